Source: an optimization exercise on an open RTL-to-GDS flow (aim: small area). Production flows keep margins and buffers that such runs may drop. RTL that was checked went through simulation tests only; none was proved equivalent to the original. Order is by start time. A run may have started before the one above it ended, and the first run may already hold edits. The series may have gaps, and a smaller design here may also do less where the tests do not look. The RTL of runs 3 and 8 was laid out without a check of its function.

--- design/flow/design.v ---
package caseu_pkg;
  localparam int unsigned DataW = 32;
  localparam int unsigned NumRegs = 16;
  localparam int unsigned RegAddrW = 4;
  localparam logic [RegAddrW-1:0] REG_LR = 4'd14;
  localparam logic [RegAddrW-1:0] REG_PC = 4'd15;
  typedef enum logic [1:0] {
    FUNC_DP  = 2'd0,
    FUNC_MUL = 2'd1,
    FUNC_BR  = 2'd2,
    FUNC_LDR = 2'd3
  } func_e;
  typedef enum logic [3:0] {
    OP_AND = 4'd0,
    OP_EOR = 4'd1,
    OP_SUB = 4'd2,
    OP_RSB = 4'd3,
    OP_ADD = 4'd4,
    OP_TST = 4'd8,
    OP_TEQ = 4'd9,
    OP_CMP = 4'd10,
    OP_ORR = 4'd12,
    OP_MOV = 4'd13
  } opcode_e;
  typedef enum logic [1:0] {
    SH_LSL = 2'd0,
    SH_LSR = 2'd1,
    SH_ASR = 2'd2,
    SH_ROR = 2'd3
  } shift_e;
  typedef enum logic [3:0] {
    COND_EQ = 4'd0,
    COND_NE = 4'd1,
    COND_CS = 4'd2,
    COND_CC = 4'd3,
    COND_MI = 4'd4,
    COND_PL = 4'd5,
    COND_VS = 4'd6,
    COND_VC = 4'd7,
    COND_HI = 4'd8,
    COND_LS = 4'd9,
    COND_GE = 4'd10,
    COND_LT = 4'd11,
    COND_GT = 4'd12,
    COND_LE = 4'd13,
    COND_AL = 4'd14,
    COND_NV = 4'd15
  } cond_e;
  typedef struct packed {
    logic [1:0]          func;
    logic [3:0]          cond;
    logic [3:0]          opcode;
    logic                imm_operand;
    logic                set_flags;
    logic [RegAddrW-1:0] reg_n;
    logic [RegAddrW-1:0] reg_d;
    logic [11:0]         operand2;
    logic                accumulate_or_link;
    logic [23:0]         branch_offset;
    logic [DataW-1:0]    load_value;
  } req_t;
  typedef struct packed {
    logic                executed;
    logic                wrote_register;
    logic [RegAddrW-1:0] dest_reg;
    logic [DataW-1:0]    result;
    logic                flag_n;
    logic                flag_z;
    logic                flag_c;
    logic                flag_v;
    logic                flush;
  } rsp_t;
  typedef struct packed {
    logic                en;
    logic [RegAddrW-1:0] addr;
    logic [DataW-1:0]    data;
    logic                link_en;
    logic [DataW-1:0]    link_data;
  } wr_t;
  function automatic logic cond_pass(input logic [3:0] c, input logic [3:0] f);
    logic n;
    logic z;
    logic cf;
    logic v;
    logic pass;
    n  = f[3];
    z  = f[2];
    cf = f[1];
    v  = f[0];
    case (c)
      4'd0: pass = z;
      4'd1: pass = !z;
      4'd2: pass = cf;
      4'd3: pass = !cf;
      4'd4: pass = n;
      4'd5: pass = !n;
      4'd6: pass = v;
      4'd7: pass = !v;
      4'd8: pass = cf && !z;
      4'd9: pass = !cf || z;
      4'd10: pass = (n == v);
      4'd11: pass = (n != v);
      4'd12: pass = !z && (n == v);
      4'd13: pass = z || (n != v);
      4'd14: pass = 1'b1;
      default: pass = 1'b0;
    endcase
    cond_pass = pass;
  endfunction
endpackage
module caseu_shifter (
  input  logic [caseu_pkg::DataW-1:0] value_i,
  input  logic [1:0]                  type_i,
  input  logic [7:0]                  amount_i,
  input  logic                        carry_i,
  output logic [caseu_pkg::DataW-1:0] value_o,
  output logic                        carry_o
);
  logic [32:0]        lsl_w;
  logic [32:0]        lsr_w;
  logic signed [32:0] asr_w;
  logic [63:0]        ror_w;
  logic               big;
  logic               eq32;
  always_comb begin
    lsl_w = {1'b0, value_i} << amount_i[4:0];
    lsr_w = {value_i, 1'b0} >> amount_i[4:0];
    asr_w = $signed({value_i, 1'b0}) >>> amount_i[4:0];
    ror_w = {value_i, value_i} >> amount_i[4:0];
    big   = (amount_i[7:5] != 3'd0);
    eq32  = (amount_i == 8'd32);
    value_o = value_i;
    carry_o = carry_i;
    if (amount_i != 8'd0) begin
      case (type_i)
        caseu_pkg::SH_LSL: begin
          if (!big) begin
            value_o = lsl_w[31:0];
            carry_o = lsl_w[32];
          end else begin
            value_o = '0;
            carry_o = eq32 & value_i[0];
          end
        end
        caseu_pkg::SH_LSR: begin
          if (!big) begin
            value_o = lsr_w[32:1];
            carry_o = lsr_w[0];
          end else begin
            value_o = '0;
            carry_o = eq32 & value_i[31];
          end
        end
        caseu_pkg::SH_ASR: begin
          if (!big) begin
            value_o = asr_w[32:1];
            carry_o = asr_w[0];
          end else begin
            value_o = {32{value_i[31]}};
            carry_o = value_i[31];
          end
        end
        default: begin
          if (amount_i[4:0] == 5'd0) begin
            value_o = value_i;
            carry_o = value_i[31];
          end else begin
            value_o = ror_w[31:0];
            carry_o = ror_w[31];
          end
        end
      endcase
    end
  end
endmodule
module caseu_exec (
  input  caseu_pkg::req_t              req_i,
  input  logic [3:0]                   flags_i,
  input  logic [caseu_pkg::DataW-1:0]  rn_data_i,
  input  logic [caseu_pkg::DataW-1:0]  rm_data_i,
  input  logic [caseu_pkg::DataW-1:0]  rs_data_i,
  input  logic [caseu_pkg::DataW-1:0]  pc_data_i,
  output caseu_pkg::rsp_t              rsp_o,
  output caseu_pkg::wr_t               wr_o,
  output logic [3:0]                   flags_o
);
  logic [caseu_pkg::DataW-1:0] sh_in;
  logic [1:0]                  sh_type;
  logic [7:0]                  sh_amt;
  logic [caseu_pkg::DataW-1:0] b;
  logic                        sh_carry;
  logic [caseu_pkg::DataW:0]   sub_ab;
  logic [caseu_pkg::DataW:0]   sub_ba;
  logic [caseu_pkg::DataW:0]   add_ab;
  logic [caseu_pkg::DataW-1:0] prod;
  logic [caseu_pkg::DataW-1:0] br_off;
  logic                        pass;
  logic                        dp_valid;
  logic                        dp_write;
  logic                        carry;
  logic [caseu_pkg::DataW-1:0] res;
  logic                        executed;
  always_comb begin
    if (req_i.imm_operand) begin
      sh_in   = {24'd0, req_i.operand2[7:0]};
      sh_type = caseu_pkg::SH_ROR;
      sh_amt  = {3'd0, req_i.operand2[11:8], 1'b0};
    end else begin
      sh_in   = rm_data_i;
      sh_type = req_i.operand2[6:5];
      sh_amt  = req_i.operand2[4] ? rs_data_i[7:0] : {3'd0, req_i.operand2[11:7]};
    end
  end
  caseu_shifter u_shifter (
    .value_i  (sh_in),
    .type_i   (sh_type),
    .amount_i (sh_amt),
    .carry_i  (flags_i[1]),
    .value_o  (b),
    .carry_o  (sh_carry)
  );
  assign sub_ab = {1'b0, rn_data_i} - {1'b0, b};
  assign sub_ba = {1'b0, b} - {1'b0, rn_data_i};
  assign add_ab = {1'b0, rn_data_i} + {1'b0, b};
  assign prod   = rm_data_i * rs_data_i;
  assign br_off = {{6{req_i.branch_offset[23]}}, req_i.branch_offset, 2'b00};
  assign pass   = caseu_pkg::cond_pass(req_i.cond, flags_i);
  always_comb begin
    dp_valid = 1'b1;
    dp_write = 1'b1;
    carry    = sh_carry;
    res      = '0;
    case (req_i.opcode)
      caseu_pkg::OP_AND: res = rn_data_i & b;
      caseu_pkg::OP_EOR: res = rn_data_i ^ b;
      caseu_pkg::OP_SUB: begin
        res   = sub_ab[31:0];
        carry = ~sub_ab[32];
      end
      caseu_pkg::OP_RSB: begin
        res   = sub_ba[31:0];
        carry = ~sub_ba[32];
      end
      caseu_pkg::OP_ADD: begin
        res   = add_ab[31:0];
        carry = add_ab[32];
      end
      caseu_pkg::OP_TST: begin
        res      = rn_data_i & b;
        dp_write = 1'b0;
      end
      caseu_pkg::OP_TEQ: begin
        res      = rn_data_i ^ b;
        dp_write = 1'b0;
      end
      caseu_pkg::OP_CMP: begin
        res      = sub_ab[31:0];
        carry    = ~sub_ab[32];
        dp_write = 1'b0;
      end
      caseu_pkg::OP_ORR: res = rn_data_i | b;
      caseu_pkg::OP_MOV: res = b;
      default: begin
        dp_valid = 1'b0;
        dp_write = 1'b0;
      end
    endcase
    wr_o      = '0;
    flags_o   = flags_i;
    executed  = 1'b0;
    rsp_o     = '0;
    if (pass) begin
      case (req_i.func)
        caseu_pkg::FUNC_DP: begin
          if (dp_valid) begin
            executed    = 1'b1;
            rsp_o.result = res;
            wr_o.en     = dp_write;
            wr_o.addr   = req_i.reg_d;
            wr_o.data   = res;
            if (req_i.set_flags) begin
              flags_o = {res[31], res == '0, carry, flags_i[0]};
            end
          end
        end
        caseu_pkg::FUNC_MUL: begin
          executed     = 1'b1;
          rsp_o.result = prod + (req_i.accumulate_or_link ? rn_data_i : '0);
          wr_o.en      = 1'b1;
          wr_o.addr    = req_i.reg_d;
          wr_o.data    = rsp_o.result;
          if (req_i.set_flags) begin
            flags_o = {rsp_o.result[31], rsp_o.result == '0, flags_i[1:0]};
          end
        end
        caseu_pkg::FUNC_BR: begin
          executed       = 1'b1;
          rsp_o.result   = pc_data_i + br_off;
          wr_o.en        = 1'b1;
          wr_o.addr      = caseu_pkg::REG_PC;
          wr_o.data      = rsp_o.result;
          wr_o.link_en   = req_i.accumulate_or_link;
          wr_o.link_data = pc_data_i - 32'd4;
        end
        default: begin
          executed     = 1'b1;
          rsp_o.result = req_i.load_value;
          wr_o.en      = 1'b1;
          wr_o.addr    = req_i.reg_d;
          wr_o.data    = req_i.load_value;
        end
      endcase
    end
    rsp_o.executed       = executed;
    rsp_o.wrote_register = wr_o.en;
    rsp_o.dest_reg       = wr_o.en ? wr_o.addr : '0;
    rsp_o.flag_n         = flags_o[3];
    rsp_o.flag_z         = flags_o[2];
    rsp_o.flag_c         = flags_o[1];
    rsp_o.flag_v         = flags_o[0];
    rsp_o.flush          = wr_o.en && (wr_o.addr == caseu_pkg::REG_PC);
  end
endmodule
module caseu_regfile (
  input  logic                           clk_i,
  input  logic                           rst_ni,
  input  logic [caseu_pkg::RegAddrW-1:0] rn_addr_i,
  input  logic [caseu_pkg::RegAddrW-1:0] rm_addr_i,
  input  logic [caseu_pkg::RegAddrW-1:0] rs_addr_i,
  output logic [caseu_pkg::DataW-1:0]    rn_data_o,
  output logic [caseu_pkg::DataW-1:0]    rm_data_o,
  output logic [caseu_pkg::DataW-1:0]    rs_data_o,
  output logic [caseu_pkg::DataW-1:0]    pc_data_o,
  input  caseu_pkg::wr_t                 wr_i
);
  logic [caseu_pkg::DataW-1:0] rf_q [caseu_pkg::NumRegs];
  assign rn_data_o = rf_q[rn_addr_i];
  assign rm_data_o = rf_q[rm_addr_i];
  assign rs_data_o = rf_q[rs_addr_i];
  assign pc_data_o = rf_q[caseu_pkg::REG_PC];
  always_ff @(posedge clk_i or negedge rst_ni) begin
    if (!rst_ni) begin
      for (int i = 0; i < caseu_pkg::NumRegs; i++) begin
        rf_q[i] <= '0;
      end
    end else begin
      if (wr_i.en) begin
        rf_q[wr_i.addr] <= wr_i.data;
      end
      if (wr_i.link_en) begin
        rf_q[caseu_pkg::REG_LR] <= wr_i.link_data;
      end
    end
  end
endmodule
module cond_alu_shift_mult_branch_execute_unit (
  input  logic        clk_i,
  input  logic        rst_ni,
  input  logic        exe_valid_i,
  output logic        exe_ready_o,
  input  logic [1:0]  exe_func_i,
  input  logic [3:0]  exe_cond_i,
  input  logic [3:0]  exe_opcode_i,
  input  logic        exe_imm_operand_i,
  input  logic        exe_set_flags_i,
  input  logic [3:0]  exe_reg_n_i,
  input  logic [3:0]  exe_reg_d_i,
  input  logic [11:0] exe_operand2_i,
  input  logic        exe_accumulate_or_link_i,
  input  logic [23:0] exe_branch_offset_i,
  input  logic [31:0] exe_load_value_i,
  output logic        res_valid_o,
  input  logic        res_ready_i,
  output logic        res_executed_o,
  output logic        res_wrote_register_o,
  output logic [3:0]  res_dest_reg_o,
  output logic [31:0] res_result_o,
  output logic        res_flag_n_o,
  output logic        res_flag_z_o,
  output logic        res_flag_c_o,
  output logic        res_flag_v_o,
  output logic        res_flush_o
);
  caseu_pkg::req_t               req_d;
  caseu_pkg::req_t               req_q;
  logic                          req_valid_q;
  caseu_pkg::rsp_t               rsp_d;
  caseu_pkg::rsp_t               rsp_q;
  logic                          rsp_valid_q;
  caseu_pkg::wr_t                wr_raw;
  caseu_pkg::wr_t                wr;
  logic [3:0]                    flags_d;
  logic [3:0]                    flags_q;
  logic [caseu_pkg::DataW-1:0]   rn_data;
  logic [caseu_pkg::DataW-1:0]   rm_data;
  logic [caseu_pkg::DataW-1:0]   rs_data;
  logic [caseu_pkg::DataW-1:0]   pc_data;
  logic                          out_free;
  logic                          fire;
  logic                          accept;
  assign out_free    = !rsp_valid_q || res_ready_i;
  assign fire        = req_valid_q && out_free;
  assign exe_ready_o = !req_valid_q || out_free;
  assign accept      = exe_valid_i && exe_ready_o;
  always_comb begin
    req_d.func               = exe_func_i;
    req_d.cond               = exe_cond_i;
    req_d.opcode             = exe_opcode_i;
    req_d.imm_operand        = exe_imm_operand_i;
    req_d.set_flags          = exe_set_flags_i;
    req_d.reg_n              = exe_reg_n_i;
    req_d.reg_d              = exe_reg_d_i;
    req_d.operand2           = exe_operand2_i;
    req_d.accumulate_or_link = exe_accumulate_or_link_i;
    req_d.branch_offset      = exe_branch_offset_i;
    req_d.load_value         = exe_load_value_i;
  end
  always_ff @(posedge clk_i or negedge rst_ni) begin
    if (!rst_ni) begin
      req_valid_q <= 1'b0;
    end else if (accept) begin
      req_valid_q <= 1'b1;
    end else if (fire) begin
      req_valid_q <= 1'b0;
    end
  end
  always_ff @(posedge clk_i) begin
    if (accept) begin
      req_q <= req_d;
    end
  end
  caseu_regfile u_regfile (
    .clk_i     (clk_i),
    .rst_ni    (rst_ni),
    .rn_addr_i (req_q.reg_n),
    .rm_addr_i (req_q.operand2[3:0]),
    .rs_addr_i (req_q.operand2[11:8]),
    .rn_data_o (rn_data),
    .rm_data_o (rm_data),
    .rs_data_o (rs_data),
    .pc_data_o (pc_data),
    .wr_i      (wr)
  );
  caseu_exec u_exec (
    .req_i     (req_q),
    .flags_i   (flags_q),
    .rn_data_i (rn_data),
    .rm_data_i (rm_data),
    .rs_data_i (rs_data),
    .pc_data_i (pc_data),
    .rsp_o     (rsp_d),
    .wr_o      (wr_raw),
    .flags_o   (flags_d)
  );
  always_comb begin
    wr         = wr_raw;
    wr.en      = wr_raw.en && fire;
    wr.link_en = wr_raw.link_en && fire;
  end
  always_ff @(posedge clk_i or negedge rst_ni) begin
    if (!rst_ni) begin
      flags_q <= '0;
    end else if (fire) begin
      flags_q <= flags_d;
    end
  end
  always_ff @(posedge clk_i or negedge rst_ni) begin
    if (!rst_ni) begin
      rsp_valid_q <= 1'b0;
    end else if (fire) begin
      rsp_valid_q <= 1'b1;
    end else if (res_ready_i) begin
      rsp_valid_q <= 1'b0;
    end
  end
  always_ff @(posedge clk_i) begin
    if (fire) begin
      rsp_q <= rsp_d;
    end
  end
  assign res_valid_o          = rsp_valid_q;
  assign res_executed_o       = rsp_q.executed;
  assign res_wrote_register_o = rsp_q.wrote_register;
  assign res_dest_reg_o       = rsp_q.dest_reg;
  assign res_result_o         = rsp_q.result;
  assign res_flag_n_o         = rsp_q.flag_n;
  assign res_flag_z_o         = rsp_q.flag_z;
  assign res_flag_c_o         = rsp_q.flag_c;
  assign res_flag_v_o         = rsp_q.flag_v;
  assign res_flush_o          = rsp_q.flush;
endmodule
--- design/flow/run.sh ---
#!/bin/bash
# synth_recipe.tcl (not shown) runs the flow's synth.tcl, then flattens the netlist and writes it again
# the make line also repeats each setting of config.mk as NAME=value (left out here)
make -C /OpenROAD-flow-scripts/flow DESIGN_CONFIG=/design/flow/config.mk WORK_HOME=/design/flow/orfs CLKGATE_MAP_FILE= SYNTH_SCRIPT=/design/flow/synth_recipe.tcl finish
--- design/flow/config.mk ---
export PLATFORM = sky130hd
export DESIGN_NAME = cond_alu_shift_mult_branch_execute_unit
export DESIGN_NICKNAME = cond_alu_shift_mult_branch_execute_unit
export VERILOG_FILES = /design/flow/design.v
export SDC_FILE = /design/flow/constraint.sdc
export NUM_CORES = 4
export LEC_CHECK = 0
export CAP_MARGIN = 20
export CORE_MARGIN = 2
export CORE_UTILIZATION = 35
export SLEW_MARGIN = 20
--- design/flow/constraint.sdc ---
create_clock -name core_clock -period 20.0 [get_ports {clk_i}]
set_input_delay 4.0000 -clock core_clock [delete_from_list [all_inputs] [get_ports {clk_i}]]
set_output_delay 4.0000 -clock core_clock [all_outputs]
set_load 0.01 [all_outputs]
==> impl_metrics.env, run 1 <==
export IMPL_required_ps=20660
export IMPL_wirelength_mm=392
export IMPL_yosysMostFrequentCell="nand2_1"
export IMPL_setup_tns_ps=0
export IMPL_grt_pass1_vias=68800
export IMPL_drive_gt1_frac=0.120
export IMPL_syn_area_um2=68000
export IMPL_vias=71200
export IMPL_max_freq_mhz=76.4
export IMPL_crit_arrival_ps=13750
export IMPL_gr_usage_all_layers=0.386
export IMPL_cts_sinks=648
export IMPL_worst_setup_path_start_kind="flip-flop"
export IMPL_synth_edff_count=131
export IMPL_initial_core_util=0.352
export IMPL_min_period_ps=13090
export IMPL_finClkSkew_ps=57.1
export IMPL_core_area_um2=193000
export IMPL_drt_iter0_drc=11900
export IMPL_grt_max_degree=163
export IMPL_finalCritPeriodShare=0.654
export IMPL_grt_pass1_wl_mm=542
export IMPL_postCtsSetupBuffers=0
export IMPL_dieWidth_um=445
export IMPL_nets=8535
export IMPL_syn_nets=8676
export IMPL_top_layer_used="met5"
export IMPL_die_h_um=445
export IMPL_worst_pin_slew_ps=1360
export IMPL_hpwl_mm=273
export IMPL_drt_first_pass_iters=8
export IMPL_yosys_warnings=5
export IMPL_synthToLayoutAreaGrowth_pct=10.7
export IMPL_crit_path_end_kind="flip-flop"
export IMPL_ant_nets=0
export IMPL_critical_path_max_stage_delay_ps=820
export IMPL_timing_critical_path_mode_cell="fa_1"
export IMPL_slew_violations=0
export IMPL_cts_buffers=75
export IMPL_criticalPathCategory="reg -> reg"
export IMPL_ys_types=122
export IMPL_cts_buffer_depth=3
export IMPL_globalplace_congestion=1.09
export IMPL_avgSynthCellArea_um2=8.65
export IMPL_vias_per_cell=6.89
export IMPL_slew_headroom=0.0820
export IMPL_remaining_drc_errors=0
export IMPL_hold_viol=0
export IMPL_critPathSlowestCell="nor4_1"
export IMPL_cts_tree="built"
export IMPL_min_path_type="reg -> reg"
export IMPL_antenna_found_initial=30
export IMPL_yosys_top_cells_count="nand2_1, inv_1, nor2_1"
export IMPL_rows=161
export IMPL_synth_seq_area_share=0.248
export IMPL_rsz0062_at_grt="no"
export IMPL_overflow=0
export IMPL_cts_htree_levels=3
export IMPL_synth_top_flop_cell="dfrtp_1"
export IMPL_post_synth_main_area_contributors="dfrtp_1, fa_1, edfxtp_1, nand2_1, mux2_2"
export IMPL_met1_length_mm=139
export IMPL_final_setup_viol_count=0
export IMPL_wire_per_inst_um=38.0
export IMPL_port_buffers=136
export IMPL_maxCapViolCount=0
export IMPL_ys_seq_elements=648
export IMPL_crit_fanout=56
export IMPL_status="timing/DRC/antenna clean"
export IMPL_num_io_pins=138
export IMPL_cts_root_buffer="clkbuf_16"
export IMPL_clock_latency_ps=750
export IMPL_cts_hold_buf=0
export IMPL_synth_top_cell_by_area="dfrtp_1"
export IMPL_wl_met2_mm=159
export IMPL_met3WireLength_mm=55.0
export IMPL_dieArea_um2=198000
export IMPL_async_flop_share=0.798
export IMPL_synth_top_area_frac=0.190
export IMPL_syn_inst=7859
export IMPL_cts_resized_gates=0
export IMPL_path_clk_slew_ps=70
-- routing by layer --
layer	up-vias	track usage
li1	28000	-
met1	35300	0.457
met2	5966	0.548
met3	1901	0.160
met4	20	0.307
met5	-	0.00659
-- placed cells by master (no fill, tap or decap), types with 42 or more instances in the layout --
cell type / instances
nand2_1: 947
a21o_1: 56
ha_1: 282
dfrtp_1: 517
nor3_1: 124
a31oi_1: 46
a221oi_1: 129
clkdlybuf4s50_1: 135
fa_1: 442
buf_4: 266
xnor2_1: 108
o22ai_1: 69
nand2b_1: 66
and2_1: 112
a21oi_1: 366
a22o_1: 111
edfxtp_1: 131
a22oi_1: 331
nor2_1: 542
nand4_1: 87
inv_1: 629
xor2_1: 42
o22a_1: 63
mux2i_1: 132
a211oi_1: 68
nand3_1: 159
o211ai_1: 60
nor2b_1: 47
nand3b_1: 43
clkbuf_16: 76
o31ai_1: 128
o21ai_0: 294
mux2_2: 319
-- layout make-up --
cell class / count / area, µm²
clock buffer: 101 / 2140
multi-input combinational: 5947 / 46700
inverter: 638 / 2390
clock inverter: 37 / 428
tap: 2526 / 3160
sequential: 648 / 16900
fill: 19500 / 118000
antenna: 25 / 62.6
timing repair buffer: 408 / 3470
-- per-stage QoR --
stage                     cells  cell area (µm²)  hold WS [ps]   util  setup WS [ps]
after floorplan            7859            68000           457      -          10210
after global placement    10200            72500           473  0.376           7160
after detailed placement  10200            72500           487  0.376           7440
after CTS                 10300            75100           504  0.390           7430
after global routing      10300            75200           542  0.390           6760
final                     10300            75200           497  0.390           6910
-- path summary, 6_finish.rpt --
check | endpoint | depth (start not counted) | from | slack (ps)
max | flags_q[2] | 37 | req_q[58] | 6910
min | rsp_valid_q | 1 | req_valid_q | 500
max reg2reg | flags_q[2] | 37 | req_q[58] | 6910
min reg2reg | rsp_valid_q | 1 | req_valid_q | 500
max in group asynchronous | u_regfile.rf_q[5][5] | 4 | rst_ni | 14000
min in group asynchronous | u_regfile.rf_q[3][19] | 1 | rst_ni | 3290
-- flip-flops by register name, indices dropped and copies added, names as in the netlist --
name,cells
req_valid_q,1
rsp_q,42
req_q,89
rsp_valid_q,1
flags_q,3
u_regfile.rf_q,512
-- cell families (layout without fill, tap and decap cells) --
kind of cell | Yosys count | after routing | synth area share
AND/OR/NAND/NOR | 2413 | 2413 | 0.166
AO/OA/AOI/OAI | 2189 | 2189 | 0.231
buffers and inverters | 1264 | 1184 | 0.0753
adder cells (fa/ha/maj) | 724 | 724 | 0.182
flip-flops | 648 | 648 | 0.248
multiplexers | 469 | 469 | 0.0774
XOR/XNOR | 151 | 151 | 0.0197
other | 1 | 26 | 0.0000552
-- critical path, delay by kind of cell (launching register included) --
kind	cells	cell delay, ps
DFF	1	340
buffers and inverters	9	1910
AOI/OAI and AO/OA	8	1720
and+or+nand+nor	10	4170
xor gates and xnor gates	1	320
adders and majority gates	9	4440
Power of run 1 is not shown: the default activity estimate is doubtful for this run.
==> run 2: changes to the inputs <==
==> design/flow/design.v (replaced) <==
package caseu_pkg;
  localparam int unsigned DataW = 32;
  localparam int unsigned NumRegs = 16;
  localparam int unsigned RegAddrW = 4;
  localparam logic [RegAddrW-1:0] REG_LR = 4'd14;
  localparam logic [RegAddrW-1:0] REG_PC = 4'd15;
  typedef enum logic [1:0] {
    FUNC_DP  = 2'd0,
    FUNC_MUL = 2'd1,
    FUNC_BR  = 2'd2,
    FUNC_LDR = 2'd3
  } func_e;
  typedef enum logic [3:0] {
    OP_AND = 4'd0,
    OP_EOR = 4'd1,
    OP_SUB = 4'd2,
    OP_RSB = 4'd3,
    OP_ADD = 4'd4,
    OP_TST = 4'd8,
    OP_TEQ = 4'd9,
    OP_CMP = 4'd10,
    OP_ORR = 4'd12,
    OP_MOV = 4'd13
  } opcode_e;
  typedef enum logic [1:0] {
    SH_LSL = 2'd0,
    SH_LSR = 2'd1,
    SH_ASR = 2'd2,
    SH_ROR = 2'd3
  } shift_e;
  typedef enum logic [3:0] {
    COND_EQ = 4'd0,
    COND_NE = 4'd1,
    COND_CS = 4'd2,
    COND_CC = 4'd3,
    COND_MI = 4'd4,
    COND_PL = 4'd5,
    COND_VS = 4'd6,
    COND_VC = 4'd7,
    COND_HI = 4'd8,
    COND_LS = 4'd9,
    COND_GE = 4'd10,
    COND_LT = 4'd11,
    COND_GT = 4'd12,
    COND_LE = 4'd13,
    COND_AL = 4'd14,
    COND_NV = 4'd15
  } cond_e;
  typedef struct packed {
    logic [1:0]          func;
    logic [3:0]          cond;
    logic [3:0]          opcode;
    logic                imm_operand;
    logic                set_flags;
    logic [RegAddrW-1:0] reg_n;
    logic [RegAddrW-1:0] reg_d;
    logic [11:0]         operand2;
    logic                accumulate_or_link;
    logic [23:0]         branch_offset;
    logic [DataW-1:0]    load_value;
  } req_t;
  typedef struct packed {
    logic                executed;
    logic                wrote_register;
    logic [RegAddrW-1:0] dest_reg;
    logic [DataW-1:0]    result;
    logic                flag_n;
    logic                flag_z;
    logic                flag_c;
    logic                flag_v;
    logic                flush;
  } rsp_t;
  typedef struct packed {
    logic                en;
    logic [RegAddrW-1:0] addr;
    logic [DataW-1:0]    data;
    logic                link_en;
    logic [DataW-1:0]    link_data;
  } wr_t;
  function automatic logic cond_pass(input logic [3:0] c, input logic [3:0] f);
    logic n;
    logic z;
    logic cf;
    logic v;
    logic pass;
    n  = f[3];
    z  = f[2];
    cf = f[1];
    v  = f[0];
    case (c)
      4'd0: pass = z;
      4'd1: pass = !z;
      4'd2: pass = cf;
      4'd3: pass = !cf;
      4'd4: pass = n;
      4'd5: pass = !n;
      4'd6: pass = v;
      4'd7: pass = !v;
      4'd8: pass = cf && !z;
      4'd9: pass = !cf || z;
      4'd10: pass = (n == v);
      4'd11: pass = (n != v);
      4'd12: pass = !z && (n == v);
      4'd13: pass = z || (n != v);
      4'd14: pass = 1'b1;
      default: pass = 1'b0;
    endcase
    cond_pass = pass;
  endfunction
endpackage
module cond_alu_shift_mult_branch_execute_unit (
  input  logic        clk_i,
  input  logic        rst_ni,
  input  logic        exe_valid_i,
  output logic        exe_ready_o,
  input  logic [1:0]  exe_func_i,
  input  logic [3:0]  exe_cond_i,
  input  logic [3:0]  exe_opcode_i,
  input  logic        exe_imm_operand_i,
  input  logic        exe_set_flags_i,
  input  logic [3:0]  exe_reg_n_i,
  input  logic [3:0]  exe_reg_d_i,
  input  logic [11:0] exe_operand2_i,
  input  logic        exe_accumulate_or_link_i,
  input  logic [23:0] exe_branch_offset_i,
  input  logic [31:0] exe_load_value_i,
  output logic        res_valid_o,
  input  logic        res_ready_i,
  output logic        res_executed_o,
  output logic        res_wrote_register_o,
  output logic [3:0]  res_dest_reg_o,
  output logic [31:0] res_result_o,
  output logic        res_flag_n_o,
  output logic        res_flag_z_o,
  output logic        res_flag_c_o,
  output logic        res_flag_v_o,
  output logic        res_flush_o
);
  localparam logic [1:0] PH_IDLE = 2'd0;
  localparam logic [1:0] PH_PRE  = 2'd1;
  localparam logic [1:0] PH_ALU  = 2'd2;
  logic [4:0]  c_q;
  logic [1:0]  ph_q;
  logic        clr_q;
  logic        rv_q;
  logic [3:0]  fl_q;       
  logic        last;
  logic        in_pre;
  logic        in_alu;
  assign last   = (c_q == 5'd31);
  assign in_pre = (ph_q == PH_PRE);
  assign in_alu = (ph_q == PH_ALU);
  logic [3:0]  op;
  logic [11:0] o2;
  logic        is_dp, is_mul, is_br, is_ld;
  logic        dp_ok, dp_wr, logic_op, pass, exec, wr_main, need_pre;
  logic [3:0]  target;
  assign op     = exe_opcode_i;
  assign o2     = exe_operand2_i;
  assign is_dp  = (exe_func_i == 2'd0);
  assign is_mul = (exe_func_i == 2'd1);
  assign is_br  = (exe_func_i == 2'd2);
  assign is_ld  = (exe_func_i == 2'd3);
  always_comb begin
    dp_ok    = 1'b1;
    dp_wr    = 1'b1;
    logic_op = 1'b0;
    case (op)
      4'd0, 4'd1, 4'd12, 4'd13: logic_op = 1'b1;
      4'd2, 4'd3, 4'd4:         ;
      4'd8, 4'd9: begin
        logic_op = 1'b1;
        dp_wr    = 1'b0;
      end
      4'd10: dp_wr = 1'b0;
      default: begin
        dp_ok = 1'b0;
        dp_wr = 1'b0;
      end
    endcase
  end
  assign pass     = caseu_pkg::cond_pass(exe_cond_i, fl_q);
  assign exec     = pass && (!is_dp || dp_ok);
  assign wr_main  = exec && (!is_dp || dp_wr);
  assign need_pre = exec && (is_dp || is_mul || (is_br && exe_accumulate_or_link_i));
  assign target   = is_br ? 4'd15 : exe_reg_d_i;
  logic go;
  assign go          = exe_valid_i && (!rv_q || res_ready_i);
  assign exe_ready_o = in_alu && last;
  always_ff @(posedge clk_i or negedge rst_ni) begin
    if (!rst_ni) begin
      c_q   <= 5'd0;
      ph_q  <= PH_IDLE;
      clr_q <= 1'b1;
      rv_q  <= 1'b0;
    end else begin
      c_q <= c_q + 5'd1;
      if (last) begin
        clr_q <= 1'b0;
        case (ph_q)
          PH_IDLE: if (go) ph_q <= need_pre ? PH_PRE : PH_ALU;
          PH_PRE:  ph_q <= PH_ALU;
          default: ph_q <= PH_IDLE;
        endcase
      end
      if (exe_ready_o && exe_valid_i) rv_q <= 1'b1;
      else if (res_ready_i)           rv_q <= 1'b0;
    end
  end
  logic [15:0][31:0] rf_q;
  logic [15:0]       head;
  logic [15:0]       rin;
  logic [15:0]       we;
  logic              wd;
  logic [3:0]        ax;
  logic              xh, yh;
  always_comb begin
    for (int i = 0; i < 16; i++) head[i] = rf_q[i][0];
  end
  assign ax = is_br ? 4'd15 : (in_pre ? o2[3:0] : exe_reg_n_i);
  assign xh = head[ax];
  assign yh = head[o2[11:8]];
  always_comb begin
    for (int i = 0; i < 16; i++) rin[i] = !clr_q && (we[i] ? wd : head[i]);
  end
  always_ff @(posedge clk_i) begin
    for (int i = 0; i < 16; i++) rf_q[i] <= {rin[i], rf_q[i][31:1]};
  end
  logic [7:0]  kreg_q;
  logic        sign_q;
  logic [7:0]  k8;
  logic [1:0]  ty;
  logic [4:0]  k5;
  logic        kz, big, eq32;
  logic [4:0]  tap;
  logic [31:0] p_q;
  logic        rot;
  logic        lo_ok;    
  logic        hi_ok;    
  logic        bsh;
  always_ff @(posedge clk_i) begin
    if (in_pre && c_q[4:3] == 2'd0) kreg_q <= {yh, kreg_q[7:1]};
    if (in_pre && last)             sign_q <= xh;
  end
  always_comb begin
    if (exe_imm_operand_i) begin
      k8 = {3'd0, o2[11:8], 1'b0};
      ty = 2'd3;
    end else begin
      k8 = o2[4] ? kreg_q : {3'd0, o2[11:7]};
      ty = o2[6:5];
    end
  end
  assign k5    = k8[4:0];
  assign kz    = (k8 == 8'd0);
  assign big   = (k8[7:5] != 3'd0);
  assign eq32  = (k8 == 8'd32);
  assign tap   = (ty == 2'd0) ? (5'd0 - k5) : k5;
  assign rot   = p_q[tap];
  assign lo_ok = (c_q >= k5);
  assign hi_ok = (c_q <= ~k5);
  always_comb begin
    case (ty)
      2'd0:    bsh = rot & lo_ok & !big;
      2'd1:    bsh = rot & hi_ok & !big;
      2'd2:    bsh = (hi_ok && !big) ? rot : sign_q;
      default: bsh = rot;
    endcase
  end
  logic [31:0] r_q;
  logic        r_we;
  logic [4:0]  r_idx;
  logic        r_din;
  logic        rbit;
  assign r_we  = in_alu || (in_pre && is_mul);
  assign r_idx = in_alu ? ~c_q : c_q;
  assign r_din = in_alu ? (exec && rbit) : xh;
  always_ff @(posedge clk_i) begin
    for (int s = 0; s < 32; s++) begin
      if (r_we && r_idx == s) r_q[s] <= r_din;
    end
  end
  logic        bm;
  logic [31:0] ab;
  logic [32:0] psum;
  logic        ptop;
  logic        immser;
  assign bm     = in_alu && is_mul && yh;
  assign ab     = r_q & {32{bm}};
  assign psum   = {1'b0, p_q} + {1'b0, ab};
  assign immser = (c_q[4:3] == 2'd0) && o2[c_q[2:0]];
  always_comb begin
    ptop = 1'b0;
    if (in_pre && is_dp)  ptop = exe_imm_operand_i ? immser : xh;
    if (in_alu && is_dp)  ptop = psum[0];
    if (in_alu && is_mul) ptop = psum[32];
  end
  always_ff @(posedge clk_i) begin
    p_q <= {ptop, psum[31:1]};
  end
  logic [31:0] offx;
  logic        a, b, inva, invb, cin, x, y, s, co;
  logic        cy_q, zf_q;
  logic        arith;
  assign offx = {{6{exe_branch_offset_i[23]}}, exe_branch_offset_i, 2'b00};
  always_comb begin
    a = xh;
    b = bsh;
    if (in_pre) begin
      b = (c_q[4:1] != 4'd0);                        
    end else begin
      case (exe_func_i)
        2'd1: begin
          a = exe_accumulate_or_link_i && xh;
          b = psum[0];
        end
        2'd2:    b = offx[c_q];
        2'd3:    b = exe_load_value_i[c_q];
        default: b = bsh;
      endcase
    end
  end
  assign arith = !(is_dp && logic_op) || in_pre;
  assign inva  = is_dp && (op == 4'd3) && !in_pre;
  assign invb  = is_dp && (op == 4'd2 || op == 4'd10) && !in_pre;
  assign cin   = (c_q == 5'd0) ? (inva || invb) : cy_q;
  assign x     = a ^ inva;
  assign y     = b ^ invb;
  assign s     = x ^ y ^ cin;
  assign co    = (x && y) || (x && cin) || (y && cin);
  always_comb begin
    rbit = s;
    if (is_ld) rbit = b;
    else if (is_dp) begin
      case (op)
        4'd0, 4'd8: rbit = a & b;
        4'd1, 4'd9: rbit = a ^ b;
        4'd12:      rbit = a | b;
        4'd13:      rbit = b;
        default:    rbit = s;
      endcase
    end
  end
  logic shc0, shc;
  assign shc0 = kz ? fl_q[1] : ((!big || eq32) && rot);
  always_comb begin
    if (kz || ty == 2'd0)           shc = cy_q;
    else if (ty == 2'd2 && big)     shc = sign_q;
    else if (ty == 2'd1 && big && !eq32) shc = 1'b0;
    else                            shc = rot;
  end
  always_ff @(posedge clk_i) begin
    if (arith)              cy_q <= co;
    else if (c_q == 5'd0)   cy_q <= shc0;
    zf_q <= ((c_q == 5'd0) || zf_q) && !rbit;
  end
  always_comb begin
    we = '0;
    wd = in_pre ? s : rbit;
    if (in_alu && wr_main) we[target] = 1'b1;
    if (in_pre && is_br)   we[14]     = 1'b1;
  end
  logic       accept;
  logic       ex_q, wr_q;
  logic [3:0] dst_q;
  assign accept = exe_ready_o && exe_valid_i;
  always_ff @(posedge clk_i or negedge rst_ni) begin
    if (!rst_ni) begin
      fl_q <= 4'd0;
    end else if (accept && exec && exe_set_flags_i && !is_br && !is_ld) begin
      fl_q[3] <= rbit;
      fl_q[2] <= zf_q && !rbit;
      if (is_dp) fl_q[1] <= logic_op ? shc : co;
    end
  end
  always_ff @(posedge clk_i) begin
    if (accept) begin
      ex_q  <= exec;
      wr_q  <= wr_main;
      dst_q <= wr_main ? target : 4'd0;
    end
  end
  assign res_valid_o          = rv_q;
  assign res_executed_o       = ex_q;
  assign res_wrote_register_o = wr_q;
  assign res_dest_reg_o       = dst_q;
  assign res_flag_n_o         = fl_q[3];
  assign res_flag_z_o         = fl_q[2];
  assign res_flag_c_o         = fl_q[1];
  assign res_flag_v_o         = fl_q[0];
  assign res_flush_o          = wr_q && (dst_q == 4'd15);
  always_comb begin
    for (int i = 0; i < 32; i++) res_result_o[i] = r_q[31 - i];
  end
endmodule
==> run 2 against run 1 <==
  * Non-clock buffer count shrank 260
  * First-iteration DRC count shrank 95%
  * Count of clock-buffer cells in the layout shrank 27
  * Synthesized cell count shrank 82%
  * Clock skew shrank 25 ps
  * Worst hold slack lost 190 ps
  * Design area shrank 70%
  * Register-to-register slack gained 7100 ps
  * Sequential cell count shrank 43
  * Highest routed layer unchanged
  * Still clean
  * Setup slack gained 3300 ps
  * Sequential share of layout area grew 34 points
==> impl_metrics.env, run 2 <==
export IMPL_async_flop_share=0.0198
export IMPL_dieWidth_um=232
export IMPL_crit_start="exe_imm_operand_i"
export IMPL_wirelength_mm=39.3
export IMPL_path_clk_slew_ps=60
export IMPL_synth_top_flop_cell="dfxtp_1"
export IMPL_cts_hold_buf=0
export IMPL_slew_headroom=0.278
export IMPL_layout_cells_non_filler=2302
export IMPL_r2r_start="kreg_q[0]"
export IMPL_cts_buffers=54
export IMPL_setup_tns_ps=0
export IMPL_antenna_found_initial=4
export IMPL_core_area_um2=51400
export IMPL_finalCritPeriodShare=0.491
export IMPL_postCtsSetupBuffers=0
export IMPL_port_buffers=136
export IMPL_synth_top_area_frac=0.599
export IMPL_ant_nets=0
export IMPL_required_ps=20280
export IMPL_drt_first_pass_iters=5
export IMPL_grt_pass1_vias=10500
export IMPL_yosys_warnings=1
export IMPL_largest_register="rf_q"
export IMPL_rr_worst_depth=17
export IMPL_rows=83
export IMPL_overflow=0
export IMPL_status="timing/DRC/antenna clean"
export IMPL_synth_seq_area_share=0.694
export IMPL_vias=10600
export IMPL_fin_hold_ws_ps=312
export IMPL_initial_core_util=0.354
export IMPL_cts_root_buffer="clkbuf_16"
export IMPL_dieArea_um2=53900
export IMPL_cts_buffer_depth=3
export IMPL_hpwl_mm=27.8
export IMPL_synthToLayoutAreaGrowth_pct=22.2
export IMPL_max_freq_mhz=102
export IMPL_die_h_um=232
export IMPL_cts_htree_levels=2
export IMPL_ys_seq_elements=605
export IMPL_criticalPathCategory="in -> reg"
export IMPL_wire_per_inst_um=17.1
export IMPL_whs_path_depth=0
export IMPL_syn_inst=1407
export IMPL_worstHoldStart="rf_q[250]"
export IMPL_cts_tree="built"
export IMPL_syn_nets=1554
export IMPL_hold_viol=0
export IMPL_drive_gt1_frac=0.0964
export IMPL_reg_top3="rf_q x512, p_q x32, r_q x32"
export IMPL_maxCapViolCount=0
export IMPL_slew_violations=0
export IMPL_clock_latency_ps=610
export IMPL_cts_resized_gates=0
export IMPL_nets=1721
export IMPL_worst_r2r_setup_slack_ps=14010
export IMPL_yosysMostFrequentCell="dfxtp_1"
export IMPL_final_common_cell="dfxtp_1"
export IMPL_ys_types=90
export IMPL_reg2reg_to="r_q[20]"
export IMPL_grt_pass1_wl_mm=60.9
export IMPL_syn_area_um2=18200
export IMPL_globalplace_congestion=0.867
export IMPL_final_setup_viol_count=0
export IMPL_num_io_pins=138
export IMPL_remaining_drc_errors=0
export IMPL_gr_usage_all_layers=0.148
export IMPL_cts_sinks=605
export IMPL_min_period_ps=9820
export IMPL_crit_arrival_ps=10100
export IMPL_finClkSkew_ps=32.0
export IMPL_crit_path_end_kind="flip-flop"
export IMPL_drt_iter0_drc=598
export IMPL_dp_cells=2198
export IMPL_grt_max_degree=33
export IMPL_holdPathEnd="rf_q[249]"
export IMPL_final_cell_mix="dfxtp_1, clkdlybuf4s50_1, nor2_1"
export IMPL_crit_fanout=32
export IMPL_synth_top_cell_by_area="dfxtp_1"
export IMPL_yosys_top_cells_count="dfxtp_1, nor2_1, nand2_1"
export IMPL_avgSynthCellArea_um2=13.0
export IMPL_post_synth_main_area_contributors="dfxtp_1, edfxtp_1, ha_1, mux4_2, nor2_1"
export IMPL_largest_register_ffs=512
export IMPL_worst_pin_slew_ps=1080
export IMPL_rsz0062_at_grt="no"
export IMPL_vias_per_cell=4.62
export IMPL_worst_setup_path_start_kind="primary input"
export IMPL_synth_edff_count=48
export IMPL_min_path_type="reg -> reg"
## run 2: stage by stage
step | setup slack, ps | util | instance area [µm²]
floorplan | 10590 | - | 18200
global placement | 9510 | 0.395 | 20300
detailed placement | 9320 | 0.396 | 20300
CTS | 9960 | 0.433 | 22200
global route | 9790 | 0.433 | 22300
finish | 10180 | 0.433 | 22300
## run 2: area by class of cell
type	count	area, µm²
Clock buffer	74	1580
Multi-Input combinational cell	732	5270
Inverter	33	124
Clock inverter	27	334
Timing Repair Buffer	148	1450
Sequential cell	605	12700
Tap cell	680	851
Fill cell	4728	29100
Antenna cell	3	7.51
## run 2: worst max-delay path: stages
cell and delay (ps):
clkdlybuf4s50_1 720, nor2_1 720, inv_1 430, ha_1 460
nor2_2 100, or2_1 360, a2111oi_0 560, a2111oi_2 80
a22oi_2 290, nand3_1 150, o21ai_2 260, xnor2_1 130
fa_1 530, inv_1 50, o32a_1 370, nor3b_2 200
o21ai_4 660
## run 2: kinds of logic after synthesis
family	synth area share
flip-flops	0.694
AND/OR/NAND/NOR	0.107
AO/OA/AOI/OAI	0.0770
buffers and inverters	0.0172
multiplexers	0.0459
adder cells (fa/ha/maj)	0.0379
XOR/XNOR	0.0203
other	0.000206
## run 2: routing by layer
metal / global-route usage / part of all wire / wire [µm]
met1: 0.194 / 0.46 / 18000
met2: 0.241 / 0.47 / 18400
met3: 0.0307 / 0.047 / 1840
met4: 0.0517 / 0.026 / 1020
met5: 0 / 0.00094 / 37
## run 2: worst max path at each step
stage	end	slack, ps	depth (start not counted)
after global routing	r_q[21]	9790	17
final	r_q[20]	10180	17
after detailed placement	r_q[0]	9320	17
after CTS	r_q[23]	9960	17
after floorplan	r_q[0]	10590	18
after global placement	r_q[0]	9510	17
Power of run 2 is not shown: the default activity estimate is doubtful for this run.
==> run 3: changes to the inputs <==
--- a/design/flow/design.v
+++ b/design/flow/design.v
@@ -280,29 +280,31 @@
       if (r_we && r_idx == s) r_q[s] <= r_din;
     end
   end
-  logic        bm;
+  logic        bm, lm, om, im;
+  logic [31:0] offx;
   logic [31:0] ab;
   logic [32:0] psum;
   logic        ptop;
-  logic        immser;
+  assign offx   = {{6{exe_branch_offset_i[23]}}, exe_branch_offset_i, 2'b00};
   assign bm     = in_alu && is_mul && yh;
-  assign ab     = r_q & {32{bm}};
+  assign lm     = in_alu && is_ld && (c_q == 5'd0);
+  assign om     = in_alu && is_br && (c_q == 5'd0);
+  assign im     = in_pre && is_dp && exe_imm_operand_i && (c_q == 5'd0);
+  assign ab     = (r_q & {32{bm}}) | (exe_load_value_i & {32{lm}}) | (offx & {32{om}})
+                | ({24'd0, o2[7:0]} & {32{im}});
   assign psum   = {1'b0, p_q} + {1'b0, ab};
-  assign immser = (c_q[4:3] == 2'd0) && o2[c_q[2:0]];
   always_comb begin
     ptop = 1'b0;
-    if (in_pre && is_dp)  ptop = exe_imm_operand_i ? immser : xh;
+    if (in_pre && is_dp)  ptop = exe_imm_operand_i ? psum[0] : xh;
     if (in_alu && is_dp)  ptop = psum[0];
     if (in_alu && is_mul) ptop = psum[32];
   end
   always_ff @(posedge clk_i) begin
     p_q <= {ptop, psum[31:1]};
   end
-  logic [31:0] offx;
   logic        a, b, inva, invb, cin, x, y, s, co;
   logic        cy_q, zf_q;
   logic        arith;
-  assign offx = {{6{exe_branch_offset_i[23]}}, exe_branch_offset_i, 2'b00};
   always_comb begin
     a = xh;
     b = bsh;
@@ -314,9 +316,8 @@
           a = exe_accumulate_or_link_i && xh;
           b = psum[0];
         end
-        2'd2:    b = offx[c_q];
-        2'd3:    b = exe_load_value_i[c_q];
-        default: b = bsh;
+        2'd2, 2'd3: b = psum[0];
+        default:    b = bsh;
       endcase
     end
   end
--- a/design/flow/config.mk
+++ b/design/flow/config.mk
@@ -8,4 +8,5 @@
 export CAP_MARGIN = 20
 export CORE_MARGIN = 2
 export CORE_UTILIZATION = 35
+export CTS_BUF_LIST = sky130_fd_sc_hd__clkbuf_4
 export SLEW_MARGIN = 20
==> run 3 against run 2 <==
  * Maximum frequency grew 3.0%
  * Critical path depth grew 2
  * Global-route usage shrank 0.38 points
  * Critical path type unchanged
==> impl_metrics.env, run 3 <==
export IMPL_status="timing/DRC/antenna clean"
export IMPL_initial_core_util=0.353
export IMPL_remaining_drc_errors=0
export IMPL_cts_sinks=605
export IMPL_cts_htree_levels=4
export IMPL_port_buffers=136
export IMPL_vias_per_cell=4.57
export IMPL_holdPathEnd="rf_q[44]"
export IMPL_synth_top_flop_cell="dfxtp_1"
export IMPL_worst_pin_slew_ps=1070
export IMPL_grt_max_degree=33
export IMPL_dp_cells=2139
export IMPL_worst_r2r_setup_slack_ps=14100
export IMPL_yosys_warnings=1
export IMPL_setup_tns_ps=0
export IMPL_path_delay_family="simple AND/OR/NAND/NOR gates"
export IMPL_yosys_top_cells_count="dfxtp_1, nor2_1, nand2_1"
export IMPL_crit_path_end_kind="flip-flop"
export IMPL_synth_top_cell_by_area="dfxtp_1"
export IMPL_ant_nets=0
export IMPL_crit_cells=19
export IMPL_critical_path_max_stage_delay_ps=680
export IMPL_critPathSlowestCell="clkdlybuf4s50_1"
export IMPL_hpwl_mm=25.9
export IMPL_syn_area_um2=17700
export IMPL_drive_gt1_frac=0.155
export IMPL_r2r_start="kreg_q[0]"
export IMPL_top_layer_used="met4"
export IMPL_cts_buffer_depth=3
export IMPL_crit_buf_inv=3
export IMPL_vias=10900
export IMPL_synth_seq_area_share=0.716
export IMPL_final_setup_viol_count=0
export IMPL_gr_usage_all_layers=0.144
export IMPL_avgSynthCellArea_um2=13.0
export IMPL_die_h_um=229
export IMPL_syn_inst=1360
export IMPL_nets=1757
export IMPL_cts_buffers=141
export IMPL_drt_iter0_drc=579
export IMPL_wl_met2_mm=16.6
export IMPL_criticalPathCategory="in -> reg"
export IMPL_met1_length_mm=17.1
export IMPL_final_cell_mix="dfxtp_1, clkbuf_4, clkdlybuf4s50_1"
export IMPL_cts_hold_buf=0
export IMPL_finClkSkew_ps=47.1
export IMPL_cts_tree="built"
export IMPL_synthToLayoutAreaGrowth_pct=22.8
export IMPL_yosysMostFrequentCell="dfxtp_1"
export IMPL_post_synth_main_area_contributors="dfxtp_1, edfxtp_1, ha_1, nor2_1, nand2_1"
export IMPL_crit_fanout=32
export IMPL_met3WireLength_mm=2.45
export IMPL_num_io_pins=138
export IMPL_async_flop_share=0.0198
export IMPL_grt_pass1_vias=11000
export IMPL_overflow=0
export IMPL_dieArea_um2=52300
export IMPL_largest_register_ffs=512
export IMPL_path_clk_slew_ps=70
export IMPL_maxCapViolCount=0
export IMPL_ys_seq_elements=605
export IMPL_core_area_um2=50000
export IMPL_crit_arrival_ps=10010
export IMPL_finalCritPeriodShare=0.477
export IMPL_rr_worst_depth=18
export IMPL_worst_setup_path_start_kind="primary input"
export IMPL_required_ps=20480
export IMPL_wirelength_mm=37.1
export IMPL_cts_resized_gates=0
export IMPL_slew_violations=0
export IMPL_syn_nets=1507
export IMPL_clock_latency_ps=800
export IMPL_max_freq_mhz=105
export IMPL_min_period_ps=9530
export IMPL_postCtsSetupBuffers=0
export IMPL_rsz0062_at_grt="no"
export IMPL_worstHoldStart="rf_q[45]"
export IMPL_whs_path_depth=0
export IMPL_synth_top_area_frac=0.618
export IMPL_rows=82
export IMPL_reg2reg_to="r_q[29]"
export IMPL_synth_edff_count=48
export IMPL_nFillCells=4671
export IMPL_ys_types=75
export IMPL_grt_pass1_wl_mm=58.5
export IMPL_final_common_cell="dfxtp_1"
export IMPL_antenna_found_initial=2
export IMPL_min_path_type="reg -> reg"
export IMPL_layout_cells_non_filler=2385
export IMPL_wire_per_inst_um=15.5
export IMPL_cts_root_buffer="clkbuf_4"
export IMPL_dieWidth_um=229
export IMPL_globalplace_congestion=0.859
export IMPL_hold_viol=0
export IMPL_largest_register="rf_q"
export IMPL_crit_chain="clkdlybuf4s50_1 > mux2i_1 > nor2_1 > inv_1 > ha_1 > nor2_2 > or2_1 > mux4_2 > mux2_2 > o32ai_1 > nor4_1 > o31a_1 > inv_1 > xnor2_1 > fa_1 > nor3b_1 > nor2_1 > o211a_4 > o21ai_4"
export IMPL_drt_first_pass_iters=5
export IMPL_slew_headroom=0.284
export IMPL_reg_top3="rf_q x512, p_q x32, r_q x32"
==> run 3: area by class of cell <==
cell class	count	area, µm²	area share
diodes	4	10.0	0.000461
inverters	28	105	0.00484
clock buffers	210	1580	0.0727
flip-flops and latches	605	12700	0.583
well taps	672	841	0.0388
multi-input cells	692	4750	0.219
clock inverters	32	349	0.0161
repair buffers	142	1410	0.0648
==> run 3: kinds of logic (layout without fill, tap and decap cells) <==
group	count (synthesis)	count (layout)	share of synthesized area
and+or+nand+nor	337	337	0.0901
xor gates and xnor gates	35	35	0.0178
buffers and inverters	63	412	0.0159
other	1	5	0.000212
muxes	41	41	0.0290
DFF	605	605	0.716
adders and majority gates	54	54	0.0391
AOI/OAI and AO/OA	224	224	0.0915
==> run 3: layer usage <==
layer | global-route usage | vias up
met5 | 0 | -
met4 | 0.0645 | 0
met3 | 0.0479 | 68
met1 | 0.185 | 5158
li1 | - | 5328
met2 | 0.220 | 343
==> run 3: stage by stage <==
stage	worst slack [ps]	area, µm²	hold slack, ps	utilization
detailed placement	9340	19800	312	0.395
CTS	10210	21700	282	0.434
finish	10470	21700	291	0.434
global route	10140	21700	284	0.434
global placement	9530	19700	310	0.395
floorplan	10370	17700	310	-
==> run 3: worst reg2reg max path, cell delays in order (launching register included) <==
cell	delay (ps)
edfxtp_1	320
mux2i_1	60
nor2_1	300
inv_1	240
ha_1	350
nor2_2	140
or2_1	620
mux4_2	590
mux2_2	270
o32ai_1	210
nor4_1	130
o31a_1	320
inv_1	100
xnor2_1	90
fa_1	540
nor3b_1	290
nor2_1	110
o211a_4	230
o21ai_4	640
==> run 3: worst max-delay path by stage <==
stage	from	endpoint	slack, ps
3_3_place_gp	exe_imm_operand_i	r_q[20]	9530
5_1_grt	exe_imm_operand_i	r_q[30]	10140
3_5_place_dp	exe_operand2_i[4]	r_q[20]	9340
2_1_floorplan	exe_operand2_i[8]	r_q[0]	10370
6_report	exe_operand2_i[4]	r_q[29]	10470
4_1_cts	exe_operand2_i[4]	r_q[30]	10210
Power of run 3 is not shown: the default activity estimate is doubtful for this run.
==> run 4: changes to the inputs <==
--- a/design/flow/design.v
+++ b/design/flow/design.v
@@ -292,7 +292,13 @@
   assign im     = in_pre && is_dp && exe_imm_operand_i && (c_q == 5'd0);
   assign ab     = (r_q & {32{bm}}) | (exe_load_value_i & {32{lm}}) | (offx & {32{om}})
                 | ({24'd0, o2[7:0]} & {32{im}});
-  assign psum   = {1'b0, p_q} + {1'b0, ab};
+  logic [32:0] pc;
+  assign pc[0] = 1'b0;
+  for (genvar k = 0; k < 32; k++) begin : g_padd
+    assign psum[k]  = p_q[k] ^ ab[k] ^ pc[k];
+    assign pc[k+1]  = (p_q[k] & ab[k]) | (pc[k] & (p_q[k] ^ ab[k]));
+  end
+  assign psum[32] = pc[32];
   always_comb begin
     ptop = 1'b0;
     if (in_pre && is_dp)  ptop = exe_imm_operand_i ? psum[0] : xh;
==> design/flow/flow/run.sh (new file) <==
#!/bin/bash
# Standard ORFS layout; the ports get buf_1 buffers and CTS inserts no dummy loads.
set -euo pipefail
bash standard.sh \
  'BUFFER_PORTS_ARGS=-buffer_cell sky130_fd_sc_hd__buf_1' \
  'CTS_ARGS=-sink_clustering_enable -repair_clock_nets -dont_use_dummy_load -buf_list {sky130_fd_sc_hd__clkbuf_8 sky130_fd_sc_hd__clkbuf_16} -sink_clustering_size 24 -sink_clustering_max_diameter 80' \
  finish > flow_make.log 2>&1
==> design/flow/standard.sh (new file) <==
#!/bin/bash
# synth_recipe.tcl (not shown) runs the flow's synth.tcl, then flattens the netlist and writes it again
# the make line also repeats each setting of config.mk as NAME=value (left out here)
make -C /OpenROAD-flow-scripts/flow DESIGN_CONFIG=/design/flow/config.mk WORK_HOME=/design/flow/orfs CLKGATE_MAP_FILE= SYNTH_SCRIPT=/design/flow/synth_recipe.tcl "${@:-finish}"
--- a/design/flow/config.mk
+++ b/design/flow/config.mk
@@ -8,5 +8,4 @@
 export CAP_MARGIN = 20
 export CORE_MARGIN = 2
 export CORE_UTILIZATION = 35
-export CTS_BUF_LIST = sky130_fd_sc_hd__clkbuf_4
 export SLEW_MARGIN = 20
removed: design/flow/run.sh
==> run 4 against run 3 <==
  * Still clean
  * Core utilization decreased by 3.8 points
  * Clock skew increased by 45 ps
  * Count of clock-buffer cells in the layout decreased by 180
  * Via count decreased by 17%
  * Synthesized cell count decreased by 12%
  * Critical path depth increased by 23
  * Wire length decreased by 14%
  * Setup slack got worse by 7900 ps
  * Critical endpoint is now p_q[30]
  * Largest cell class unchanged
==> impl_metrics.env, run 4 <==
export IMPL_status="timing/DRC/antenna clean"
export IMPL_crit_fanout=17
export IMPL_path_clk_slew_ps=100
export IMPL_critical_path_max_stage_delay_ps=580
export IMPL_dieWidth_um=223
export IMPL_layout_cells_non_filler=1960
export IMPL_core_area_um2=47600
export IMPL_critPathSlowestCell="buf_1"
export IMPL_cts_root_buffer="clkbuf_16"
export IMPL_rows=80
export IMPL_r2r_start="c_q[3]"
export IMPL_syn_area_um2=16900
export IMPL_cts_sinks=605
export IMPL_rsz0062_at_grt="no"
export IMPL_yosysMostFrequentCell="dfxtp_1"
export IMPL_min_path_type="reg -> reg"
export IMPL_dieArea_um2=49900
export IMPL_cts_hold_buf=0
export IMPL_gr_usage_all_layers=0.127
export IMPL_largest_register_ffs=512
export IMPL_vias=8999
export IMPL_worst_setup_path_start_kind="primary input"
export IMPL_nets=1491
export IMPL_synth_top_flop_cell="dfxtp_1"
export IMPL_cts_resized_gates=0
export IMPL_die_h_um=223
export IMPL_overflow=0
export IMPL_grt_max_degree=33
export IMPL_remaining_drc_errors=0
export IMPL_reg2reg_to="p_q[30]"
export IMPL_drt_first_pass_iters=5
export IMPL_largest_register="rf_q"
export IMPL_dp_cells=1927
export IMPL_finClkSkew_ps=91.8
export IMPL_worstHoldStart="rf_q[459]"
export IMPL_final_cell_mix="dfxtp_1, buf_1, inv_1"
export IMPL_synth_seq_area_share=0.751
export IMPL_worst_r2r_setup_slack_ps=5280
export IMPL_ys_types=70
export IMPL_syn_inst=1198
export IMPL_drive_gt1_frac=0.0514
export IMPL_yosys_top_cells_count="dfxtp_1, inv_1, nor2_1"
export IMPL_holdPathEnd="rf_q[458]"
export IMPL_yosys_warnings=1
export IMPL_ant_nets=0
export IMPL_cts_tree="built"
export IMPL_slew_headroom=0.297
export IMPL_synth_edff_count=48
export IMPL_drt_iter0_drc=697
export IMPL_ys_seq_elements=605
export IMPL_globalplace_congestion=0.869
export IMPL_cts_buffers=30
export IMPL_crit_arrival_ps=17980
export IMPL_crit_path_end_kind="flip-flop"
export IMPL_min_period_ps=17480
export IMPL_async_flop_share=0.0198
export IMPL_hpwl_mm=23.0
export IMPL_port_buffers=136
export IMPL_maxCapViolCount=0
export IMPL_postCtsSetupBuffers=0
export IMPL_setup_tns_ps=0
export IMPL_initial_core_util=0.354
export IMPL_synth_top_cell_by_area="dfxtp_1"
export IMPL_worst_pin_slew_ps=1050
export IMPL_grt_pass1_wl_mm=49.1
export IMPL_vias_per_cell=4.59
export IMPL_cts_buffer_depth=3
export IMPL_whs_path_depth=0
export IMPL_finalCritPeriodShare=0.874
export IMPL_slew_violations=0
export IMPL_synth_top_area_frac=0.647
export IMPL_post_synth_main_area_contributors="dfxtp_1, edfxtp_1, fa_1, inv_1, nor2_1"
export IMPL_rr_worst_depth=41
export IMPL_criticalPathCategory="in -> reg"
export IMPL_clock_latency_ps=620
export IMPL_final_common_cell="dfxtp_1"
export IMPL_timing_critical_path_mode_cell="fa_1"
export IMPL_hold_viol=0
export IMPL_wirelength_mm=32.0
export IMPL_syn_nets=1345
export IMPL_antenna_found_initial=6
export IMPL_num_io_pins=138
export IMPL_required_ps=20510
export IMPL_wire_per_inst_um=16.3
export IMPL_crit_start="exe_imm_operand_i"
export IMPL_max_freq_mhz=57.2
export IMPL_reg_top3="rf_q x512, p_q x32, r_q x32"
export IMPL_fin_hold_ws_ps=232
export IMPL_synthToLayoutAreaGrowth_pct=11.9
export IMPL_avgSynthCellArea_um2=14.1
export IMPL_cts_htree_levels=1
export IMPL_grt_pass1_vias=8587
export IMPL_final_setup_viol_count=0
run 4: cells by family (layout without fill, tap and decap cells):
family | after synthesis | count (layout) | synth area share
other cells | 1 | 4 | 0.000222
compound gates | 144 | 144 | 0.0653
xor+xnor | 12 | 12 | 0.00668
mux | 38 | 38 | 0.0311
simple gates | 226 | 226 | 0.0648
buf+inv | 118 | 262 | 0.0271
flops | 605 | 605 | 0.751
fa+ha+maj | 54 | 54 | 0.0543
run 4: layout make-up:
class                   count  area (µm²)
fillers                  4491       28800
flip-flops and latches    605       12700
multi-input cells         475        3780
well taps                 615         769
clock buffers              30         751
repair buffers            144         574
inverters                  88         330
diodes                      3        7.51
run 4: worst max-delay path, delay by kind of cell:
kind / cells / cell delay [ps]
AO/OA/AOI/OAI: 1 / 80
buffers and inverters: 7 / 1410
AND/OR/NAND/NOR: 2 / 500
adder cells (fa/ha/maj): 32 / 12010
run 4: layer usage:
metal,global-route usage,vias up,part of all wire
met5,0,-,0.0011
met4,0.0314,4,0.020
met3,0.0299,46,0.073
met2,0.184,269,0.41
met1,0.189,4376,0.49
li1,-,4304,-
run 4: worst max path at each step:
stage / endpoint / depth (start not counted)
floorplan: p_q[30] / 44
CTS: p_q[30] / 42
global route: p_q[30] / 42
global placement: p_q[30] / 42
detailed placement: p_q[30] / 42
finish: p_q[30] / 42
run 4: stage by stage:
step | setup slack (ps) | cell area (µm²) | utilization
floorplan | 2600 | 16900 | -
global placement | 2150 | 18100 | 0.380
finish | 2520 | 18900 | 0.396
detailed placement | 1950 | 18100 | 0.380
global route | 2000 | 18900 | 0.396
CTS | 2600 | 18900 | 0.396
Power of run 4 is not shown: the default activity estimate is doubtful for this run.
==> run 5: changes to the inputs <==
==> design/flow/flow/run.sh (replaced) <==
#!/bin/bash
# Standard ORFS layout; the ports get buf_1 buffers and CTS inserts no dummy loads.
set -euo pipefail
bash standard.sh \
  'BUFFER_PORTS_ARGS=-buffer_cell sky130_fd_sc_hd__buf_1' \
  'CTS_ARGS=-sink_clustering_enable -repair_clock_nets -dont_use_dummy_load -buf_list sky130_fd_sc_hd__clkbuf_16' \
  finish > flow_make.log 2>&1
==> run 5 against run 4 <==
  * Still clean on timing, DRC and antenna
  * Design area increased by 3.2%
  * Maximum frequency down 0.47%
  * Worst hold slack improved by 2.7 ps
  * Critical path depth unchanged
  * Die area stayed put
  * Wire length grew 1.6%
  * Non-clock buffer count unchanged
  * Global-route usage rose by 0.32 points
  * Register-to-register slack is essentially flat
  * Largest cell class unchanged
==> impl_metrics.env, run 5 <==
export IMPL_synthToLayoutAreaGrowth_pct=15.5
export IMPL_rsz0062_at_grt="no"
export IMPL_drive_gt1_frac=0.0681
export IMPL_initial_core_util=0.354
export IMPL_nFillCells=4432
export IMPL_syn_nets=1345
export IMPL_grt_max_degree=33
export IMPL_clock_latency_ps=590
export IMPL_yosys_warnings=1
export IMPL_crit_start="exe_imm_operand_i"
export IMPL_worst_r2r_setup_slack_ps=5270
export IMPL_setup_tns_ps=0
export IMPL_avgSynthCellArea_um2=14.1
export IMPL_path_delay_family="adder cells"
export IMPL_synth_top_area_frac=0.647
export IMPL_synth_top_flop_cell="dfxtp_1"
export IMPL_cts_tree="built"
export IMPL_cts_htree_levels=2
export IMPL_postCtsSetupBuffers=0
export IMPL_grt_pass1_wl_mm=50.0
export IMPL_post_synth_main_area_contributors="dfxtp_1, edfxtp_1, fa_1, inv_1, nor2_1"
export IMPL_final_common_cell="dfxtp_1"
export IMPL_max_freq_mhz=57.0
export IMPL_crit_fanout=17
export IMPL_worst_pin_slew_ps=1090
export IMPL_reg2reg_to="p_q[30]"
export IMPL_worst_setup_path_start_kind="primary input"
export IMPL_required_ps=20430
export IMPL_crit_path_end_kind="flip-flop"
export IMPL_syn_area_um2=16900
export IMPL_ys_seq_elements=605
export IMPL_rows=80
export IMPL_reg_top3="rf_q x512, p_q x32, r_q x32"
export IMPL_crit_arrival_ps=17990
export IMPL_cts_root_buffer="clkbuf_16"
export IMPL_largest_register_ffs=512
export IMPL_cts_buffer_depth=3
export IMPL_rr_worst_depth=41
export IMPL_yosys_top_cells_count="dfxtp_1, inv_1, nor2_1"
export IMPL_criticalPathCategory="in -> reg"
export IMPL_finalCritPeriodShare=0.878
export IMPL_overflow=0
export IMPL_crit_buf_inv=7
export IMPL_min_path_type="reg -> reg"
export IMPL_hpwl_mm=23.0
export IMPL_slew_headroom=0.271
export IMPL_cts_hold_buf=0
export IMPL_yosysMostFrequentCell="dfxtp_1"
export IMPL_drt_first_pass_iters=7
export IMPL_die_h_um=223
export IMPL_final_setup_viol_count=0
export IMPL_cts_buffers=54
export IMPL_critPathSlowestCell="buf_1"
export IMPL_ys_types=70
export IMPL_hold_viol=0
export IMPL_synth_edff_count=48
export IMPL_nets=1515
export IMPL_crit_end="p_q[30]"
export IMPL_antenna_found_initial=6
export IMPL_dieArea_um2=49900
export IMPL_syn_inst=1198
export IMPL_dieWidth_um=223
export IMPL_slew_violations=0
export IMPL_ant_nets=0
export IMPL_remaining_drc_errors=0
export IMPL_drt_iter0_drc=692
export IMPL_grt_pass1_vias=8854
export IMPL_vias=9190
export IMPL_gr_usage_all_layers=0.130
export IMPL_timing_critical_path_mode_cell="fa_1"
export IMPL_worst_slack_ps=2440
export IMPL_path_clk_slew_ps=60
export IMPL_wire_per_inst_um=16.4
export IMPL_r2r_start="c_q[3]"
export IMPL_final_cell_mix="dfxtp_1, buf_1, inv_1"
export IMPL_num_io_pins=138
export IMPL_status="timing/DRC/antenna clean"
export IMPL_synth_seq_area_share=0.751
export IMPL_globalplace_congestion=0.869
export IMPL_largest_register="rf_q"
export IMPL_async_flop_share=0.0198
export IMPL_synth_top_cell_by_area="dfxtp_1"
export IMPL_finClkSkew_ps=94.3
export IMPL_maxCapViolCount=0
export IMPL_wirelength_mm=32.5
export IMPL_cts_resized_gates=0
export IMPL_place_ws_ps=1950
export IMPL_vias_per_cell=4.63
export IMPL_core_area_um2=47600
export IMPL_critical_path_max_stage_delay_ps=580
export IMPL_cts_sinks=605
export IMPL_crit_cells=42
export IMPL_port_buffers=136
export IMPL_min_period_ps=17560
run 5: cell counts after synthesis:
No cell type changed its count.
run 5: cell families (layout without fill, tap and decap cells):
group / count (synthesis) / after routing / share of synthesized area
AOI/OAI and AO/OA: 144 / 144 / 0.0653
xor gates and xnor gates: 12 / 12 / 0.00668
adders and majority gates: 54 / 54 / 0.0543
buffers and inverters: 118 / 286 / 0.0271
DFF: 605 / 605 / 0.751
muxes: 38 / 38 / 0.0311
other: 1 / 4 / 0.000222
and+or+nand+nor: 226 / 226 / 0.0648
run 5: how the worst min path moves through the flow:
| stage | startpoint | endpoint | slack [ps] | cells after the start |
|---|---|---|---|---|
| floorplan | rf_q[1] | rf_q[0] | 310 | 0 |
| global placement | rf_q[97] | rf_q[96] | 310 | 0 |
| detailed placement | rf_q[129] | rf_q[128] | 310 | 0 |
| CTS | rf_q[36] | rf_q[35] | 230 | 0 |
| global route | rf_q[36] | rf_q[35] | 230 | 0 |
| finish | rf_q[36] | rf_q[35] | 230 | 0 |
run 5: metal layers:
layer / GRT usage / up-vias / share of wire
met5: 0 / - / 0.0010
met4: 0.0424 / 4 / 0.022
met3: 0.0350 / 63 / 0.072
met2: 0.187 / 270 / 0.42
met1: 0.189 / 4490 / 0.49
li1: - / 4363 / -
run 5: area by class of cell:
cell class	count	area, µm²	area share
Sequential cell	605	12700	0.650
Multi-Input combinational cell	475	3780	0.194
Clock buffer	54	1350	0.0694
Tap cell	615	769	0.0395
Timing Repair Buffer	144	574	0.0295
Inverter	88	330	0.0170
Antenna cell	3	7.51	0.000386
run 5: per-stage QoR:
step                utilization  instances  cell area, µm²  hold slack, ps
floorplan                     -       1198           16900             310
global placement          0.380       1926           18100             310
detailed placement        0.380       1927           18100             312
CTS                       0.408       1981           19500             228
global route              0.409       1984           19500             233
finish                    0.409       1984           19500             235
Power of run 5 is not shown: the default activity estimate is doubtful for this run.
==> run 6: changes to the inputs <==
==> design/flow/flow/run.sh (replaced) <==
#!/bin/bash
# Standard ORFS layout; the ports get buf_1 buffers and CTS inserts no dummy loads.
set -euo pipefail
bash standard.sh \
  'BUFFER_PORTS_ARGS=-buffer_cell sky130_fd_sc_hd__buf_1' \
  'CTS_ARGS=-sink_clustering_enable -repair_clock_nets -dont_use_dummy_load -buf_list sky130_fd_sc_hd__clkbuf_8 -sink_clustering_size 20 -sink_clustering_max_diameter 60' \
  finish > flow_make.log 2>&1
--- a/design/flow/config.mk
+++ b/design/flow/config.mk
@@ -7,5 +7,5 @@
 export LEC_CHECK = 0
 export CAP_MARGIN = 20
 export CORE_MARGIN = 2
-export CORE_UTILIZATION = 35
+export CORE_UTILIZATION = 70
 export SLEW_MARGIN = 20
==> run 6 against run 5 <==
  * Critical path depth did not move
  * Setup slack got worse by 200 ps
  * Design area fell by 6.3%
  * Die area fell by 49%
  * Highest routed layer is now met4
  * Synthesized cell count did not move
  * Sequential cell count did not move
  * Wire length fell by 4.9%
  * Register-to-register slack improved by 60 ps
  * Final cell count fell by 16%
  * Sequential share of layout area rose by 4.4 points
  * Still clean
  * First-iteration DRC count rose by 11%
==> impl_metrics.env, run 6 <==
export IMPL_dieWidth_um=159
export IMPL_grt_pass1_vias=9180
export IMPL_vias=9150
export IMPL_avgSynthCellArea_um2=14.1
export IMPL_rr_worst_depth=42
export IMPL_largest_register_ffs=512
export IMPL_critPathSlowestCell="buf_1"
export IMPL_met1_length_mm=13.4
export IMPL_drt_iter0_drc=768
export IMPL_async_flop_share=0.0198
export IMPL_globalplace_congestion=0.907
export IMPL_worst_r2r_setup_slack_ps=5330
export IMPL_synthToLayoutAreaGrowth_pct=8.21
export IMPL_antenna_cells=0
export IMPL_cts_buffer_depth=3
export IMPL_drt_first_pass_iters=8
export IMPL_synth_edff_count=48
export IMPL_ys_types=70
export IMPL_cts_htree_levels=2
export IMPL_die_h_um=159
export IMPL_syn_inst=1198
export IMPL_reg_top3="rf_q x512, p_q x32, r_q x32"
export IMPL_final_setup_viol_count=0
export IMPL_final_cell_mix="dfxtp_1, buf_1, inv_1"
export IMPL_cts_buffers=38
export IMPL_yosysMostFrequentCell="dfxtp_1"
export IMPL_final_common_cell="dfxtp_1"
export IMPL_finalCritPeriodShare=0.888
export IMPL_crit_fanout=17
export IMPL_ant_nets=0
export IMPL_finClkSkew_ps=60.4
export IMPL_clock_latency_ps=560
export IMPL_wl_met2_mm=14.3
export IMPL_initial_core_util=0.716
export IMPL_slew_headroom=0.302
export IMPL_gr_usage_all_layers=0.244
export IMPL_grt_max_degree=33
export IMPL_synth_seq_area_share=0.751
export IMPL_status="timing/DRC/antenna clean"
export IMPL_yosys_top_cells_count="dfxtp_1, inv_1, nor2_1"
export IMPL_post_synth_main_area_contributors="dfxtp_1, edfxtp_1, fa_1, inv_1, nor2_1"
export IMPL_reg2reg_to="p_q[30]"
export IMPL_synth_top_area_frac=0.647
export IMPL_crit_path_end_kind="flip-flop"
export IMPL_critical_path_max_stage_delay_ps=570
export IMPL_ys_seq_elements=605
export IMPL_postCtsSetupBuffers=0
export IMPL_rows=56
export IMPL_yosys_warnings=1
export IMPL_synth_top_flop_cell="dfxtp_1"
export IMPL_worst_pin_slew_ps=1050
export IMPL_max_freq_mhz=56.3
export IMPL_num_io_pins=138
export IMPL_syn_nets=1345
export IMPL_dieArea_um2=25300
export IMPL_hold_viol=0
export IMPL_holdPathEnd="rf_q[14]"
export IMPL_syn_area_um2=16900
export IMPL_r2r_start="c_q[3]"
export IMPL_slew_violations=0
export IMPL_criticalPathCategory="in -> reg"
export IMPL_cts_sinks=605
export IMPL_wire_per_inst_um=18.6
export IMPL_port_buffers=136
export IMPL_antenna_found_initial=0
export IMPL_met3WireLength_mm=2.44
export IMPL_core_area_um2=23500
export IMPL_whs_path_depth=0
export IMPL_remaining_drc_errors=0
export IMPL_overflow=0
export IMPL_timing_critical_path_mode_cell="fa_1"
export IMPL_required_ps=20410
export IMPL_wirelength_mm=30.9
export IMPL_nets=1497
export IMPL_cts_hold_buf=0
export IMPL_cts_resized_gates=0
export IMPL_maxCapViolCount=0
export IMPL_hpwl_mm=21.8
export IMPL_setup_tns_ps=0
export IMPL_largest_register="rf_q"
export IMPL_vias_per_cell=5.49
export IMPL_top_layer_used="met4"
export IMPL_cts_root_buffer="clkbuf_8"
export IMPL_path_clk_slew_ps=110
export IMPL_worstHoldStart="rf_q[15]"
export IMPL_drive_gt1_frac=0.0556
export IMPL_crit_arrival_ps=18170
export IMPL_synth_top_cell_by_area="dfxtp_1"
export IMPL_grt_pass1_wl_mm=48.4
export IMPL_min_path_type="reg -> reg"
export IMPL_min_period_ps=17760
export IMPL_rsz0062_at_grt="no"
export IMPL_worst_setup_path_start_kind="primary input"
export IMPL_cts_tree="built"
## run 6: cell count changes in the layout (fill, tap and decap cells not counted)
cell,previous run,this run
clkbuf_16,54,0
clkbuf_8,0,38
diode_2,3,0
buf_4,7,5
## run 6: per-stage QoR
stage | hold slack [ps] | instance area, µm² | cells | worst slack [ps] | util
after floorplan | 310 | 16900 | 1198 | 2600 | -
after global routing | 291 | 18200 | 1667 | 1750 | 0.775
after CTS | 294 | 18200 | 1666 | 2320 | 0.774
after detailed placement | 312 | 17700 | 1628 | 1810 | 0.752
after global placement | 310 | 17700 | 1628 | 2120 | 0.752
final | 288 | 18200 | 1667 | 2240 | 0.775
## run 6: worst max-delay path by stage
| stage | from | to | slack [ps] | cells past startpoint |
|---|---|---|---|---|
| detailed placement | exe_imm_operand_i | p_q[30] | 1810 | 42 |
| finish | exe_imm_operand_i | p_q[30] | 2240 | 42 |
| global placement | exe_imm_operand_i | p_q[30] | 2120 | 42 |
| floorplan | exe_operand2_i[8] | p_q[30] | 2600 | 44 |
| global route | exe_imm_operand_i | p_q[30] | 1750 | 42 |
| CTS | exe_imm_operand_i | p_q[30] | 2320 | 42 |
## run 6: worst max-delay path, delay by kind of cell
| kind | cells | cell delay, ps |
|---|---|---|
| fa+ha+maj | 32 | 12240 |
| buf+inv | 7 | 1410 |
| simple gates | 2 | 430 |
| compound gates | 1 | 90 |
## run 6: cell type report
class                   count  area (µm²)
well taps                 319         399
fillers                  1498        5300
multi-input cells         475        3780
repair buffers            142         559
inverters                  88         330
flip-flops and latches    605       12700
clock buffers              38         523
## run 6: cell families after synthesis
logic type | synth area share
AO/OA/AOI/OAI | 0.0653
flip-flops | 0.751
XOR/XNOR | 0.00668
multiplexers | 0.0311
AND/OR/NAND/NOR | 0.0648
other | 0.000222
buffers and inverters | 0.0271
adder cells (fa/ha/maj) | 0.0543
## run 6: per-layer routing
metal / track usage / vias up
met3: 0.0516 / 65
met4: 0.0752 / 0
met5: 0 / -
li1: - / 4300
met2: 0.396 / 421
met1: 0.335 / 4364
Power of run 6 is not shown: the default activity estimate is doubtful for this run.
==> run 7: changes to the inputs <==
==> design/flow/flow/run.sh (replaced) <==
#!/bin/bash
# Standard ORFS layout; the ports get buf_1 buffers and CTS inserts no dummy loads.
set -euo pipefail
bash standard.sh \
  'BUFFER_PORTS_ARGS=-buffer_cell sky130_fd_sc_hd__buf_1' \
  'CTS_ARGS=-sink_clustering_enable -repair_clock_nets -dont_use_dummy_load -buf_list {sky130_fd_sc_hd__clkbuf_4 sky130_fd_sc_hd__clkbuf_8} -sink_clustering_size 12 -sink_clustering_max_diameter 40' \
  finish > flow_make.log 2>&1
==> run 7 against run 6 <==
  * Critical path depth stayed put
  * Setup slack lost 7.3 ps
  * Worst hold slack better by 1.4 ps
  * First-iteration DRC count is 3.5% lower
  * Core utilization rose by 1.3 points
  * Maximum frequency hardly changed
  * Die area is the same
  * Global-route usage increased by 0.79 points
  * Design area increased by 1.7%
  * Register-to-register slack gained 80 ps
  * Non-clock buffer count unchanged
  * Critical endpoint unchanged
==> impl_metrics.env, run 7 <==
export IMPL_cts_hold_buf=0
export IMPL_synth_edff_count=48
export IMPL_rows=56
export IMPL_crit_arrival_ps=18190
export IMPL_critical_path_max_stage_delay_ps=590
export IMPL_worst_setup_path_start_kind="primary input"
export IMPL_cts_tree="built"
export IMPL_synth_top_flop_cell="dfxtp_1"
export IMPL_final_common_cell="dfxtp_1"
export IMPL_yosys_top_cells_count="dfxtp_1, inv_1, nor2_1"
export IMPL_cts_buffers=60
export IMPL_synth_top_area_frac=0.647
export IMPL_cts_root_buffer="clkbuf_8"
export IMPL_critPathSlowestCell="buf_1"
export IMPL_finClkSkew_ps=76.3
export IMPL_worst_pin_slew_ps=1020
export IMPL_drt_iter0_drc=741
export IMPL_max_freq_mhz=56.3
export IMPL_reg_top3="rf_q x512, p_q x32, r_q x32"
export IMPL_dieWidth_um=159
export IMPL_port_buffers=136
export IMPL_num_io_pins=138
export IMPL_synthToLayoutAreaGrowth_pct=10.0
export IMPL_avgSynthCellArea_um2=14.1
export IMPL_yosys_warnings=1
export IMPL_grt_pass1_wl_mm=49.9
export IMPL_hpwl_mm=21.8
export IMPL_wirelength_mm=31.7
export IMPL_crit_fanout=17
export IMPL_hold_viol=0
export IMPL_initial_core_util=0.716
export IMPL_yosysMostFrequentCell="dfxtp_1"
export IMPL_postCtsSetupBuffers=0
export IMPL_wire_per_inst_um=18.8
export IMPL_ys_types=70
export IMPL_crit_path_end_kind="flip-flop"
export IMPL_cts_buffer_depth=3
export IMPL_status="timing/DRC/antenna clean"
export IMPL_cts_htree_levels=2
export IMPL_finalCritPeriodShare=0.888
export IMPL_globalplace_congestion=0.907
export IMPL_core_area_um2=23500
export IMPL_timing_critical_path_mode_cell="fa_1"
export IMPL_path_clk_slew_ps=70
export IMPL_dieArea_um2=25300
export IMPL_antenna_found_initial=0
export IMPL_post_synth_main_area_contributors="dfxtp_1, edfxtp_1, fa_1, inv_1, nor2_1"
export IMPL_vias=9284
export IMPL_synth_top_cell_by_area="dfxtp_1"
export IMPL_setup_tns_ps=0
export IMPL_slew_headroom=0.321
export IMPL_cts_sinks=605
export IMPL_largest_register_ffs=512
export IMPL_die_h_um=159
export IMPL_slew_violations=0
export IMPL_overflow=0
export IMPL_grt_max_degree=33
export IMPL_required_ps=20420
export IMPL_ant_nets=0
export IMPL_min_period_ps=17770
export IMPL_remaining_drc_errors=0
export IMPL_min_path_type="reg -> reg"
export IMPL_drt_first_pass_iters=6
export IMPL_final_cell_mix="dfxtp_1, buf_1, inv_1"
export IMPL_syn_inst=1198
export IMPL_syn_nets=1345
export IMPL_ys_seq_elements=605
export IMPL_vias_per_cell=5.50
export IMPL_rsz0062_at_grt="no"
export IMPL_antenna_cells=0
export IMPL_clock_latency_ps=610
export IMPL_cts_resized_gates=0
export IMPL_nets=1519
export IMPL_async_flop_share=0.0198
export IMPL_final_setup_viol_count=0
export IMPL_synth_seq_area_share=0.751
export IMPL_largest_register="rf_q"
export IMPL_grt_pass1_vias=9483
export IMPL_gr_usage_all_layers=0.252
export IMPL_syn_area_um2=16900
export IMPL_maxCapViolCount=0
export IMPL_drive_gt1_frac=0.0708
export IMPL_criticalPathCategory="in -> reg"
export IMPL_fin_hold_ws_ps=289
==> run 7: cell counts after synthesis <==
No cell type changed its count.
==> run 7: routing by layer <==
| metal | vias to the layer above | track usage | share of wire |
|---|---|---|---|
| li1 | 4355 | - | - |
| met1 | 4415 | 0.333 | 0.42 |
| met2 | 434 | 0.409 | 0.47 |
| met3 | 80 | 0.0636 | 0.084 |
| met4 | 0 | 0.0884 | 0.029 |
| met5 | - | 0 | 0 |
==> run 7: cell families (layout without fill, tap and decap cells) <==
logic type,count (synthesis),after routing,share of synthesized area
compound gates,144,144,0.0653
xor+xnor,12,12,0.00668
buf+inv,118,290,0.0271
fa+ha+maj,54,54,0.0543
other cells,1,1,0.000222
simple gates,226,226,0.0648
mux,38,38,0.0311
flops,605,605,0.751
==> run 7: area by class of cell <==
class	instances	area, µm²
clock buffers	60	826
repair buffers	142	559
well taps	319	399
flip-flops and latches	605	12700
fillers	1425	5000
multi-input cells	475	3780
inverters	88	330
==> run 7: stage by stage <==
stage	utilization	instances	setup WS (ps)	area [µm²]
after floorplan	-	1198	2600	16900
after global placement	0.752	1628	2120	17700
after detailed placement	0.752	1628	1810	17700
after CTS	0.787	1688	2320	18500
after global routing	0.788	1689	1730	18500
final	0.788	1689	2230	18500
==> run 7: path summary, 6_finish.rpt <==
| check | startpoint | endpoint | slack, ps | cells after the start |
|---|---|---|---|---|
| worst min-delay path | rf_q[386] | rf_q[385] | 290 | 0 |
| worst max register to register | c_q[3] | p_q[30] | 5410 | 42 |
| max in group asynchronous | rst_ni | c_q[4] | 16020 | 1 |
| worst max-delay path | exe_imm_operand_i | p_q[30] | 2230 | 42 |
| min in group asynchronous | rst_ni | fl_q[2] | 3470 | 1 |
| worst min register to register | rf_q[386] | rf_q[385] | 290 | 0 |
==> run 7: critical path, delay by kind of cell <==
family | cells | cell delay, ps
fa+ha+maj | 32 | 12230
compound gates | 1 | 90
buf+inv | 7 | 1430
simple gates | 2 | 440
Power of run 7 is not shown: the default activity estimate is doubtful for this run.
==> run 8: changes to the inputs <==
--- a/design/flow/design.v
+++ b/design/flow/design.v
@@ -238,10 +238,9 @@
   logic        lo_ok;    
   logic        hi_ok;    
   logic        bsh;
-  always_ff @(posedge clk_i) begin
-    if (in_pre && c_q[4:3] == 2'd0) kreg_q <= {yh, kreg_q[7:1]};
-    if (in_pre && last)             sign_q <= xh;
-  end
+  logic [8:0] m_q;
+  assign kreg_q = m_q[7:0];
+  assign sign_q = m_q[8];
   always_comb begin
     if (exe_imm_operand_i) begin
       k8 = {3'd0, o2[11:8], 1'b0};
@@ -370,6 +369,9 @@
   logic       accept;
   logic       ex_q, wr_q;
   logic [3:0] dst_q;
+  assign ex_q  = m_q[5];
+  assign wr_q  = m_q[4];
+  assign dst_q = m_q[3:0];
   assign accept = exe_ready_o && exe_valid_i;
   always_ff @(posedge clk_i or negedge rst_ni) begin
     if (!rst_ni) begin
@@ -381,11 +383,9 @@
     end
   end
   always_ff @(posedge clk_i) begin
-    if (accept) begin
-      ex_q  <= exec;
-      wr_q  <= wr_main;
-      dst_q <= wr_main ? target : 4'd0;
-    end
+    if (in_pre && c_q[4:3] == 2'd0) m_q[7:0] <= {yh, m_q[7:1]};
+    else if (accept)                m_q[5:0] <= {exec, wr_main, wr_main ? target : 4'd0};
+    if (in_pre && last)             m_q[8]   <= xh;
   end
   assign res_valid_o          = rv_q;
   assign res_executed_o       = ex_q;
==> design/flow/flow/run.sh (replaced) <==
#!/bin/bash
# Standard ORFS layout; the ports get buf_1 buffers and CTS inserts no dummy loads.
set -euo pipefail
bash standard.sh \
  'BUFFER_PORTS_ARGS=-buffer_cell sky130_fd_sc_hd__buf_1' \
  'CTS_ARGS=-sink_clustering_enable -repair_clock_nets -dont_use_dummy_load -buf_list sky130_fd_sc_hd__clkbuf_8 -sink_clustering_size 20 -sink_clustering_max_diameter 60' \
  finish > flow_make.log 2>&1
==> run 8 against run 7 <==
  * Non-clock buffer count grew 1
  * Die area rose by 1.3%
  * Sequential cell count decreased by 6
  * Critical path type unchanged
  * Highest routed layer is now met5
==> impl_metrics.env, run 8 <==
export IMPL_status="timing/DRC/antenna clean"
export IMPL_cts_root_buffer="clkbuf_8"
export IMPL_cts_hold_buf=0
export IMPL_cts_tree="built"
export IMPL_synth_top_cell_by_area="dfxtp_1"
export IMPL_whs_path_depth=0
export IMPL_die_h_um=160
export IMPL_avgSynthCellArea_um2=13.8
export IMPL_finalCritPeriodShare=0.881
export IMPL_crit_fanout=32
export IMPL_path_clk_slew_ps=100
export IMPL_crit_cells=43
export IMPL_max_freq_mhz=56.8
export IMPL_required_ps=20380
export IMPL_dieWidth_um=160
export IMPL_finClkSkew_ps=135
export IMPL_maxCapViolCount=0
export IMPL_largest_register="rf_q"
export IMPL_reg_top3="rf_q x512, p_q x32, r_q x32"
export IMPL_synth_edff_count=42
export IMPL_num_io_pins=138
export IMPL_drt_first_pass_iters=12
export IMPL_synth_seq_area_share=0.730
export IMPL_gr_usage_all_layers=0.266
export IMPL_globalplace_congestion=0.878
export IMPL_clock_latency_ps=600
export IMPL_path_delay_family="adder cells"
export IMPL_final_setup_viol_count=0
export IMPL_rsz0062_at_grt="no"
export IMPL_setup_tns_ps=0
export IMPL_cts_htree_levels=2
export IMPL_crit_path_end_kind="flip-flop"
export IMPL_crit_buf_inv=7
export IMPL_synth_compound_area_frac=0.0717
export IMPL_grt_max_degree=33
export IMPL_synth_fa_ha_area_frac=0.0536
export IMPL_min_path_type="reg -> reg"
export IMPL_min_period_ps=17620
export IMPL_cts_buffers=40
export IMPL_synthSimpleGateAreaFrac=0.0747
export IMPL_nFillCells=1423
export IMPL_rr_worst_depth=44
export IMPL_synth_top_flop_cell="dfxtp_1"
export IMPL_vias_per_cell=5.57
export IMPL_timing_critical_path_mode_cell="fa_1"
export IMPL_syn_area_um2=17100
export IMPL_vias=9512
export IMPL_synthToLayoutAreaGrowth_pct=7.76
export IMPL_wirelength_mm=33.7
export IMPL_yosysMostFrequentCell="dfxtp_1"
export IMPL_ant_nets=0
export IMPL_worst_setup_path_start_kind="primary input"
export IMPL_hold_viol=0
export IMPL_port_buffers=136
export IMPL_async_flop_share=0.0200
export IMPL_criticalPathCategory="in -> reg"
export IMPL_syn_inst=1242
export IMPL_ys_seq_elements=599
export IMPL_largest_register_ffs=512
export IMPL_synth_xor_area_frac=0.00666
export IMPL_ys_types=75
export IMPL_initial_core_util=0.707
export IMPL_hpwl_mm=23.7
export IMPL_worst_pin_slew_ps=960
export IMPL_syn_nets=1389
export IMPL_cts_buffer_depth=3
export IMPL_seqCellArea_um2=12500
export IMPL_nets=1531
export IMPL_yosys_warnings=1
export IMPL_post_synth_main_area_contributors="dfxtp_1, edfxtp_1, fa_1, inv_1, dfrtp_1"
export IMPL_antenna_found_initial=3
export IMPL_cts_sinks=599
export IMPL_synth_comb_area_leader="simple AND/OR/NAND/NOR gates"
export IMPL_rows=57
export IMPL_final_common_cell="dfxtp_1"
export IMPL_core_area_um2=24200
export IMPL_drive_gt1_frac=0.0608
export IMPL_remaining_drc_errors=0
export IMPL_grt_pass1_vias=9493
export IMPL_critical_path_max_stage_delay_ps=440
export IMPL_postCtsSetupBuffers=0
export IMPL_final_cell_mix="dfxtp_1, buf_1, inv_1"
export IMPL_overflow=0
export IMPL_yosys_top_cells_count="dfxtp_1, inv_1, nor2_1"
export IMPL_cts_resized_gates=0
export IMPL_wire_per_inst_um=19.7
export IMPL_multi_input_area_um2=4110
export IMPL_slew_headroom=0.360
export IMPL_synthMuxAreaShare=0.0334
export IMPL_grt_pass1_wl_mm=52.3
export IMPL_drt_iter0_drc=969
export IMPL_dieArea_um2=25700
export IMPL_synth_top_area_frac=0.638
export IMPL_slew_violations=0
export IMPL_crit_arrival_ps=17990
export IMPL_critPathSlowestCell="fa_1"
run 8: cell count changes after synthesis, sizes merged, moves of 6 or more:
cell	before	now
nor2	77	69
nand3b	3	14
nor4	10	4
nand3	17	24
edfxtp	48	42
o31ai	6	16
buf	5	14
inv	88	81
a211oi	18	4
nand2	47	58
nor3	24	16
o41ai	0	6
run 8: layout make-up:
cell class / count / share of cell area
flip-flops and latches: 599 / 0.677
multi-input cells: 519 / 0.223
repair buffers: 143 / 0.0306
clock buffers: 40 / 0.0299
well taps: 324 / 0.0220
inverters: 81 / 0.0165
diodes: 2 / 0.000272
run 8: worst paths after layout:
check,startpoint,end,slack [ps]
worst max-delay path,exe_operand2_i[8],p_q[30],2380
worst min-delay path,rf_q[314],rf_q[313],250
worst max register to register,c_q[1],p_q[30],4930
worst min register to register,rf_q[314],rf_q[313],250
max in group asynchronous,rst_ni,c_q[2],15790
min in group asynchronous,rst_ni,ph_q[1],3550
run 8: kinds of logic after synthesis:
family,Yosys count
AOI/OAI and AO/OA,158
and+or+nand+nor,252
adders and majority gates,54
other,1
DFF,599
buffers and inverters,124
muxes,41
xor gates and xnor gates,13
run 8: per-layer routing:
| metal | vias up | wire length [µm] | GRT usage |
|---|---|---|---|
| met5 | - | 13 | 0 |
| met4 | 2 | 1080 | 0.0946 |
| met3 | 82 | 2550 | 0.0561 |
| met2 | 418 | 15400 | 0.420 |
| met1 | 4561 | 14700 | 0.370 |
| li1 | 4449 | - | - |
run 8: per-stage QoR:
stage	hold WS [ps]	std cells	setup slack, ps	instance area (µm²)	util
finish	246	1708	2380	18400	0.762
global route	239	1707	1960	18400	0.762
CTS	248	1706	2460	18400	0.761
detailed placement	312	1666	1930	17900	0.739
global placement	311	1666	2150	17900	0.739
floorplan	310	1242	2490	17100	-
Power of run 8 is not shown: the default activity estimate is doubtful for this run.
==> run 9: changes to the inputs <==
--- a/design/flow/design.v
+++ b/design/flow/design.v
@@ -238,9 +238,10 @@
   logic        lo_ok;    
   logic        hi_ok;    
   logic        bsh;
-  logic [8:0] m_q;
-  assign kreg_q = m_q[7:0];
-  assign sign_q = m_q[8];
+  always_ff @(posedge clk_i) begin
+    if (in_pre && c_q[4:3] == 2'd0) kreg_q <= {yh, kreg_q[7:1]};
+    if (in_pre && last)             sign_q <= xh;
+  end
   always_comb begin
     if (exe_imm_operand_i) begin
       k8 = {3'd0, o2[11:8], 1'b0};
@@ -369,9 +370,6 @@
   logic       accept;
   logic       ex_q, wr_q;
   logic [3:0] dst_q;
-  assign ex_q  = m_q[5];
-  assign wr_q  = m_q[4];
-  assign dst_q = m_q[3:0];
   assign accept = exe_ready_o && exe_valid_i;
   always_ff @(posedge clk_i or negedge rst_ni) begin
     if (!rst_ni) begin
@@ -383,9 +381,11 @@
     end
   end
   always_ff @(posedge clk_i) begin
-    if (in_pre && c_q[4:3] == 2'd0) m_q[7:0] <= {yh, m_q[7:1]};
-    else if (accept)                m_q[5:0] <= {exec, wr_main, wr_main ? target : 4'd0};
-    if (in_pre && last)             m_q[8]   <= xh;
+    if (accept) begin
+      ex_q  <= exec;
+      wr_q  <= wr_main;
+      dst_q <= wr_main ? target : 4'd0;
+    end
   end
   assign res_valid_o          = rv_q;
   assign res_executed_o       = ex_q;
==> design/flow/flow/run.sh (replaced) <==
#!/bin/bash
# Standard ORFS layout with three changes:
#  - synthesis maps the logic with flow/abc_area.script (through flow/my_synth.tcl,
#    which is synth_recipe.tcl plus an abc wrapper); registers are untouched
#  - the ports get buf_1 buffers
#  - CTS uses clkbuf_8 with small sink clusters and inserts no dummy loads
set -euo pipefail
export MY_ABC_SCRIPT=$PWD/flow/abc_area.script
bash standard.sh \
  "SYNTH_SCRIPT=$PWD/flow/my_synth.tcl" \
  'BUFFER_PORTS_ARGS=-buffer_cell sky130_fd_sc_hd__buf_1' \
  'CTS_ARGS=-sink_clustering_enable -repair_clock_nets -dont_use_dummy_load -buf_list sky130_fd_sc_hd__clkbuf_8 -sink_clustering_size 20 -sink_clustering_max_diameter 60' \
  finish > flow_make.log 2>&1
==> design/flow/flow/abc_area.script (new file) <==
strash
&get -n
&st
&syn2
&dch -f
&put
amap
topo
dnsize -c
==> design/flow/flow/my_synth.tcl (new file) <==
proc synth {args} { yosys synth -nofsm -noshare {*}$args }
# map the logic with the abc script named by MY_ABC_SCRIPT instead of ORFS's
proc abc {args} {
  set i [lsearch -exact $args -script]
  if { $i >= 0 && [info exists ::env(MY_ABC_SCRIPT)] } {
    lset args [expr {$i + 1}] $::env(MY_ABC_SCRIPT)
  }
  yosys abc {*}$args
}
source $::env(SCRIPTS_DIR)/synth.tcl
# left out here: clear keep_hierarchy, flatten, clean up, hide names made inside functions, write 1_2_yosys.v
==> run 9 against run 8 <==
  * Still clean
  * Clock skew is 86 ps lower
  * Sequential cell count up 6
  * Via count is 5.1% lower
  * First-iteration DRC count shrank 9.8%
  * Setup slack worse by 75 ps
==> impl_metrics.env, run 9 <==
export IMPL_crit_path_end_kind="flip-flop"
export IMPL_synth_edff_count=48
export IMPL_reg_top3="rf_q x512, p_q x32, r_q x32"
export IMPL_nets=1497
export IMPL_final_cell_mix="dfxtp_1, buf_1, clkinv_1"
export IMPL_status="timing/DRC/antenna clean"
export IMPL_slew_violations=0
export IMPL_syn_nets=1318
export IMPL_synth_top_flop_cell="dfxtp_1"
export IMPL_cts_hold_buf=0
export IMPL_final_util=0.780
export IMPL_grt_max_degree=33
export IMPL_dp_cells=1625
export IMPL_min_period_ps=17690
export IMPL_cts_sinks=605
export IMPL_timing_critical_path_mode_cell="fa_1"
export IMPL_cts_tree="built"
export IMPL_num_io_pins=138
export IMPL_worst_setup_path_start_kind="primary input"
export IMPL_wirelength_mm=30.6
export IMPL_ant_nets=0
export IMPL_setup_tns_ps=0
export IMPL_drive_gt1_frac=0.0356
export IMPL_critPathSlowestCell="fa_1"
export IMPL_postCtsSetupBuffers=0
export IMPL_synth_seq_area_share=0.776
export IMPL_cts_resized_gates=0
export IMPL_crit_arrival_ps=18130
export IMPL_max_freq_mhz=56.5
export IMPL_slew_headroom=0.230
export IMPL_finClkSkew_ps=49.4
export IMPL_min_path_type="reg -> reg"
export IMPL_gr_usage_all_layers=0.253
export IMPL_dieWidth_um=157
export IMPL_avgSynthCellArea_um2=13.9
export IMPL_cts_buffer_depth=3
export IMPL_final_common_cell="dfxtp_1"
export IMPL_dieArea_um2=24500
export IMPL_hpwl_mm=21.0
export IMPL_initial_core_util=0.716
export IMPL_finalInstanceArea_um2=17800
export IMPL_synth_top_cell_by_area="dfxtp_1"
export IMPL_grt_pass1_wl_mm=46.8
export IMPL_rows=55
export IMPL_dpl_cell_area_um2=17300
export IMPL_grt_pass1_vias=8769
export IMPL_maxCapViolCount=0
export IMPL_cts_root_buffer="clkbuf_8"
export IMPL_remaining_drc_errors=0
export IMPL_hold_viol=0
export IMPL_finalCritPeriodShare=0.885
export IMPL_drt_iter0_drc=874
export IMPL_syn_inst=1171
export IMPL_vias=9024
export IMPL_crit_fanout=32
export IMPL_rsz0062_at_grt="no"
export IMPL_seqCellArea_um2=12700
export IMPL_die_h_um=157
export IMPL_ys_types=47
export IMPL_required_ps=20440
export IMPL_ys_seq_elements=605
export IMPL_yosys_warnings=1
export IMPL_multi_input_area_um2=3190
export IMPL_criticalPathCategory="in -> reg"
export IMPL_drt_first_pass_iters=6
export IMPL_largest_register="rf_q"
export IMPL_wire_per_inst_um=18.4
export IMPL_synthToLayoutAreaGrowth_pct=8.96
export IMPL_layout_cells_non_filler=1662
export IMPL_critical_path_max_stage_delay_ps=410
export IMPL_overflow=0
export IMPL_port_buffers=136
export IMPL_final_setup_viol_count=0
export IMPL_post_synth_main_area_contributors="dfxtp_1, edfxtp_1, fa_1, clkinv_1, nor2_1"
export IMPL_clock_latency_ps=560
export IMPL_nFillCells=1303
export IMPL_path_clk_slew_ps=110
export IMPL_cts_buffers=36
export IMPL_core_area_um2=22800
export IMPL_synth_top_area_frac=0.669
export IMPL_async_flop_share=0.0198
export IMPL_yosys_top_cells_count="dfxtp_1, clkinv_1, nor2_1"
export IMPL_largest_register_ffs=512
export IMPL_yosysMostFrequentCell="dfxtp_1"
export IMPL_vias_per_cell=5.43
export IMPL_antenna_found_initial=4
export IMPL_worst_pin_slew_ps=1150
export IMPL_globalplace_congestion=0.903
export IMPL_syn_area_um2=16300
export IMPL_cts_htree_levels=2
## run 9: cell count changes after synthesis, moves of 11 or more
cell,change
clkinv_1,+126
inv_1,-79
nor2_1,+46
nand2_1,-35
o22ai_1,+34
clkbuf_1,-29
mux2i_1,-25
a221oi_1,+23
nand3_1,-18
nand2b_1,-15
a211oi_1,+13
nand3b_1,-13
nor2b_1,-12
or2_0,+11
## run 9: final timing paths
kind	start	to	cells after the start	slack (ps)
setup / recovery	exe_operand2_i[9]	p_q[31]	48	2310
hold / removal	rf_q[489]	rf_q[488]	0	310
setup reg to reg	ph_q[0]	p_q[31]	44	4690
hold reg to reg	rf_q[489]	rf_q[488]	0	310
max in group asynchronous	rst_ni	c_q[2]	1	16090
min in group asynchronous	rst_ni	fl_q[3]	1	3440
## run 9: kinds of logic (layout without fill, tap and decap cells)
kind of cell,Yosys count,count (layout),synth area share
buf+inv,127,304,0.0295
other cells,1,2,0.000230
simple gates,193,193,0.0517
flops,605,605,0.776
compound gates,191,191,0.0863
fa+ha+maj,54,54,0.0562
## run 9: routing by layer
| layer | track usage | up-vias | share of wire |
|---|---|---|---|
| met5 | 0 | - | 0.0011 |
| met1 | 0.347 | 4250 | 0.43 |
| li1 | - | 4317 | - |
| met4 | 0.0852 | 6 | 0.030 |
| met3 | 0.0667 | 76 | 0.089 |
| met2 | 0.398 | 375 | 0.45 |
## run 9: metrics by stage
stage	hold slack, ps	worst slack [ps]
detailed placement	312	1850
finish	306	2310
floorplan	310	1930
global placement	310	2110
CTS	309	2380
global route	303	1680
## run 9: critical path, delay by kind of cell
family,cells,cell delay (ps)
compound gates,5,720
fa+ha+maj,32,11820
buf+inv,9,1170
simple gates,2,400
## run 9: cell type report
cell class,instances,share of cell area
Clock buffer,36,0.0279
Inverter,126,0.0266
Sequential cell,605,0.712
Tap cell,313,0.0220
Timing Repair Buffer,142,0.0313
Antenna cell,1,0.000141
Multi-Input combinational cell,439,0.180
Power of run 9 is not shown: the default activity estimate is doubtful for this run.
==> run 10: changes to the inputs <==
--- a/design/flow/design.v
+++ b/design/flow/design.v
@@ -217,11 +217,11 @@
   always_comb begin
     for (int i = 0; i < 16; i++) head[i] = rf_q[i][0];
   end
-  assign ax = is_br ? 4'd15 : (in_pre ? o2[3:0] : exe_reg_n_i);
-  assign xh = head[ax];
+  assign ax = in_pre ? o2[3:0] : exe_reg_n_i;
+  assign xh = is_br ? head[15] : head[ax];
   assign yh = head[o2[11:8]];
   always_comb begin
-    for (int i = 0; i < 16; i++) rin[i] = !clr_q && (we[i] ? wd : head[i]);
+    for (int i = 0; i < 16; i++) rin[i] = (we[i] || clr_q) ? wd : head[i];
   end
   always_ff @(posedge clk_i) begin
     for (int i = 0; i < 16; i++) rf_q[i] <= {rin[i], rf_q[i][31:1]};
@@ -234,14 +234,15 @@
   logic        kz, big, eq32;
   logic [4:0]  tap;
   logic [31:0] p_q;
+  logic [31:0] pn_q;    
+  assign p_q = ~pn_q;
   logic        rot;
   logic        lo_ok;    
   logic        hi_ok;    
   logic        bsh;
-  always_ff @(posedge clk_i) begin
-    if (in_pre && c_q[4:3] == 2'd0) kreg_q <= {yh, kreg_q[7:1]};
-    if (in_pre && last)             sign_q <= xh;
-  end
+  logic [8:0] m_q;
+  assign kreg_q = m_q[7:0];
+  assign sign_q = m_q[8];
   always_comb begin
     if (exe_imm_operand_i) begin
       k8 = {3'd0, o2[11:8], 1'b0};
@@ -306,7 +307,7 @@
     if (in_alu && is_mul) ptop = psum[32];
   end
   always_ff @(posedge clk_i) begin
-    p_q <= {ptop, psum[31:1]};
+    pn_q <= ~{ptop, psum[31:1]};
   end
   logic        a, b, inva, invb, cin, x, y, s, co;
   logic        cy_q, zf_q;
@@ -363,13 +364,16 @@
   end
   always_comb begin
     we = '0;
-    wd = in_pre ? s : rbit;
+    wd = !clr_q && (in_pre ? s : rbit);
     if (in_alu && wr_main) we[target] = 1'b1;
     if (in_pre && is_br)   we[14]     = 1'b1;
   end
   logic       accept;
   logic       ex_q, wr_q;
   logic [3:0] dst_q;
+  assign ex_q  = m_q[5];
+  assign wr_q  = m_q[4];
+  assign dst_q = m_q[3:0];
   assign accept = exe_ready_o && exe_valid_i;
   always_ff @(posedge clk_i or negedge rst_ni) begin
     if (!rst_ni) begin
@@ -381,11 +385,9 @@
     end
   end
   always_ff @(posedge clk_i) begin
-    if (accept) begin
-      ex_q  <= exec;
-      wr_q  <= wr_main;
-      dst_q <= wr_main ? target : 4'd0;
-    end
+    if (in_pre && c_q[4:3] == 2'd0) m_q[7:0] <= {yh, m_q[7:1]};
+    else if (accept)                m_q[5:0] <= {exec, wr_main, wr_main ? target : 4'd0};
+    if (in_pre && last)             m_q[8]   <= xh;
   end
   assign res_valid_o          = rv_q;
   assign res_executed_o       = ex_q;
==> run 10 against run 9 <==
  * Still clean
  * Via count about the same
  * Non-clock buffer count up 5
  * Sequential share of layout area up 0.20 points
  * Core utilization down 0.63 points
  * Design area down 1.7%
  * Setup slack worse by 1300 ps
  * Global-route usage down 0.33 points
  * Wire length down 2.5%
  * Register-to-register slack worse by 990 ps
==> impl_metrics.env, run 10 <==
export IMPL_critical_path_max_stage_delay_ps=440
export IMPL_nFillCells=1326
export IMPL_remaining_drc_errors=0
export IMPL_avgSynthCellArea_um2=14.0
export IMPL_worst_slack_ps=1030
export IMPL_timing_critical_path_mode_cell="fa_1"
export IMPL_synth_top_flop_cell="dfxtp_1"
export IMPL_crit_arrival_ps=19380
export IMPL_worst_r2r_setup_slack_ps=3700
export IMPL_max_freq_mhz=52.7
export IMPL_antenna_found_initial=7
export IMPL_worst_setup_path_start_kind="primary input"
export IMPL_finClkSkew_ps=74.6
export IMPL_yosys_top_cells_count="dfxtp_1, nor2_1, clkinv_1"
export IMPL_wire_per_inst_um=18.5
export IMPL_min_period_ps=18970
export IMPL_fin_hold_ws_ps=301
export IMPL_cts_buffers=37
export IMPL_yosysMostFrequentCell="dfxtp_1"
export IMPL_syn_inst=1142
export IMPL_path_delay_family="adder cells"
export IMPL_reg_top3="rf_q x512, pn_q x32, r_q x32"
export IMPL_synth_edff_count=42
export IMPL_grt_pass1_wl_mm=46.3
export IMPL_rows=55
export IMPL_hold_viol=0
export IMPL_gr_usage_all_layers=0.250
export IMPL_post_synth_main_area_contributors="dfxtp_1, edfxtp_1, fa_1, nor2_1, o22ai_1"
export IMPL_initial_core_util=0.709
export IMPL_crit_path_end_kind="flip-flop"
export IMPL_final_setup_viol_count=0
export IMPL_worst_pin_slew_ps=1140
export IMPL_place_ws_ps=445
export IMPL_hpwl_mm=20.7
export IMPL_drt_iter0_drc=843
export IMPL_yosys_warnings=1
export IMPL_critPathSlowestCell="fa_1"
export IMPL_synthToLayoutAreaGrowth_pct=9.08
export IMPL_crit_fanout=31
export IMPL_cts_hold_buf=0
export IMPL_async_flop_share=0.0200
export IMPL_cts_sinks=599
export IMPL_dieWidth_um=155
export IMPL_rsz0062_at_grt="no"
export IMPL_status="timing/DRC/antenna clean"
export IMPL_grt_pass1_vias=8747
export IMPL_ys_seq_elements=599
export IMPL_cts_resized_gates=0
export IMPL_syn_area_um2=16000
export IMPL_crit_buf_inv=5
export IMPL_core_area_um2=22600
export IMPL_largest_register_ffs=512
export IMPL_layout_cells_non_filler=1612
export IMPL_overflow=0
export IMPL_maxCapViolCount=0
export IMPL_nets=1471
export IMPL_dieArea_um2=24100
export IMPL_cts_root_buffer="clkbuf_8"
export IMPL_cts_tree="built"
export IMPL_vias=9027
export IMPL_vias_per_cell=5.60
export IMPL_synth_seq_area_share=0.779
export IMPL_port_buffers=136
export IMPL_dp_cells=1569
export IMPL_setup_tns_ps=0
export IMPL_num_io_pins=138
export IMPL_criticalPathCategory="in -> reg"
export IMPL_seqCellArea_um2=12500
export IMPL_finalCritPeriodShare=0.948
export IMPL_cts_buffer_depth=3
export IMPL_syn_nets=1290
export IMPL_synth_top_area_frac=0.682
export IMPL_final_common_cell="dfxtp_1"
export IMPL_slew_headroom=0.242
export IMPL_ant_nets=0
export IMPL_ys_types=47
export IMPL_cts_htree_levels=2
export IMPL_min_path_type="reg -> reg"
export IMPL_required_ps=20420
export IMPL_die_h_um=155
export IMPL_largest_register="rf_q"
export IMPL_globalplace_congestion=0.880
export IMPL_clock_latency_ps=560
export IMPL_postCtsSetupBuffers=0
export IMPL_path_clk_slew_ps=110
export IMPL_slew_violations=0
export IMPL_drive_gt1_frac=0.0394
export IMPL_grt_max_degree=33
export IMPL_synth_top_cell_by_area="dfxtp_1"
export IMPL_multi_input_area_um2=3230
export IMPL_drt_first_pass_iters=8
export IMPL_wirelength_mm=29.8
export IMPL_final_cell_mix="dfxtp_1, buf_1, nor2_1"
==> run 10: layer usage <==
| layer | share of wire | vias up | track usage |
|---|---|---|---|
| met1 | 0.43 | 4256 | 0.343 |
| met4 | 0.030 | 4 | 0.0957 |
| met3 | 0.078 | 89 | 0.0579 |
| li1 | - | 4277 | - |
| met2 | 0.46 | 401 | 0.394 |
| met5 | 0.00091 | - | 0 |
==> run 10: worst paths after layout <==
| path | startpoint | endpoint | cells past startpoint |
|---|---|---|---|
| max in group asynchronous | rst_ni | c_q[1] | 1 |
| worst min-delay path | rf_q[2] | rf_q[1] | 0 |
| min in group asynchronous | rst_ni | fl_q[2] | 1 |
| worst min register to register | rf_q[2] | rf_q[1] | 0 |
| worst max-delay path | exe_operand2_i[8] | pn_q[31] | 43 |
| worst max register to register | ph_q[1] | pn_q[31] | 43 |
==> run 10: cell families after synthesis <==
logic type / after synthesis / synth area share
AO/OA/AOI/OAI: 216 / 0.0923
buffers and inverters: 82 / 0.0204
other: 1 / 0.000234
flip-flops: 599 / 0.779
AND/OR/NAND/NOR: 189 / 0.0499
adder cells (fa/ha/maj): 55 / 0.0580
==> run 10: layout make-up <==
type / instances / area share
diodes: 6 / 0.000860
clock buffers: 37 / 0.0292
inverters: 77 / 0.0166
multi-input cells: 461 / 0.185
flip-flops and latches: 599 / 0.714
well taps: 285 / 0.0204
repair buffers: 147 / 0.0340
==> run 10: stage by stage <==
stage / cell area (µm²) / util
final: 17500 / 0.774
after global routing: 17500 / 0.773
after CTS: 17400 / 0.773
after detailed placement: 16900 / 0.750
after global placement: 16900 / 0.750
after floorplan: 16000 / -
Power of run 10 is not shown: the default activity estimate is doubtful for this run.
==> run 11: changes to the inputs <==
--- a/design/flow/flow/run.sh
+++ b/design/flow/flow/run.sh
@@ -9,5 +9,5 @@
 bash standard.sh \
   "SYNTH_SCRIPT=$PWD/flow/my_synth.tcl" \
   'BUFFER_PORTS_ARGS=-buffer_cell sky130_fd_sc_hd__buf_1' \
-  'CTS_ARGS=-sink_clustering_enable -repair_clock_nets -dont_use_dummy_load -buf_list sky130_fd_sc_hd__clkbuf_8 -sink_clustering_size 20 -sink_clustering_max_diameter 60' \
+  'CTS_ARGS=-sink_clustering_enable -repair_clock_nets -dont_use_dummy_load -buf_list sky130_fd_sc_hd__clkbuf_8 -sink_clustering_size 26 -sink_clustering_max_diameter 50' \
   finish > flow_make.log 2>&1
--- a/design/flow/config.mk
+++ b/design/flow/config.mk
@@ -7,5 +7,5 @@
 export LEC_CHECK = 0
 export CAP_MARGIN = 20
 export CORE_MARGIN = 2
-export CORE_UTILIZATION = 70
+export CORE_UTILIZATION = 85
 export SLEW_MARGIN = 20
==> run 11 against run 10 <==
  * The flow now stops in 3_5_place_dp
  * Area after synthesis unchanged
  * Synthesized cell count unchanged
==> impl_metrics.env, run 11 <==
export IMPL_synth_edff_count=42
export IMPL_yosys_top_cells_count="dfxtp_1, nor2_1, clkinv_1"
export IMPL_die_h_um=141
export IMPL_synth_top_area_frac=0.682
export IMPL_synth_compound_area_frac=0.0923
export IMPL_syn_inst=1142
export IMPL_synth_top_flop_cell="dfxtp_1"
export IMPL_status="did not finish"
export IMPL_syn_area_um2=16000
export IMPL_yosys_warnings=1
export IMPL_rows=50
export IMPL_post_synth_main_area_contributors="dfxtp_1, edfxtp_1, fa_1, nor2_1, o22ai_1"
export IMPL_hpwl_mm=30.8
export IMPL_synthMuxAreaShare=0
export IMPL_ys_types=47
export IMPL_synth_top_cell_by_area="dfxtp_1"
export IMPL_num_io_pins=138
export IMPL_synth_seq_area_share=0.779
export IMPL_synth_fa_ha_area_frac=0.0580
export IMPL_dieWidth_um=141
export IMPL_error="[ERROR DPL-0033] detailed placement checks failed during check placement."
export IMPL_avgSynthCellArea_um2=14.0
export IMPL_synth_xor_area_frac=0
export IMPL_ys_seq_elements=599
export IMPL_synthSimpleGateAreaFrac=0.0499
export IMPL_synth_comb_area_leader="compound AO/OA/AOI/OAI gates"
export IMPL_haltStage="3_5_place_dp"
export IMPL_yosysMostFrequentCell="dfxtp_1"
export IMPL_async_flop_share=0.0200
export IMPL_syn_nets=1290
export IMPL_globalplace_congestion=0.954
export IMPL_port_buffers=136
export IMPL_initial_core_util=0.862
## run 11: cells by family after synthesis
logic type	Yosys count
buffers and inverters	82
DFF	599
AOI/OAI and AO/OA	216
and+or+nand+nor	189
adders and majority gates	55
other	1
## run 11: worst max-delay path by stage
| stage | start | end | slack, ps | cells past startpoint |
|---|---|---|---|---|
| floorplan | exe_func_i[1] | pn_q[31] | 630 | 40 |
| global placement | exe_func_i[1] | pn_q[31] | 770 | 42 |
## run 11: through the flow
| step | hold WS (ps) | setup slack (ps) | cell area, µm² |
|---|---|---|---|
| 3_3_place_gp | 311 | 768 | 16900 |
| 2_1_floorplan | 310 | 633 | 16000 |
==> run 12: changes to the inputs <==
--- a/design/flow/flow/run.sh
+++ b/design/flow/flow/run.sh
@@ -9,5 +9,5 @@
 bash standard.sh \
   "SYNTH_SCRIPT=$PWD/flow/my_synth.tcl" \
   'BUFFER_PORTS_ARGS=-buffer_cell sky130_fd_sc_hd__buf_1' \
-  'CTS_ARGS=-sink_clustering_enable -repair_clock_nets -dont_use_dummy_load -buf_list sky130_fd_sc_hd__clkbuf_8 -sink_clustering_size 26 -sink_clustering_max_diameter 50' \
+  'CTS_ARGS=-sink_clustering_enable -repair_clock_nets -dont_use_dummy_load -buf_list sky130_fd_sc_hd__clkbuf_16 -sink_clustering_size 40 -sink_clustering_max_diameter 55' \
   finish > flow_make.log 2>&1
--- a/design/flow/config.mk
+++ b/design/flow/config.mk
@@ -7,5 +7,5 @@
 export LEC_CHECK = 0
 export CAP_MARGIN = 20
 export CORE_MARGIN = 2
-export CORE_UTILIZATION = 85
+export CORE_UTILIZATION = 70
 export SLEW_MARGIN = 20
==> run 12 against run 11 <==
  * Now clean on timing, DRC and antenna
  * Synthesized cell count unchanged
  * Area after synthesis unchanged
==> impl_metrics.env, run 12 <==
export IMPL_worst_pin_slew_ps=1140
export IMPL_hpwl_mm=20.7
export IMPL_crit_fanout=31
export IMPL_vias=9347
export IMPL_fin_hold_ws_ps=251
export IMPL_min_path_type="reg -> reg"
export IMPL_synth_edff_count=42
export IMPL_grt_max_degree=41
export IMPL_async_flop_share=0.0200
export IMPL_wire_per_inst_um=21.1
export IMPL_synthToLayoutAreaGrowth_pct=10.4
export IMPL_critical_path_max_stage_delay_ps=440
export IMPL_max_freq_mhz=52.2
export IMPL_syn_nets=1290
export IMPL_synth_top_flop_cell="dfxtp_1"
export IMPL_dieWidth_um=155
export IMPL_vias_per_cell=5.83
export IMPL_largest_register_ffs=512
export IMPL_worst_setup_path_start_kind="primary input"
export IMPL_rows=55
export IMPL_cts_buffer_depth=3
export IMPL_largest_register="rf_q"
export IMPL_synth_top_cell_by_area="dfxtp_1"
export IMPL_postCtsSetupBuffers=0
export IMPL_avgSynthCellArea_um2=14.0
export IMPL_ys_types=47
export IMPL_ant_nets=0
export IMPL_port_buffers=136
export IMPL_synth_compound_area_frac=0.0923
export IMPL_crit_arrival_ps=19570
export IMPL_core_area_um2=22600
export IMPL_gr_usage_all_layers=0.281
export IMPL_nets=1463
export IMPL_overflow=0
export IMPL_status="timing/DRC/antenna clean"
export IMPL_die_h_um=155
export IMPL_cts_buffers=29
export IMPL_yosysMostFrequentCell="dfxtp_1"
export IMPL_cts_resized_gates=0
export IMPL_required_ps=20420
export IMPL_post_synth_main_area_contributors="dfxtp_1, edfxtp_1, fa_1, nor2_1, o22ai_1"
export IMPL_worstHoldStart="rf_q[275]"
export IMPL_final_common_cell="dfxtp_1"
export IMPL_cts_tree="built"
export IMPL_cts_sinks=599
export IMPL_criticalPathCategory="in -> reg"
export IMPL_critPathSlowestCell="fa_1"
export IMPL_yosys_warnings=1
export IMPL_syn_area_um2=16000
export IMPL_rsz0062_at_grt="no"
export IMPL_initial_core_util=0.709
export IMPL_cts_root_buffer="clkbuf_16"
export IMPL_finClkSkew_ps=96.4
export IMPL_maxCapViolCount=0
export IMPL_grt_pass1_wl_mm=51.5
export IMPL_crit_path_end_kind="flip-flop"
export IMPL_synth_seq_area_share=0.779
export IMPL_drt_iter0_drc=1010
export IMPL_whs_path_depth=0
export IMPL_rr_worst_depth=43
export IMPL_finalCritPeriodShare=0.957
export IMPL_synthSimpleGateAreaFrac=0.0499
export IMPL_num_io_pins=138
export IMPL_crit_start="exe_operand2_i[8]"
export IMPL_synth_top_area_frac=0.682
export IMPL_cts_htree_levels=1
export IMPL_clock_latency_ps=610
export IMPL_wirelength_mm=33.8
export IMPL_antenna_found_initial=8
export IMPL_slew_headroom=0.239
export IMPL_path_clk_slew_ps=130
export IMPL_synth_comb_area_leader="compound AO/OA/AOI/OAI gates"
export IMPL_synthMuxAreaShare=0
export IMPL_grt_pass1_vias=9174
export IMPL_synth_fa_ha_area_frac=0.0580
export IMPL_setup_tns_ps=0
export IMPL_syn_inst=1142
export IMPL_min_period_ps=19150
export IMPL_hold_viol=0
export IMPL_dp_cells=1569
export IMPL_slew_violations=0
export IMPL_yosys_top_cells_count="dfxtp_1, nor2_1, clkinv_1"
export IMPL_remaining_drc_errors=0
export IMPL_r2r_start="ph_q[1]"
export IMPL_dieArea_um2=24100
export IMPL_reg_top3="rf_q x512, pn_q x32, r_q x32"
export IMPL_ys_seq_elements=599
export IMPL_timing_critical_path_mode_cell="fa_1"
export IMPL_final_setup_viol_count=0
export IMPL_drive_gt1_frac=0.0335
export IMPL_layout_cells_non_filler=1603
export IMPL_synth_xor_area_frac=0
export IMPL_cts_hold_buf=0
export IMPL_drt_first_pass_iters=8
export IMPL_final_cell_mix="dfxtp_1, buf_1, nor2_1"
export IMPL_globalplace_congestion=0.880
==> run 12: kinds of logic after synthesis <==
kind of cell	Yosys count
other cells	1
buf+inv	82
flops	599
fa+ha+maj	55
compound gates	216
simple gates	189
==> run 12: final cells by class <==
type | instances | area, µm²
clock buffer | 29 | 726
multi-input combinational | 461 | 3230
fill | 1259 | 4900
timing repair buffer | 147 | 593
antenna | 5 | 12.5
sequential | 599 | 12500
tap | 285 | 357
inverter | 77 | 289
==> run 12: worst max-delay path, delay by kind of cell <==
| family | cells | cell delay (ps) |
|---|---|---|
| fa+ha+maj | 31 | 13010 |
| simple gates | 1 | 290 |
| compound gates | 6 | 1270 |
| buf+inv | 5 | 960 |
==> run 12: metal layers <==
metal  share of wire  vias up  track usage
li1                -     4265            -
met1            0.40     4456        0.373
met2            0.47      485        0.458
met3           0.077      139       0.0543
met4           0.050        2        0.125
met5         0.00038        -            0
==> run 12: final timing paths <==
path | end | slack (ps)
worst max-delay path | pn_q[31] | 850
min in group asynchronous | c_q[0] | 3530
worst max register to register | pn_q[31] | 3690
worst min register to register | rf_q[274] | 250
max in group asynchronous | c_q[1] | 15830
worst min-delay path | rf_q[274] | 250
==> run 12: metrics by stage <==
| step | setup WS, ps | utilization | area [µm²] |
|---|---|---|---|
| 4_1_cts | 866 | 0.783 | 17700 |
| 6_report | 854 | 0.783 | 17700 |
| 3_5_place_dp | 445 | 0.750 | 16900 |
| 3_3_place_gp | 716 | 0.750 | 16900 |
| 5_1_grt | 261 | 0.783 | 17700 |
| 2_1_floorplan | 633 | - | 16000 |
Power of run 12 is not shown: the default activity estimate is doubtful for this run.
==> run 13: changes to the inputs <==
--- a/design/flow/design.v
+++ b/design/flow/design.v
@@ -227,7 +227,6 @@
     for (int i = 0; i < 16; i++) rf_q[i] <= {rin[i], rf_q[i][31:1]};
   end
   logic [7:0]  kreg_q;
-  logic        sign_q;
   logic [7:0]  k8;
   logic [1:0]  ty;
   logic [4:0]  k5;
@@ -238,11 +237,9 @@
   assign p_q = ~pn_q;
   logic        rot;
   logic        lo_ok;    
-  logic        hi_ok;    
   logic        bsh;
-  logic [8:0] m_q;
+  logic [7:0] m_q;
   assign kreg_q = m_q[7:0];
-  assign sign_q = m_q[8];
   always_comb begin
     if (exe_imm_operand_i) begin
       k8 = {3'd0, o2[11:8], 1'b0};
@@ -256,18 +253,12 @@
   assign kz    = (k8 == 8'd0);
   assign big   = (k8[7:5] != 3'd0);
   assign eq32  = (k8 == 8'd32);
-  assign tap   = (ty == 2'd0) ? (5'd0 - k5) : k5;
+  logic asr_big;
+  assign asr_big = (ty == 2'd2) && big;
+  assign tap   = asr_big ? 5'd31 : ((ty == 2'd0) ? (5'd0 - k5) : k5);
   assign rot   = p_q[tap];
   assign lo_ok = (c_q >= k5);
-  assign hi_ok = (c_q <= ~k5);
-  always_comb begin
-    case (ty)
-      2'd0:    bsh = rot & lo_ok & !big;
-      2'd1:    bsh = rot & hi_ok & !big;
-      2'd2:    bsh = (hi_ok && !big) ? rot : sign_q;
-      default: bsh = rot;
-    endcase
-  end
+  assign bsh   = rot && !(big && !ty[1]) && (ty != 2'd0 || lo_ok);
   logic [31:0] r_q;
   logic        r_we;
   logic [4:0]  r_idx;
@@ -303,7 +294,7 @@
   always_comb begin
     ptop = 1'b0;
     if (in_pre && is_dp)  ptop = exe_imm_operand_i ? psum[0] : xh;
-    if (in_alu && is_dp)  ptop = psum[0];
+    if (in_alu && is_dp)  ptop = (ty == 2'd2) ? psum[31] : ((ty == 2'd1) ? 1'b0 : psum[0]);
     if (in_alu && is_mul) ptop = psum[32];
   end
   always_ff @(posedge clk_i) begin
@@ -349,17 +340,16 @@
       endcase
     end
   end
-  logic shc0, shc;
-  assign shc0 = kz ? fl_q[1] : ((!big || eq32) && rot);
-  always_comb begin
-    if (kz || ty == 2'd0)           shc = cy_q;
-    else if (ty == 2'd2 && big)     shc = sign_q;
-    else if (ty == 2'd1 && big && !eq32) shc = 1'b0;
-    else                            shc = rot;
-  end
+  logic shc_pre, shc0, shc;
+  assign shc_pre = kz ? fl_q[1]
+                 : ((ty == 2'd1) && big && !eq32) ? 1'b0
+                 : ((k5 == 5'd0) || asr_big) ? xh : rot;
+  assign shc0    = kz ? fl_q[1] : ((!big || eq32) && rot);
+  assign shc     = cy_q;
   always_ff @(posedge clk_i) begin
-    if (arith)              cy_q <= co;
-    else if (c_q == 5'd0)   cy_q <= shc0;
+    if (in_pre && is_dp && last)                  cy_q <= shc_pre;
+    else if (arith)                               cy_q <= co;
+    else if (c_q == 5'd0 && ty == 2'd0)           cy_q <= shc0;
     zf_q <= ((c_q == 5'd0) || zf_q) && !rbit;
   end
   always_comb begin
@@ -387,7 +377,6 @@
   always_ff @(posedge clk_i) begin
     if (in_pre && c_q[4:3] == 2'd0) m_q[7:0] <= {yh, m_q[7:1]};
     else if (accept)                m_q[5:0] <= {exec, wr_main, wr_main ? target : 4'd0};
-    if (in_pre && last)             m_q[8]   <= xh;
   end
   assign res_valid_o          = rv_q;
   assign res_executed_o       = ex_q;
--- a/design/flow/flow/run.sh
+++ b/design/flow/flow/run.sh
@@ -9,5 +9,5 @@
 bash standard.sh \
   "SYNTH_SCRIPT=$PWD/flow/my_synth.tcl" \
   'BUFFER_PORTS_ARGS=-buffer_cell sky130_fd_sc_hd__buf_1' \
-  'CTS_ARGS=-sink_clustering_enable -repair_clock_nets -dont_use_dummy_load -buf_list sky130_fd_sc_hd__clkbuf_16 -sink_clustering_size 40 -sink_clustering_max_diameter 55' \
+  'CTS_ARGS=-sink_clustering_enable -repair_clock_nets -dont_use_dummy_load -buf_list sky130_fd_sc_hd__clkbuf_8 -sink_clustering_size 20 -sink_clustering_max_diameter 60' \
   finish > flow_make.log 2>&1
==> run 13 against run 12 <==
  * Clock skew fell by 2.4 ps
  * Synthesized cell count shrank 1.5%
  * Sequential share of layout area grew 1.0 points
  * Non-clock buffer count fell by 1
  * Worst hold slack improved by 24 ps
  * Count of clock-buffer cells in the layout is 9 higher
  * Sequential cell count is 1 lower
  * Global-route usage shrank 2.0 points
  * Still clean
  * First-iteration DRC count decreased by 16%
==> impl_metrics.env, run 13 <==
export IMPL_synth_seq_area_share=0.782
export IMPL_post_synth_main_area_contributors="dfxtp_1, edfxtp_1, fa_1, nor2_1, clkinv_1"
export IMPL_crit_path_end_kind="flip-flop"
export IMPL_num_io_pins=138
export IMPL_critical_path_max_stage_delay_ps=480
export IMPL_min_period_ps=19210
export IMPL_vias_per_cell=5.69
export IMPL_cts_tree="built"
export IMPL_syn_area_um2=15900
export IMPL_cts_htree_levels=2
export IMPL_yosys_top_cells_count="dfxtp_1, nor2_1, clkinv_1"
export IMPL_setup_tns_ps=0
export IMPL_ant_nets=0
export IMPL_remaining_drc_errors=0
export IMPL_drt_iter0_drc=847
export IMPL_dieWidth_um=155
export IMPL_cts_buffers=38
export IMPL_status="timing/DRC/antenna clean"
export IMPL_async_flop_share=0.0201
export IMPL_die_h_um=155
export IMPL_wire_per_inst_um=19.6
export IMPL_dpl_cell_area_um2=16800
export IMPL_crit_start="exe_operand2_i[9]"
export IMPL_grt_max_degree=33
export IMPL_synth_top_cell_by_area="dfxtp_1"
export IMPL_core_area_um2=22500
export IMPL_place_ws_ps=151
export IMPL_worst_setup_path_start_kind="primary input"
export IMPL_rsz0062_at_grt="no"
export IMPL_nFillCells=1285
export IMPL_cts_root_buffer="clkbuf_8"
export IMPL_clock_latency_ps=580
export IMPL_antenna_found_initial=3
export IMPL_synth_edff_count=41
export IMPL_final_setup_viol_count=0
export IMPL_slew_violations=0
export IMPL_wirelength_mm=31.2
export IMPL_dp_cells=1551
export IMPL_synth_top_area_frac=0.686
export IMPL_largest_register_ffs=512
export IMPL_hpwl_mm=22.1
export IMPL_hold_viol=0
export IMPL_max_freq_mhz=52.1
export IMPL_vias=9053
export IMPL_slew_headroom=0.269
export IMPL_maxCapViolCount=0
export IMPL_postCtsSetupBuffers=0
export IMPL_final_cell_mix="dfxtp_1, buf_1, nor2_1"
export IMPL_yosys_warnings=1
export IMPL_cts_buffer_depth=3
export IMPL_nets=1448
export IMPL_globalplace_congestion=0.913
export IMPL_criticalPathCategory="in -> reg"
export IMPL_min_path_type="reg -> reg"
export IMPL_port_buffers=136
export IMPL_drive_gt1_frac=0.0429
export IMPL_reg_top3="rf_q x512, pn_q x32, r_q x32"
export IMPL_worst_slack_ps=791
export IMPL_grt_pass1_wl_mm=47.9
export IMPL_synth_top_flop_cell="dfxtp_1"
export IMPL_ys_types=46
export IMPL_timing_critical_path_mode_cell="fa_1"
export IMPL_rows=55
export IMPL_drt_first_pass_iters=6
export IMPL_cts_sinks=598
export IMPL_finClkSkew_ps=94.0
export IMPL_gr_usage_all_layers=0.262
export IMPL_overflow=0
export IMPL_dieArea_um2=24000
export IMPL_worstHoldStart="rf_q[430]"
export IMPL_largest_register="rf_q"
export IMPL_r2r_start="c_q[1]"
export IMPL_worst_pin_slew_ps=1100
export IMPL_yosysMostFrequentCell="dfxtp_1"
export IMPL_syn_nets=1267
export IMPL_syn_inst=1125
export IMPL_grt_pass1_vias=8785
export IMPL_required_ps=20360
export IMPL_ys_seq_elements=598
export IMPL_avgSynthCellArea_um2=14.1
export IMPL_synthToLayoutAreaGrowth_pct=9.21
export IMPL_final_common_cell="dfxtp_1"
export IMPL_initial_core_util=0.707
export IMPL_finalCritPeriodShare=0.960
export IMPL_layout_cells_non_filler=1592
export IMPL_crit_fanout=10
export IMPL_critPathSlowestCell="fa_1"
export IMPL_finalInstanceArea_um2=17400
export IMPL_path_clk_slew_ps=110
export IMPL_crit_arrival_ps=19570
==> run 13: critical path: cells and delay by family <==
kind	cells	cell delay (ps)
compound gates	6	1220
fa+ha+maj	32	13320
buf+inv	6	680
simple gates	2	370
==> run 13: timing repair <==
action | CTS | global route
hold buffers | 0 | 0
gates resized for setup | 0 | 3
endpoints found under the setup margin | 0 | 1
==> run 13: area by class of cell <==
type	count	area, µm²	area share
diodes	3	7.51	0.000432
clock buffers	38	523	0.0301
inverters	74	278	0.0160
multi-input cells	448	3180	0.183
flip-flops and latches	598	12400	0.716
well taps	285	357	0.0205
repair buffers	146	587	0.0338
==> run 13: final timing paths <==
| path | end | cells past startpoint | slack (ps) |
|---|---|---|---|
| max reg2reg | pn_q[31] | 43 | 3850 |
| max in group asynchronous | rv_q | 1 | 15860 |
| max | pn_q[31] | 46 | 790 |
| min reg2reg | rf_q[429] | 0 | 280 |
| min in group asynchronous | c_q[3] | 1 | 3520 |
| min | rf_q[429] | 0 | 280 |
==> run 13: routing by layer <==
layer	GRT usage	up-vias	wire, µm	part of all wire
li1	-	4223	-	-
met1	0.362	4279	13300	0.43
met2	0.407	452	13900	0.45
met3	0.0653	99	2840	0.091
met4	0.0983	0	1120	0.036
met5	0	-	0	0
==> run 13: metrics by stage <==
| step | hold slack (ps) | util |
|---|---|---|
| global placement | 309 | 0.748 |
| CTS | 268 | 0.771 |
| global route | 264 | 0.772 |
| detailed placement | 312 | 0.748 |
| floorplan | 310 | - |
| finish | 275 | 0.772 |
==> run 13: kinds of logic (layout without fill, tap and decap cells) <==
logic type,Yosys count,after routing,synth area share
simple gates,196,196,0.0544
buf+inv,79,258,0.0198
fa+ha+maj,49,49,0.0536
other cells,1,4,0.000236
flops,598,598,0.782
compound gates,202,202,0.0898
Power of run 13 is not shown: the default activity estimate is doubtful for this run.
==> run 14: changes to the inputs <==
--- a/design/flow/design.v
+++ b/design/flow/design.v
@@ -226,7 +226,6 @@
   always_ff @(posedge clk_i) begin
     for (int i = 0; i < 16; i++) rf_q[i] <= {rin[i], rf_q[i][31:1]};
   end
-  logic [7:0]  kreg_q;
   logic [7:0]  k8;
   logic [1:0]  ty;
   logic [4:0]  k5;
@@ -238,14 +237,13 @@
   logic        rot;
   logic        lo_ok;    
   logic        bsh;
-  logic [7:0] m_q;
-  assign kreg_q = m_q[7:0];
+  logic [1:0] kx_q;
   always_comb begin
     if (exe_imm_operand_i) begin
       k8 = {3'd0, o2[11:8], 1'b0};
       ty = 2'd3;
     end else begin
-      k8 = o2[4] ? kreg_q : {3'd0, o2[11:7]};
+      k8 = o2[4] ? {kx_q, res_executed_o, res_wrote_register_o, res_dest_reg_o} : {3'd0, o2[11:7]};
       ty = o2[6:5];
     end
   end
@@ -359,11 +357,6 @@
     if (in_pre && is_br)   we[14]     = 1'b1;
   end
   logic       accept;
-  logic       ex_q, wr_q;
-  logic [3:0] dst_q;
-  assign ex_q  = m_q[5];
-  assign wr_q  = m_q[4];
-  assign dst_q = m_q[3:0];
   assign accept = exe_ready_o && exe_valid_i;
   always_ff @(posedge clk_i or negedge rst_ni) begin
     if (!rst_ni) begin
@@ -375,18 +368,17 @@
     end
   end
   always_ff @(posedge clk_i) begin
-    if (in_pre && c_q[4:3] == 2'd0) m_q[7:0] <= {yh, m_q[7:1]};
-    else if (accept)                m_q[5:0] <= {exec, wr_main, wr_main ? target : 4'd0};
+    if (in_pre && c_q[4:3] == 2'd0)
+      {kx_q, res_executed_o, res_wrote_register_o, res_dest_reg_o} <= {yh, kx_q, res_executed_o, res_wrote_register_o, res_dest_reg_o[3:1]};
+    else if (accept)
+      {res_executed_o, res_wrote_register_o, res_dest_reg_o} <= {exec, wr_main, wr_main ? target : 4'd0};
   end
   assign res_valid_o          = rv_q;
-  assign res_executed_o       = ex_q;
-  assign res_wrote_register_o = wr_q;
-  assign res_dest_reg_o       = dst_q;
   assign res_flag_n_o         = fl_q[3];
   assign res_flag_z_o         = fl_q[2];
   assign res_flag_c_o         = fl_q[1];
   assign res_flag_v_o         = fl_q[0];
-  assign res_flush_o          = wr_q && (dst_q == 4'd15);
+  assign res_flush_o          = res_wrote_register_o && (res_dest_reg_o == 4'd15);
   always_comb begin
     for (int i = 0; i < 32; i++) res_result_o[i] = r_q[31 - i];
   end
==> run 14 against run 13 <==
  * Sequential share of layout area increased by 0.21 points
  * Global-route usage is 0.19 points lower
  * Area after synthesis down 0.50%
  * Worst hold slack improved by 26 ps
  * Sequential cell count unchanged
  * First-iteration DRC count rose by 0.12%
  * Maximum frequency grew 0.12%
  * Non-clock buffer count up 2
  * Register-to-register slack lost 590 ps
  * Critical path type unchanged
  * Core utilization barely moved
==> impl_metrics.env, run 14 <==
export IMPL_worst_pin_slew_ps=1040
export IMPL_cts_root_buffer="clkbuf_8"
export IMPL_hold_viol=0
export IMPL_required_ps=20370
export IMPL_synth_compound_area_frac=0.0927
export IMPL_finClkSkew_ps=75.0
export IMPL_vias=8987
export IMPL_synth_top_cell_by_area="dfxtp_1"
export IMPL_port_buffers=136
export IMPL_num_io_pins=138
export IMPL_cts_resized_gates=0
export IMPL_hpwl_mm=21.6
export IMPL_yosys_top_cells_count="dfxtp_1, nor2_1, clkinv_1"
export IMPL_vias_per_cell=5.67
export IMPL_yosysMostFrequentCell="dfxtp_1"
export IMPL_cts_sinks=598
export IMPL_min_period_ps=19190
export IMPL_critPathSlowestCell="fa_1"
export IMPL_cts_htree_levels=2
export IMPL_finalCritPeriodShare=0.959
export IMPL_crit_arrival_ps=19560
export IMPL_synth_top_flop_cell="dfxtp_1"
export IMPL_place_ws_ps=295
export IMPL_initial_core_util=0.706
export IMPL_timing_critical_path_mode_cell="fa_1"
export IMPL_rows=55
export IMPL_crit_path_end_kind="flip-flop"
export IMPL_cts_hold_buf=0
export IMPL_ys_types=46
export IMPL_synth_comb_area_leader="compound AO/OA/AOI/OAI gates"
export IMPL_antenna_cells=0
export IMPL_largest_register_ffs=512
export IMPL_dieWidth_um=154
export IMPL_dieArea_um2=23800
export IMPL_cts_buffer_depth=3
export IMPL_critical_path_max_stage_delay_ps=490
export IMPL_seqCellArea_um2=12400
export IMPL_synth_xor_area_frac=0
export IMPL_crit_fanout=31
export IMPL_criticalPathCategory="in -> reg"
export IMPL_ant_nets=0
export IMPL_drt_iter0_drc=848
export IMPL_grt_max_degree=33
export IMPL_syn_area_um2=15800
export IMPL_syn_nets=1256
export IMPL_dpl_cell_area_um2=16800
export IMPL_grt_pass1_vias=9093
export IMPL_synth_seq_area_share=0.786
export IMPL_path_clk_slew_ps=100
export IMPL_final_setup_viol_count=0
export IMPL_reg_top3="rf_q x512, pn_q x32, r_q x32"
export IMPL_nFillCells=1268
export IMPL_synthToLayoutAreaGrowth_pct=9.44
export IMPL_slew_violations=0
export IMPL_rsz0062_at_grt="no"
export IMPL_min_path_type="reg -> reg"
export IMPL_final_common_cell="dfxtp_1"
export IMPL_overflow=0
export IMPL_setup_tns_ps=0
export IMPL_maxCapViolCount=0
export IMPL_gr_usage_all_layers=0.260
export IMPL_avgSynthCellArea_um2=14.2
export IMPL_multi_input_area_um2=3120
export IMPL_postCtsSetupBuffers=0
export IMPL_drt_first_pass_iters=6
export IMPL_cts_buffers=38
export IMPL_synth_top_area_frac=0.689
export IMPL_worst_setup_path_start_kind="primary input"
export IMPL_grt_pass1_wl_mm=47.9
export IMPL_largest_register="rf_q"
export IMPL_slew_headroom=0.305
export IMPL_clock_latency_ps=560
export IMPL_synth_fa_ha_area_frac=0.0539
export IMPL_async_flop_share=0.0201
export IMPL_synthMuxAreaShare=0
export IMPL_die_h_um=154
export IMPL_worst_slack_ps=814
export IMPL_status="timing/DRC/antenna clean"
export IMPL_globalplace_congestion=0.898
export IMPL_core_area_um2=22400
export IMPL_wire_per_inst_um=19.4
export IMPL_post_synth_main_area_contributors="dfxtp_1, edfxtp_1, fa_1, nor2_1, a221oi_1"
export IMPL_final_cell_mix="dfxtp_1, buf_1, nor2_1"
export IMPL_drive_gt1_frac=0.0416
export IMPL_yosys_warnings=1
export IMPL_synth_edff_count=41
export IMPL_syn_inst=1114
export IMPL_cts_tree="built"
export IMPL_worst_r2r_setup_slack_ps=3260
export IMPL_finalInstanceArea_um2=17300
export IMPL_ys_seq_elements=598
export IMPL_remaining_drc_errors=0
export IMPL_max_freq_mhz=52.1
export IMPL_wirelength_mm=30.7
export IMPL_nets=1443
export IMPL_antenna_found_initial=0
export IMPL_synthSimpleGateAreaFrac=0.0488
-- run 14: cell count changes after synthesis, moves of 3 or more --
cell       before  now
o22ai_1        28   33
o311ai_0        5    2
a22o_1          1    4
nor2b_1        17    2
a2111oi_0       6    2
a221oi_1       31   34
o21ai_0        35   39
buf_4           5    1
-- run 14: layout make-up --
| type | count | area share |
|---|---|---|
| clock buffers | 38 | 0.0302 |
| inverters | 75 | 0.0163 |
| multi-input cells | 440 | 0.180 |
| flip-flops and latches | 598 | 0.718 |
| well taps | 285 | 0.0206 |
| repair buffers | 148 | 0.0349 |
-- run 14: logic make-up after synthesis --
kind of cell | after synthesis
flip-flops | 598
buffers and inverters | 76
AO/OA/AOI/OAI | 210
AND/OR/NAND/NOR | 180
adder cells (fa/ha/maj) | 49
other | 1
-- run 14: critical path, delay by kind of cell --
| kind | cells | cell delay, ps |
|---|---|---|
| buffers and inverters | 5 | 760 |
| AO/OA/AOI/OAI | 8 | 1190 |
| adder cells (fa/ha/maj) | 31 | 13090 |
| AND/OR/NAND/NOR | 3 | 500 |
-- run 14: path summary, 6_finish.rpt --
check,to,cells after the start,from
max reg2reg,pn_q[31],47,ph_q[0]
max in group asynchronous,fl_q[1],1,rst_ni
min in group asynchronous,ph_q[1],1,rst_ni
min,rf_q[8],0,rf_q[9]
max,pn_q[31],47,exe_operand2_i[9]
min reg2reg,rf_q[8],0,rf_q[9]
-- run 14: metrics by stage --
step,hold WS (ps),cells,util
2_1_floorplan,310,1114,-
3_3_place_gp,310,1546,0.749
3_5_place_dp,312,1546,0.749
4_1_cts,301,1584,0.772
5_1_grt,288,1584,0.772
6_report,301,1584,0.772
-- run 14: per-layer routing --
layer,GRT usage,part of all wire,vias up
met4,0.0913,0.031,0
li1,-,-,4208
met2,0.430,0.47,427
met5,0,0,-
met1,0.354,0.43,4266
met3,0.0440,0.069,86
Power of run 14 is not shown: the default activity estimate is doubtful for this run.
==> run 15: changes to the inputs <==
--- a/design/flow/flow/run.sh
+++ b/design/flow/flow/run.sh
@@ -9,5 +9,5 @@
 bash standard.sh \
   "SYNTH_SCRIPT=$PWD/flow/my_synth.tcl" \
   'BUFFER_PORTS_ARGS=-buffer_cell sky130_fd_sc_hd__buf_1' \
-  'CTS_ARGS=-sink_clustering_enable -repair_clock_nets -dont_use_dummy_load -buf_list sky130_fd_sc_hd__clkbuf_8 -sink_clustering_size 20 -sink_clustering_max_diameter 60' \
+  'CTS_ARGS=-sink_clustering_enable -repair_clock_nets -dont_use_dummy_load -buf_list sky130_fd_sc_hd__clkbuf_8 -sink_clustering_size 22 -sink_clustering_max_diameter 55' \
   finish > flow_make.log 2>&1
==> run 15 against run 14 <==
  * Count of clock-buffer cells in the layout fell by 2
  * Critical path depth did not move
  * Sequential share of layout area rose by 0.11 points
==> impl_metrics.env, run 15 <==
export IMPL_largest_register_ffs=512
export IMPL_r2r_start="ph_q[0]"
export IMPL_globalplace_congestion=0.898
export IMPL_syn_inst=1114
export IMPL_synth_top_cell_by_area="dfxtp_1"
export IMPL_initial_core_util=0.706
export IMPL_largest_register="rf_q"
export IMPL_critical_path_max_stage_delay_ps=490
export IMPL_worst_slack_ps=826
export IMPL_place_ws_ps=295
export IMPL_final_setup_viol_count=0
export IMPL_yosysMostFrequentCell="dfxtp_1"
export IMPL_syn_nets=1256
export IMPL_crit_path_end_kind="flip-flop"
export IMPL_finClkSkew_ps=114
export IMPL_critPathSlowestCell="fa_1"
export IMPL_post_synth_main_area_contributors="dfxtp_1, edfxtp_1, fa_1, nor2_1, a221oi_1"
export IMPL_drt_first_pass_iters=8
export IMPL_ys_seq_elements=598
export IMPL_met3WireLength_mm=2.05
export IMPL_die_h_um=154
export IMPL_cts_buffers=36
export IMPL_reg_top3="rf_q x512, pn_q x32, r_q x32"
export IMPL_grt_pass1_wl_mm=47.5
export IMPL_ys_types=46
export IMPL_overflow=0
export IMPL_finalCritPeriodShare=0.959
export IMPL_top_layer_used="met4"
export IMPL_vias_per_cell=5.68
export IMPL_rsz0062_at_grt="no"
export IMPL_status="timing/DRC/antenna clean"
export IMPL_final_util=0.771
export IMPL_synth_top_flop_cell="dfxtp_1"
export IMPL_synthMuxAreaShare=0
export IMPL_remaining_drc_errors=0
export IMPL_core_area_um2=22400
export IMPL_min_path_type="reg -> reg"
export IMPL_yosys_top_cells_count="dfxtp_1, nor2_1, clkinv_1"
export IMPL_dieArea_um2=23800
export IMPL_rows=55
export IMPL_final_common_cell="dfxtp_1"
export IMPL_clock_latency_ps=580
export IMPL_min_period_ps=19170
export IMPL_met1_length_mm=13.1
export IMPL_nFillCells=1277
export IMPL_synth_comb_area_leader="compound AO/OA/AOI/OAI gates"
export IMPL_worst_pin_slew_ps=1040
export IMPL_drive_gt1_frac=0.0401
export IMPL_ant_nets=0
export IMPL_criticalPathCategory="in -> reg"
export IMPL_slew_violations=0
export IMPL_wirelength_mm=30.3
export IMPL_synthToLayoutAreaGrowth_pct=9.27
export IMPL_synth_seq_area_share=0.786
export IMPL_grt_pass1_vias=9058
export IMPL_wl_met2_mm=14.1
export IMPL_final_cell_mix="dfxtp_1, buf_1, nor2_1"
export IMPL_wire_per_inst_um=19.2
export IMPL_worst_setup_path_start_kind="primary input"
export IMPL_setup_tns_ps=0
export IMPL_crit_arrival_ps=19520
export IMPL_dieWidth_um=154
export IMPL_cts_buffer_depth=3
export IMPL_synth_top_area_frac=0.689
export IMPL_port_buffers=136
export IMPL_crit_start="exe_operand2_i[9]"
export IMPL_cts_sinks=598
export IMPL_antenna_found_initial=0
export IMPL_max_freq_mhz=52.2
export IMPL_slew_headroom=0.308
export IMPL_hold_viol=0
export IMPL_timing_critical_path_mode_cell="fa_1"
export IMPL_cts_root_buffer="clkbuf_8"
export IMPL_num_io_pins=138
export IMPL_cts_tree="built"
export IMPL_synth_fa_ha_area_frac=0.0539
export IMPL_syn_area_um2=15800
export IMPL_crit_fanout=31
export IMPL_cts_htree_levels=2
export IMPL_synth_edff_count=41
export IMPL_path_clk_slew_ps=110
export IMPL_gr_usage_all_layers=0.257
export IMPL_required_ps=20340
export IMPL_yosys_warnings=1
export IMPL_worstHoldStart="rf_q[9]"
export IMPL_nets=1441
export IMPL_drt_iter0_drc=828
export IMPL_synth_compound_area_frac=0.0927
export IMPL_async_flop_share=0.0201
export IMPL_maxCapViolCount=0
export IMPL_synth_xor_area_frac=0
export IMPL_antenna_cells=0
export IMPL_vias=8988
export IMPL_grt_max_degree=33
export IMPL_avgSynthCellArea_um2=14.2
export IMPL_hpwl_mm=21.6
export IMPL_synthSimpleGateAreaFrac=0.0488
==> run 15: path summary, 6_finish.rpt <==
check                            to  slack [ps]  cells past startpoint
setup / recovery           pn_q[31]         830                     47
hold / removal              rf_q[8]         290                      0
setup reg to reg           pn_q[31]        3320                     47
hold reg to reg             rf_q[8]         290                      0
max in group asynchronous   fl_q[1]       15870                      1
min in group asynchronous    c_q[1]        3490                      1
==> run 15: through the flow <==
stage | cells | hold WS (ps) | area (µm²)
2_1_floorplan | 1114 | 310 | 15800
3_3_place_gp | 1546 | 310 | 16800
3_5_place_dp | 1546 | 312 | 16800
4_1_cts | 1582 | 284 | 17300
5_1_grt | 1582 | 267 | 17300
6_report | 1582 | 286 | 17300
==> run 15: cell families after synthesis <==
group           Yosys count
flops                   598
compound gates          210
simple gates            180
buf+inv                  76
fa+ha+maj                49
other cells               1
==> run 15: per-layer routing <==
metal	track usage	up-vias
met1	0.351	4280
met5	0	-
li1	-	4207
met2	0.422	398
met3	0.0412	103
met4	0.0983	0
==> run 15: final cells by class <==
class	count	area, µm²	area share
inverters	75	282	0.0163
clock buffers	36	495	0.0286
multi-input cells	440	3120	0.180
flip-flops and latches	598	12400	0.719
well taps	285	357	0.0206
repair buffers	148	604	0.0349
==> run 15: what timing repair did <==
| action | CTS | global route |
|---|---|---|
| gates resized for setup | 0 | 2 |
| hold buffers | 0 | 0 |
| setup buffers | 0 | 0 |
| setup endpoints to repair | 0 | 1 |
==> run 15: worst max-delay path: cells and delay by family <==
family                     cells  cell delay (ps)
AOI/OAI and AO/OA              8             1130
buffers and inverters          5              790
and+or+nand+nor                3              500
adders and majority gates     31            13070
Power of run 15 is not shown: the default activity estimate is doubtful for this run.

## re-timing with driven ports
The flow's constraints put no driver on any port. The routed layouts listed below were extracted and timed again, unchanged, in two steps. Step 1 sets driving cells, clkbuf_16 on the clock port and buf_2 on the other inputs (assumed; they add their load-dependent delay and slew). Step 2 times the ports against the registers' clock, not the clock port: input delays grow and output delays shrink by t, the midpoint of the rising clock arrivals with the driver on. a / b / c = no drivers / after step 1 / after step 2; a / b = the first two.
| run | t (ns) | setup slack, ns | hold slack, ns | worst register clock-pin slew, ns | worst slew at a driven data input, ns |
|---|---|---|---|---|---|
| run 1 | 0.812 | 6.910 / 6.910 / 6.910 | 0.497 / 0.497 / 0.497 | 0.08 / 0.08 | 0.08 |
| run 2 | 0.647 | 10.185 / 10.190 / 9.543 | 0.312 / 0.312 / 0.312 | 0.07 / 0.07 | 0.12 |
| run 3 | 0.838 | 10.468 / 10.464 / 9.627 | 0.291 / 0.291 / 0.291 | 0.08 / 0.08 | 0.11 |
| run 4 | 0.619 | 2.524 / 2.513 / 1.893 | 0.232 / 0.232 / 0.232 | 0.10 / 0.10 | 0.11 |
| run 5 | 0.596 | 2.442 / 2.432 / 1.836 | 0.235 / 0.235 / 0.235 | 0.06 / 0.06 | 0.10 |
| run 6 | 0.577 | 2.240 / 2.222 / 1.645 | 0.288 / 0.288 / 0.288 | 0.12 / 0.12 | 0.06 |
| run 7 | 0.617 | 2.233 / 2.216 / 1.600 | 0.289 / 0.289 / 0.289 | 0.08 / 0.08 | 0.06 |
| run 8 | 0.572 | 2.383 / 2.333 / 1.762 | 0.246 / 0.246 / 0.246 | 0.12 / 0.12 | 0.09 |
| run 9 | 0.585 | 2.309 / 2.313 / 1.728 | 0.306 / 0.306 / 0.306 | 0.12 / 0.12 | 0.09 |
| run 10 | 0.568 | 1.033 / 1.012 / 0.445 | 0.301 / 0.301 / 0.301 | 0.12 / 0.12 | 0.14 |
| run 12 | 0.608 | 0.854 / 0.846 / 0.239 | 0.251 / 0.251 / 0.251 | 0.13 / 0.13 | 0.15 |
| run 13 | 0.580 | 0.791 / 0.783 / 0.203 | 0.275 / 0.275 / 0.275 | 0.12 / 0.12 | 0.13 |
| run 14 | 0.569 | 0.814 / 0.782 / 0.214 | 0.301 / 0.301 / 0.301 | 0.12 / 0.12 | 0.07 |
| run 15 | 0.574 | 0.826 / 0.792 / 0.218 | 0.286 / 0.286 / 0.286 | 0.12 / 0.12 | 0.08 |
After both steps every run listed still meets setup and hold. For run 3, which loses most, drivers alone change the setup slack by -0.004 ns; drivers and shift together by -0.841 ns.
